Background: an optimization exercise with open tools, aiming at small area, a short achievable clock period and few clock cycles per item. Do not read the settings as production practice.
At most, simulation tests tie the RTL to the original design; equivalence was not proved.
The runs stand in the order in which they began. Some may have run side by side, so a run need not build on the results above it, and the first need not be the original design.
The series may have gaps, and a smaller design here may also do less where the tests do not look.
No functional check of the RTL was part of runs 6 to 8, 13 and 22.
No activity file was given, so power comes from the tool's default toggle rates.

`flow/run.sh`:
```
#!/bin/bash
# synth_recipe.tcl (not shown) runs the flow's synth.tcl, then flattens the netlist and writes it again
# the make line also repeats each setting of config.mk as NAME=value (left out here)
make -C /OpenROAD-flow-scripts/flow DESIGN_CONFIG=/design/flow/config.mk WORK_HOME=/design/flow/orfs CLKGATE_MAP_FILE= SYNTH_SCRIPT=/design/flow/synth_recipe.tcl finish
```
`flow/config.mk`:
```
export PLATFORM = sky130hd
export DESIGN_NAME = rv_core_top
export DESIGN_NICKNAME = rv_core_top
export VERILOG_FILES = /design/flow/design.v
export SDC_FILE = /design/flow/constraint.sdc
export NUM_CORES = 4
export LEC_CHECK = 0
export CAP_MARGIN = 20
export CORE_MARGIN = 2
export CORE_UTILIZATION = 30
export SLEW_MARGIN = 20
```
`flow/constraint.sdc`:
```
create_clock -name core_clock -period 6.5 [get_ports {CLK}]
set_input_delay 1.3000 -clock core_clock [delete_from_list [all_inputs] [get_ports {CLK}]]
set_output_delay 1.3000 -clock core_clock [all_outputs]
set_load 0.01 [all_outputs]
```
`flow/design.v`:
```
package rv_pkg;
	parameter int XLEN   = 32;
	parameter int REG_AW = 5;
	parameter logic [6:0] OP_R     = 7'b0110011;
	parameter logic [6:0] OP_IMM   = 7'b0010011;
	parameter logic [6:0] OP_LOAD  = 7'b0000011;
	parameter logic [6:0] OP_STORE = 7'b0100011;
	parameter logic [2:0] F3_ADD  = 3'b000;
	parameter logic [2:0] F3_SLL  = 3'b001;
	parameter logic [2:0] F3_SLT  = 3'b010;
	parameter logic [2:0] F3_SLTU = 3'b011;
	parameter logic [2:0] F3_XOR  = 3'b100;
	parameter logic [2:0] F3_SR   = 3'b101;
	parameter logic [2:0] F3_OR   = 3'b110;
	parameter logic [2:0] F3_AND  = 3'b111;
	typedef enum logic [3:0] {
		ALU_ADD  = 4'd0,
		ALU_SUB  = 4'd1,
		ALU_SLL  = 4'd2,
		ALU_SLT  = 4'd3,
		ALU_SLTU = 4'd4,
		ALU_XOR  = 4'd5,
		ALU_SRL  = 4'd6,
		ALU_SRA  = 4'd7,
		ALU_OR   = 4'd8,
		ALU_AND  = 4'd9
	} alu_op_e;
endpackage
`timescale 1ns/1ps
import rv_pkg::*;
module rv_alu (
	input  rv_pkg::alu_op_e         op,
	input  logic [XLEN-1:0] a,
	input  logic [XLEN-1:0] b,
	output logic [XLEN-1:0] result
);
	logic [4:0] shamt;
	logic       lt_s;
	logic       lt_u;
	assign shamt = b[4:0];
	assign lt_s  = $signed(a) < $signed(b);
	assign lt_u  = a < b;
	always_comb begin
		case (op)
			ALU_ADD:  result = a + b;
			ALU_SUB:  result = a - b;
			ALU_SLL:  result = a << shamt;
			ALU_SLT:  result = {{(XLEN-1){1'b0}}, lt_s};
			ALU_SLTU: result = {{(XLEN-1){1'b0}}, lt_u};
			ALU_XOR:  result = a ^ b;
			ALU_SRL:  result = a >> shamt;
			ALU_SRA:  result = XLEN'($signed(a) >>> shamt);
			ALU_OR:   result = a | b;
			ALU_AND:  result = a & b;
			default:  result = '0;
		endcase
	end
endmodule
`timescale 1ns/1ps
import rv_pkg::*;
module rv_fetch #(
	parameter int IMEM_AW = 12
) (
	input  logic               CLK,
	input  logic               RSTn,
	input  logic [XLEN-1:0]    i_mem_rdata,
	output logic [IMEM_AW-1:0] i_mem_addr,
	output logic               if_valid,
	output logic [XLEN-1:0]    if_instr,
	output logic [IMEM_AW-1:0] if_pc
);
	logic [IMEM_AW-1:0] pc;
	assign i_mem_addr = pc;
	always_ff @(posedge CLK) begin
		if (RSTn) begin
			pc       <= '0;
			if_valid <= 1'b0;
		end else begin
			pc       <= pc + IMEM_AW'(4);
			if_valid <= 1'b1;
		end
	end
	always_ff @(posedge CLK) begin
		if_instr <= i_mem_rdata;
		if_pc    <= pc;
	end
endmodule
`timescale 1ns/1ps
import rv_pkg::*;
module rv_decode #(
	parameter int IMEM_AW = 12
) (
	input  logic               CLK,
	input  logic               RSTn,
	input  logic               if_valid,
	input  logic [XLEN-1:0]    if_instr,
	input  logic [IMEM_AW-1:0] if_pc,
	input  logic [XLEN-1:0]    rf_rd1,
	input  logic [XLEN-1:0]    rf_rd2,
	input  logic               wb_we,
	input  logic [REG_AW-1:0]  wb_wa,
	input  logic [XLEN-1:0]    wb_wd,
	output logic [REG_AW-1:0]  rf_ra1,
	output logic [REG_AW-1:0]  rf_ra2,
	output logic               id_valid,
	output logic [XLEN-1:0]    id_op_a,
	output logic [XLEN-1:0]    id_op_b_reg,
	output logic [XLEN-1:0]    id_imm,
	output logic               id_use_imm,
	output rv_pkg::alu_op_e            id_alu_op,
	output logic [REG_AW-1:0]  id_rs1,
	output logic [REG_AW-1:0]  id_rs2,
	output logic [REG_AW-1:0]  id_rd,
	output logic               id_reg_we,
	output logic               id_store,
	output logic               id_load,
	output logic [IMEM_AW-1:0] id_pc
);
	function automatic logic fwd_hit(
		input logic              we,
		input logic [REG_AW-1:0] rd,
		input logic [REG_AW-1:0] rs
	);
		fwd_hit = we && (rd != '0) && (rd == rs);
	endfunction
	logic [6:0]        opcode;
	logic [2:0]        f3;
	logic [REG_AW-1:0] rd;
	logic [XLEN-1:0]   imm;
	logic [XLEN-1:0]   rs1_val;
	logic [XLEN-1:0]   rs2_val;
	logic              is_alu;
	logic              reg_we;
	rv_pkg::alu_op_e           alu_op;
	assign opcode = if_instr[6:0];
	assign f3     = if_instr[14:12];
	assign rd     = if_instr[11:7];
	assign rf_ra1 = if_instr[19:15];
	assign rf_ra2 = if_instr[24:20];
	assign imm = (opcode == OP_STORE) ?
		{{20{if_instr[31]}}, if_instr[31:25], if_instr[11:7]} :
		{{20{if_instr[31]}}, if_instr[31:20]};
	assign is_alu = (opcode == OP_R) || (opcode == OP_IMM);
	assign reg_we = (is_alu || (opcode == OP_LOAD)) && (rd != '0);
	always_comb begin
		alu_op = ALU_ADD;
		if (is_alu) begin
			case (f3)
				F3_ADD:  alu_op = (opcode == OP_R && if_instr[30]) ? ALU_SUB : ALU_ADD;
				F3_SLL:  alu_op = ALU_SLL;
				F3_SLT:  alu_op = ALU_SLT;
				F3_SLTU: alu_op = ALU_SLTU;
				F3_XOR:  alu_op = ALU_XOR;
				F3_SR:   alu_op = if_instr[30] ? ALU_SRA : ALU_SRL;
				F3_OR:   alu_op = ALU_OR;
				F3_AND:  alu_op = ALU_AND;
				default: alu_op = ALU_ADD;
			endcase
		end
	end
	assign rs1_val = fwd_hit(wb_we, wb_wa, rf_ra1) ? wb_wd : rf_rd1;
	assign rs2_val = fwd_hit(wb_we, wb_wa, rf_ra2) ? wb_wd : rf_rd2;
	always_ff @(posedge CLK) begin
		if (RSTn) begin
			id_valid  <= 1'b0;
			id_reg_we <= 1'b0;
			id_store  <= 1'b0;
		end else begin
			id_valid  <= if_valid;
			id_reg_we <= if_valid && reg_we;
			id_store  <= if_valid && (opcode == OP_STORE);
		end
	end
	always_ff @(posedge CLK) begin
		id_op_a     <= rs1_val;
		id_op_b_reg <= rs2_val;
		id_imm      <= imm;
		id_use_imm  <= (opcode != OP_R);
		id_alu_op   <= alu_op;
		id_rs1      <= rf_ra1;
		id_rs2      <= rf_ra2;
		id_rd       <= rd;
		id_load     <= (opcode == OP_LOAD);
		id_pc       <= if_pc;
	end
endmodule
`timescale 1ns/1ps
import rv_pkg::*;
module rv_execute #(
	parameter int IMEM_AW = 12
) (
	input  logic               CLK,
	input  logic               RSTn,
	input  logic               id_valid,
	input  logic [XLEN-1:0]    id_op_a,
	input  logic [XLEN-1:0]    id_op_b_reg,
	input  logic [XLEN-1:0]    id_imm,
	input  logic               id_use_imm,
	input  rv_pkg::alu_op_e            id_alu_op,
	input  logic [REG_AW-1:0]  id_rs1,
	input  logic [REG_AW-1:0]  id_rs2,
	input  logic [REG_AW-1:0]  id_rd,
	input  logic               id_reg_we,
	input  logic               id_store,
	input  logic               id_load,
	input  logic [IMEM_AW-1:0] id_pc,
	input  logic               mem_fwd_we,
	input  logic [REG_AW-1:0]  mem_fwd_rd,
	input  logic [XLEN-1:0]    mem_fwd_val,
	input  logic               wb_we,
	input  logic [REG_AW-1:0]  wb_wa,
	input  logic [XLEN-1:0]    wb_wd,
	output logic               ex_valid,
	output logic [XLEN-1:0]    ex_result,
	output logic [XLEN-1:0]    ex_store_data,
	output logic [REG_AW-1:0]  ex_rd,
	output logic               ex_reg_we,
	output logic               ex_store,
	output logic               ex_load,
	output logic [IMEM_AW-1:0] ex_pc
);
	function automatic logic fwd_hit(
		input logic              we,
		input logic [REG_AW-1:0] rd,
		input logic [REG_AW-1:0] rs
	);
		fwd_hit = we && (rd != '0) && (rd == rs);
	endfunction
	logic [XLEN-1:0] fwd_a;
	logic [XLEN-1:0] fwd_b;
	logic [XLEN-1:0] alu_b;
	logic [XLEN-1:0] alu_y;
	always_comb begin
		if (fwd_hit(mem_fwd_we, mem_fwd_rd, id_rs1))
			fwd_a = mem_fwd_val;
		else if (fwd_hit(wb_we, wb_wa, id_rs1))
			fwd_a = wb_wd;
		else
			fwd_a = id_op_a;
		if (fwd_hit(mem_fwd_we, mem_fwd_rd, id_rs2))
			fwd_b = mem_fwd_val;
		else if (fwd_hit(wb_we, wb_wa, id_rs2))
			fwd_b = wb_wd;
		else
			fwd_b = id_op_b_reg;
	end
	assign alu_b = id_use_imm ? id_imm : fwd_b;
	rv_alu u_alu (
		.op     (id_alu_op),
		.a      (fwd_a),
		.b      (alu_b),
		.result (alu_y)
	);
	always_ff @(posedge CLK) begin
		if (RSTn) begin
			ex_valid  <= 1'b0;
			ex_reg_we <= 1'b0;
			ex_store  <= 1'b0;
		end else begin
			ex_valid  <= id_valid;
			ex_reg_we <= id_reg_we;
			ex_store  <= id_store;
		end
	end
	always_ff @(posedge CLK) begin
		ex_result     <= alu_y;
		ex_store_data <= fwd_b;
		ex_rd         <= id_rd;
		ex_load       <= id_load;
		ex_pc         <= id_pc;
	end
endmodule
`timescale 1ns/1ps
import rv_pkg::*;
module rv_mem_wb #(
	parameter int IMEM_AW = 12,
	parameter int DMEM_AW = 12
) (
	input  logic               CLK,
	input  logic               RSTn,
	input  logic               ex_valid,
	input  logic [XLEN-1:0]    ex_result,
	input  logic [XLEN-1:0]    ex_store_data,
	input  logic [REG_AW-1:0]  ex_rd,
	input  logic               ex_reg_we,
	input  logic               ex_store,
	input  logic               ex_load,
	input  logic [IMEM_AW-1:0] ex_pc,
	input  logic [XLEN-1:0]    d_mem_rdata,
	output logic [DMEM_AW-1:0] d_mem_addr,
	output logic [XLEN-1:0]    d_mem_wdata,
	output logic               d_mem_we,
	output logic               mem_fwd_we,
	output logic [REG_AW-1:0]  mem_fwd_rd,
	output logic [XLEN-1:0]    mem_fwd_val,
	output logic               rf_we,
	output logic [REG_AW-1:0]  rf_wa,
	output logic [XLEN-1:0]    rf_wd,
	output logic [31:0]        num_inst
);
	logic               wb_valid;
	logic               wb_reg_we;
	logic [REG_AW-1:0]  wb_rd;
	logic [XLEN-1:0]    wb_val;
	assign d_mem_addr  = ex_result[DMEM_AW+1:2];
	assign d_mem_wdata = ex_store_data;
	assign d_mem_we    = ex_valid && ex_store;
	assign mem_fwd_we  = ex_valid && ex_reg_we;
	assign mem_fwd_rd  = ex_rd;
	assign mem_fwd_val = ex_load ? d_mem_rdata : ex_result;
	always_ff @(posedge CLK) begin
		if (RSTn) begin
			wb_valid  <= 1'b0;
			wb_reg_we <= 1'b0;
		end else begin
			wb_valid  <= ex_valid;
			wb_reg_we <= mem_fwd_we;
		end
	end
	always_ff @(posedge CLK) begin
		wb_rd  <= ex_rd;
		wb_val <= mem_fwd_val;
	end
	assign rf_we = wb_valid && wb_reg_we;
	assign rf_wa = wb_rd;
	assign rf_wd = wb_val;
	always_ff @(posedge CLK) begin
		if (RSTn)
			num_inst <= '0;
		else if (wb_valid)
			num_inst <= num_inst + 32'd1;
	end
endmodule
`timescale 1ns/1ps
import rv_pkg::*;
module rv_core_top #(
	parameter int IMEM_AW = 12,
	parameter int DMEM_AW = 12
) (
	input  logic               CLK,
	input  logic               RSTn,
	output logic [IMEM_AW-1:0] i_mem_addr,
	input  logic [XLEN-1:0]    i_mem_rdata,
	output logic [REG_AW-1:0]  rf_ra1,
	output logic [REG_AW-1:0]  rf_ra2,
	input  logic [XLEN-1:0]    rf_rd1,
	input  logic [XLEN-1:0]    rf_rd2,
	output logic               rf_we,
	output logic [REG_AW-1:0]  rf_wa,
	output logic [XLEN-1:0]    rf_wd,
	output logic [DMEM_AW-1:0] d_mem_addr,
	output logic [XLEN-1:0]    d_mem_wdata,
	output logic               d_mem_we,
	input  logic [XLEN-1:0]    d_mem_rdata,
	output logic [31:0]        num_inst
);
	logic               if_valid;
	logic [XLEN-1:0]    if_instr;
	logic [IMEM_AW-1:0] if_pc;
	logic               id_valid;
	logic [XLEN-1:0]    id_op_a;
	logic [XLEN-1:0]    id_op_b_reg;
	logic [XLEN-1:0]    id_imm;
	logic               id_use_imm;
	rv_pkg::alu_op_e            id_alu_op;
	logic [REG_AW-1:0]  id_rs1;
	logic [REG_AW-1:0]  id_rs2;
	logic [REG_AW-1:0]  id_rd;
	logic               id_reg_we;
	logic               id_store;
	logic               id_load;
	logic [IMEM_AW-1:0] id_pc;
	logic               ex_valid;
	logic [XLEN-1:0]    ex_result;
	logic [XLEN-1:0]    ex_store_data;
	logic [REG_AW-1:0]  ex_rd;
	logic               ex_reg_we;
	logic               ex_store;
	logic               ex_load;
	logic [IMEM_AW-1:0] ex_pc;
	logic               mem_fwd_we;
	logic [REG_AW-1:0]  mem_fwd_rd;
	logic [XLEN-1:0]    mem_fwd_val;
	rv_fetch #(.IMEM_AW(IMEM_AW)) u_fetch (
		.CLK         (CLK),
		.RSTn        (RSTn),
		.i_mem_rdata (i_mem_rdata),
		.i_mem_addr  (i_mem_addr),
		.if_valid    (if_valid),
		.if_instr    (if_instr),
		.if_pc       (if_pc)
	);
	rv_decode #(.IMEM_AW(IMEM_AW)) u_decode (
		.CLK         (CLK),
		.RSTn        (RSTn),
		.if_valid    (if_valid),
		.if_instr    (if_instr),
		.if_pc       (if_pc),
		.rf_rd1      (rf_rd1),
		.rf_rd2      (rf_rd2),
		.wb_we       (rf_we),
		.wb_wa       (rf_wa),
		.wb_wd       (rf_wd),
		.rf_ra1      (rf_ra1),
		.rf_ra2      (rf_ra2),
		.id_valid    (id_valid),
		.id_op_a     (id_op_a),
		.id_op_b_reg (id_op_b_reg),
		.id_imm      (id_imm),
		.id_use_imm  (id_use_imm),
		.id_alu_op   (id_alu_op),
		.id_rs1      (id_rs1),
		.id_rs2      (id_rs2),
		.id_rd       (id_rd),
		.id_reg_we   (id_reg_we),
		.id_store    (id_store),
		.id_load     (id_load),
		.id_pc       (id_pc)
	);
	rv_execute #(.IMEM_AW(IMEM_AW)) u_execute (
		.CLK           (CLK),
		.RSTn          (RSTn),
		.id_valid      (id_valid),
		.id_op_a       (id_op_a),
		.id_op_b_reg   (id_op_b_reg),
		.id_imm        (id_imm),
		.id_use_imm    (id_use_imm),
		.id_alu_op     (id_alu_op),
		.id_rs1        (id_rs1),
		.id_rs2        (id_rs2),
		.id_rd         (id_rd),
		.id_reg_we     (id_reg_we),
		.id_store      (id_store),
		.id_load       (id_load),
		.id_pc         (id_pc),
		.mem_fwd_we    (mem_fwd_we),
		.mem_fwd_rd    (mem_fwd_rd),
		.mem_fwd_val   (mem_fwd_val),
		.wb_we         (rf_we),
		.wb_wa         (rf_wa),
		.wb_wd         (rf_wd),
		.ex_valid      (ex_valid),
		.ex_result     (ex_result),
		.ex_store_data (ex_store_data),
		.ex_rd         (ex_rd),
		.ex_reg_we     (ex_reg_we),
		.ex_store      (ex_store),
		.ex_load       (ex_load),
		.ex_pc         (ex_pc)
	);
	rv_mem_wb #(.IMEM_AW(IMEM_AW), .DMEM_AW(DMEM_AW)) u_mem_wb (
		.CLK           (CLK),
		.RSTn          (RSTn),
		.ex_valid      (ex_valid),
		.ex_result     (ex_result),
		.ex_store_data (ex_store_data),
		.ex_rd         (ex_rd),
		.ex_reg_we     (ex_reg_we),
		.ex_store      (ex_store),
		.ex_load       (ex_load),
		.ex_pc         (ex_pc),
		.d_mem_rdata   (d_mem_rdata),
		.d_mem_addr    (d_mem_addr),
		.d_mem_wdata   (d_mem_wdata),
		.d_mem_we      (d_mem_we),
		.mem_fwd_we    (mem_fwd_we),
		.mem_fwd_rd    (mem_fwd_rd),
		.mem_fwd_val   (mem_fwd_val),
		.rf_we         (rf_we),
		.rf_wa         (rf_wa),
		.rf_wd         (rf_wd),
		.num_inst      (num_inst)
	);
endmodule
```
==> results of run 1 <==
[where the power goes]
part | internal (uW) | switching [uW] | leakage [uW]
Combinational | 553 | 822 | 0.00638
Sequential | 1890 | 134 | 0.00240
Clock | 1080 | 806 | 0.000514
[layout make-up]
class,instances,area (um^2)
Antenna cell,2,5.005
Clock buffer,37,828.3
Clock inverter,21,244.0
Fill cell,6467,39140
Inverter,106,397.9
Multi-Input combinational cell,1819,12230
Sequential cell,287,5747
Tap cell,846,1059
Timing Repair Buffer,379,3543
[cells by family (layout without fill, tap and decap cells)]
group | count (synthesis) | after routing | synth area share [%]
DFF | 287 | 287 | 29.96
other | 1 | 4 | 0.01955
and+or+nand+nor | 769 | 769 | 18.96
AOI/OAI and AO/OA | 705 | 705 | 24.49
adders and majority gates | 104 | 104 | 6.863
muxes | 167 | 167 | 9.661
xor gates and xnor gates | 72 | 72 | 3.288
buffers and inverters | 302 | 543 | 6.758
[through the flow]
step                      power, uW  util, %
after floorplan                2735        -
after global placement         3395    36.34
after detailed placement       3393    36.34
after CTS                      5273    38.04
after global routing           5468    38.05
final                          5285    38.06
[how the worst min path moves through the flow]
| stage | endpoint |
|---|---|
| finish | u_execute.ex_load |
| global route | u_execute.ex_rd[2] |
| CTS | u_execute.ex_rd[0] |
| detailed placement | u_execute.ex_load |
| global placement | u_execute.ex_rd[2] |
| floorplan | u_decode.id_imm[11] |
[per-layer routing]
metal / wire length [um] / track usage (%)
met1: 39350 / 35.94
met2: 43500 / 45.41
met3: 7860 / 5.152
met4: 5972 / 14.70
met5: 38 / 0
[placed cells by master, fill, tap and decap left out, types with 19 or more instances in the layout]
cell type and count:
buf_4 111, nand2_1 195, a21o_1 30, inv_1 101
nand3_1 180, nor2_1 169, xnor2_1 26, xor2_1 46
a211oi_1 19, mux2_2 111, o21ai_0 179, clkdlybuf4s50_1 264
a221oi_1 28, nor3_1 77, mux2i_1 52, a31oi_1 55
o211ai_1 51, nand4_1 27, o221ai_1 23, clkbuf_16 31
a21oi_1 129, dfxtp_1 286, ha_1 102
[worst register-to-register path, cell delays in order (launching register included)]
cell and delay (ns):
dfxtp_1 0.36, or4_1 0.63, o211ai_2 0.41, nor2_4 0.23
buf_12 0.23, o21ai_0 0.71, a21o_1 0.38, inv_1 0.12
ha_1 0.25, nor2_1 0.11, a221oi_1 0.13, o311ai_0 0.33
o311ai_0 0.23, buf_4 0.22, a211oi_1 0.44, a21oi_1 0.15
buf_4 0.16, o21ai_0 0.24, mux2i_1 0.21, nor2_1 0.05
or4_1 0.50
==> results.py, run 1 <==
metrics = {
    "die": {
        "die_x_um": 256.9,
        "die_area_mm2": 0.06597,
        "fp.coreArea_mm2": 0.06320,
        "ios": 267,
        "die_h_um": 256.9,
        "rows": 92,
        "initial_utilization_pct": 30.35,
    },
    "flow_run": {
        "cap_violations": 0,
    },
    "logic_synthesis": {
        "synth_edf_count": 0,
        "yosys.cell_count.top_type": "dfxtp_1",
        "synthTopCellsByCount": "dfxtp_1 (287), nand2_1 (196), nand3_1 (180), o21ai_0 (179), nor2_1 (170)",
        "yosysTopAreaCell": "dfxtp_1",
        "postSynthCellCount": 2407,
        "synth_area_per_cell_um2": 7.968,
        "syn_area_mm2": 0.01918,
        "ys.flop_type": "dfxtp_1",
        "yosysUniqueCellTypes": 94,
        "ys_warn_count": 5,
        "ys_ff_latch": 287,
        "ys_seq_area_share_pct": 29.96,
        "netlist.area_leader.share_pct": 29.96,
        "synthArstFlopShare_pct": 0,
        "yosys-top-cells-area": "dfxtp_1 (30%), ha_1 (6.7%), mux2_2 (6.5%), nand3_1 (4.7%), o21ai_0 (4.7%)",
    },
    "placed_design": {
        "dp_cells": 3436,
        "dp_slack_ns": 0.2975,
        "dp_hpwl_um": 74420,
        "dpl-instance-area_mm2": 0.02297,
        "place.gp.congestion": 1.049,
        "io_buffers": 264,
    },
    "critical_path": {
        "slowest_stage": "o21ai_0",
        "crit_path_start": "u_execute.ex_rd[1]",
        "r2r_end": "u_execute.ex_result[29]",
        "reg2reg_from": "u_execute.ex_rd[1]",
        "cp-start-kind": "flip-flop",
        "slowest_delay_ns": 0.71,
        "required_ns": 6.98,
        "rr_worst_depth": 20,
        "critPathTopFamily": "compound AO/OA/AOI/OAI gates",
        "critPathBufInv": 4,
        "crit_arrival_ns": 6.69,
        "cp.depth": 20,
        "cp-end-kind": "flip-flop",
        "worstSetupEndpoint": "u_execute.ex_result[29]",
        "r2r_setup_slack_ns": 0.29,
        "critical_path.max_fanout": 42,
        "critPathKind": "flip-flop to flip-flop",
        "crit_path_cell_trace": "or4_1 -> o211ai_2 -> nor2_4 -> buf_12 -> o21ai_0 -> a21o_1 -> inv_1 -> ha_1 -> nor2_1 -> a221oi_1 -> o311ai_0 -> o311ai_0 -> buf_4 -> a211oi_1 -> a21oi_1 -> buf_4 -> o21ai_0 -> mux2i_1 -> nor2_1 -> or4_1",
    },
    "global_route": {
        "grt_usage_pct": 28.21,
        "antenna_found_initial": 5,
        "overflow": 0,
        "grt_pass1_wl_um": 140200,
        "grt_pass1_vias": 20020,
        "grt_max_degree": 79,
    },
    "cts": {
        "cts_root_buf": "clkbuf_16",
        "cts_hold_buf": 0,
        "cts_buffers": 31,
        "cts.clk_slew.worst_paths_ns": 0.06,
        "clk_latency_ns": 0.62,
        "cts_resized": 0,
        "clock_path_buffers": 3,
        "cts_setup_buffers": 0,
        "h-tree-depth": 1,
        "clock_sinks": 287,
        "cts_tree": "built",
    },
    "sta": {
        "hold_violations": 0,
        "max_freq_mhz": 161.0,
        "rsz0062_at_grt": "no",
        "setup_viol": 0,
        "fin_crit_sh_pct": 95.58,
        "worst_slack_ns": 0.2875,
        "post-route-min-period_ns": 6.212,
        "fin_skew_ns": 0.04881,
        "max-slew-margin-rel_pct": 35.07,
        "maxSlewViolCount": 0,
        "hold_ws_ns": 0.3272,
        "setup_tns_ns": 0,
        "worst_slew_pin_slew_ns": 0.9694,
    },
    "routing": {
        "drt_iter0_markers": 2542,
        "routed_wl_um": 96730,
        "postRouteAntennaNets": 0,
        "drcViolationCount": 0,
        "vias_per_cell": 5.973,
        "wl_per_cell_um": 27.66,
        "vias": 20890,
        "drtPass1Iterations": 6,
    },
    "power": {
        "p_leak_uw": 0.009298,
        "p_per_area_mw_per_mm2": 219.7,
        "ir_worst_vdd_v": 0.0002031,
    },
    "final_layout": {
        "stdcell_count": 3497,
        "final_layout_size_suffix_gt1_share_pct": 12.57,
        "num-nets-final": 2858,
        "area_growth_pct": 25.40,
        "fin_area_mm2": 0.02405,
    },
    "min_path": {
        "hold_path_class": "flip-flop to flip-flop",
        "hold_start": "u_decode.id_load",
        "whs_path_depth": 0,
    },
    "outcome": {
        "status": "complete, no violations",
    },
}
Testbench counts, summed over its fixed seeds: cycles 4,832, instructions 4,800.
==> run 2: changes to the inputs <==
==> flow/design.v (replaced) <==
package rv_pkg;
	parameter int XLEN   = 32;
	parameter int REG_AW = 5;
	parameter logic [6:0] OP_R     = 7'b0110011;
	parameter logic [6:0] OP_IMM   = 7'b0010011;
	parameter logic [6:0] OP_LOAD  = 7'b0000011;
	parameter logic [6:0] OP_STORE = 7'b0100011;
	parameter logic [2:0] F3_ADD  = 3'b000;
	parameter logic [2:0] F3_SLL  = 3'b001;
	parameter logic [2:0] F3_SLT  = 3'b010;
	parameter logic [2:0] F3_SLTU = 3'b011;
	parameter logic [2:0] F3_XOR  = 3'b100;
	parameter logic [2:0] F3_SR   = 3'b101;
	parameter logic [2:0] F3_OR   = 3'b110;
	parameter logic [2:0] F3_AND  = 3'b111;
	typedef enum logic [3:0] {
		ALU_ADD  = 4'd0,
		ALU_SUB  = 4'd1,
		ALU_SLL  = 4'd2,
		ALU_SLT  = 4'd3,
		ALU_SLTU = 4'd4,
		ALU_XOR  = 4'd5,
		ALU_SRL  = 4'd6,
		ALU_SRA  = 4'd7,
		ALU_OR   = 4'd8,
		ALU_AND  = 4'd9
	} alu_op_e;
endpackage
`timescale 1ns/1ps
import rv_pkg::*;
module rv_alu (
	input  logic [2:0]      f3,
	input  logic            alt,      
	input  logic            is_alu,   
	input  logic            is_r,     
	input  logic [XLEN-1:0] a,
	input  logic [XLEN-1:0] b,
	output logic [XLEN-1:0] result,
	output logic [XLEN-1:0] sum
);
	logic            sub;
	logic [XLEN-1:0] bx;
	logic            cout;
	logic            lt_s;
	logic            lt_u;
	logic            left;
	logic            fill;
	logic [XLEN-1:0] a_rev;
	logic [XLEN-1:0] sh_in;
	logic [XLEN-1:0] sh_out;
	logic [XLEN-1:0] sh_rev;
	assign sub = is_alu && ((f3 == F3_ADD && alt && is_r) || f3 == F3_SLT || f3 == F3_SLTU);
	assign bx  = b ^ {XLEN{sub}};
	assign {cout, sum} = {1'b0, a} + {1'b0, bx} + {{XLEN{1'b0}}, sub};
	assign lt_u = !cout;
	assign lt_s = (a[XLEN-1] ^ b[XLEN-1]) ? a[XLEN-1] : sum[XLEN-1];
	always_comb begin
		for (int i = 0; i < XLEN; i++)
			a_rev[i] = a[XLEN-1-i];
	end
	assign left   = !f3[2];
	assign fill   = alt && a[XLEN-1];
	assign sh_in  = left ? a_rev : a;
	assign sh_out = XLEN'($signed({fill, sh_in}) >>> b[4:0]);
	always_comb begin
		for (int i = 0; i < XLEN; i++)
			sh_rev[i] = sh_out[XLEN-1-i];
	end
	always_comb begin
		case (f3)
			F3_ADD:  result = sum;
			F3_SLL:  result = sh_rev;
			F3_SLT:  result = {{(XLEN-1){1'b0}}, lt_s};
			F3_SLTU: result = {{(XLEN-1){1'b0}}, lt_u};
			F3_XOR:  result = a ^ b;
			F3_SR:   result = sh_out;
			F3_OR:   result = a | b;
			default: result = a & b;
		endcase
	end
endmodule
`timescale 1ns/1ps
import rv_pkg::*;
module rv_fetch #(
	parameter int IMEM_AW = 12
) (
	input  logic               CLK,
	input  logic               RSTn,
	output logic [31:0]        count,
	output logic [IMEM_AW-1:0] i_mem_addr
);
	always_ff @(posedge CLK) begin
		if (RSTn)
			count <= '0;
		else
			count <= count + 32'd1;
	end
	assign i_mem_addr = {count[IMEM_AW-3:0], 2'b00};
endmodule
`timescale 1ns/1ps
import rv_pkg::*;
module rv_decode (
	input  logic [XLEN-1:0] instr,
	output logic            is_alu,
	output logic            is_r,
	output logic            is_load,
	output logic            is_store,
	output logic [XLEN-1:0] imm
);
	assign is_alu   = instr[4];
	assign is_r     = instr[4] && instr[5];
	assign is_load  = !instr[4] && !instr[5];
	assign is_store = !instr[4] && instr[5];
	assign imm = {{20{instr[31]}}, instr[31:25], is_store ? instr[11:7] : instr[24:20]};
endmodule
`timescale 1ns/1ps
import rv_pkg::*;
module rv_execute #(
	parameter int DMEM_AW = 12
) (
	input  logic [XLEN-1:0]    instr,
	input  logic [XLEN-1:0]    rf_rd1,
	input  logic [XLEN-1:0]    rf_rd2,
	input  logic [XLEN-1:0]    d_mem_rdata,
	output logic [REG_AW-1:0]  rf_ra1,
	output logic [REG_AW-1:0]  rf_ra2,
	output logic               rf_we,
	output logic [REG_AW-1:0]  rf_wa,
	output logic [XLEN-1:0]    rf_wd,
	output logic [DMEM_AW-1:0] d_mem_addr,
	output logic [XLEN-1:0]    d_mem_wdata,
	output logic               d_mem_we
);
	logic            is_alu;
	logic            is_r;
	logic            is_load;
	logic            is_store;
	logic [XLEN-1:0] imm;
	logic [XLEN-1:0] b;
	logic [XLEN-1:0] alu_y;
	logic [XLEN-1:0] sum;
	rv_decode u_decode (
		.instr    (instr),
		.is_alu   (is_alu),
		.is_r     (is_r),
		.is_load  (is_load),
		.is_store (is_store),
		.imm      (imm)
	);
	assign rf_ra1 = instr[19:15];
	assign rf_ra2 = instr[24:20];
	assign b      = is_r ? rf_rd2 : imm;
	rv_alu u_alu (
		.f3     (instr[14:12]),
		.alt    (instr[30]),
		.is_alu (is_alu),
		.is_r   (is_r),
		.a      (rf_rd1),
		.b      (b),
		.result (alu_y),
		.sum    (sum)
	);
	rv_mem_wb #(.DMEM_AW(DMEM_AW)) u_mem_wb (
		.rd          (instr[11:7]),
		.is_alu      (is_alu),
		.is_load     (is_load),
		.is_store    (is_store),
		.alu_y       (alu_y),
		.sum         (sum),
		.rs2_val     (rf_rd2),
		.d_mem_rdata (d_mem_rdata),
		.rf_we       (rf_we),
		.rf_wa       (rf_wa),
		.rf_wd       (rf_wd),
		.d_mem_addr  (d_mem_addr),
		.d_mem_wdata (d_mem_wdata),
		.d_mem_we    (d_mem_we)
	);
endmodule
`timescale 1ns/1ps
import rv_pkg::*;
module rv_mem_wb #(
	parameter int DMEM_AW = 12
) (
	input  logic [REG_AW-1:0]  rd,
	input  logic               is_alu,
	input  logic               is_load,
	input  logic               is_store,
	input  logic [XLEN-1:0]    alu_y,
	input  logic [XLEN-1:0]    sum,
	input  logic [XLEN-1:0]    rs2_val,
	input  logic [XLEN-1:0]    d_mem_rdata,
	output logic               rf_we,
	output logic [REG_AW-1:0]  rf_wa,
	output logic [XLEN-1:0]    rf_wd,
	output logic [DMEM_AW-1:0] d_mem_addr,
	output logic [XLEN-1:0]    d_mem_wdata,
	output logic               d_mem_we
);
	assign d_mem_addr  = sum[DMEM_AW+1:2];
	assign d_mem_wdata = rs2_val;
	assign d_mem_we    = is_store;
	assign rf_we = (is_alu || is_load) && (rd != '0);
	assign rf_wa = rd;
	assign rf_wd = is_load ? d_mem_rdata : alu_y;
endmodule
`timescale 1ns/1ps
import rv_pkg::*;
module rv_core_top #(
	parameter int IMEM_AW = 12,
	parameter int DMEM_AW = 12
) (
	input  logic               CLK,
	input  logic               RSTn,
	output logic [IMEM_AW-1:0] i_mem_addr,
	input  logic [XLEN-1:0]    i_mem_rdata,
	output logic [REG_AW-1:0]  rf_ra1,
	output logic [REG_AW-1:0]  rf_ra2,
	input  logic [XLEN-1:0]    rf_rd1,
	input  logic [XLEN-1:0]    rf_rd2,
	output logic               rf_we,
	output logic [REG_AW-1:0]  rf_wa,
	output logic [XLEN-1:0]    rf_wd,
	output logic [DMEM_AW-1:0] d_mem_addr,
	output logic [XLEN-1:0]    d_mem_wdata,
	output logic               d_mem_we,
	input  logic [XLEN-1:0]    d_mem_rdata,
	output logic [31:0]        num_inst
);
	logic [31:0] count;
	rv_fetch #(.IMEM_AW(IMEM_AW)) u_fetch (
		.CLK        (CLK),
		.RSTn       (RSTn),
		.count      (count),
		.i_mem_addr (i_mem_addr)
	);
	assign num_inst = count;
	rv_execute #(.DMEM_AW(DMEM_AW)) u_execute (
		.instr       (i_mem_rdata),
		.rf_rd1      (rf_rd1),
		.rf_rd2      (rf_rd2),
		.d_mem_rdata (d_mem_rdata),
		.rf_ra1      (rf_ra1),
		.rf_ra2      (rf_ra2),
		.rf_we       (rf_we),
		.rf_wa       (rf_wa),
		.rf_wd       (rf_wd),
		.d_mem_addr  (d_mem_addr),
		.d_mem_wdata (d_mem_wdata),
		.d_mem_we    (d_mem_we)
	);
endmodule
==> run 2 against run 1 <==
Compared with the run above:
- critical path depth increased by 3
- clock power decreased by 86%
- fmax decreased by 3.1%
- critical endpoint is now rf_wd[0]
- power decreased by 60%
- hold slack improved by 0.15 ns
- via count decreased by 40%
- largest cell class unchanged
- final area decreased by 38%
==> results.py, run 2 <==
metrics = {
    "outcome": {
        "status": "complete, no violations",
    },
    "logic_synthesis": {
        "synthArstFlopShare_pct": 0,
        "yosys.cell_count.top_type": "a21oi_1",
        "ys_warn_count": 2,
        "postSynthCellCount": 1407,
        "syn_area_mm2": 0.009821,
        "ys_seq_area_share_pct": 6.523,
        "yosys-top-cells-area": "ha_1 (12%), a21oi_1 (8.0%), mux2i_1 (6.9%), dfxtp_1 (6.5%), mux4_2 (5.0%)",
        "yosysTopAreaCell": "ha_1",
        "synthTopCellsByCount": "a21oi_1 (156), nor2_1 (126), nand2_1 (124), ha_1 (96), o21ai_0 (75)",
        "netlist.area_leader.share_pct": 12.23,
        "ys_ff_latch": 32,
        "synth_area_per_cell_um2": 6.980,
        "ys.flop_type": "dfxtp_1",
        "yosysUniqueCellTypes": 80,
        "synth_edf_count": 0,
    },
    "power": {
        "swShare_pct": 44.34,
        "ir_worst_vdd_v": 0.0001300,
        "p_comb_share_pct": 78.4,
        "p_seq_share_pct": 9.4,
        "internal_power_uw": 1181,
        "p_leak_uw": 0.006584,
        "p_per_area_mw_per_mm2": 142.8,
        "clkPwrFrac_pct": 12.2,
        "p_switching_uw": 940.9,
    },
    "cts": {
        "cts_hold_buf": 0,
        "cts_tree": "built",
        "clock_path_buffers": 2,
        "h-tree-depth": 2,
        "cts_buffers": 5,
        "clk_latency_ns": 0.27,
        "cts.clk_slew.worst_paths_ns": 0.05,
        "cts_root_buf": "clkbuf_16",
        "clock_sinks": 32,
    },
    "placed_design": {
        "io_buffers": 249,
        "dp_cells": 2228,
        "dp_slack_ns": -0.7863,
        "place.gp.congestion": 0.9835,
        "dp_hpwl_um": 38500,
    },
    "sta": {
        "hold_ws_ns": 0.4791,
        "fin_crit_sh_pct": 98.68,
        "max_freq_mhz": 155.9,
        "setup_viol": 0,
        "fin_skew_ns": 0.002773,
        "worst_slew_pin_slew_ns": 0.8096,
        "hold_violations": 0,
        "post-route-min-period_ns": 6.415,
        "max-slew-margin-rel_pct": 46.03,
        "worst_slack_ns": 0.08549,
        "maxSlewViolCount": 0,
    },
    "die": {
        "initial_utilization_pct": 30.34,
        "fp.coreArea_mm2": 0.03237,
        "ios": 267,
        "die_x_um": 184.9,
        "die_h_um": 184.9,
        "die_area_mm2": 0.03420,
        "rows": 66,
    },
    "routing": {
        "drcViolationCount": 0,
        "drt_iter0_markers": 1195,
        "postRouteAntennaNets": 0,
        "vias": 12460,
        "vias_per_cell": 5.540,
        "routed_wl_um": 47450,
        "wl_per_cell_um": 21.09,
        "drtPass1Iterations": 7,
    },
    "global_route": {
        "grt_pass1_wl_um": 71370,
        "overflow": 0,
        "grt_pass1_vias": 12000,
        "antenna_found_initial": 0,
        "grt_max_degree": 51,
        "grt_usage_pct": 26.91,
    },
    "final_layout": {
        "most-common-layout-cells": "buf_4 (287), clkdlybuf4s50_1 (213), a21oi_1 (141)",
        "largest_reg_flops": 32,
        "num-nets-final": 2034,
        "area_growth_pct": 51.25,
        "stdcell_count": 2250,
        "final_common_cell": "buf_4",
        "largestRegisters": "u_fetch.count (32)",
        "final_layout_size_suffix_gt1_share_pct": 23.67,
        "top_register": "u_fetch.count",
        "diodes": 0,
        "final_core_util_pct": 45.89,
    },
    "flow_run": {
        "cap_violations": 0,
    },
    "min_path": {
        "hold_start": "u_fetch.count[0]",
        "hold_path_class": "flip-flop to flip-flop",
        "whs_endpoint": "u_fetch.count[0]",
        "whs_path_depth": 1,
    },
    "critical_path": {
        "timing.critical_path.mode_cell": "buf_4",
        "crit_path_cell_trace": "buf_4 -> buf_6 -> mux2i_4 -> a21o_1 -> buf_4 -> nor2_2 -> nor2_2 -> fa_2 -> nor2b_4 -> o311ai_2 -> buf_4 -> nand3_4 -> a221oi_2 -> buf_4 -> o31a_1 -> buf_4 -> buf_4 -> nand2b_1 -> a31o_2 -> nor3_2 -> or4_1 -> a21o_1 -> buf_2",
        "r2r_setup_slack_ns": 4.13,
        "slowest_stage": "or4_1",
        "reg2reg_from": "u_fetch.count[3]",
        "rr_worst_depth": 10,
        "crit_arrival_ns": 5.11,
        "required_ns": 5.20,
        "cp-start-kind": "input port",
        "r2r_end": "u_fetch.count[31]",
        "critPathKind": "input port to output port",
        "critical_path.max_fanout": 4,
        "cp-end-kind": "output port",
        "slowest_delay_ns": 0.42,
    },
}
==> run 2: power groups by stage <==
stage	Sequential (uW)	Clock [uW]	Combinational, uW
2_1_floorplan	205	0	777
3_3_place_gp	204	0	1570
3_5_place_dp	204	0	1580
4_1_cts	200	264	1610
5_1_grt	200	272	1780
6_report	200	259	1660
==> run 2: metrics by stage <==
stage               total power, uW  setup TNS [ns]  cell area (um^2)
finish                         2122               0             14850
global route                   2248        -0.01569             14850
global placement               1774          -11.61             14260
CTS                            2079               0             14650
floorplan                     981.6        -0.05112              9869
detailed placement             1781          -11.94             14260
==> run 2: layout make-up <==
class	instances	area, um^2
Clock buffer	6	128.9
Clock inverter	2	35.03
Fill cell	3331	17520
Inverter	73	274.0
Multi-Input combinational cell	1146	8423
Sequential cell	32	640.6
Tap cell	442	553.0
Timing Repair Buffer	549	4800
==> run 2: routing by layer <==
metal | share of wire (%) | track usage, % | vias to the layer above
li1 | - | - | 5917
met1 | 44 | 36.77 | 5944
met2 | 47 | 44.73 | 526
met3 | 6.3 | 2.713 | 77
met4 | 3.0 | 7.778 | 0
met5 | 0 | 0 | -
==> run 2: worst max-delay path: cells and delay by family <==
family | cells | cell delay (ns)
buffers and inverters | 8 | 1.15
AOI/OAI and AO/OA | 6 | 1.12
and+or+nand+nor | 7 | 0.97
adders and majority gates | 1 | 0.38
muxes | 1 | 0.17
==> run 2: cells by family after synthesis <==
kind of cell	after synthesis	share of synthesized area (%)
AND/OR/NAND/NOR	425	20.03
buffers and inverters	230	11.48
adder cells (fa/ha/maj)	97	12.43
other	1	0.03818
flip-flops	32	6.523
multiplexers	100	13.15
XOR/XNOR	76	6.778
AO/OA/AOI/OAI	446	29.57
==> run 2: what timing repair did <==
| action | 4_1_cts | 5_1_grt |
|---|---|---|
| setup endpoints to repair | 30 | 27 |
| resized for setup | 79 | 53 |
| pin swaps | 20 | 27 |
| setup buffers | 11 | 4 |
==> run 2: worst max path at each step <==
| stage | depth (start not counted) | from | end | slack [ns] |
|---|---|---|---|---|
| after floorplan | 22 | i_mem_rdata[5] | rf_wd[28] | -0.05 |
| after global placement | 22 | i_mem_rdata[4] | rf_wd[0] | -0.73 |
| after detailed placement | 22 | i_mem_rdata[4] | rf_wd[0] | -0.79 |
| after CTS | 20 | i_mem_rdata[30] | rf_wd[30] | 0.007 |
| after global routing | 20 | i_mem_rdata[5] | rf_wd[28] | -0.01 |
| final | 23 | i_mem_rdata[4] | rf_wd[0] | 0.09 |
Testbench counts for the RTL of run 2, summed over its fixed seeds: cycles 4,800, instructions 4,800.
==> run 3: changes to the inputs <==
==> flow/design.v (replaced) <==
package rv_pkg;
	parameter int XLEN   = 32;
	parameter int REG_AW = 5;
	parameter logic [6:0] OP_R     = 7'b0110011;
	parameter logic [6:0] OP_IMM   = 7'b0010011;
	parameter logic [6:0] OP_LOAD  = 7'b0000011;
	parameter logic [6:0] OP_STORE = 7'b0100011;
	parameter logic [2:0] F3_ADD  = 3'b000;
	parameter logic [2:0] F3_SLL  = 3'b001;
	parameter logic [2:0] F3_SLT  = 3'b010;
	parameter logic [2:0] F3_SLTU = 3'b011;
	parameter logic [2:0] F3_XOR  = 3'b100;
	parameter logic [2:0] F3_SR   = 3'b101;
	parameter logic [2:0] F3_OR   = 3'b110;
	parameter logic [2:0] F3_AND  = 3'b111;
	typedef enum logic [3:0] {
		ALU_ADD  = 4'd0,
		ALU_SUB  = 4'd1,
		ALU_SLL  = 4'd2,
		ALU_SLT  = 4'd3,
		ALU_SLTU = 4'd4,
		ALU_XOR  = 4'd5,
		ALU_SRL  = 4'd6,
		ALU_SRA  = 4'd7,
		ALU_OR   = 4'd8,
		ALU_AND  = 4'd9
	} alu_op_e;
endpackage
`timescale 1ns/1ps
import rv_pkg::*;
module rv_alu (
	input  logic [2:0]      f3,
	input  logic            sub,      
	input  logic            alt,      
	input  logic [XLEN-1:0] a,
	input  logic [XLEN-1:0] b,
	output logic [XLEN-1:0] result
);
	logic [XLEN-1:0] bx;
	logic [XLEN-1:0] sum;
	logic            cout;
	logic            lt_s;
	logic            lt_u;
	logic            left;
	logic            fill;
	logic [XLEN-1:0] a_rev;
	logic [XLEN-1:0] sh_in;
	logic [XLEN-1:0] sh_out;
	logic [XLEN-1:0] sh_rev;
	assign bx  = b ^ {XLEN{sub}};
	assign {cout, sum} = {1'b0, a} + {1'b0, bx} + {{XLEN{1'b0}}, sub};
	assign lt_u = !cout;
	assign lt_s = (a[XLEN-1] ^ b[XLEN-1]) ? a[XLEN-1] : sum[XLEN-1];
	always_comb begin
		for (int i = 0; i < XLEN; i++)
			a_rev[i] = a[XLEN-1-i];
	end
	assign left   = !f3[2];
	assign fill   = alt && a[XLEN-1];
	assign sh_in  = left ? a_rev : a;
	assign sh_out = XLEN'($signed({fill, sh_in}) >>> b[4:0]);
	always_comb begin
		for (int i = 0; i < XLEN; i++)
			sh_rev[i] = sh_out[XLEN-1-i];
	end
	always_comb begin
		case (f3)
			F3_ADD:  result = sum;
			F3_SLL:  result = sh_rev;
			F3_SLT:  result = {{(XLEN-1){1'b0}}, lt_s};
			F3_SLTU: result = {{(XLEN-1){1'b0}}, lt_u};
			F3_XOR:  result = a ^ b;
			F3_SR:   result = sh_out;
			F3_OR:   result = a | b;
			default: result = a & b;
		endcase
	end
endmodule
`timescale 1ns/1ps
import rv_pkg::*;
module rv_fetch #(
	parameter int IMEM_AW = 12
) (
	input  logic               CLK,
	input  logic               RSTn,
	output logic [IMEM_AW-1:0] i_mem_addr,
	output logic [31:0]        num_inst
);
	logic [IMEM_AW-3:0] pc;
	logic               e_valid;
	logic               w_valid;
	always_ff @(posedge CLK) begin
		if (RSTn) begin
			pc       <= '0;
			e_valid  <= 1'b0;
			w_valid  <= 1'b0;
			num_inst <= '0;
		end else begin
			pc       <= pc + 1'b1;
			e_valid  <= 1'b1;
			w_valid  <= e_valid;
			num_inst <= num_inst + {31'd0, w_valid};
		end
	end
	assign i_mem_addr = {pc, 2'b00};
endmodule
`timescale 1ns/1ps
import rv_pkg::*;
module rv_decode (
	input  logic              CLK,
	input  logic              RSTn,
	input  logic [XLEN-1:0]   instr,
	input  logic [XLEN-1:0]   rf_rd1,
	input  logic [XLEN-1:0]   rf_rd2,
	output logic [REG_AW-1:0] rf_ra1,
	output logic [REG_AW-1:0] rf_ra2,
	input  logic [XLEN-1:0]   e_fwd,
	input  logic              w_we,
	input  logic [REG_AW-1:0] w_rd,
	input  logic [XLEN-1:0]   w_fwd,
	output logic [XLEN-1:0]   e_a,
	output logic [XLEN-1:0]   e_b,
	output logic [11:0]       e_imm,
	output logic [2:0]        e_f3,
	output logic              e_sub,
	output logic              e_alt,
	output logic              e_load,
	output logic              e_store,
	output logic              e_we,
	output logic [REG_AW-1:0] e_rd
);
	logic            is_alu;
	logic            is_r;
	logic            is_load;
	logic            is_store;
	logic [2:0]      f3;
	logic [REG_AW-1:0] rd;
	logic [XLEN-1:0] rs1_val;
	logic [XLEN-1:0] rs2_val;
	assign is_alu   = instr[4];
	assign is_r     = instr[4] && instr[5];
	assign is_load  = !instr[4] && !instr[5];
	assign is_store = !instr[4] && instr[5];
	assign f3       = instr[14:12];
	assign rd       = instr[11:7];
	assign rf_ra1   = instr[19:15];
	assign rf_ra2   = instr[24:20];
	always_comb begin
		if (e_we && e_rd == rf_ra1)
			rs1_val = e_fwd;
		else if (w_we && w_rd == rf_ra1)
			rs1_val = w_fwd;
		else
			rs1_val = rf_rd1;
		if (e_we && e_rd == rf_ra2)
			rs2_val = e_fwd;
		else if (w_we && w_rd == rf_ra2)
			rs2_val = w_fwd;
		else
			rs2_val = rf_rd2;
	end
	always_ff @(posedge CLK) begin
		if (RSTn) begin
			e_we    <= 1'b0;
			e_store <= 1'b0;
		end else begin
			e_we    <= (is_alu || is_load) && (rd != '0);
			e_store <= is_store;
		end
	end
	always_ff @(posedge CLK) begin
		e_a     <= rs1_val;
		e_b     <= (instr[5]) ? rs2_val : {{20{instr[31]}}, instr[31:20]};
		e_imm   <= {instr[31:25], is_store ? instr[11:7] : instr[24:20]};
		e_f3    <= f3;
		e_sub   <= (is_r && f3 == F3_ADD && instr[30]) || (f3 == F3_SLT) || (f3 == F3_SLTU);
		e_alt   <= instr[30];
		e_load  <= is_load;
		e_rd    <= rd;
	end
endmodule
`timescale 1ns/1ps
import rv_pkg::*;
module rv_execute #(
	parameter int DMEM_AW = 12
) (
	input  logic [XLEN-1:0]    e_a,
	input  logic [XLEN-1:0]    e_b,
	input  logic [11:0]        e_imm,
	input  logic [2:0]         e_f3,
	input  logic               e_sub,
	input  logic               e_alt,
	input  logic               e_load,
	input  logic               e_store,
	input  logic [XLEN-1:0]    d_mem_rdata,
	output logic [DMEM_AW-1:0] d_mem_addr,
	output logic [XLEN-1:0]    d_mem_wdata,
	output logic               d_mem_we,
	output logic [XLEN-1:0]    e_out
);
	logic [XLEN-1:0]    alu_y;
	logic [DMEM_AW+1:0] ea;
	rv_alu u_alu (
		.f3     (e_f3),
		.sub    (e_sub),
		.alt    (e_alt),
		.a      (e_a),
		.b      (e_b),
		.result (alu_y)
	);
	assign ea          = e_a[DMEM_AW+1:0] + {{(DMEM_AW-10){e_imm[11]}}, e_imm};
	assign d_mem_addr  = ea[DMEM_AW+1:2];
	assign d_mem_wdata = e_b;
	assign d_mem_we    = e_store;
	assign e_out = e_load ? d_mem_rdata : alu_y;
endmodule
`timescale 1ns/1ps
import rv_pkg::*;
module rv_mem_wb (
	input  logic              CLK,
	input  logic              RSTn,
	input  logic              e_we,
	input  logic [REG_AW-1:0] e_rd,
	input  logic [XLEN-1:0]   e_out,
	output logic              rf_we,
	output logic [REG_AW-1:0] rf_wa,
	output logic [XLEN-1:0]   rf_wd
);
	always_ff @(posedge CLK) begin
		if (RSTn)
			rf_we <= 1'b0;
		else
			rf_we <= e_we;
	end
	always_ff @(posedge CLK) begin
		rf_wa <= e_rd;
		rf_wd <= e_out;
	end
endmodule
`timescale 1ns/1ps
import rv_pkg::*;
module rv_core_top #(
	parameter int IMEM_AW = 12,
	parameter int DMEM_AW = 12
) (
	input  logic               CLK,
	input  logic               RSTn,
	output logic [IMEM_AW-1:0] i_mem_addr,
	input  logic [XLEN-1:0]    i_mem_rdata,
	output logic [REG_AW-1:0]  rf_ra1,
	output logic [REG_AW-1:0]  rf_ra2,
	input  logic [XLEN-1:0]    rf_rd1,
	input  logic [XLEN-1:0]    rf_rd2,
	output logic               rf_we,
	output logic [REG_AW-1:0]  rf_wa,
	output logic [XLEN-1:0]    rf_wd,
	output logic [DMEM_AW-1:0] d_mem_addr,
	output logic [XLEN-1:0]    d_mem_wdata,
	output logic               d_mem_we,
	input  logic [XLEN-1:0]    d_mem_rdata,
	output logic [31:0]        num_inst
);
	logic [XLEN-1:0]   e_a;
	logic [XLEN-1:0]   e_b;
	logic [11:0]       e_imm;
	logic [2:0]        e_f3;
	logic              e_sub;
	logic              e_alt;
	logic              e_load;
	logic              e_store;
	logic              e_we;
	logic [REG_AW-1:0] e_rd;
	logic [XLEN-1:0]   e_out;
	rv_fetch #(.IMEM_AW(IMEM_AW)) u_fetch (
		.CLK        (CLK),
		.RSTn       (RSTn),
		.i_mem_addr (i_mem_addr),
		.num_inst   (num_inst)
	);
	rv_decode u_decode (
		.CLK     (CLK),
		.RSTn    (RSTn),
		.instr   (i_mem_rdata),
		.rf_rd1  (rf_rd1),
		.rf_rd2  (rf_rd2),
		.rf_ra1  (rf_ra1),
		.rf_ra2  (rf_ra2),
		.e_fwd   (e_out),
		.w_we    (rf_we),
		.w_rd    (rf_wa),
		.w_fwd   (rf_wd),
		.e_a     (e_a),
		.e_b     (e_b),
		.e_imm   (e_imm),
		.e_f3    (e_f3),
		.e_sub   (e_sub),
		.e_alt   (e_alt),
		.e_load  (e_load),
		.e_store (e_store),
		.e_we    (e_we),
		.e_rd    (e_rd)
	);
	rv_execute #(.DMEM_AW(DMEM_AW)) u_execute (
		.e_a         (e_a),
		.e_b         (e_b),
		.e_imm       (e_imm),
		.e_f3        (e_f3),
		.e_sub       (e_sub),
		.e_alt       (e_alt),
		.e_load      (e_load),
		.e_store     (e_store),
		.d_mem_rdata (d_mem_rdata),
		.d_mem_addr  (d_mem_addr),
		.d_mem_wdata (d_mem_wdata),
		.d_mem_we    (d_mem_we),
		.e_out       (e_out)
	);
	rv_mem_wb u_mem_wb (
		.CLK   (CLK),
		.RSTn  (RSTn),
		.e_we  (e_we),
		.e_rd  (e_rd),
		.e_out (e_out),
		.rf_we (rf_we),
		.rf_wa (rf_wa),
		.rf_wd (rf_wd)
	);
endmodule
==> run 3 against run 2 <==
Compared with the run above:
- clock skew is 0.020 ns higher
- first-iteration DRC count shrank 3.0%
- die area rose by 47%
- largest cell class unchanged
==> results.py, run 3 <==
metrics = {
    "final_layout": {
        "fill_cells": 4839,
        "final_layout_size_suffix_gt1_share_pct": 8.155,
        "num-nets-final": 2190,
        "area_growth_pct": 24.87,
        "most-common-layout-cells": "clkdlybuf4s50_1 (259), dfxtp_1 (165), nor2_1 (151)",
        "diodes": 0,
        "final_common_cell": "clkdlybuf4s50_1",
    },
    "logic_synthesis": {
        "yosys-top-cells-area": "dfxtp_1 (23%), ha_1 (9.5%), xor2_1 (5.1%), mux2i_1 (4.9%), mux4_2 (4.8%)",
        "yosysUniqueCellTypes": 93,
        "synth_area_per_cell_um2": 8.226,
        "synth_comb_area_leader": "compound AO/OA/AOI/OAI gates",
        "ys.flop_type": "dfxtp_1",
        "synth_edf_count": 0,
        "synthArstFlopShare_pct": 0,
        "yosysTopAreaCell": "dfxtp_1",
        "syn_area_mm2": 0.01453,
        "synth_compound_area_share_pct": 22.21,
        "netlist.area_leader.share_pct": 23.43,
        "yosys.area_share.adder_pct": 9.612,
        "ys_warn_count": 4,
        "yosys.area_share.simple_pct": 16.71,
        "synthMuxAreaShare_pct": 13.81,
        "synth-xor-area-share_pct": 6.994,
        "ys_seq_area_share_pct": 23.43,
        "yosys.cell_count.top_type": "dfxtp_1",
        "postSynthCellCount": 1766,
        "ys_ff_latch": 170,
        "synthTopCellsByCount": "dfxtp_1 (170), nor2_1 (152), a21oi_1 (133), nand2_1 (117), ha_1 (110)",
    },
    "cts": {
        "cts_setup_buffers": 0,
        "cts_root_buf": "clkbuf_16",
        "cts.clk_slew.worst_paths_ns": 0.07,
        "cts_buffers": 17,
        "cts_resized": 0,
        "clk_latency_ns": 0.45,
        "clock_path_buffers": 2,
        "cts_hold_buf": 0,
        "h-tree-depth": 4,
        "clock_sinks": 170,
        "cts_tree": "built",
    },
    "flow_run": {
        "cap_violations": 0,
    },
    "die": {
        "ios": 267,
        "die_h_um": 224.1,
        "fp.coreArea_mm2": 0.04775,
        "initial_utilization_pct": 30.42,
        "die_area_mm2": 0.05020,
        "rows": 80,
        "die_x_um": 224.1,
    },
    "power": {
        "ir_worst_vdd_v": 0.0001871,
        "p_per_area_mw_per_mm2": 215.1,
        "p_leak_uw": 0.007291,
    },
    "global_route": {
        "grt_pass1_vias": 14480,
        "grt_max_degree": 58,
        "overflow": 0,
        "antenna_found_initial": 2,
        "grt_pass1_wl_um": 94840,
        "grt_usage_pct": 25.24,
    },
    "critical_path": {
        "crit_path_cell_trace": "ha_1 -> a31o_2 -> a21oi_1 -> o21ai_0 -> nor4_1 -> o31ai_1 -> o21a_1 -> o21a_1 -> nor2_1 -> xnor2_1 -> clkdlybuf4s50_1",
        "r2r_setup_slack_ns": 1.88,
        "critPathTopFamily": "compound AO/OA/AOI/OAI gates",
        "rr_worst_depth": 11,
        "reg2reg_from": "u_decode.e_sub",
        "required_ns": 5.20,
        "critical_path.max_fanout": 11,
        "crit_arrival_ns": 3.82,
        "slowest_stage": "dfxtp_1",
        "slowest_delay_ns": 0.68,
        "r2r_end": "u_decode.e_b[28]",
        "timing.critical_path.mode_cell": "o21a_1",
        "critPathKind": "flip-flop to output port",
        "cp-start-kind": "flip-flop",
        "crit_path_start": "u_decode.e_a[1]",
        "critPathBufInv": 1,
        "cp-end-kind": "output port",
    },
    "sta": {
        "worst_slew_pin_slew_ns": 1.091,
        "fin_crit_sh_pct": 78.78,
        "setup_tns_ns": 0,
        "max_freq_mhz": 195.3,
        "setup_viol": 0,
        "maxSlewViolCount": 0,
        "max-slew-margin-rel_pct": 26.60,
        "fin_skew_ns": 0.02236,
        "hold_violations": 0,
        "rsz0062_at_grt": "no",
        "hold_ws_ns": 0.4018,
        "worst_slack_ns": 1.379,
        "post-route-min-period_ns": 5.121,
    },
    "min_path": {
        "whs_endpoint": "u_mem_wb.rf_wa[0]",
        "hold_start": "u_decode.e_rd[0]",
        "hold_path_class": "flip-flop to flip-flop",
        "whs_path_depth": 0,
    },
    "routing": {
        "postRouteAntennaNets": 0,
        "vias": 14830,
        "vias_per_cell": 5.755,
        "drtPass1Iterations": 5,
        "drt_iter0_markers": 1159,
        "wl_per_cell_um": 25.07,
        "routed_wl_um": 64610,
        "drcViolationCount": 0,
    },
    "placed_design": {
        "place.gp.congestion": 1.011,
        "dp_hpwl_um": 50220,
        "io_buffers": 259,
        "dp_slack_ns": 1.866,
    },
    "outcome": {
        "status": "complete, no violations",
    },
}
run 3: per-layer routing:
layer / up-vias / GRT usage, % / wire (um)
met3: 113 / 6.099 / 5131
li1: 6781 / - / -
met2: 675 / 41.33 / 29820
met1: 7257 / 32.48 / 27600
met4: 4 / 8.366 / 2025
met5: - / 0 / 27
run 3: cell families after synthesis:
family | Yosys count
buf+inv | 234
other cells | 1
xor+xnor | 116
mux | 144
simple gates | 504
fa+ha+maj | 111
flops | 170
compound gates | 486
run 3: how the worst max path moves through the flow:
stage                     slack [ns]          endpoint  depth (start not counted)
final                           1.38    d_mem_addr[11]                         11
after CTS                       1.37    d_mem_addr[11]                         11
after global routing            1.15     d_mem_addr[8]                         11
after global placement          1.93    d_mem_addr[11]                         11
after floorplan                 2.72  u_decode.e_b[27]                         14
after detailed placement        1.87    d_mem_addr[11]                         11
run 3: stage by stage:
| stage | instance area [um^2] | instances | total power [uW] | util, % |
|---|---|---|---|---|
| global route | 18140 | 2577 | 4074 | 37.99 |
| finish | 18140 | 2577 | 3902 | 37.99 |
| global placement | 17490 | 2544 | 2766 | 36.63 |
| floorplan | 14530 | 1767 | 2135 | - |
| detailed placement | 17490 | 2544 | 2771 | 36.63 |
| CTS | 18120 | 2576 | 3891 | 37.96 |
run 3: final cells by class:
class | count | area [um^2] | share of cell area, %
Inverter | 108 | 405.4 | 2.235
Tap cell | 615 | 769.5 | 4.242
Multi-Input combinational cell | 1363 | 10090 | 55.64
Clock buffer | 20 | 446.7 | 2.463
Sequential cell | 170 | 3412 | 18.81
Timing Repair Buffer | 289 | 2825 | 15.58
Clock inverter | 12 | 187.7 | 1.035
run 3: power by group:
part	total [uW]	internal, uW	switching, uW
logic	1530	653	873
registers	1260	1120	142
clock network	1110	660	453
total	3900	2430	1470
Testbench counts for the RTL of run 3, summed over its fixed seeds: cycles 4,816, instructions 4,800.
==> run 4: changes to the inputs <==
--- a/flow/config.mk
+++ b/flow/config.mk
@@ -8,4 +8,5 @@
 export CAP_MARGIN = 20
 export CORE_MARGIN = 2
 export CORE_UTILIZATION = 30
+export SETUP_SLACK_MARGIN = 2
 export SLEW_MARGIN = 20
==> run 4 against run 3 <==
Compared with the run above:
- hold slack worse by 0.00058 ns
- clock power about the same
- power up 0.16%
- critical endpoint is now u_decode.e_b[28]
==> results.py, run 4 <==
metrics = {
    "outcome": {
        "status": "complete, no violations",
    },
    "power": {
        "ir_worst_vdd_v": 0.0001872,
        "clkPwrFrac_pct": 28.5,
        "p_per_area_mw_per_mm2": 214.6,
        "total_power_uw": 3909,
        "p_seq_share_pct": 32.2,
        "p_switching_uw": 1473,
        "p_leak_uw": 0.007327,
        "swShare_pct": 37.69,
        "p_comb_share_pct": 39.3,
        "internal_power_uw": 2436,
    },
    "critical_path": {
        "crit_path_cell_trace": "buf_4 -> xor2_1 -> ha_1 -> nand3_1 -> or2_2 -> a311oi_2 -> o21ai_0 -> o22a_1 -> o311ai_1 -> nand2_1 -> o211ai_1",
        "slowest_delay_ns": 0.67,
        "crit_arrival_ns": 4.65,
        "r2r_setup_slack_ns": 2.20,
        "required_ns": 6.85,
        "cp-end-kind": "flip-flop",
        "critPathKind": "flip-flop to flip-flop",
        "cp-start-kind": "flip-flop",
        "critPathTopFamily": "compound AO/OA/AOI/OAI gates",
        "critPathBufInv": 1,
        "critical_path.max_fanout": 17,
        "slowest_stage": "o311ai_1",
    },
    "logic_synthesis": {
        "netlist.area_leader.share_pct": 23.43,
        "ys_warn_count": 4,
        "yosys.cell_count.top_type": "dfxtp_1",
        "ys_ff_latch": 170,
        "synth_edf_count": 0,
        "syn_area_mm2": 0.01453,
        "ys_seq_area_share_pct": 23.43,
        "postSynthCellCount": 1766,
        "yosys-top-cells-area": "dfxtp_1 (23%), ha_1 (9.5%), xor2_1 (5.1%), mux2i_1 (4.9%), mux4_2 (4.8%)",
        "yosysTopAreaCell": "dfxtp_1",
        "yosysUniqueCellTypes": 93,
        "ys.flop_type": "dfxtp_1",
        "synthArstFlopShare_pct": 0,
        "synthTopCellsByCount": "dfxtp_1 (170), nor2_1 (152), a21oi_1 (133), nand2_1 (117), ha_1 (110)",
        "synth_area_per_cell_um2": 8.226,
    },
    "die": {
        "rows": 80,
        "die_area_mm2": 0.05020,
        "ios": 267,
        "die_h_um": 224.1,
        "initial_utilization_pct": 30.42,
        "die_x_um": 224.1,
        "fp.coreArea_mm2": 0.04775,
    },
    "routing": {
        "vias_per_cell": 5.747,
        "wl_per_cell_um": 25.03,
        "vias": 14830,
        "routed_wl_um": 64590,
        "postRouteAntennaNets": 0,
        "drt_iter0_markers": 1191,
        "drtPass1Iterations": 5,
        "drcViolationCount": 0,
    },
    "cts": {
        "cts.clk_slew.worst_paths_ns": 0.07,
        "cts_root_buf": "clkbuf_16",
        "cts_hold_buf": 0,
        "cts_tree": "built",
        "clock_path_buffers": 2,
        "clock_sinks": 170,
        "clk_latency_ns": 0.46,
        "h-tree-depth": 4,
        "cts_buffers": 17,
    },
    "min_path": {
        "hold_path_class": "flip-flop to flip-flop",
    },
    "sta": {
        "rsz0062_at_grt": "no",
        "maxSlewViolCount": 0,
        "max-slew-margin-rel_pct": 27.53,
        "setup_viol": 0,
        "post-route-min-period_ns": 4.298,
        "fin_crit_sh_pct": 66.12,
        "fin_skew_ns": 0.02252,
        "max_freq_mhz": 232.7,
        "setup_tns_ns": 0,
        "worst_slew_pin_slew_ns": 1.087,
        "worst_slack_ns": 2.202,
        "hold_violations": 0,
        "hold_ws_ns": 0.4013,
    },
    "final_layout": {
        "most-common-layout-cells": "clkdlybuf4s50_1 (256), dfxtp_1 (159), nor2_1 (151)",
        "final_common_cell": "clkdlybuf4s50_1",
        "final_layout_size_suffix_gt1_share_pct": 8.804,
        "num-nets-final": 2193,
        "fin_area_mm2": 0.01821,
        "diodes": 0,
        "area_growth_pct": 25.38,
        "fill_cells": 4837,
    },
    "flow_run": {
        "cap_violations": 0,
    },
    "global_route": {
        "antenna_found_initial": 2,
        "grt_max_degree": 58,
        "overflow": 0,
        "grt_pass1_wl_um": 94900,
        "grt_pass1_vias": 14490,
        "grt_usage_pct": 25.25,
    },
    "placed_design": {
        "dp_hpwl_um": 50220,
        "place.gp.congestion": 1.011,
        "dp_slack_ns": 1.866,
        "dpl-instance-area_mm2": 0.01749,
        "io_buffers": 259,
    },
}
## run 4: timing repair
action / 4_1_cts / 5_1_grt
setup buffers: 0 / 3
pin swaps: 1 / 0
resized for setup: 13 / 7
endpoints found under the setup margin: 7 / 6
## run 4: area by class of cell
cell class / count / area, um^2 / share of cell area, %
multi-input cells: 1363 / 10120 / 55.56
flip-flops and latches: 170 / 3425 / 18.80
inverters: 108 / 405.4 / 2.226
repair buffers: 292 / 2860 / 15.70
clock buffers: 20 / 446.7 / 2.452
clock inverters: 12 / 187.7 / 1.030
well taps: 615 / 769.5 / 4.225
## run 4: power groups by stage
stage	clock (uW)	sequential [uW]	combinational, uW
global placement	0	1280	1480
floorplan	0	1240	897
global route	1170	1270	1640
detailed placement	0	1280	1490
CTS	1130	1260	1500
finish	1110	1260	1530
## run 4: cell families after synthesis
family / Yosys count / share of synthesized area [%]
other: 1 / 0.02582
flip-flops: 170 / 23.43
multiplexers: 144 / 13.81
buffers and inverters: 234 / 7.209
AND/OR/NAND/NOR: 504 / 16.71
adder cells (fa/ha/maj): 111 / 9.612
XOR/XNOR: 116 / 6.994
AO/OA/AOI/OAI: 486 / 22.21
## run 4: worst register-to-register path: stages, from the launching register on
cell and delay [ns]:
dfxtp_2 0.64, buf_4 0.42, xor2_1 0.13, ha_1 0.39, nand3_1 0.17, or2_2 0.36
a311oi_2 0.51, o21ai_0 0.40, o22a_1 0.27, o311ai_1 0.67, nand2_1 0.11, o211ai_1 0.13
## run 4: worst paths after layout
kind                        to        startpoint  depth (start not counted)
max           u_decode.e_b[28]    u_decode.e_sub                         11
min          u_mem_wb.rf_wa[0]  u_decode.e_rd[0]                          0
max reg2reg   u_decode.e_b[28]    u_decode.e_sub                         11
min reg2reg  u_mem_wb.rf_wa[0]  u_decode.e_rd[0]                          0
## run 4: per-stage QoR
stage / util [%] / cells
4_1_cts: 38.02 / 2576
3_5_place_dp: 36.63 / 2544
5_1_grt: 38.15 / 2580
3_3_place_gp: 36.63 / 2544
6_report: 38.15 / 2580
2_1_floorplan: - / 1767
## run 4: per-layer routing
| metal | GRT usage [%] | up-vias | share of wire [%] |
|---|---|---|---|
| li1 | - | 6782 | - |
| met5 | 0 | - | 0.042 |
| met1 | 32.48 | 7219 | 42 |
| met3 | 6.099 | 125 | 8.4 |
| met2 | 41.37 | 698 | 46 |
| met4 | 8.387 | 4 | 3.3 |
==> run 5: changes to the inputs <==
--- a/flow/config.mk
+++ b/flow/config.mk
@@ -8,5 +8,5 @@
 export CAP_MARGIN = 20
 export CORE_MARGIN = 2
 export CORE_UTILIZATION = 30
-export SETUP_SLACK_MARGIN = 2
+export SETUP_SLACK_MARGIN = 3
 export SLEW_MARGIN = 20
==> run 5 against run 4 <==
Compared with the run above:
- global-route usage is 0.22 points higher
- hold slack worse by 0.0025 ns
- via count is 0.43% higher
- register-to-register slack better by 0.84 ns
- core utilization is 1.2 points higher
- count of clock-buffer cells in the layout is 2 lower
- power is 0.56% lower
- first-iteration DRC count is 19% higher
==> results.py, run 5 <==
metrics = {
    "placed_design": {
        "io_buffers": 259,
        "place.gp.congestion": 0.9908,
        "dp_hpwl_um": 49890,
    },
    "cts": {
        "clock_path_buffers": 2,
        "cts_hold_buf": 0,
        "cts_tree": "built",
        "cts.clk_slew.worst_paths_ns": 0.07,
        "cts_root_buf": "clkbuf_16",
        "h-tree-depth": 4,
        "clk_latency_ns": 0.45,
        "clock_sinks": 170,
        "cts_buffers": 17,
    },
    "logic_synthesis": {
        "synth_edf_count": 0,
        "yosysUniqueCellTypes": 93,
        "yosys-top-cells-area": "dfxtp_1 (23%), ha_1 (9.5%), xor2_1 (5.1%), mux2i_1 (4.9%), mux4_2 (4.8%)",
        "synth_area_per_cell_um2": 8.226,
        "yosysTopAreaCell": "dfxtp_1",
        "netlist.area_leader.share_pct": 23.43,
        "synthArstFlopShare_pct": 0,
        "ys_ff_latch": 170,
        "syn_area_mm2": 0.01453,
        "synthTopCellsByCount": "dfxtp_1 (170), nor2_1 (152), a21oi_1 (133), nand2_1 (117), ha_1 (110)",
        "yosys.cell_count.top_type": "dfxtp_1",
        "ys_seq_area_share_pct": 23.43,
        "ys_warn_count": 4,
        "ys.flop_type": "dfxtp_1",
        "postSynthCellCount": 1766,
    },
    "sta": {
        "max_freq_mhz": 249.9,
        "max-slew-margin-rel_pct": 31.51,
        "rsz0062_at_grt": "yes",
        "fin_skew_ns": 0.01190,
        "setup_viol": 0,
        "post-route-min-period_ns": 4.001,
        "worst_slew_pin_slew_ns": 1.024,
        "hold_violations": 0,
        "fin_crit_sh_pct": 61.56,
        "maxSlewViolCount": 0,
        "setup_tns_ns": 0,
    },
    "final_layout": {
        "fill_cells": 4793,
        "final_layout_size_suffix_gt1_share_pct": 13.60,
        "diodes": 0,
        "area_growth_pct": 29.20,
        "num-nets-final": 2213,
        "final_common_cell": "clkdlybuf4s50_1",
        "most-common-layout-cells": "clkdlybuf4s50_1 (233), dfxtp_1 (155), nor2_1 (149)",
        "final_core_util_pct": 39.31,
    },
    "flow_run": {
        "cap_violations": 0,
    },
    "routing": {
        "vias_per_cell": 5.728,
        "drt_iter0_markers": 1422,
        "wl_per_cell_um": 25.04,
        "vias": 14890,
        "routed_wl_um": 65110,
        "drcViolationCount": 0,
        "postRouteAntennaNets": 0,
        "drtPass1Iterations": 5,
    },
    "global_route": {
        "grt_pass1_wl_um": 96430,
        "grt_max_degree": 53,
        "grt_pass1_vias": 14710,
        "grt_usage_pct": 25.47,
        "overflow": 0,
        "antenna_found_initial": 3,
    },
    "critical_path": {
        "critPathKind": "flip-flop to output port",
        "crit_arrival_ns": 2.70,
        "cp-start-kind": "flip-flop",
        "slowest_delay_ns": 0.50,
        "slowest_stage": "dfxtp_2",
        "timing.critical_path.mode_cell": "o21a_1",
        "critical_path.max_fanout": 9,
        "crit_path_cell_trace": "ha_1 -> or2_2 -> a21oi_1 -> o31ai_2 -> o21a_1 -> o21a_1 -> nor2_1 -> xnor2_1 -> buf_2",
        "required_ns": 5.20,
        "cp-end-kind": "output port",
        "rr_worst_depth": 10,
    },
    "outcome": {
        "status": "complete, no violations",
    },
    "power": {
        "total_power_uw": 3887,
        "ir_worst_vdd_v": 0.0002029,
        "p_leak_uw": 0.007533,
        "p_per_area_mw_per_mm2": 207.1,
    },
    "min_path": {
        "hold_path_class": "flip-flop to flip-flop",
        "whs_path_depth": 0,
    },
    "die": {
        "die_h_um": 224.1,
        "die_area_mm2": 0.05020,
        "initial_utilization_pct": 30.42,
        "die_x_um": 224.1,
        "ios": 267,
        "fp.coreArea_mm2": 0.04775,
        "rows": 80,
    },
}
-- run 5: cell counts after synthesis --
Identical to the previous run, type by type.
-- run 5: kinds of logic (layout without fill, tap and decap cells) --
group | Yosys count | after routing | share of synthesized area (%)
XOR/XNOR | 116 | 116 | 6.994
multiplexers | 144 | 144 | 13.81
AO/OA/AOI/OAI | 486 | 486 | 22.21
buffers and inverters | 234 | 452 | 7.209
other | 1 | 2 | 0.02582
AND/OR/NAND/NOR | 504 | 504 | 16.71
flip-flops | 170 | 170 | 23.43
adder cells (fa/ha/maj) | 111 | 111 | 9.612
-- run 5: what timing repair did --
action	4_1_cts	5_1_grt
pin swaps	18	9
resized for setup	136	44
setup buffers	17	9
endpoints found under the setup margin	117	53
-- run 5: metrics by stage --
step / setup slack [ns] / hold WS (ns) / cell area (um^2) / instances
floorplan: 3.006 / 0.3732 / 14550 / 1767
CTS: 2.496 / 0.3955 / 18550 / 2591
global placement: 2.130 / 0.3852 / 17490 / 2542
detailed placement: 2.103 / 0.3840 / 17490 / 2542
global route: 2.344 / 0.4082 / 18770 / 2600
finish: 2.499 / 0.3987 / 18770 / 2600
-- run 5: worst paths after layout --
| path | slack [ns] | start | end |
|---|---|---|---|
| worst max-delay path | 2.50 | u_decode.e_a[6] | d_mem_addr[11] |
| worst min-delay path | 0.40 | u_decode.e_rd[2] | u_mem_wb.rf_wa[2] |
| worst max register to register | 3.04 | u_decode.e_b[1] | u_decode.e_a[17] |
| worst min register to register | 0.40 | u_decode.e_rd[2] | u_mem_wb.rf_wa[2] |
-- run 5: layer usage --
layer | global-route usage, % | up-vias | wire, um
met5 | 0 | - | 27
met4 | 7.699 | 4 | 1881
met3 | 6.204 | 113 | 5628
met2 | 42.16 | 702 | 30340
met1 | 32.67 | 7249 | 27230
li1 | - | 6824 | -
-- run 5: final cells by class --
type / instances / area [um^2] / area share (%)
Clock buffer: 18 / 439.2 / 2.340
Clock inverter: 14 / 135.1 / 0.7200
Inverter: 108 / 410.4 / 2.187
Multi-Input combinational cell: 1363 / 10520 / 56.07
Sequential cell: 170 / 3442 / 18.34
Tap cell: 615 / 769.5 / 4.100
Timing Repair Buffer: 312 / 3048 / 16.24
-- run 5: report_power, final --
part / total [uW] / switching, uW / internal (uW) / leakage [uW]
Combinational: 1630 / 929 / 697 / 0.00584
Sequential: 1250 / 131 / 1120 / 0.00142
Clock: 1010 / 464 / 544 / 0.000276
Total: 3890 / 1520 / 2360 / 0.00753
-- run 5: critical path, delay by kind of cell (launching register included) --
| family | cells | cell delay [ns] |
|---|---|---|
| flops | 1 | 0.50 |
| fa+ha+maj | 1 | 0.33 |
| simple gates | 2 | 0.41 |
| compound gates | 4 | 0.71 |
| buf+inv | 1 | 0.16 |
| xor+xnor | 1 | 0.13 |
==> run 6: changes to the inputs <==
--- a/flow/design.v
+++ b/flow/design.v
@@ -89,6 +89,18 @@
 	logic [IMEM_AW-3:0] pc;
 	logic               e_valid;
 	logic               w_valid;
+	logic [31:0] inc;
+	logic [3:0]  blk;
+	always_comb begin
+		blk[0] = w_valid;
+		for (int k = 1; k < 4; k++)
+			blk[k] = blk[k-1] && (&num_inst[8*k-8 +: 8]);
+		for (int k = 0; k < 4; k++) begin
+			inc[8*k] = blk[k];
+			for (int i = 1; i < 8; i++)
+				inc[8*k+i] = inc[8*k+i-1] && num_inst[8*k+i-1];
+		end
+	end
 	always_ff @(posedge CLK) begin
 		if (RSTn) begin
 			pc       <= '0;
@@ -99,7 +111,7 @@
 			pc       <= pc + 1'b1;
 			e_valid  <= 1'b1;
 			w_valid  <= e_valid;
-			num_inst <= num_inst + {31'd0, w_valid};
+			num_inst <= num_inst ^ inc;
 		end
 	end
 	assign i_mem_addr = {pc, 2'b00};
@@ -119,6 +131,7 @@
 	input  logic [REG_AW-1:0] w_rd,
 	input  logic [XLEN-1:0]   w_fwd,
 	output logic [XLEN-1:0]   e_a,
+	output logic [13:0]       e_base,
 	output logic [XLEN-1:0]   e_b,
 	output logic [11:0]       e_imm,
 	output logic [2:0]        e_f3,
@@ -170,6 +183,7 @@
 	end
 	always_ff @(posedge CLK) begin
 		e_a     <= rs1_val;
+		e_base  <= rs1_val[13:0] & {14{!instr[4]}};
 		e_b     <= (instr[5]) ? rs2_val : {{20{instr[31]}}, instr[31:20]};
 		e_imm   <= {instr[31:25], is_store ? instr[11:7] : instr[24:20]};
 		e_f3    <= f3;
@@ -185,6 +199,7 @@
 	parameter int DMEM_AW = 12
 ) (
 	input  logic [XLEN-1:0]    e_a,
+	input  logic [DMEM_AW+1:0] e_base,
 	input  logic [XLEN-1:0]    e_b,
 	input  logic [11:0]        e_imm,
 	input  logic [2:0]         e_f3,
@@ -199,7 +214,12 @@
 	output logic [XLEN-1:0]    e_out
 );
 	logic [XLEN-1:0]    alu_y;
-	logic [DMEM_AW+1:0] ea;
+	localparam int AW = DMEM_AW + 2;
+	logic [AW-1:0] ea;
+	logic [AW-1:0] off;
+	logic [AW-1:0] g;
+	logic [AW-1:0] p;
+	logic [AW-1:0] cg;
 	rv_alu u_alu (
 		.f3     (e_f3),
 		.sub    (e_sub),
@@ -208,7 +228,25 @@
 		.b      (e_b),
 		.result (alu_y)
 	);
-	assign ea          = e_a[DMEM_AW+1:0] + {{(DMEM_AW-10){e_imm[11]}}, e_imm};
+	assign off = {{(DMEM_AW-10){e_imm[11]}}, e_imm};
+	always_comb begin
+		logic [AW-1:0] pp;
+		g  = e_base & off;
+		p  = e_base ^ off;
+		cg = g;
+		pp = p;
+		for (int l = 0; (1 << l) < AW; l++) begin
+			for (int i = AW - 1; i >= 0; i--) begin
+				if ((i >> l) & 1) begin
+					cg[i] = cg[i] | (pp[i] & cg[((i >> l) << l) - 1]);
+					pp[i] = pp[i] & pp[((i >> l) << l) - 1];
+				end
+			end
+		end
+		ea[0] = p[0];
+		for (int i = 1; i < AW; i++)
+			ea[i] = p[i] ^ cg[i-1];
+	end
 	assign d_mem_addr  = ea[DMEM_AW+1:2];
 	assign d_mem_wdata = e_b;
 	assign d_mem_we    = e_store;
@@ -261,6 +299,7 @@
 	output logic [31:0]        num_inst
 );
 	logic [XLEN-1:0]   e_a;
+	logic [13:0]       e_base;
 	logic [XLEN-1:0]   e_b;
 	logic [11:0]       e_imm;
 	logic [2:0]        e_f3;
@@ -290,6 +329,7 @@
 		.w_rd    (rf_wa),
 		.w_fwd   (rf_wd),
 		.e_a     (e_a),
+		.e_base  (e_base),
 		.e_b     (e_b),
 		.e_imm   (e_imm),
 		.e_f3    (e_f3),
@@ -302,6 +342,7 @@
 	);
 	rv_execute #(.DMEM_AW(DMEM_AW)) u_execute (
 		.e_a         (e_a),
+		.e_base      (e_base),
 		.e_b         (e_b),
 		.e_imm       (e_imm),
 		.e_f3        (e_f3),
==> run 6 against run 5 <==
Compared with the run above:
- largest cell class unchanged
- critical path type unchanged
- final area grew 9.1%
- combinational power increased by about 10%
- power rose by 8.7%
- still clean
- synthesized cell count is 6.7% higher
- clock skew is 0.0030 ns higher
==> results.py, run 6 <==
metrics = {
    "placed_design": {
        "place.gp.congestion": 1.010,
        "dp_slack_ns": 1.969,
        "dp_hpwl_um": 58500,
        "io_buffers": 259,
    },
    "logic_synthesis": {
        "syn_area_mm2": 0.01579,
        "ys_warn_count": 5,
        "yosys.area_share.adder_pct": 11.28,
        "synth_comb_area_leader": "compound AO/OA/AOI/OAI gates",
        "synth_edf_count": 0,
        "yosys-top-cells-area": "dfxtp_1 (23%), ha_1 (11%), mux4_2 (7.0%), mux2i_1 (6.8%), a21oi_1 (4.9%)",
        "synth_area_per_cell_um2": 8.377,
        "synth-xor-area-share_pct": 4.826,
        "yosys.area_share.simple_pct": 15.30,
        "yosysUniqueCellTypes": 79,
        "yosysTopAreaCell": "dfxtp_1",
        "ys_ff_latch": 184,
        "synthMuxAreaShare_pct": 16.55,
        "yosys.cell_count.top_type": "dfxtp_1",
        "postSynthCellCount": 1885,
        "ys_seq_area_share_pct": 23.33,
        "synthArstFlopShare_pct": 0,
        "synthTopCellsByCount": "dfxtp_1 (184), nor2_1 (158), a21oi_1 (154), ha_1 (136), nand2_1 (118)",
        "ys.flop_type": "dfxtp_1",
        "synth_compound_area_share_pct": 21.70,
        "netlist.area_leader.share_pct": 23.33,
    },
    "cts": {
        "cts_buffers": 17,
        "cts.clk_slew.worst_paths_ns": 0.07,
        "cts_root_buf": "clkbuf_16",
        "clock_sinks": 184,
        "h-tree-depth": 4,
        "cts_tree": "built",
        "clock_path_buffers": 2,
        "clk_latency_ns": 0.46,
    },
    "die": {
        "rows": 84,
        "die_x_um": 233.4,
        "fp.coreArea_mm2": 0.05234,
        "die_h_um": 233.4,
        "die_area_mm2": 0.05448,
        "ios": 267,
        "initial_utilization_pct": 30.17,
    },
    "critical_path": {
        "crit_arrival_ns": 2.65,
        "rr_worst_depth": 7,
        "r2r_setup_slack_ns": 3.00,
        "required_ns": 5.20,
        "cp-end-kind": "output port",
        "slowest_stage": "fa_2",
        "critPathKind": "flip-flop to output port",
        "critPathBufInv": 4,
        "r2r_end": "u_decode.e_a[24]",
        "reg2reg_from": "u_decode.e_a[26]",
        "critPathTopFamily": "adder cells",
        "critical_path.max_fanout": 3,
        "crit_path_cell_trace": "ha_4 -> a31o_4 -> a21oi_4 -> o211ai_1 -> nand2_1 -> buf_4 -> buf_6 -> fa_2 -> inv_1 -> buf_2",
        "slowest_delay_ns": 0.54,
        "cp-start-kind": "flip-flop",
    },
    "min_path": {
        "hold_start": "u_decode.e_rd[3]",
        "whs_path_depth": 0,
        "whs_endpoint": "u_mem_wb.rf_wa[3]",
        "hold_path_class": "flip-flop to flip-flop",
    },
    "sta": {
        "max_freq_mhz": 252.9,
        "rsz0062_at_grt": "yes",
        "fin_crit_sh_pct": 60.83,
        "post-route-min-period_ns": 3.954,
        "max-slew-margin-rel_pct": 36.44,
        "fin_skew_ns": 0.01495,
        "hold_violations": 0,
        "worst_slack_ns": 2.546,
        "worst_slew_pin_slew_ns": 0.9512,
        "maxSlewViolCount": 0,
        "setup_tns_ns": 0,
        "setup_viol": 0,
    },
    "routing": {
        "vias_per_cell": 5.927,
        "met3_length_um": 7952,
        "drcViolationCount": 0,
        "met1Wirelength_um": 33250,
        "wl_per_cell_um": 27.96,
        "routed.top_layer": "met4",
        "vias": 16630,
        "drtPass1Iterations": 6,
        "routed_wl_um": 78440,
        "drt_iter0_markers": 2100,
        "dr_wl_met2_um": 34420,
        "postRouteAntennaNets": 0,
    },
    "final_layout": {
        "fill_cells": 5385,
        "final_common_cell": "clkdlybuf4s50_1",
        "area_growth_pct": 29.71,
        "num-nets-final": 2372,
        "most-common-layout-cells": "clkdlybuf4s50_1 (236), dfxtp_1 (157), nor2_1 (146)",
        "final_layout_size_suffix_gt1_share_pct": 17.07,
    },
    "global_route": {
        "antenna_found_initial": 2,
        "grt_usage_pct": 28.10,
        "grt_pass1_vias": 16020,
        "grt_pass1_wl_um": 111600,
        "overflow": 0,
        "grt_max_degree": 60,
    },
    "outcome": {
        "status": "complete, no violations",
    },
    "power": {
        "total_power_uw": 4223,
        "ir_worst_vdd_v": 0.0001926,
        "p_per_area_mw_per_mm2": 206.2,
        "p_leak_uw": 0.008414,
    },
    "flow_run": {
        "cap_violations": 0,
    },
}
run 6: cell types whose count changed after synthesis, sizes merged, moves of 14 or more:
cell    before  now
a21oi      134  154
ha         110  136
xor2        85   64
nor2b       35   55
mux2i       71  107
dfxtp      170  184
or3         24    9
clkbuf      71   87
run 6: cell type report:
cell class / count / area [um^2] / area share, %
multi-input combinational: 1450 / 11600 / 56.65
timing repair buffer: 334 / 3267 / 15.95
clock inverter: 13 / 132.6 / 0.6475
sequential: 184 / 3732 / 18.22
clock buffer: 19 / 442.9 / 2.162
antenna: 2 / 5.005 / 0.02443
tap: 688 / 860.8 / 4.203
inverter: 115 / 437.9 / 2.138
run 6: logic make-up after synthesis:
logic type / count (synthesis)
compound gates: 521
xor+xnor: 87
fa+ha+maj: 140
buf+inv: 252
flops: 184
mux: 195
other cells: 1
simple gates: 505
run 6: metrics by stage:
step           utilization (%)  area, um^2  cells  hold slack (ns)
5_1_grt                  39.12       20480   2803           0.3970
4_1_cts                  38.08       19930   2784           0.3923
6_report                 39.13       20480   2805           0.3935
2_1_floorplan                -       15810   1886           0.3732
3_5_place_dp             36.02       18850   2729           0.3794
3_3_place_gp             36.02       18850   2729           0.3847
run 6: worst max-delay path by stage:
| stage | start | to | slack [ns] | cells past startpoint |
|---|---|---|---|---|
| 3_5_place_dp | u_decode.e_b[0] | u_decode.e_b[0] | 1.97 | 10 |
| 4_1_cts | u_decode.e_imm[1] | d_mem_addr[11] | 2.51 | 11 |
| 5_1_grt | u_decode.e_imm[1] | d_mem_addr[11] | 2.44 | 11 |
| 6_report | u_decode.e_base[1] | d_mem_addr[6] | 2.55 | 10 |
| 3_3_place_gp | u_decode.e_b[0] | u_decode.e_b[0] | 2.05 | 10 |
| 2_1_floorplan | u_decode.e_b[1] | u_decode.e_b[19] | 3.01 | 14 |
run 6: per-layer routing:
layer / track usage [%] / vias up
li1: - / 7288
met1: 37.52 / 8226
met2: 43.82 / 930
met3: 7.544 / 181
met4: 9.078 / 0
met5: 0 / -
run 6: where the power goes:
group / internal (uW) / total (uW) / leakage [uW] / switching (uW)
Clock: 550 / 1030 / 0.000284 / 484
Combinational: 760 / 1800 / 0.00659 / 1040
Sequential: 1210 / 1390 / 0.00154 / 176
Total: 2520 / 4220 / 0.00841 / 1700
run 6: worst reg2reg max path, cell delays in order, from the launching register on:
cell,delay (ns)
dfxtp_1,0.87
mux2i_1,0.21
mux4_2,0.60
mux2_2,0.33
o21ai_0,0.48
a211oi_2,0.25
a221o_2,0.47
o21ai_0,0.21
run 6: repair_timing:
action                     4_1_cts  5_1_grt
hold endpoints to repair         0        0
setup endpoints to repair      131       85
hold buffers                     0        0
gates cloned                     0        1
setup buffers                   23       18
gates resized for setup        139      106
pin swaps                       17       26
==> run 7: changes to the inputs <==
--- a/flow/config.mk
+++ b/flow/config.mk
@@ -8,5 +8,5 @@
 export CAP_MARGIN = 20
 export CORE_MARGIN = 2
 export CORE_UTILIZATION = 30
-export SETUP_SLACK_MARGIN = 3
+export SETUP_SLACK_MARGIN = 4
 export SLEW_MARGIN = 20
==> run 7 against run 6 <==
Compared with the run above:
- still clean
- routed wire length increased by 9.4%
- setup slack worse by 0.0093 ns
- hold slack got worse by 0.0079 ns
- sequential power about the same
- synthesized cell count stayed put
- largest cell class unchanged
==> results.py, run 7 <==
metrics = {
    "die": {
        "fp.coreArea_mm2": 0.05234,
        "die_area_mm2": 0.05448,
        "ios": 267,
        "die_x_um": 233.4,
        "rows": 84,
        "initial_utilization_pct": 30.17,
        "die_h_um": 233.4,
    },
    "logic_synthesis": {
        "synth_comb_area_leader": "compound AO/OA/AOI/OAI gates",
        "syn_area_mm2": 0.01579,
        "synthMuxAreaShare_pct": 16.55,
        "ys.flop_type": "dfxtp_1",
        "synthTopCellsByCount": "dfxtp_1 (184), nor2_1 (158), a21oi_1 (154), ha_1 (136), nand2_1 (118)",
        "yosysTopAreaCell": "dfxtp_1",
        "yosys.cell_count.top_type": "dfxtp_1",
        "yosysUniqueCellTypes": 79,
        "synthArstFlopShare_pct": 0,
        "synth_compound_area_share_pct": 21.70,
        "ys_seq_area_share_pct": 23.33,
        "yosys.area_share.simple_pct": 15.30,
        "synth_edf_count": 0,
        "yosys-top-cells-area": "dfxtp_1 (23%), ha_1 (11%), mux4_2 (7.0%), mux2i_1 (6.8%), a21oi_1 (4.9%)",
        "postSynthCellCount": 1885,
        "yosys.area_share.adder_pct": 11.28,
        "netlist.area_leader.share_pct": 23.33,
        "synth-xor-area-share_pct": 4.826,
        "ys_warn_count": 5,
        "ys_ff_latch": 184,
        "synth_area_per_cell_um2": 8.377,
    },
    "power": {
        "p_per_area_mw_per_mm2": 196.8,
        "p_leak_uw": 0.01037,
        "internal_power_uw": 2857,
        "p_comb_share_pct": 50.4,
        "clkPwrFrac_pct": 21.5,
        "p_seq_share_pct": 28.1,
        "swShare_pct": 41.56,
        "ir_worst_vdd_v": 0.0002727,
        "p_switching_uw": 2032,
    },
    "routing": {
        "routed_wl_um": 85810,
        "drtPass1Iterations": 6,
        "drcViolationCount": 0,
        "wl_per_cell_um": 28.63,
        "postRouteAntennaNets": 0,
        "vias": 18050,
        "drt_iter0_markers": 2091,
        "vias_per_cell": 6.022,
    },
    "placed_design": {
        "dp_hpwl_um": 57010,
        "dp_slack_ns": 1.956,
        "io_buffers": 259,
        "place.gp.congestion": 1.040,
    },
    "cts": {
        "clock_path_buffers": 2,
        "cts_buffers": 17,
        "cts.clk_slew.worst_paths_ns": 0.08,
        "clk_latency_ns": 0.47,
        "clock_sinks": 184,
        "cts_tree": "built",
        "cts_root_buf": "clkbuf_16",
        "h-tree-depth": 4,
    },
    "global_route": {
        "grt_pass1_vias": 17660,
        "overflow": 0,
        "grt_usage_pct": 30.20,
        "grt_max_degree": 77,
        "grt_pass1_wl_um": 119700,
        "antenna_found_initial": 3,
    },
    "sta": {
        "worst_slack_ns": 2.537,
        "fin_skew_ns": 0.01294,
        "maxSlewViolCount": 0,
        "max_freq_mhz": 252.3,
        "setup_viol": 0,
        "hold_violations": 0,
        "hold_ws_ns": 0.3856,
        "fin_crit_sh_pct": 60.97,
        "max-slew-margin-rel_pct": 28.45,
        "setup_tns_ns": 0,
        "worst_slew_pin_slew_ns": 1.073,
        "rsz0062_at_grt": "yes",
        "post-route-min-period_ns": 3.963,
    },
    "outcome": {
        "status": "complete, no violations",
    },
    "final_layout": {
        "area_growth_pct": 57.34,
        "most-common-layout-cells": "buf_4 (154), nor2_1 (128), a21oi_1 (114)",
        "final_layout_size_suffix_gt1_share_pct": 38.06,
        "final_common_cell": "buf_4",
        "fill_cells": 4863,
        "num-nets-final": 2564,
    },
    "critical_path": {
        "critPathKind": "flip-flop to output port",
        "crit_arrival_ns": 2.66,
        "critical_path.max_fanout": 3,
        "cp-start-kind": "flip-flop",
        "required_ns": 5.20,
        "crit_path_start": "u_decode.e_imm[1]",
        "reg2reg_from": "u_decode.e_sub",
        "cp-end-kind": "output port",
    },
    "min_path": {
        "hold_start": "u_decode.e_rd[3]",
        "hold_path_class": "flip-flop to flip-flop",
    },
    "flow_run": {
        "cap_violations": 0,
    },
}
## run 7: cell types whose count changed in the layout (fill, tap and decap cells not counted), moves of 19 or more
cell             change
a21oi_1             -28
ha_4                +19
dfxtp_1             -53
buf_4               +93
buf_12              +19
dlygate4sd2_1       +77
clkdlybuf4s50_1    -124
dfxtp_2             +32
ha_1                -22
o21ai_0             -24
buf_6               +81
dfxtp_4             +21
## run 7: repair_timing
item | CTS | global route
endpoints found under the setup margin | 261 | 168
hold buffers | 0 | 0
pin swaps | 141 | 96
cloned | 19 | 2
setup buffers | 153 | 60
resized for setup | 834 | 216
## run 7: critical path, stage by stage (launching register included)
cell and delay (ns):
dfxtp_2 0.34, ha_4 0.23, a31o_4 0.24, a21oi_4 0.14
o211ai_1 0.13, nand2_1 0.14, o21ai_2 0.07, o21a_2 0.27
o21a_1 0.21, nor2_2 0.12, xnor2_1 0.14, buf_4 0.17
## run 7: path summary, 6_finish.rpt
path	endpoint	depth (start not counted)	slack, ns
max	d_mem_addr[11]	11	2.54
min	u_mem_wb.rf_wa[3]	0	0.39
min reg2reg	u_mem_wb.rf_wa[3]	0	0.39
max reg2reg	u_decode.e_b[31]	14	2.96
## run 7: routing by layer
layer	track usage [%]	share of wire (%)	vias to the layer above
met1	38.08	39	8865
met5	0	0.13	-
met2	47.15	45	1203
met4	15.31	5.4	4
met3	8.252	11	291
li1	-	-	7685
## run 7: metrics by stage
| stage | util (%) | instance area [um^2] | instances | total power, uW |
|---|---|---|---|---|
| final | 47.47 | 24840 | 2997 | 4889 |
| after global routing | 47.46 | 24840 | 2995 | 5044 |
| after detailed placement | 36.37 | 19040 | 2729 | 3023 |
| after floorplan | - | 16210 | 1886 | 2337 |
| after CTS | 44.58 | 23330 | 2933 | 4584 |
| after global placement | 36.35 | 19020 | 2728 | 3013 |
## run 7: final cells by class
| cell class | instances | area, um^2 | share of cell area (%) |
|---|---|---|---|
| tap | 688 | 860.8 | 3.465 |
| clock buffer | 17 | 425.4 | 1.712 |
| multi-input combinational | 1455 | 13640 | 54.92 |
| inverter | 115 | 451.7 | 1.818 |
| timing repair buffer | 521 | 5448 | 21.93 |
| sequential | 184 | 3851 | 15.50 |
| antenna | 2 | 5.005 | 0.02015 |
| clock inverter | 15 | 158.9 | 0.6396 |
## run 7: kinds of logic (layout without fill, tap and decap cells)
group | count (synthesis) | count (layout)
simple gates | 505 | 510
other cells | 1 | 4
flops | 184 | 184
mux | 195 | 195
buf+inv | 252 | 668
compound gates | 521 | 521
xor+xnor | 87 | 87
fa+ha+maj | 140 | 140
## run 7: power groups by stage
stage          clock (uW)  combinational (uW)  sequential (uW)
6_report             1050                2460             1380
5_1_grt              1110                2560             1380
4_1_cts              1060                2160             1360
3_3_place_gp            0                1610             1400
2_1_floorplan           0                1000             1330
3_5_place_dp            0                1620             1400
==> run 8: changes to the inputs <==
--- a/flow/design.v
+++ b/flow/design.v
@@ -41,13 +41,21 @@
 	logic            cout;
 	logic            lt_s;
 	logic            lt_u;
-	logic            left;
 	logic            fill;
 	logic [XLEN-1:0] a_rev;
 	logic [XLEN-1:0] sh_in;
-	logic [XLEN-1:0] sh_out;
-	logic [XLEN-1:0] sh_rev;
-	assign bx  = b ^ {XLEN{sub}};
+	logic [XLEN-1:0] shr;
+	logic [XLEN-1:0] shl;
+	logic [XLEN-1:0] lg;
+	logic            t1;
+	logic            t3;
+	logic            s_add;
+	logic            s_sll;
+	logic            s_slt;
+	logic            s_sltu;
+	logic            s_sr;
+	logic            s_lg;
+	assign bx = b ^ {XLEN{sub}};
 	assign {cout, sum} = {1'b0, a} + {1'b0, bx} + {{XLEN{1'b0}}, sub};
 	assign lt_u = !cout;
 	assign lt_s = (a[XLEN-1] ^ b[XLEN-1]) ? a[XLEN-1] : sum[XLEN-1];
@@ -55,26 +63,27 @@
 		for (int i = 0; i < XLEN; i++)
 			a_rev[i] = a[XLEN-1-i];
 	end
-	assign left   = !f3[2];
-	assign fill   = alt && a[XLEN-1];
-	assign sh_in  = left ? a_rev : a;
-	assign sh_out = XLEN'($signed({fill, sh_in}) >>> b[4:0]);
+	assign fill  = alt && a[XLEN-1];
+	assign sh_in = f3[2] ? a : a_rev;
+	assign shr   = XLEN'($signed({fill, sh_in}) >>> b[4:0]);
 	always_comb begin
 		for (int i = 0; i < XLEN; i++)
-			sh_rev[i] = sh_out[XLEN-1-i];
+			shl[i] = shr[XLEN-1-i];
 	end
+	assign t1 = !(f3[1] && f3[0]);
+	assign t3 = f3[1];
 	always_comb begin
-		case (f3)
-			F3_ADD:  result = sum;
-			F3_SLL:  result = sh_rev;
-			F3_SLT:  result = {{(XLEN-1){1'b0}}, lt_s};
-			F3_SLTU: result = {{(XLEN-1){1'b0}}, lt_u};
-			F3_XOR:  result = a ^ b;
-			F3_SR:   result = sh_out;
-			F3_OR:   result = a | b;
-			default: result = a & b;
-		endcase
+		for (int i = 0; i < XLEN; i++)
+			lg[i] = a[i] ? (b[i] ? t3 : t1) : (b[i] ? t1 : 1'b0);
 	end
+	assign s_add  = (f3 == F3_ADD);
+	assign s_sll  = (f3 == F3_SLL);
+	assign s_slt  = (f3 == F3_SLT);
+	assign s_sltu = (f3 == F3_SLTU);
+	assign s_sr   = (f3 == F3_SR);
+	assign s_lg   = f3[2] && (f3[1] || !f3[0]);
+	assign result = ({XLEN{s_add}} & sum) | ({XLEN{s_sll}} & shl) | ({XLEN{s_sr}} & shr)
+		| ({XLEN{s_lg}} & lg) | {{(XLEN-1){1'b0}}, (s_slt && lt_s) || (s_sltu && lt_u)};
 endmodule
 `timescale 1ns/1ps
 import rv_pkg::*;
--- a/flow/config.mk
+++ b/flow/config.mk
@@ -5,8 +5,9 @@
 export SDC_FILE = /design/flow/constraint.sdc
 export NUM_CORES = 4
 export LEC_CHECK = 0
+export ABC_AREA = 1
 export CAP_MARGIN = 20
 export CORE_MARGIN = 2
 export CORE_UTILIZATION = 30
-export SETUP_SLACK_MARGIN = 4
+export SETUP_SLACK_MARGIN = 3
 export SLEW_MARGIN = 20
==> run 8 against run 7 <==
Compared with the run above:
- still clean
- register-to-register slack improved by 0.30 ns
- die area fell by 13%
- setup slack improved by 0.12 ns
- critical endpoint is now d_mem_addr[6]
==> results.py, run 8 <==
metrics = {
    "placed_design": {
        "dpl-instance-area_mm2": 0.01662,
        "dp_slack_ns": 2.316,
        "place.gp.congestion": 1.006,
        "io_buffers": 259,
        "dp_hpwl_um": 48910,
        "dp_cells": 2911,
    },
    "min_path": {
        "whs_path_depth": 0,
        "whs_endpoint": "u_mem_wb.rf_wa[3]",
        "hold_path_class": "flip-flop to flip-flop",
        "hold_start": "u_decode.e_rd[3]",
    },
    "power": {
        "ir_worst_vdd_v": 0.0001497,
        "p_per_area_mw_per_mm2": 215.2,
        "total_power_uw": 3732,
        "swShare_pct": 39.98,
        "clkPwrFrac_pct": 27.9,
        "p_comb_share_pct": 35.9,
        "p_leak_uw": 0.007945,
        "p_seq_share_pct": 36.2,
        "p_switching_uw": 1492,
        "internal_power_uw": 2240,
    },
    "global_route": {
        "overflow": 0,
        "grt_max_degree": 65,
        "antenna_found_initial": 2,
        "grt_pass1_wl_um": 91100,
        "grt_usage_pct": 25.64,
        "grt_pass1_vias": 14510,
    },
    "sta": {
        "max-slew-margin-rel_pct": 33.95,
        "setup_tns_ns": 0,
        "worst_slew_pin_slew_ns": 0.9884,
        "worst_slack_ns": 2.660,
        "fin_skew_ns": 0.01755,
        "max_freq_mhz": 260.4,
        "rsz0062_at_grt": "yes",
        "setup_viol": 0,
        "hold_violations": 0,
        "fin_crit_sh_pct": 59.08,
        "maxSlewViolCount": 0,
        "post-route-min-period_ns": 3.840,
    },
    "critical_path": {
        "cp-start-kind": "flip-flop",
        "r2r_setup_slack_ns": 3.26,
        "cp-end-kind": "output port",
        "slowest_delay_ns": 0.42,
        "slowest_stage": "fa_2",
        "crit_path_cell_trace": "ha_4 -> a31o_4 -> nand3_2 -> nand2_2 -> nand3_2 -> nand2_2 -> a21o_1 -> a21o_1 -> inv_1 -> fa_2 -> inv_1 -> buf_2",
        "r2r_end": "u_decode.e_b[11]",
        "required_ns": 5.20,
        "rr_worst_depth": 15,
        "critical_path.max_fanout": 2,
        "reg2reg_from": "u_decode.e_b[2]",
        "crit_arrival_ns": 2.54,
        "critPathKind": "flip-flop to output port",
    },
    "die": {
        "fp.coreArea_mm2": 0.04519,
        "die_area_mm2": 0.04725,
        "rows": 78,
        "initial_utilization_pct": 30.23,
        "die_x_um": 217.4,
        "die_h_um": 217.4,
        "ios": 267,
    },
    "logic_synthesis": {
        "netlist.area_leader.share_pct": 26.97,
        "synth_area_per_cell_um2": 6.365,
        "syn_area_mm2": 0.01366,
        "ys_seq_area_share_pct": 26.97,
        "yosys-top-cells-area": "dfxtp_1 (27%), nand2_1 (15%), nand3_1 (12%), ha_1 (7.3%), inv_1 (5.4%)",
        "yosysTopAreaCell": "dfxtp_1",
        "synthTopCellsByCount": "nand2_1 (554), nand3_1 (324), inv_1 (195), dfxtp_1 (184), o21ai_0 (142)",
        "synth_edf_count": 0,
        "yosys.cell_count.top_type": "nand2_1",
        "ys_ff_latch": 184,
        "postSynthCellCount": 2146,
        "yosysUniqueCellTypes": 47,
        "ys_warn_count": 5,
        "synthArstFlopShare_pct": 0,
        "ys.flop_type": "dfxtp_1",
    },
    "final_layout": {
        "final_common_cell": "nand2_1",
        "fin_area_mm2": 0.01735,
        "area_growth_pct": 26.99,
        "diodes": 0,
        "most-common-layout-cells": "nand2_1 (549), nand3_1 (318), clkdlybuf4s50_1 (237)",
        "num-nets-final": 2553,
        "stdcell_count": 2952,
        "final_layout_size_suffix_gt1_share_pct": 6.675,
    },
    "routing": {
        "drt_iter0_markers": 1564,
        "drcViolationCount": 0,
        "postRouteAntennaNets": 0,
        "vias_per_cell": 5.273,
        "drtPass1Iterations": 5,
        "routed_wl_um": 62120,
        "wl_per_cell_um": 21.04,
        "vias": 15570,
    },
    "cts": {
        "clk_latency_ns": 0.46,
        "h-tree-depth": 4,
        "clock_sinks": 184,
        "cts_tree": "built",
        "cts.clk_slew.worst_paths_ns": 0.08,
        "clock_path_buffers": 2,
        "cts_root_buf": "clkbuf_16",
        "cts_buffers": 17,
    },
    "outcome": {
        "status": "complete, no violations",
    },
    "flow_run": {
        "cap_violations": 0,
    },
}
-- run 8: cell count changes after synthesis, moves of 28 or more --
cell	change
a211oi_1	-45
a21o_1	-32
a21oi_1	-41
ha_1	-56
inv_1	+85
mux2_2	-37
mux2i_1	-107
mux4_2	-49
nand2_1	+436
nand3_1	+293
nor2b_1	-55
nor3_1	-28
o21ai_0	+53
or2_2	+28
-- run 8: final cells by class --
cell class / count / area (um^2)
Clock inverter: 15 / 160.2
Inverter: 211 / 800.8
Tap cell: 600 / 750.7
Sequential cell: 184 / 3691
Multi-Input combinational cell: 1638 / 8753
Clock buffer: 17 / 425.4
Timing Repair Buffer: 287 / 2764
Fill cell: 4813 / 27840
-- run 8: power groups by stage --
stage / logic, uW / registers, uW / clock network (uW)
final: 1340 / 1350 / 1040
after global routing: 1470 / 1360 / 1100
after CTS: 1310 / 1350 / 1060
after detailed placement: 1310 / 1370 / 0
after global placement: 1310 / 1370 / 0
after floorplan: 791 / 1320 / 0
-- run 8: layer usage --
| metal | vias up | part of all wire [%] | GRT usage (%) |
|---|---|---|---|
| met3 | 60 | 8.6 | 5.982 |
| met5 | - | 0.021 | 0 |
| met2 | 652 | 46 | 41.55 |
| li1 | 7527 | - | - |
| met1 | 7324 | 43 | 34.11 |
| met4 | 2 | 2.2 | 6.758 |
-- run 8: per-stage QoR --
step | util [%] | hold slack (ns)
2_1_floorplan | - | 0.3308
3_3_place_gp | 36.79 | 0.3362
3_5_place_dp | 36.79 | 0.3380
4_1_cts | 38.11 | 0.3565
5_1_grt | 38.39 | 0.3574
6_report | 38.39 | 0.3564
-- run 8: logic make-up after synthesis --
kind of cell | share of synthesized area (%)
AOI/OAI and AO/OA | 14.39
xor gates and xnor gates | 3.462
adders and majority gates | 9.013
buffers and inverters | 9.792
DFF | 26.97
muxes | 0.1649
other | 0.02745
and+or+nand+nor | 36.18
-- run 8: how the worst max path moves through the flow --
stage                       start               end  slack [ns]  depth (start not counted)
5_1_grt        u_decode.e_base[1]     d_mem_addr[6]        2.56                         12
3_3_place_gp      i_mem_rdata[23]  u_decode.e_b[22]        2.35                         11
2_1_floorplan  u_decode.e_base[1]     d_mem_addr[6]        3.21                         11
3_5_place_dp      i_mem_rdata[23]  u_decode.e_b[22]        2.32                         11
6_report        u_decode.e_imm[1]     d_mem_addr[6]        2.66                         12
4_1_cts         u_decode.e_imm[1]     d_mem_addr[6]        2.58                         12
-- run 8: worst max-delay path: cells and delay by family (launching register included) --
family                     cells  cell delay [ns]
adders and majority gates      2             0.65
AOI/OAI and AO/OA              3             0.60
DFF                            1             0.33
and+or+nand+nor                4             0.26
buffers and inverters          3             0.25
-- run 8: what timing repair did --
action | CTS | global route
gates cloned | 0 | 1
pin swaps | 4 | 5
gates resized for setup | 68 | 20
endpoints found under the setup margin | 45 | 44
setup buffers | 3 | 5
hold buffers | 0 | 0
==> run 9: changes to the inputs <==
--- a/flow/design.v
+++ b/flow/design.v
@@ -92,14 +92,15 @@
 ) (
 	input  logic               CLK,
 	input  logic               RSTn,
+	input  logic               stall,
 	output logic [IMEM_AW-1:0] i_mem_addr,
 	output logic [31:0]        num_inst
 );
 	logic [IMEM_AW-3:0] pc;
 	logic               e_valid;
 	logic               w_valid;
-	logic [31:0] inc;
-	logic [3:0]  blk;
+	logic [31:0]        inc;
+	logic [3:0]         blk;
 	always_comb begin
 		blk[0] = w_valid;
 		for (int k = 1; k < 4; k++)
@@ -117,8 +118,8 @@
 			w_valid  <= 1'b0;
 			num_inst <= '0;
 		end else begin
-			pc       <= pc + 1'b1;
-			e_valid  <= 1'b1;
+			pc       <= pc + {{(IMEM_AW-3){1'b0}}, !stall};
+			e_valid  <= !stall;
 			w_valid  <= e_valid;
 			num_inst <= num_inst ^ inc;
 		end
@@ -136,13 +137,14 @@
 	output logic [REG_AW-1:0] rf_ra1,
 	output logic [REG_AW-1:0] rf_ra2,
 	input  logic [XLEN-1:0]   e_fwd,
+	input  logic [XLEN-1:0]   d_mem_rdata,
 	input  logic              w_we,
 	input  logic [REG_AW-1:0] w_rd,
 	input  logic [XLEN-1:0]   w_fwd,
+	output logic              stall,
 	output logic [XLEN-1:0]   e_a,
-	output logic [13:0]       e_base,
 	output logic [XLEN-1:0]   e_b,
-	output logic [11:0]       e_imm,
+	output logic [13:0]       e_ea,
 	output logic [2:0]        e_f3,
 	output logic              e_sub,
 	output logic              e_alt,
@@ -151,14 +153,18 @@
 	output logic              e_we,
 	output logic [REG_AW-1:0] e_rd
 );
-	logic            is_alu;
-	logic            is_r;
-	logic            is_load;
-	logic            is_store;
-	logic [2:0]      f3;
+	logic              is_alu;
+	logic              is_r;
+	logic              is_load;
+	logic              is_store;
+	logic [2:0]        f3;
 	logic [REG_AW-1:0] rd;
-	logic [XLEN-1:0] rs1_val;
-	logic [XLEN-1:0] rs2_val;
+	logic              hit_e1;
+	logic              hit_e2;
+	logic [XLEN-1:0]   rf_w1;
+	logic [XLEN-1:0]   rf_w2;
+	logic [13:0]       base;
+	logic [13:0]       off;
 	assign is_alu   = instr[4];
 	assign is_r     = instr[4] && instr[5];
 	assign is_load  = !instr[4] && !instr[5];
@@ -167,34 +173,29 @@
 	assign rd       = instr[11:7];
 	assign rf_ra1   = instr[19:15];
 	assign rf_ra2   = instr[24:20];
-	always_comb begin
-		if (e_we && e_rd == rf_ra1)
-			rs1_val = e_fwd;
-		else if (w_we && w_rd == rf_ra1)
-			rs1_val = w_fwd;
-		else
-			rs1_val = rf_rd1;
-		if (e_we && e_rd == rf_ra2)
-			rs2_val = e_fwd;
-		else if (w_we && w_rd == rf_ra2)
-			rs2_val = w_fwd;
-		else
-			rs2_val = rf_rd2;
-	end
+	assign hit_e1 = e_we && e_rd == rf_ra1;
+	assign hit_e2 = e_we && e_rd == rf_ra2;
+	assign rf_w1 = (w_we && w_rd == rf_ra1) ? w_fwd : rf_rd1;
+	assign rf_w2 = (w_we && w_rd == rf_ra2) ? w_fwd : rf_rd2;
+	assign base  = (hit_e1 && e_load) ? d_mem_rdata[13:0] : rf_w1[13:0];
+	assign stall = !instr[4] && hit_e1 && !e_load;
+	assign off = {{2{instr[31]}}, instr[31:25], is_store ? instr[11:7] : instr[24:20]};
 	always_ff @(posedge CLK) begin
 		if (RSTn) begin
 			e_we    <= 1'b0;
 			e_store <= 1'b0;
 		end else begin
-			e_we    <= (is_alu || is_load) && (rd != '0);
-			e_store <= is_store;
+			e_we    <= (is_alu || is_load) && (rd != '0) && !stall;
+			e_store <= is_store && !stall;
 		end
 	end
 	always_ff @(posedge CLK) begin
-		e_a     <= rs1_val;
-		e_base  <= rs1_val[13:0] & {14{!instr[4]}};
-		e_b     <= (instr[5]) ? rs2_val : {{20{instr[31]}}, instr[31:20]};
-		e_imm   <= {instr[31:25], is_store ? instr[11:7] : instr[24:20]};
+		e_a     <= hit_e1 ? e_fwd : rf_w1;
+		if (!instr[5])
+			e_b <= {{20{instr[31]}}, instr[31:20]};
+		else
+			e_b <= hit_e2 ? e_fwd : rf_w2;
+		e_ea    <= base + off;
 		e_f3    <= f3;
 		e_sub   <= (is_r && f3 == F3_ADD && instr[30]) || (f3 == F3_SLT) || (f3 == F3_SLTU);
 		e_alt   <= instr[30];
@@ -208,9 +209,8 @@
 	parameter int DMEM_AW = 12
 ) (
 	input  logic [XLEN-1:0]    e_a,
-	input  logic [DMEM_AW+1:0] e_base,
 	input  logic [XLEN-1:0]    e_b,
-	input  logic [11:0]        e_imm,
+	input  logic [13:0]        e_ea,
 	input  logic [2:0]         e_f3,
 	input  logic               e_sub,
 	input  logic               e_alt,
@@ -220,15 +220,9 @@
 	output logic [DMEM_AW-1:0] d_mem_addr,
 	output logic [XLEN-1:0]    d_mem_wdata,
 	output logic               d_mem_we,
+	output logic [XLEN-1:0]    alu_y,
 	output logic [XLEN-1:0]    e_out
 );
-	logic [XLEN-1:0]    alu_y;
-	localparam int AW = DMEM_AW + 2;
-	logic [AW-1:0] ea;
-	logic [AW-1:0] off;
-	logic [AW-1:0] g;
-	logic [AW-1:0] p;
-	logic [AW-1:0] cg;
 	rv_alu u_alu (
 		.f3     (e_f3),
 		.sub    (e_sub),
@@ -237,26 +231,7 @@
 		.b      (e_b),
 		.result (alu_y)
 	);
-	assign off = {{(DMEM_AW-10){e_imm[11]}}, e_imm};
-	always_comb begin
-		logic [AW-1:0] pp;
-		g  = e_base & off;
-		p  = e_base ^ off;
-		cg = g;
-		pp = p;
-		for (int l = 0; (1 << l) < AW; l++) begin
-			for (int i = AW - 1; i >= 0; i--) begin
-				if ((i >> l) & 1) begin
-					cg[i] = cg[i] | (pp[i] & cg[((i >> l) << l) - 1]);
-					pp[i] = pp[i] & pp[((i >> l) << l) - 1];
-				end
-			end
-		end
-		ea[0] = p[0];
-		for (int i = 1; i < AW; i++)
-			ea[i] = p[i] ^ cg[i-1];
-	end
-	assign d_mem_addr  = ea[DMEM_AW+1:2];
+	assign d_mem_addr  = e_ea[DMEM_AW+1:2];
 	assign d_mem_wdata = e_b;
 	assign d_mem_we    = e_store;
 	assign e_out = e_load ? d_mem_rdata : alu_y;
@@ -308,9 +283,9 @@
 	output logic [31:0]        num_inst
 );
 	logic [XLEN-1:0]   e_a;
-	logic [13:0]       e_base;
 	logic [XLEN-1:0]   e_b;
-	logic [11:0]       e_imm;
+	logic [13:0]       e_ea;
+	logic              stall;
 	logic [2:0]        e_f3;
 	logic              e_sub;
 	logic              e_alt;
@@ -322,6 +297,7 @@
 	rv_fetch #(.IMEM_AW(IMEM_AW)) u_fetch (
 		.CLK        (CLK),
 		.RSTn       (RSTn),
+		.stall      (stall),
 		.i_mem_addr (i_mem_addr),
 		.num_inst   (num_inst)
 	);
@@ -334,13 +310,14 @@
 		.rf_ra1  (rf_ra1),
 		.rf_ra2  (rf_ra2),
 		.e_fwd   (e_out),
+		.d_mem_rdata (d_mem_rdata),
+		.stall   (stall),
 		.w_we    (rf_we),
 		.w_rd    (rf_wa),
 		.w_fwd   (rf_wd),
 		.e_a     (e_a),
-		.e_base  (e_base),
 		.e_b     (e_b),
-		.e_imm   (e_imm),
+		.e_ea    (e_ea),
 		.e_f3    (e_f3),
 		.e_sub   (e_sub),
 		.e_alt   (e_alt),
@@ -351,9 +328,8 @@
 	);
 	rv_execute #(.DMEM_AW(DMEM_AW)) u_execute (
 		.e_a         (e_a),
-		.e_base      (e_base),
 		.e_b         (e_b),
-		.e_imm       (e_imm),
+		.e_ea        (e_ea),
 		.e_f3        (e_f3),
 		.e_sub       (e_sub),
 		.e_alt       (e_alt),
@@ -363,6 +339,7 @@
 		.d_mem_addr  (d_mem_addr),
 		.d_mem_wdata (d_mem_wdata),
 		.d_mem_we    (d_mem_we),
+		.alu_y       (),
 		.e_out       (e_out)
 	);
 	rv_mem_wb u_mem_wb (
--- a/flow/config.mk
+++ b/flow/config.mk
@@ -8,6 +8,6 @@
 export ABC_AREA = 1
 export CAP_MARGIN = 20
 export CORE_MARGIN = 2
-export CORE_UTILIZATION = 30
-export SETUP_SLACK_MARGIN = 3
+export CORE_UTILIZATION = 50
+export SETUP_SLACK_MARGIN = 3.3
 export SLEW_MARGIN = 20
==> run 9 against run 8 <==
Compared with the run above:
- clock power about the same
- hold slack worse by 0.00076 ns
- via count up 15%
- critical path type is now input port to flip-flop
- global-route usage grew 19 points
- power is 4.7% higher
- cell count decreased by 4.3%
- register-to-register slack improved by 0.08 ns
- setup slack better by 0.30 ns
==> results.py, run 9 <==
metrics = {
    "logic_synthesis": {
        "ys.flop_type": "dfxtp_1",
        "synth_area_per_cell_um2": 6.138,
        "synthArstFlopShare_pct": 0,
        "netlist.area_leader.share_pct": 25.12,
        "yosysUniqueCellTypes": 43,
        "synth_edf_count": 0,
        "postSynthCellCount": 2220,
        "ys_warn_count": 4,
        "syn_area_mm2": 0.01363,
        "yosys.cell_count.top_type": "nand2_1",
        "synthTopCellsByCount": "nand2_1 (621), nand3_1 (333), inv_1 (209), dfxtp_1 (171), nor2_1 (150)",
        "ys_ff_latch": 171,
        "ys_seq_area_share_pct": 25.12,
        "yosys-top-cells-area": "dfxtp_1 (25%), nand2_1 (17%), nand3_1 (12%), ha_1 (7.4%), inv_1 (5.8%)",
        "yosysTopAreaCell": "dfxtp_1",
    },
    "flow_run": {
        "cap_violations": 0,
    },
    "final_layout": {
        "diodes": 0,
        "fill_cells": 2141,
        "fin_area_mm2": 0.01841,
        "most-common-layout-cells": "nand2_1 (588), nand3_1 (325), clkdlybuf4s50_1 (237)",
        "final_layout_size_suffix_gt1_share_pct": 12.08,
        "area_growth_pct": 35.11,
        "final_common_cell": "nand2_1",
        "multi_input_area_mm2": 0.009574,
        "ff_latch_area_mm2": 0.003436,
        "num-nets-final": 2682,
    },
    "die": {
        "die_h_um": 169.1,
        "fp.coreArea_mm2": 0.02688,
        "rows": 60,
        "die_area_mm2": 0.02859,
        "ios": 267,
        "initial_utilization_pct": 50.70,
        "die_x_um": 169.1,
    },
    "cts": {
        "clk_latency_ns": 0.45,
        "clock_sinks": 171,
        "h-tree-depth": 4,
        "cts_tree": "built",
        "cts.clk_slew.worst_paths_ns": 0.07,
        "cts_buffers": 17,
        "cts_root_buf": "clkbuf_16",
        "clock_path_buffers": 2,
        "cts_hold_buf": 0,
    },
    "placed_design": {
        "dpl-instance-area_mm2": 0.01636,
        "dp_hpwl_um": 46670,
        "io_buffers": 259,
        "place.gp.congestion": 1.026,
    },
    "critical_path": {
        "critPathTopFamily": "simple AND/OR/NAND/NOR gates",
        "crit_arrival_ns": 3.92,
        "cp-start-kind": "input port",
        "critPathBufInv": 4,
        "cp-end-kind": "flip-flop",
        "timing.critical_path.mode_cell": "nand2_2",
        "critPathKind": "input port to flip-flop",
        "critical_path.max_fanout": 12,
        "slowest_delay_ns": 0.36,
        "required_ns": 6.88,
        "crit_path_cell_trace": "buf_8 -> buf_4 -> o21ai_0 -> nor3_1 -> nand2_2 -> inv_4 -> buf_12 -> nand2_4 -> mux2_4 -> ha_4 -> nand2_4 -> nor3_2 -> nand3_1 -> nand2_2 -> nand3_2 -> nand2_2 -> nand2_1 -> nand2_1",
        "slowest_stage": "mux2_4",
    },
    "routing": {
        "vias_per_cell": 6.328,
        "vias": 17870,
        "drcViolationCount": 0,
        "drt_iter0_markers": 2838,
        "drtPass1Iterations": 6,
        "routed_wl_um": 69100,
        "postRouteAntennaNets": 0,
        "wl_per_cell_um": 24.47,
    },
    "global_route": {
        "grt_usage_pct": 45.06,
        "grt_pass1_vias": 16500,
        "grt_pass1_wl_um": 97290,
        "overflow": 0,
        "grt_max_degree": 65,
        "antenna_found_initial": 0,
    },
    "sta": {
        "post-route-min-period_ns": 3.536,
        "fin_crit_sh_pct": 54.40,
        "max_freq_mhz": 282.8,
        "setup_viol": 0,
        "hold_ws_ns": 0.3557,
        "maxSlewViolCount": 0,
        "hold_violations": 0,
        "max-slew-margin-rel_pct": 43.67,
        "fin_skew_ns": 0.01475,
        "setup_tns_ns": 0,
        "worst_slew_pin_slew_ns": 0.8397,
        "rsz0062_at_grt": "yes",
    },
    "power": {
        "p_leak_uw": 0.008586,
        "p_per_area_mw_per_mm2": 212.2,
        "ir_worst_vdd_v": 0.0001654,
    },
    "min_path": {
        "hold_path_class": "flip-flop to flip-flop",
    },
    "outcome": {
        "status": "complete, no violations",
    },
}
run 9: cell types whose count changed in the layout (fill, tap and decap cells not counted), sizes merged, moves of 10 or more:
| cell | previous run | this run |
|---|---|---|
| o21ai | 155 | 173 |
| o211ai | 26 | 15 |
| nand2 | 559 | 625 |
| nand3 | 325 | 335 |
| dfxtp | 184 | 171 |
| buf | 38 | 80 |
| or2 | 36 | 20 |
| nor2 | 136 | 150 |
run 9: power by group:
group / switching (uW) / total, uW / internal [uW]
Sequential: 146 / 1290 / 1140
Combinational: 965 / 1590 / 621
Clock: 509 / 1030 / 525
Total: 1620 / 3910 / 2290
run 9: layout make-up:
type                            instances  area share (%)
Multi-Input combinational cell       1716           52.01
Timing Repair Buffer                  340           18.92
Sequential cell                       171           18.66
Inverter                              220           4.724
Clock buffer                           18           2.386
Tap cell                              341           2.318
Clock inverter                         14          0.8224
Timing Repair inverter                  4          0.1563
run 9: path summary, 6_finish.rpt:
path | from | end | slack [ns] | cells after the start
worst max register to register | u_decode.e_sub | u_decode.e_b[13] | 3.34 | 16
worst min-delay path | u_decode.e_rd[0] | u_mem_wb.rf_wa[0] | 0.36 | 0
worst min register to register | u_decode.e_rd[0] | u_mem_wb.rf_wa[0] | 0.36 | 0
worst max-delay path | i_mem_rdata[18] | u_decode.e_ea[11] | 2.96 | 18
run 9: worst register-to-register path: cells and delay by family (launching register included):
| family | cells | cell delay, ns |
|---|---|---|
| buffers and inverters | 2 | 0.28 |
| xor gates and xnor gates | 1 | 0.15 |
| AOI/OAI and AO/OA | 2 | 0.57 |
| and+or+nand+nor | 10 | 1.25 |
| DFF | 1 | 0.38 |
| adders and majority gates | 1 | 0.37 |
run 9: cell families after synthesis:
kind of cell    share of synthesized area (%)
xor+xnor                                3.278
mux                                    0.4867
fa+ha+maj                               8.613
compound gates                          14.36
buf+inv                                 10.22
other cells                           0.02752
simple gates                            37.89
flops                                   25.12
run 9: through the flow:
step	worst slack, ns	instances	power (uW)	util, %
final	2.964	2824	3907	68.50
after global routing	2.911	2824	4041	68.50
after CTS	3.078	2797	3734	66.29
after detailed placement	1.652	2724	2651	60.87
after global placement	1.687	2724	2637	60.87
after floorplan	3.049	2221	2073	-
run 9: what timing repair did:
action | 4_1_cts | 5_1_grt
setup buffers | 30 | 23
pin swaps | 30 | 33
resized for setup | 156 | 94
setup endpoints to repair | 99 | 67
gates cloned | 11 | 4
run 9: per-layer routing:
| layer | track usage, % | up-vias | wire length [um] |
|---|---|---|---|
| met4 | 29.39 | 0 | 5981 |
| met5 | 0 | - | 0 |
| met1 | 54.10 | 8147 | 24080 |
| met2 | 71.86 | 1456 | 30120 |
| met3 | 11.22 | 404 | 8921 |
| li1 | - | 7864 | - |
Testbench counts for the RTL of run 9, summed over its fixed seeds: cycles 4,853, instructions 4,800.
==> run 10: changes to the inputs <==
--- a/flow/config.mk
+++ b/flow/config.mk
@@ -8,6 +8,6 @@
 export ABC_AREA = 1
 export CAP_MARGIN = 20
 export CORE_MARGIN = 2
-export CORE_UTILIZATION = 50
-export SETUP_SLACK_MARGIN = 3.3
+export CORE_UTILIZATION = 30
+export SETUP_SLACK_MARGIN = 3
 export SLEW_MARGIN = 20
==> run 10 against run 9 <==
Compared with the run above:
- still clean
- sequential share of layout area rose by 0.51 points
- power fell by 3.2%
- critical path depth fell by 16
- global-route usage fell by 17 points
- via count fell by 8.1%
- combinational power fell by 9%
- non-clock buffer count fell by 34
- count of clock-buffer cells in the layout did not move
- synthesized area did not move
- first-iteration DRC count fell by 44%
- sequential cell count did not move
- critical endpoint is now rf_ra2[1]
- largest cell class unchanged
- largest power group unchanged
==> results.py, run 10 <==
metrics = {
    "sta": {
        "rsz0062_at_grt": "yes",
        "hold_violations": 0,
        "worst_slew_pin_slew_ns": 0.9584,
        "max_freq_mhz": 289.9,
        "hold_ws_ns": 0.3533,
        "post-route-min-period_ns": 3.449,
        "setup_tns_ns": 0,
        "max-slew-margin-rel_pct": 35.95,
        "fin_crit_sh_pct": 53.07,
        "fin_skew_ns": 0.02030,
        "setup_viol": 0,
        "maxSlewViolCount": 0,
    },
    "final_layout": {
        "num-nets-final": 2642,
        "fill_cells": 4853,
        "stdcell_count": 3045,
        "most-common-layout-cells": "nand2_1 (614), nand3_1 (330), clkdlybuf4s50_1 (246)",
        "area_growth_pct": 31.49,
        "ff_latch_area_mm2": 0.003435,
        "multi_input_area_mm2": 0.009145,
        "final_common_cell": "nand2_1",
        "final_layout_size_suffix_gt1_share_pct": 7.450,
    },
    "power": {
        "swShare_pct": 41.04,
        "p_switching_uw": 1552,
        "internal_power_uw": 2230,
        "total_power_uw": 3782,
        "p_per_area_mw_per_mm2": 211.1,
        "p_seq_share_pct": 34.5,
        "ir_worst_vdd_v": 0.0001638,
        "clkPwrFrac_pct": 27.2,
        "p_comb_share_pct": 38.4,
        "p_leak_uw": 0.008279,
    },
    "logic_synthesis": {
        "synthArstFlopShare_pct": 0,
        "synth_edf_count": 0,
        "ys_seq_area_share_pct": 25.12,
        "yosysUniqueCellTypes": 43,
        "netlist.area_leader.share_pct": 25.12,
        "ys_warn_count": 4,
        "ys.flop_type": "dfxtp_1",
        "ys_ff_latch": 171,
        "syn_area_mm2": 0.01363,
        "yosys.cell_count.top_type": "nand2_1",
        "postSynthCellCount": 2220,
        "synthTopCellsByCount": "nand2_1 (621), nand3_1 (333), inv_1 (209), dfxtp_1 (171), nor2_1 (150)",
        "synth_area_per_cell_um2": 6.138,
        "yosys-top-cells-area": "dfxtp_1 (25%), nand2_1 (17%), nand3_1 (12%), ha_1 (7.4%), inv_1 (5.8%)",
        "yosysTopAreaCell": "dfxtp_1",
    },
    "routing": {
        "drcViolationCount": 0,
        "drt_iter0_markers": 1597,
        "wl_per_cell_um": 22.71,
        "vias": 16420,
        "vias_per_cell": 5.392,
        "drtPass1Iterations": 6,
        "postRouteAntennaNets": 0,
        "routed_wl_um": 69150,
    },
    "cts": {
        "cts_root_buf": "clkbuf_16",
        "clock_sinks": 171,
        "h-tree-depth": 4,
        "cts_buffers": 17,
        "clk_latency_ns": 0.46,
        "clock_path_buffers": 2,
        "cts_tree": "built",
        "cts.clk_slew.worst_paths_ns": 0.08,
    },
    "critical_path": {
        "reg2reg_from": "u_decode.e_b[0]",
        "crit_arrival_ns": 2.15,
        "critPathKind": "input port to output port",
        "cp-start-kind": "input port",
        "cp-end-kind": "output port",
        "critical_path.max_fanout": 5,
        "slowest_stage": "clkdlybuf4s50_1",
        "critPathTopFamily": "buffers and inverters",
        "crit_path_cell_trace": "clkdlybuf4s15_2 -> clkdlybuf4s50_1",
        "crit_path_start": "i_mem_rdata[21]",
        "slowest_delay_ns": 0.58,
        "required_ns": 5.20,
        "r2r_setup_slack_ns": 3.14,
        "critPathBufInv": 2,
    },
    "global_route": {
        "busiest_layer": "met2",
        "grt_pass1_vias": 15470,
        "met1_usage_pct": 36.42,
        "antenna_found_initial": 7,
        "grt_pass1_wl_um": 99330,
        "gr-usage-met3_pct": 7.575,
        "grt_max_degree": 65,
        "overflow": 0,
        "grt_use_met2_pct": 45.47,
        "grt_usage_pct": 28.41,
    },
    "die": {
        "initial_utilization_pct": 30.22,
        "rows": 78,
        "die_x_um": 217.1,
        "ios": 267,
        "die_h_um": 217.1,
        "fp.coreArea_mm2": 0.04509,
        "die_area_mm2": 0.04714,
    },
    "min_path": {
        "hold_path_class": "flip-flop to flip-flop",
        "hold_start": "u_decode.e_rd[0]",
    },
    "outcome": {
        "status": "complete, no violations",
    },
    "placed_design": {
        "io_buffers": 259,
        "dp_hpwl_um": 52470,
        "place.gp.congestion": 1.012,
        "dp_cells": 2983,
    },
    "flow_run": {
        "cap_violations": 0,
    },
}
run 10: cell counts after synthesis:
Identical to the previous run, type by type.
run 10: path summary, 6_finish.rpt:
path,endpoint,cells past startpoint
hold / removal,u_mem_wb.rf_wa[0],0
setup reg to reg,u_decode.e_b[0],21
setup / recovery,rf_ra2[1],2
hold reg to reg,u_mem_wb.rf_wa[0],0
run 10: area by class of cell:
type | count | area share (%)
diodes | 2 | 0.02793
clock buffers | 18 | 2.451
clock inverters | 14 | 0.8171
inverters | 220 | 4.721
multi-input cells | 1713 | 51.04
flip-flops and latches | 171 | 19.17
well taps | 600 | 4.190
repair buffers | 306 | 17.54
repair inverters | 1 | 0.04190
run 10: per-layer routing:
metal	wire, um	up-vias
li1	-	7803
met1	28970	7695
met2	30640	787
met3	6911	121
met4	2561	12
met5	67	-
run 10: logic make-up after synthesis:
| logic type | share of synthesized area, % |
|---|---|
| fa+ha+maj | 8.613 |
| xor+xnor | 3.278 |
| buf+inv | 10.22 |
| other cells | 0.02752 |
| flops | 25.12 |
| simple gates | 37.89 |
| compound gates | 14.36 |
| mux | 0.4867 |
run 10: power groups by stage:
| stage | Combinational (uW) | Sequential (uW) | Clock, uW |
|---|---|---|---|
| 2_1_floorplan | 805 | 1260 | 0 |
| 3_3_place_gp | 1360 | 1320 | 0 |
| 3_5_place_dp | 1370 | 1320 | 0 |
| 4_1_cts | 1410 | 1290 | 1040 |
| 5_1_grt | 1580 | 1300 | 1080 |
| 6_report | 1450 | 1300 | 1030 |
run 10: what timing repair did:
item,CTS,global route
gates resized for setup,92,37
setup buffers,18,3
endpoints found under the setup margin,84,53
pin swaps,20,13
hold buffers,0,0
cloned,4,2
run 10: metrics by stage:
stage,util [%],cell area [um^2],setup WS [ns]
floorplan,-,13700,2.990
global placement,36.89,16630,1.506
detailed placement,36.89,16630,1.506
CTS,39.31,17720,2.956
global route,39.72,17910,2.928
finish,39.74,17920,3.051
==> run 11: changes to the inputs <==
--- a/flow/config.mk
+++ b/flow/config.mk
@@ -9,5 +9,5 @@
 export CAP_MARGIN = 20
 export CORE_MARGIN = 2
 export CORE_UTILIZATION = 30
-export SETUP_SLACK_MARGIN = 3
+export SETUP_SLACK_MARGIN = 3.4
 export SLEW_MARGIN = 20
==> run 11 against run 10 <==
Compared with the run above:
- cell count rose by 1.7%
- routed wire length rose by 1.2%
- count of clock-buffer cells in the layout did not move
- sequential cell count did not move
- register-to-register slack improved by 0.33 ns
- sequential share of layout area fell by 0.79 points
- via count rose by 1.9%
==> results.py, run 11 <==
metrics = {
    "critical_path": {
        "critical_path.max_fanout": 6,
        "cp-end-kind": "flip-flop",
        "required_ns": 6.85,
        "critPathTopFamily": "compound AO/OA/AOI/OAI gates",
        "crit_arrival_ns": 3.82,
        "critPathKind": "input port to flip-flop",
        "crit_path_cell_trace": "buf_8 -> xor2_1 -> a211oi_2 -> nand3_4 -> buf_12 -> nand2_4 -> o21ai_4 -> mux2_4 -> ha_4 -> a21oi_1 -> o21ai_1 -> a21oi_1 -> nand2_2 -> buf_4 -> xor2_1",
        "cp-start-kind": "input port",
        "slowest_stage": "mux2_4",
        "slowest_delay_ns": 0.28,
        "critPathBufInv": 3,
    },
    "die": {
        "fp.coreArea_mm2": 0.04509,
        "ios": 267,
        "rows": 78,
        "die_area_mm2": 0.04714,
        "die_x_um": 217.1,
        "die_h_um": 217.1,
        "initial_utilization_pct": 30.22,
    },
    "cts": {
        "h-tree-depth": 4,
        "cts.clk_slew.worst_paths_ns": 0.08,
        "clk_latency_ns": 0.46,
        "clock_path_buffers": 2,
        "cts_root_buf": "clkbuf_16",
        "cts_buffers": 17,
        "cts_tree": "built",
        "cts_hold_buf": 0,
        "clock_sinks": 171,
    },
    "routing": {
        "postRouteAntennaNets": 0,
        "drtPass1Iterations": 6,
        "drcViolationCount": 0,
        "drt_iter0_markers": 1832,
        "vias_per_cell": 5.402,
        "routed_wl_um": 70000,
        "wl_per_cell_um": 22.60,
        "vias": 16730,
    },
    "final_layout": {
        "final_core_util_pct": 41.53,
        "most-common-layout-cells": "nand2_1 (593), nand3_1 (327), clkdlybuf4s50_1 (238)",
        "fin_area_mm2": 0.01872,
        "stdcell_count": 3097,
        "area_growth_pct": 37.42,
        "final_common_cell": "nand2_1",
        "num-nets-final": 2695,
        "final_layout_size_suffix_gt1_share_pct": 11.90,
    },
    "logic_synthesis": {
        "synthArstFlopShare_pct": 0,
        "yosysUniqueCellTypes": 43,
        "ys_warn_count": 4,
        "yosys-top-cells-area": "dfxtp_1 (25%), nand2_1 (17%), nand3_1 (12%), ha_1 (7.4%), inv_1 (5.8%)",
        "synth_edf_count": 0,
        "netlist.area_leader.share_pct": 25.12,
        "postSynthCellCount": 2220,
        "ys_seq_area_share_pct": 25.12,
        "synth_area_per_cell_um2": 6.138,
        "synthTopCellsByCount": "nand2_1 (621), nand3_1 (333), inv_1 (209), dfxtp_1 (171), nor2_1 (150)",
        "ys.flop_type": "dfxtp_1",
        "syn_area_mm2": 0.01363,
        "ys_ff_latch": 171,
        "yosys.cell_count.top_type": "nand2_1",
        "yosysTopAreaCell": "dfxtp_1",
    },
    "placed_design": {
        "place.gp.congestion": 1.000,
        "io_buffers": 259,
        "dp_cells": 2984,
        "dpl-instance-area_mm2": 0.01669,
        "dp_hpwl_um": 51920,
    },
    "min_path": {
        "hold_path_class": "flip-flop to flip-flop",
    },
    "global_route": {
        "grt_pass1_vias": 16000,
        "overflow": 0,
        "grt_max_degree": 65,
        "grt_pass1_wl_um": 100700,
        "grt_usage_pct": 28.63,
        "antenna_found_initial": 4,
    },
    "power": {
        "p_leak_uw": 0.008646,
        "p_per_area_mw_per_mm2": 208.1,
        "ir_worst_vdd_v": 0.0001543,
    },
    "sta": {
        "setup_viol": 0,
        "worst_slew_pin_slew_ns": 0.9731,
        "fin_skew_ns": 0.01573,
        "maxSlewViolCount": 0,
        "max-slew-margin-rel_pct": 34.97,
        "setup_tns_ns": 0,
        "fin_crit_sh_pct": 53.41,
        "hold_violations": 0,
        "hold_ws_ns": 0.3635,
        "post-route-min-period_ns": 3.472,
        "rsz0062_at_grt": "yes",
        "max_freq_mhz": 288.1,
    },
    "flow_run": {
        "cap_violations": 0,
    },
    "outcome": {
        "status": "complete, no violations",
    },
}
[run 11: layout make-up]
type                            instances  area, um^2
Clock buffer                           18       429.2
Antenna cell                            1       2.502
Tap cell                              600       750.7
Timing Repair Buffer                  356        3631
Sequential cell                       171        3442
Inverter                              220       875.8
Timing Repair inverter                  3       26.28
Fill cell                            4788       26360
Multi-Input combinational cell       1714        9397
Clock inverter                         14       170.2
[run 11: kinds of logic after synthesis]
logic type	synth area share, %
and+or+nand+nor	37.89
adders and majority gates	8.613
DFF	25.12
buffers and inverters	10.22
muxes	0.4867
AOI/OAI and AO/OA	14.36
xor gates and xnor gates	3.278
other	0.02752
[run 11: final timing paths]
path,from,end,slack [ns],depth (start not counted)
max,i_mem_rdata[18],u_decode.e_ea[9],3.03,15
min,u_decode.e_rd[0],u_mem_wb.rf_wa[0],0.36,0
max reg2reg,u_decode.e_sub,u_decode.e_b[4],3.47,14
min reg2reg,u_decode.e_rd[0],u_mem_wb.rf_wa[0],0.36,0
[run 11: what timing repair did]
item / CTS / global route
setup endpoints to repair: 125 / 86
setup buffers: 42 / 25
hold endpoints to repair: 0 / 0
gates resized for setup: 172 / 90
gates cloned: 9 / 3
pin swaps: 25 / 38
[run 11: metrics by stage]
step / setup slack [ns] / power (uW)
floorplan: 3.049 / 2073
global placement: 1.824 / 2681
detailed placement: 1.769 / 2679
CTS: 3.096 / 3800
global route: 2.918 / 4085
finish: 3.028 / 3896
[run 11: per-layer routing]
layer / up-vias / track usage (%) / wire length [um]
li1: 7922 / - / -
met1: 7833 / 36.61 / 29060
met2: 826 / 44.98 / 30450
met3: 145 / 7.365 / 6920
met4: 4 / 13.36 / 3526
met5: - / 0 / 30
[run 11: power by group]
| group | switching [uW] | total, uW | internal, uW |
|---|---|---|---|
| logic | 925 | 1550 | 623 |
| clock network | 531 | 1050 | 523 |
| registers | 152 | 1290 | 1140 |
==> run 12: changes to the inputs <==
--- a/flow/config.mk
+++ b/flow/config.mk
@@ -9,5 +9,6 @@
 export CAP_MARGIN = 20
 export CORE_MARGIN = 2
 export CORE_UTILIZATION = 30
-export SETUP_SLACK_MARGIN = 3.4
+export SETUP_SLACK_MARGIN = 3.2
 export SLEW_MARGIN = 20
+export TNS_END_PERCENT = 5
==> run 12 against run 11 <==
Compared with the run above:
- still clean
- sequential power about the same
- sequential cell count unchanged
- synthesized area unchanged
- via count decreased by 0.41%
- die area unchanged
- non-clock buffer count decreased by 11
- fmax increased by 0.58%
- synthesized cell count unchanged
- routed wire length decreased by 0.11%
- count of clock-buffer cells in the layout decreased by 1
==> results.py, run 12 <==
metrics = {
    "critical_path": {
        "critPathTopFamily": "buffers and inverters",
        "critical_path.max_fanout": 5,
        "crit_arrival_ns": 2.15,
        "crit_path_cell_trace": "clkdlybuf4s15_2 -> clkdlybuf4s50_1",
        "critPathBufInv": 2,
        "cp-end-kind": "output port",
        "slowest_stage": "clkdlybuf4s50_1",
        "cp-start-kind": "input port",
        "required_ns": 5.20,
        "critPathKind": "input port to output port",
        "slowest_delay_ns": 0.57,
    },
    "logic_synthesis": {
        "yosysTopAreaCell": "dfxtp_1",
        "ys.flop_type": "dfxtp_1",
        "synthArstFlopShare_pct": 0,
        "synth_edf_count": 0,
        "synth_compound_area_share_pct": 14.36,
        "synth_area_per_cell_um2": 6.138,
        "yosys-top-cells-area": "dfxtp_1 (25%), nand2_1 (17%), nand3_1 (12%), ha_1 (7.4%), inv_1 (5.8%)",
        "syn_area_mm2": 0.01363,
        "ys_warn_count": 4,
        "yosys.area_share.adder_pct": 8.613,
        "synth-xor-area-share_pct": 3.278,
        "synthMuxAreaShare_pct": 0.4867,
        "synthTopCellsByCount": "nand2_1 (621), nand3_1 (333), inv_1 (209), dfxtp_1 (171), nor2_1 (150)",
        "ys_seq_area_share_pct": 25.12,
        "ys_ff_latch": 171,
        "yosysUniqueCellTypes": 43,
        "netlist.area_leader.share_pct": 25.12,
        "synth_comb_area_leader": "simple AND/OR/NAND/NOR gates",
        "yosys.area_share.simple_pct": 37.89,
        "yosys.cell_count.top_type": "nand2_1",
        "postSynthCellCount": 2220,
    },
    "sta": {
        "setup_viol": 0,
        "setup_tns_ns": 0,
        "fin_skew_ns": 0.009721,
        "worst_slew_pin_slew_ns": 0.9097,
        "max_freq_mhz": 289.7,
        "max-slew-margin-rel_pct": 39.21,
        "post-route-min-period_ns": 3.452,
        "maxSlewViolCount": 0,
        "hold_violations": 0,
        "fin_crit_sh_pct": 53.10,
        "worst_slack_ns": 3.048,
        "rsz0062_at_grt": "yes",
    },
    "final_layout": {
        "area_growth_pct": 35.88,
        "most-common-layout-cells": "nand2_1 (601), nand3_1 (329), clkdlybuf4s50_1 (246)",
        "num-nets-final": 2686,
        "final_layout_size_suffix_gt1_share_pct": 10.25,
        "fill_cells": 4836,
        "final_common_cell": "nand2_1",
        "fin_area_mm2": 0.01851,
    },
    "flow_run": {
        "cap_violations": 0,
    },
    "die": {
        "initial_utilization_pct": 30.22,
        "die_h_um": 217.1,
        "rows": 78,
        "die_area_mm2": 0.04714,
        "fp.coreArea_mm2": 0.04509,
        "die_x_um": 217.1,
        "ios": 267,
    },
    "global_route": {
        "grt_pass1_wl_um": 99450,
        "grt_max_degree": 65,
        "grt_usage_pct": 28.39,
        "overflow": 0,
        "antenna_found_initial": 7,
        "grt_pass1_vias": 15830,
    },
    "cts": {
        "clk_latency_ns": 0.45,
        "clock_sinks": 171,
        "cts.clk_slew.worst_paths_ns": 0.07,
        "h-tree-depth": 4,
        "clock_path_buffers": 2,
        "cts_root_buf": "clkbuf_16",
        "cts_buffers": 17,
        "cts_tree": "built",
    },
    "placed_design": {
        "dp_slack_ns": 1.538,
        "dp_hpwl_um": 51670,
        "dpl-instance-area_mm2": 0.01664,
        "place.gp.congestion": 0.9673,
        "io_buffers": 259,
    },
    "routing": {
        "wl_per_cell_um": 22.64,
        "postRouteAntennaNets": 0,
        "vias": 16660,
        "routed_wl_um": 69920,
        "vias_per_cell": 5.395,
        "drcViolationCount": 0,
        "drt_iter0_markers": 1824,
        "drtPass1Iterations": 7,
    },
    "outcome": {
        "status": "complete, no violations",
    },
    "power": {
        "ir_worst_vdd_v": 0.0001684,
        "total_power_uw": 3869,
        "p_per_area_mw_per_mm2": 209.0,
        "p_leak_uw": 0.008517,
    },
    "min_path": {
        "hold_path_class": "flip-flop to flip-flop",
    },
}
-- run 12: cell counts after synthesis --
Identical to the previous run, type by type.
-- run 12: metal layers --
metal | global-route usage, % | up-vias | routed length, um
li1 | - | 7868 | -
met1 | 37.26 | 7778 | 29270
met2 | 44.53 | 881 | 30810
met3 | 6.219 | 128 | 6734
met4 | 12.65 | 6 | 3067
met5 | 0 | - | 39
-- run 12: repair_timing --
item,4_1_cts,5_1_grt
hold buffers,0,0
resized for setup,131,60
setup buffers,26,31
gates cloned,6,8
pin swaps,25,26
setup endpoints to repair,106,113
-- run 12: final timing paths --
path | slack, ns | end | startpoint | cells past startpoint
max | 3.05 | rf_ra2[3] | i_mem_rdata[23] | 2
min | 0.38 | u_mem_wb.rf_wa[0] | u_decode.e_rd[0] | 0
max reg2reg | 3.28 | u_decode.e_b[0] | u_decode.e_b[1] | 23
min reg2reg | 0.38 | u_mem_wb.rf_wa[0] | u_decode.e_rd[0] | 0
-- run 12: through the flow --
stage          cells  hold WS (ns)  util [%]
6_report        3088        0.3815     41.06
5_1_grt         3087        0.3889     41.06
4_1_cts         3048        0.3764     39.81
3_5_place_dp    2984        0.3681     36.91
3_3_place_gp    2984        0.3655     36.91
2_1_floorplan   2221        0.3308         -
-- run 12: cell type report --
| type | instances | area (um^2) | area share [%] |
|---|---|---|---|
| Multi-Input combinational cell | 1715 | 9303 | 50.25 |
| Timing Repair Buffer | 345 | 3541 | 19.13 |
| Sequential cell | 171 | 3432 | 18.54 |
| Inverter | 220 | 864.6 | 4.670 |
| Tap cell | 600 | 750.7 | 4.055 |
| Clock buffer | 17 | 425.4 | 2.298 |
| Clock inverter | 15 | 167.7 | 0.9056 |
| Timing Repair inverter | 4 | 27.53 | 0.1487 |
| Antenna cell | 1 | 2.502 | 0.01352 |
-- run 12: power by group --
| part | internal (uW) | switching (uW) |
|---|---|---|
| clock | 552 | 509 |
| sequential | 1140 | 151 |
| combinational | 602 | 915 |
| total | 2290 | 1570 |
-- run 12: kinds of logic after synthesis --
group / Yosys count
compound gates: 357
other cells: 1
fa+ha+maj: 96
flops: 171
buf+inv: 337
mux: 6
simple gates: 1201
xor+xnor: 51
==> run 13: changes to the inputs <==
--- a/flow/design.v
+++ b/flow/design.v
@@ -153,6 +153,28 @@
 	output logic              e_we,
 	output logic [REG_AW-1:0] e_rd
 );
+	function automatic logic [13:0] add14(
+		input logic [13:0] x,
+		input logic [13:0] y
+	);
+		logic [13:0] g;
+		logic [13:0] p;
+		logic [13:0] pp;
+		g  = x & y;
+		p  = x ^ y;
+		pp = p;
+		for (int l = 0; l < 4; l++) begin
+			for (int i = 13; i >= 0; i--) begin
+				if ((i >> l) & 1) begin
+					g[i]  = g[i] | (pp[i] & g[((i >> l) << l) - 1]);
+					pp[i] = pp[i] & pp[((i >> l) << l) - 1];
+				end
+			end
+		end
+		add14[0] = p[0];
+		for (int i = 1; i < 14; i++)
+			add14[i] = p[i] ^ g[i-1];
+	endfunction
 	logic              is_alu;
 	logic              is_r;
 	logic              is_load;
@@ -163,7 +185,9 @@
 	logic              hit_e2;
 	logic [XLEN-1:0]   rf_w1;
 	logic [XLEN-1:0]   rf_w2;
-	logic [13:0]       base;
+	logic [13:0]       ea_rf;
+	logic [13:0]       ea_w;
+	logic [13:0]       ea_ld;
 	logic [13:0]       off;
 	assign is_alu   = instr[4];
 	assign is_r     = instr[4] && instr[5];
@@ -177,9 +201,11 @@
 	assign hit_e2 = e_we && e_rd == rf_ra2;
 	assign rf_w1 = (w_we && w_rd == rf_ra1) ? w_fwd : rf_rd1;
 	assign rf_w2 = (w_we && w_rd == rf_ra2) ? w_fwd : rf_rd2;
-	assign base  = (hit_e1 && e_load) ? d_mem_rdata[13:0] : rf_w1[13:0];
+	assign ea_rf = add14(rf_rd1[13:0], off);
+	assign ea_w  = add14(w_fwd[13:0], off);
+	assign ea_ld = add14(d_mem_rdata[13:0], off);
 	assign stall = !instr[4] && hit_e1 && !e_load;
-	assign off = {{2{instr[31]}}, instr[31:25], is_store ? instr[11:7] : instr[24:20]};
+	assign off = {{2{instr[31]}}, instr[31:25], instr[5] ? instr[11:7] : instr[24:20]};
 	always_ff @(posedge CLK) begin
 		if (RSTn) begin
 			e_we    <= 1'b0;
@@ -195,7 +221,12 @@
 			e_b <= {{20{instr[31]}}, instr[31:20]};
 		else
 			e_b <= hit_e2 ? e_fwd : rf_w2;
-		e_ea    <= base + off;
+		if (hit_e1 && e_load)
+			e_ea <= ea_ld;
+		else if (w_we && w_rd == rf_ra1)
+			e_ea <= ea_w;
+		else
+			e_ea <= ea_rf;
 		e_f3    <= f3;
 		e_sub   <= (is_r && f3 == F3_ADD && instr[30]) || (f3 == F3_SLT) || (f3 == F3_SLTU);
 		e_alt   <= instr[30];
==> flow/flow/run.sh (new file) <==
#!/bin/bash
# The standard layout (standard.sh, the standard flow's own ORFS run) with one change:
# the buffer that global placement puts on every input and output port is
# the smallest plain buffer, sky130_fd_sc_hd__buf_1, instead of ORFS's
# default pick (a clkdlybuf4s50_1 delay cell). Every port still gets its
# own buffer. ORFS writes each step's full log under orfs/logs/; the make
# output goes to standard.log here.
set -euo pipefail
export BUFFER_PORTS_ARGS="-buffer_cell sky130_fd_sc_hd__buf_1"
bash standard.sh finish > standard.log 2>&1 || { tail -50 standard.log; exit 1; }
tail -5 standard.log
==> flow/standard.sh (new file) <==
#!/bin/bash
# synth_recipe.tcl (not shown) runs the flow's synth.tcl, then flattens the netlist and writes it again
# the make line also repeats each setting of config.mk as NAME=value (left out here)
make -C /OpenROAD-flow-scripts/flow DESIGN_CONFIG=/design/flow/config.mk WORK_HOME=/design/flow/orfs CLKGATE_MAP_FILE= SYNTH_SCRIPT=/design/flow/synth_recipe.tcl "${@:-finish}"
--- a/flow/config.mk
+++ b/flow/config.mk
@@ -9,6 +9,5 @@
 export CAP_MARGIN = 20
 export CORE_MARGIN = 2
 export CORE_UTILIZATION = 30
-export SETUP_SLACK_MARGIN = 3.2
+export SETUP_SLACK_MARGIN = 3
 export SLEW_MARGIN = 20
-export TNS_END_PERCENT = 5
removed: flow/run.sh
==> run 13 against run 12 <==
Compared with the run above:
- die area increased by 7.4%
- combinational power decreased by 9%
- synthesized area up 7.5%
- largest power group unchanged
- highest routed layer unchanged
==> results.py, run 13 <==
metrics = {
    "sta": {
        "hold_violations": 0,
        "fin_crit_sh_pct": 52.01,
        "max-slew-margin-rel_pct": 28.33,
        "post-route-min-period_ns": 3.380,
        "worst_slew_pin_slew_ns": 1.073,
        "setup_tns_ns": 0,
        "fin_skew_ns": 0.01062,
        "maxSlewViolCount": 0,
        "max_freq_mhz": 295.8,
        "rsz0062_at_grt": "yes",
        "setup_viol": 0,
    },
    "final_layout": {
        "final_core_util_pct": 34.51,
        "final_common_cell": "nand2_1",
        "fill_cells": 5251,
        "area_growth_pct": 12.94,
        "final_layout_size_suffix_gt1_share_pct": 6.061,
        "num-nets-final": 2740,
        "stdcell_count": 3124,
        "most-common-layout-cells": "nand2_1 (632), nand3_1 (345), buf_1 (258)",
    },
    "logic_synthesis": {
        "yosys.area_share.simple_pct": 37.83,
        "yosysTopAreaCell": "dfxtp_1",
        "yosys.cell_count.top_type": "nand2_1",
        "ys_warn_count": 4,
        "synth_edf_count": 0,
        "synthTopCellsByCount": "nand2_1 (632), nand3_1 (347), inv_1 (195), dfxtp_1 (171), nor2_1 (164)",
        "synthMuxAreaShare_pct": 0,
        "synth_comb_area_leader": "simple AND/OR/NAND/NOR gates",
        "synth-xor-area-share_pct": 3.467,
        "yosys.area_share.adder_pct": 11.36,
        "syn_area_mm2": 0.01465,
        "synth_compound_area_share_pct": 13.86,
        "postSynthCellCount": 2310,
        "netlist.area_leader.share_pct": 23.36,
        "ys_seq_area_share_pct": 23.36,
        "yosysUniqueCellTypes": 52,
        "synth_area_per_cell_um2": 6.343,
        "ys_ff_latch": 171,
        "yosys-top-cells-area": "dfxtp_1 (23%), nand2_1 (16%), nand3_1 (12%), ha_1 (9.0%), inv_1 (5.0%)",
        "synthArstFlopShare_pct": 0,
        "ys.flop_type": "dfxtp_1",
    },
    "power": {
        "p_leak_uw": 0.007674,
        "p_per_area_mw_per_mm2": 223.4,
        "ir_worst_vdd_v": 0.0002106,
    },
    "global_route": {
        "grt_usage_pct": 25.88,
        "overflow": 0,
        "grt_pass1_wl_um": 97910,
        "grt_max_degree": 56,
        "antenna_found_initial": 2,
        "grt_pass1_vias": 15740,
    },
    "placed_design": {
        "io_buffers": 259,
        "dp_cells": 3089,
        "dp_hpwl_um": 51740,
        "place.gp.congestion": 0.9868,
    },
    "critical_path": {
        "cp-end-kind": "flip-flop",
        "critical_path.max_fanout": 38,
        "critPathKind": "input port to flip-flop",
        "cp-start-kind": "input port",
        "required_ns": 6.90,
        "crit_arrival_ns": 3.78,
    },
    "die": {
        "ios": 267,
        "initial_utilization_pct": 30.56,
        "die_area_mm2": 0.05062,
        "rows": 80,
        "die_h_um": 225.0,
        "fp.coreArea_mm2": 0.04795,
        "die_x_um": 225.0,
    },
    "cts": {
        "cts_tree": "built",
        "clock_path_buffers": 2,
        "cts_buffers": 17,
        "clk_latency_ns": 0.47,
        "cts.clk_slew.worst_paths_ns": 0.07,
        "h-tree-depth": 4,
        "cts_hold_buf": 0,
        "clock_sinks": 171,
        "cts_root_buf": "clkbuf_16",
    },
    "outcome": {
        "status": "complete, no violations",
    },
    "routing": {
        "wl_per_cell_um": 21.27,
        "drtPass1Iterations": 6,
        "vias": 16900,
        "drcViolationCount": 0,
        "postRouteAntennaNets": 0,
        "vias_per_cell": 5.409,
        "routed_wl_um": 66460,
        "drt_iter0_markers": 1552,
    },
    "min_path": {
        "hold_path_class": "flip-flop to flip-flop",
    },
    "flow_run": {
        "cap_violations": 0,
    },
}
==> run 13: cell count changes in the layout (fill, tap and decap cells not counted), moves of 18 or more <==
| cell | previous run | this run |
|---|---|---|
| a21oi_1 | 96 | 114 |
| buf_1 | 0 | 258 |
| buf_4 | 65 | 21 |
| clkdlybuf4s50_1 | 246 | 0 |
| ha_1 | 72 | 105 |
| nand2_1 | 601 | 632 |
| o21ai_1 | 38 | 14 |
==> run 13: worst paths after layout <==
| kind | startpoint | end | depth (start not counted) | slack, ns |
|---|---|---|---|---|
| min | u_decode.e_rd[1] | u_mem_wb.rf_wa[1] | 0 | 0.38 |
| min reg2reg | u_decode.e_rd[1] | u_mem_wb.rf_wa[1] | 0 | 0.38 |
| max reg2reg | u_decode.e_f3[1] | u_decode.e_b[12] | 11 | 3.18 |
| max | i_mem_rdata[5] | u_decode.e_ea[9] | 14 | 3.12 |
==> run 13: worst max-delay path: stages <==
cell,delay (ns)
clkbuf_2,0.13
buf_6,0.34
nand2_1,0.09
nand2_1,0.16
ha_1,0.29
a21oi_1,0.18
o21ai_2,0.12
nand2_1,0.08
nand2_1,0.16
fa_1,0.43
xnor2_1,0.13
o21ai_0,0.17
a21oi_1,0.06
a21oi_1,0.14
==> run 13: routing by layer <==
metal / GRT usage (%) / vias to the layer above / share of wire, % / wire length [um]
li1: - / 8070 / - / -
met1: 32.97 / 7893 / 42 / 27870
met2: 40.68 / 782 / 44 / 29490
met3: 6.297 / 147 / 8.6 / 5689
met4: 12.56 / 5 / 4.9 / 3277
met5: 1.662 / - / 0.19 / 127
==> run 13: area by class of cell <==
type / count / area [um^2] / share of cell area (%)
antenna: 1 / 2.502 / 0.01512
clock buffer: 17 / 425.4 / 2.571
clock inverter: 15 / 142.6 / 0.8620
inverter: 213 / 817.0 / 4.938
multi-input combinational: 1809 / 9779 / 59.10
sequential: 171 / 3430 / 20.73
tap: 615 / 769.5 / 4.650
timing repair buffer: 283 / 1181 / 7.138
==> run 13: where the power goes <==
part           total (uW)  internal, uW  switching (uW)
Clock                1030           511             516
Combinational        1380           446             932
Sequential           1290          1140             153
Total                3700          2100            1600
==> run 13: cells by family (layout without fill, tap and decap cells) <==
logic type	Yosys count	in the layout
flops	171	171
simple gates	1264	1264
buf+inv	331	528
compound gates	355	355
fa+ha+maj	130	130
other cells	1	3
xor+xnor	58	58
==> run 13: stage by stage <==
| step | hold WS [ns] | total power (uW) | setup slack (ns) | instance area (um^2) |
|---|---|---|---|---|
| finish | 0.3847 | 3696 | 3.120 | 16550 |
| global route | 0.3876 | 3912 | 2.877 | 16540 |
| CTS | 0.3862 | 3678 | 3.003 | 16480 |
| detailed placement | 0.3787 | 2656 | 2.409 | 15910 |
| global placement | 0.3677 | 2644 | 2.422 | 15910 |
| floorplan | 0.3510 | 2176 | 3.008 | 14660 |
==> run 13: timing repair <==
action                                  in CTS  in global routing
pin swaps                                    0                  1
endpoints found under the setup margin      19                 21
gates resized for setup                      3                 14
setup buffers                                0                  2
==> run 14: changes to the inputs <==
--- a/flow/design.v
+++ b/flow/design.v
@@ -153,28 +153,6 @@
 	output logic              e_we,
 	output logic [REG_AW-1:0] e_rd
 );
-	function automatic logic [13:0] add14(
-		input logic [13:0] x,
-		input logic [13:0] y
-	);
-		logic [13:0] g;
-		logic [13:0] p;
-		logic [13:0] pp;
-		g  = x & y;
-		p  = x ^ y;
-		pp = p;
-		for (int l = 0; l < 4; l++) begin
-			for (int i = 13; i >= 0; i--) begin
-				if ((i >> l) & 1) begin
-					g[i]  = g[i] | (pp[i] & g[((i >> l) << l) - 1]);
-					pp[i] = pp[i] & pp[((i >> l) << l) - 1];
-				end
-			end
-		end
-		add14[0] = p[0];
-		for (int i = 1; i < 14; i++)
-			add14[i] = p[i] ^ g[i-1];
-	endfunction
 	logic              is_alu;
 	logic              is_r;
 	logic              is_load;
@@ -185,9 +163,7 @@
 	logic              hit_e2;
 	logic [XLEN-1:0]   rf_w1;
 	logic [XLEN-1:0]   rf_w2;
-	logic [13:0]       ea_rf;
-	logic [13:0]       ea_w;
-	logic [13:0]       ea_ld;
+	logic [13:0]       base;
 	logic [13:0]       off;
 	assign is_alu   = instr[4];
 	assign is_r     = instr[4] && instr[5];
@@ -201,11 +177,9 @@
 	assign hit_e2 = e_we && e_rd == rf_ra2;
 	assign rf_w1 = (w_we && w_rd == rf_ra1) ? w_fwd : rf_rd1;
 	assign rf_w2 = (w_we && w_rd == rf_ra2) ? w_fwd : rf_rd2;
-	assign ea_rf = add14(rf_rd1[13:0], off);
-	assign ea_w  = add14(w_fwd[13:0], off);
-	assign ea_ld = add14(d_mem_rdata[13:0], off);
+	assign base  = (hit_e1 && e_load) ? d_mem_rdata[13:0] : rf_w1[13:0];
 	assign stall = !instr[4] && hit_e1 && !e_load;
-	assign off = {{2{instr[31]}}, instr[31:25], instr[5] ? instr[11:7] : instr[24:20]};
+	assign off = {{2{instr[31]}}, instr[31:25], is_store ? instr[11:7] : instr[24:20]};
 	always_ff @(posedge CLK) begin
 		if (RSTn) begin
 			e_we    <= 1'b0;
@@ -221,12 +195,7 @@
 			e_b <= {{20{instr[31]}}, instr[31:20]};
 		else
 			e_b <= hit_e2 ? e_fwd : rf_w2;
-		if (hit_e1 && e_load)
-			e_ea <= ea_ld;
-		else if (w_we && w_rd == rf_ra1)
-			e_ea <= ea_w;
-		else
-			e_ea <= ea_rf;
+		e_ea    <= base + off;
 		e_f3    <= f3;
 		e_sub   <= (is_r && f3 == F3_ADD && instr[30]) || (f3 == F3_SLT) || (f3 == F3_SLTU);
 		e_alt   <= instr[30];
==> run 14 against run 13 <==
Compared with the run above:
- die area is 6.9% lower
- core utilization is 0.94 points higher
- sequential cell count stayed put
- first-iteration DRC count is 13% lower
- routed wire length is 0.95% lower
- combinational power is 7% lower
- cell count is 3.2% lower
- register-to-register slack hardly changed
- critical endpoint is now u_decode.e_ea[12]
- sequential power hardly changed
- largest power group is now registers
- critical path type unchanged
==> results.py, run 14 <==
metrics = {
    "outcome": {
        "status": "complete, no violations",
    },
    "power": {
        "swShare_pct": 42.22,
        "clkPwrFrac_pct": 28.6,
        "ir_worst_vdd_v": 0.0001749,
        "p_seq_share_pct": 35.9,
        "internal_power_uw": 2087,
        "p_per_area_mw_per_mm2": 226.0,
        "p_comb_share_pct": 35.5,
        "p_leak_uw": 0.007406,
        "p_switching_uw": 1525,
    },
    "logic_synthesis": {
        "netlist.area_leader.share_pct": 25.12,
        "synth_area_per_cell_um2": 6.138,
        "yosys-top-cells-area": "dfxtp_1 (25%), nand2_1 (17%), nand3_1 (12%), ha_1 (7.4%), inv_1 (5.8%)",
        "yosysUniqueCellTypes": 43,
        "ys_warn_count": 4,
        "synthTopCellsByCount": "nand2_1 (621), nand3_1 (333), inv_1 (209), dfxtp_1 (171), nor2_1 (150)",
        "yosysTopAreaCell": "dfxtp_1",
        "ys_ff_latch": 171,
        "syn_area_mm2": 0.01363,
        "synthArstFlopShare_pct": 0,
        "yosys.cell_count.top_type": "nand2_1",
        "ys_seq_area_share_pct": 25.12,
        "postSynthCellCount": 2220,
        "ys.flop_type": "dfxtp_1",
        "synth_edf_count": 0,
    },
    "global_route": {
        "antenna_found_initial": 6,
        "overflow": 0,
        "grt_pass1_wl_um": 95650,
        "grt_pass1_vias": 15390,
        "grt_usage_pct": 27.09,
        "grt_max_degree": 65,
    },
    "die": {
        "ios": 267,
        "rows": 78,
        "die_x_um": 217.1,
        "initial_utilization_pct": 30.22,
        "die_h_um": 217.1,
        "die_area_mm2": 0.04714,
        "fp.coreArea_mm2": 0.04509,
    },
    "final_layout": {
        "num-nets-final": 2622,
        "ff_latch_area_mm2": 0.003433,
        "final_common_cell": "nand2_1",
        "final_layout_size_suffix_gt1_share_pct": 6.067,
        "multi_input_area_mm2": 0.009049,
        "fin_area_mm2": 0.01599,
        "fill_cells": 5007,
        "area_growth_pct": 17.32,
        "final_core_util_pct": 35.45,
        "most-common-layout-cells": "nand2_1 (615), nand3_1 (329), buf_1 (254)",
    },
    "min_path": {
        "hold_path_class": "flip-flop to flip-flop",
        "whs_path_depth": 0,
        "hold_start": "u_decode.e_rd[0]",
    },
    "cts": {
        "cts_root_buf": "clkbuf_16",
        "cts_hold_buf": 0,
        "h-tree-depth": 4,
        "cts_tree": "built",
        "clock_path_buffers": 2,
        "cts.clk_slew.worst_paths_ns": 0.07,
        "clock_sinks": 171,
        "clk_latency_ns": 0.46,
        "cts_buffers": 17,
    },
    "critical_path": {
        "slowest_stage": "ha_1",
        "critPathKind": "input port to flip-flop",
        "critical_path.max_fanout": 22,
        "cp-end-kind": "flip-flop",
        "slowest_delay_ns": 0.33,
        "required_ns": 6.85,
        "timing.critical_path.mode_cell": "nand2_1",
        "crit_arrival_ns": 3.76,
        "crit_path_start": "i_mem_rdata[18]",
        "cp-start-kind": "input port",
        "rr_worst_depth": 14,
        "reg2reg_from": "u_decode.e_b[1]",
        "crit_path_cell_trace": "clkbuf_2 -> xor2_1 -> a211oi_2 -> nand3_4 -> buf_12 -> o21ai_1 -> nand2_1 -> o21ai_2 -> ha_1 -> a21o_1 -> a21oi_1 -> nor2_1 -> a211oi_2 -> nand2_1 -> nand2_1 -> nand2_1",
    },
    "routing": {
        "postRouteAntennaNets": 0,
        "vias_per_cell": 5.342,
        "drt_iter0_markers": 1349,
        "vias": 16150,
        "drtPass1Iterations": 5,
        "routed_wl_um": 65820,
        "wl_per_cell_um": 21.77,
        "drcViolationCount": 0,
    },
    "sta": {
        "maxSlewViolCount": 0,
        "max-slew-margin-rel_pct": 32.09,
        "fin_skew_ns": 0.02357,
        "post-route-min-period_ns": 3.418,
        "hold_ws_ns": 0.3576,
        "setup_viol": 0,
        "max_freq_mhz": 292.6,
        "worst_slew_pin_slew_ns": 1.016,
        "rsz0062_at_grt": "yes",
        "hold_violations": 0,
        "setup_tns_ns": 0,
        "fin_crit_sh_pct": 52.59,
    },
    "placed_design": {
        "dp_hpwl_um": 50740,
        "dpl-instance-area_mm2": 0.01500,
        "place.gp.congestion": 1.002,
        "io_buffers": 259,
    },
    "flow_run": {
        "cap_violations": 0,
    },
}
run 14: cell count changes in the layout (fill, tap and decap cells not counted), sizes merged, moves of 11 or more:
| cell | delta |
|---|---|
| ha | -24 |
| nand2 | -24 |
| nand3 | -24 |
| nor2 | -15 |
| o21ai | +23 |
| xnor2 | -11 |
run 14: per-layer routing:
layer | up-vias | share of wire [%] | track usage [%]
met5 | - | 0.084 | 0
met4 | 8 | 4.4 | 12.05
met3 | 130 | 8.8 | 6.485
met2 | 759 | 44 | 41.99
met1 | 7511 | 43 | 35.62
li1 | 7746 | - | -
run 14: logic make-up (layout without fill, tap and decap cells):
kind of cell	Yosys count	in the layout	share of synthesized area, %
buffers and inverters	337	539	10.22
DFF	171	171	25.12
other	1	3	0.02752
xor gates and xnor gates	51	51	3.278
adders and majority gates	96	96	8.613
AOI/OAI and AO/OA	357	357	14.36
and+or+nand+nor	1201	1201	37.89
muxes	6	6	0.4867
run 14: final timing paths:
| kind | to | slack (ns) |
|---|---|---|
| worst min-delay path | u_mem_wb.rf_wa[0] | 0.36 |
| worst max register to register | u_decode.e_b[1] | 3.19 |
| worst max-delay path | u_decode.e_ea[12] | 3.08 |
| worst min register to register | u_mem_wb.rf_wa[0] | 0.36 |
run 14: timing repair:
action,4_1_cts,5_1_grt
cloned,1,4
resized for setup,30,45
setup endpoints to repair,71,109
setup buffers,2,3
pin swaps,2,7
run 14: critical path, delay by kind of cell:
kind | cells | cell delay (ns)
compound gates | 6 | 1.16
fa+ha+maj | 1 | 0.33
xor+xnor | 1 | 0.18
buf+inv | 2 | 0.30
simple gates | 6 | 0.48
run 14: area by class of cell:
class / instances / share of cell area [%]
multi-input cells: 1713 / 56.61
diodes: 1 / 0.01565
repair buffers: 284 / 7.929
inverters: 220 / 5.385
flip-flops and latches: 171 / 21.48
clock buffers: 19 / 2.833
well taps: 600 / 4.696
repair inverters: 3 / 0.1409
clock inverters: 13 / 0.9158
run 14: through the flow:
step / power, uW / setup WS [ns] / std cells
finish: 3612 / 3.082 / 3024
floorplan: 2068 / 2.990 / 2221
detailed placement: 2534 / 1.831 / 2981
global placement: 2533 / 1.865 / 2981
CTS: 3580 / 2.982 / 3016
global route: 3811 / 2.948 / 3023
run 14: power by group through the flow:
stage	registers, uW	clock network (uW)	logic (uW)
finish	1300	1030	1280
global route	1300	1090	1420
CTS	1290	1050	1240
detailed placement	1310	0	1220
global placement	1310	0	1220
floorplan	1260	0	805
Testbench counts for the RTL of run 14, summed over its fixed seeds: cycles 4,853, instructions 4,800.
==> run 15: changes to the inputs <==
--- a/flow/config.mk
+++ b/flow/config.mk
@@ -9,5 +9,5 @@
 export CAP_MARGIN = 20
 export CORE_MARGIN = 2
 export CORE_UTILIZATION = 30
-export SETUP_SLACK_MARGIN = 3
+export SETUP_SLACK_MARGIN = 3.3
 export SLEW_MARGIN = 20
==> run 15 against run 14 <==
Compared with the run above:
- clock power about the same
- global-route usage is 0.29 points higher
- count of clock-buffer cells in the layout shrank 1
- synthesized cell count is the same
- synthesized area unchanged
- critical path depth unchanged
- largest power group is now combinational logic
- die area is the same
- routed wire length increased by 4.3%
- first-iteration DRC count grew 26%
- critical endpoint is now u_decode.e_ea[11]
- critical path type unchanged
- sequential share of layout area decreased by 1.3 points
==> results.py, run 15 <==
metrics = {
    "outcome": {
        "status": "complete, no violations",
    },
    "cts": {
        "cts.clk_slew.worst_paths_ns": 0.07,
        "cts_root_buf": "clkbuf_16",
        "clk_latency_ns": 0.46,
        "cts_tree": "built",
        "clock_path_buffers": 2,
        "cts_buffers": 17,
        "h-tree-depth": 4,
        "clock_sinks": 171,
    },
    "critical_path": {
        "critical_path.max_fanout": 6,
        "crit_arrival_ns": 3.69,
        "slowest_stage": "ha_4",
        "critPathBufInv": 2,
        "slowest_delay_ns": 0.29,
        "critPathTopFamily": "simple AND/OR/NAND/NOR gates",
        "cp-start-kind": "input port",
        "required_ns": 6.85,
        "crit_path_cell_trace": "buf_8 -> xor2_1 -> a211oi_2 -> nand3_2 -> buf_12 -> nand2_4 -> o21ai_4 -> mux2_4 -> ha_4 -> nand4_1 -> nor3_2 -> nand3_1 -> nand2_2 -> nand3_2 -> nand3_2 -> nand2_1",
        "critPathKind": "input port to flip-flop",
        "timing.critical_path.mode_cell": "nand3_2",
        "cp-end-kind": "flip-flop",
    },
    "global_route": {
        "grt_pass1_wl_um": 96760,
        "overflow": 0,
        "grt_max_degree": 65,
        "grt_pass1_vias": 15500,
        "grt_usage_pct": 27.38,
        "antenna_found_initial": 5,
    },
    "logic_synthesis": {
        "ys_ff_latch": 171,
        "synthTopCellsByCount": "nand2_1 (621), nand3_1 (333), inv_1 (209), dfxtp_1 (171), nor2_1 (150)",
        "netlist.area_leader.share_pct": 25.12,
        "synth_area_per_cell_um2": 6.138,
        "postSynthCellCount": 2220,
        "yosysTopAreaCell": "dfxtp_1",
        "ys.flop_type": "dfxtp_1",
        "ys_seq_area_share_pct": 25.12,
        "synth_edf_count": 0,
        "yosysUniqueCellTypes": 43,
        "yosys-top-cells-area": "dfxtp_1 (25%), nand2_1 (17%), nand3_1 (12%), ha_1 (7.4%), inv_1 (5.8%)",
        "syn_area_mm2": 0.01363,
        "synthArstFlopShare_pct": 0,
        "ys_warn_count": 4,
        "yosys.cell_count.top_type": "nand2_1",
    },
    "sta": {
        "fin_skew_ns": 0.01647,
        "maxSlewViolCount": 0,
        "worst_slew_pin_slew_ns": 1.017,
        "post-route-min-period_ns": 3.343,
        "setup_viol": 0,
        "rsz0062_at_grt": "yes",
        "max-slew-margin-rel_pct": 32.05,
        "max_freq_mhz": 299.2,
        "hold_violations": 0,
        "fin_crit_sh_pct": 51.43,
        "setup_tns_ns": 0,
    },
    "final_layout": {
        "final_core_util_pct": 37.82,
        "num-nets-final": 2684,
        "final_layout_size_suffix_gt1_share_pct": 11.19,
        "most-common-layout-cells": "nand2_1 (592), nand3_1 (324), buf_1 (253)",
        "fill_cells": 5001,
        "final_common_cell": "nand2_1",
        "area_growth_pct": 25.16,
    },
    "routing": {
        "vias_per_cell": 5.489,
        "routed_wl_um": 68630,
        "drtPass1Iterations": 5,
        "vias": 16940,
        "drcViolationCount": 0,
        "postRouteAntennaNets": 0,
        "drt_iter0_markers": 1704,
        "wl_per_cell_um": 22.24,
    },
    "die": {
        "die_area_mm2": 0.04714,
        "die_x_um": 217.1,
        "ios": 267,
        "initial_utilization_pct": 30.22,
        "rows": 78,
        "die_h_um": 217.1,
        "fp.coreArea_mm2": 0.04509,
    },
    "flow_run": {
        "cap_violations": 0,
    },
    "placed_design": {
        "place.gp.congestion": 0.9794,
        "dp_hpwl_um": 51080,
        "io_buffers": 259,
    },
    "power": {
        "ir_worst_vdd_v": 0.0002197,
        "p_leak_uw": 0.007845,
        "p_per_area_mw_per_mm2": 217.5,
    },
    "min_path": {
        "hold_path_class": "flip-flop to flip-flop",
    },
}
-- run 15: cell counts after synthesis --
No cell type changed its count.
-- run 15: worst paths after layout --
check | slack, ns | to | from | cells past startpoint
max | 3.16 | u_decode.e_ea[11] | i_mem_rdata[18] | 16
min | 0.36 | u_mem_wb.rf_wa[0] | u_decode.e_rd[0] | 0
max reg2reg | 3.37 | u_decode.e_b[17] | u_decode.e_a[16] | 12
min reg2reg | 0.36 | u_mem_wb.rf_wa[0] | u_decode.e_rd[0] | 0
-- run 15: kinds of logic (layout without fill, tap and decap cells) --
group | after synthesis | in the layout | synth area share [%]
DFF | 171 | 171 | 25.12
adders and majority gates | 96 | 96 | 8.613
buffers and inverters | 337 | 599 | 10.22
xor gates and xnor gates | 51 | 51 | 3.278
muxes | 6 | 6 | 0.4867
and+or+nand+nor | 1201 | 1203 | 37.89
other | 1 | 3 | 0.02752
AOI/OAI and AO/OA | 357 | 357 | 14.36
-- run 15: report_power, final --
part | internal, uW | switching (uW) | leakage, uW
sequential | 1140 | 149 | 0.00143
combinational | 470 | 919 | 0.00614
clock | 544 | 487 | 0.000280
total | 2150 | 1550 | 0.00784
-- run 15: cell type report --
| type | count | area, um^2 | share of cell area, % |
|---|---|---|---|
| timing repair inverter | 5 | 33.78 | 0.1981 |
| antenna | 1 | 2.502 | 0.01467 |
| clock buffer | 18 | 429.2 | 2.517 |
| timing repair buffer | 342 | 1918 | 11.25 |
| sequential | 171 | 3438 | 20.16 |
| inverter | 220 | 872.1 | 5.114 |
| tap | 600 | 750.7 | 4.402 |
| multi-input combinational | 1715 | 9459 | 55.47 |
| clock inverter | 14 | 150.1 | 0.8804 |
-- run 15: metrics by stage --
step	instance area, um^2	total power, uW	hold slack (ns)	std cells	setup slack (ns)
2_1_floorplan	13750	2073	0.3308	2221	3.049
3_3_place_gp	15050	2534	0.3399	2981	1.898
3_5_place_dp	15060	2537	0.3428	2982	1.876
4_1_cts	16230	3609	0.3562	3042	3.117
5_1_grt	17050	3898	0.3613	3085	3.034
6_report	17050	3709	0.3561	3086	3.157
-- run 15: routing by layer --
layer	wire length [um]	track usage, %	vias up
met5	34	0	-
met3	6696	5.688	158
li1	-	-	7867
met1	28270	35.80	8005
met4	3376	12.05	6
met2	30260	43.42	904
-- run 15: timing repair --
action                     4_1_cts  5_1_grt
cloned                           6        9
pin swaps                       21       45
gates resized for setup         88      111
setup endpoints to repair      118       69
hold buffers                     0        0
setup buffers                   22       34
==> run 16: changes to the inputs <==
--- a/flow/config.mk
+++ b/flow/config.mk
@@ -9,5 +9,5 @@
 export CAP_MARGIN = 20
 export CORE_MARGIN = 2
 export CORE_UTILIZATION = 30
-export SETUP_SLACK_MARGIN = 3.3
+export SETUP_SLACK_MARGIN = 2.8
 export SLEW_MARGIN = 20
==> run 16 against run 15 <==
Compared with the run above:
- core utilization fell by 2.8 points
- fmax fell by 5.0%
- synthesized cell count did not move
- clock skew fell by 0.0029 ns
- sequential power barely moved
- critical path depth did not move
- power fell by 3.2%
- register-to-register slack got worse by 0.34 ns
- largest power group is now registers
==> results.py, run 16 <==
metrics = {
    "outcome": {
        "status": "complete, no violations",
    },
    "min_path": {
        "whs_endpoint": "u_mem_wb.rf_wa[0]",
        "hold_path_class": "flip-flop to flip-flop",
        "hold_start": "u_decode.e_rd[0]",
        "whs_path_depth": 0,
    },
    "die": {
        "ios": 267,
        "initial_utilization_pct": 30.22,
        "die_h_um": 217.1,
        "fp.coreArea_mm2": 0.04509,
        "die_area_mm2": 0.04714,
        "rows": 78,
        "die_x_um": 217.1,
    },
    "logic_synthesis": {
        "synthArstFlopShare_pct": 0,
        "yosys.cell_count.top_type": "nand2_1",
        "ys_warn_count": 4,
        "ys_seq_area_share_pct": 25.12,
        "synthTopCellsByCount": "nand2_1 (621), nand3_1 (333), inv_1 (209), dfxtp_1 (171), nor2_1 (150)",
        "yosysTopAreaCell": "dfxtp_1",
        "synth_area_per_cell_um2": 6.138,
        "postSynthCellCount": 2220,
        "yosysUniqueCellTypes": 43,
        "ys_ff_latch": 171,
        "synth_edf_count": 0,
        "syn_area_mm2": 0.01363,
        "ys.flop_type": "dfxtp_1",
        "yosys-top-cells-area": "dfxtp_1 (25%), nand2_1 (17%), nand3_1 (12%), ha_1 (7.4%), inv_1 (5.8%)",
        "netlist.area_leader.share_pct": 25.12,
    },
    "final_layout": {
        "final_common_cell": "nand2_1",
        "most-common-layout-cells": "nand2_1 (617), nand3_1 (331), buf_1 (257)",
        "final_layout_size_suffix_gt1_share_pct": 5.124,
        "area_growth_pct": 15.75,
        "num-nets-final": 2619,
        "final_core_util_pct": 34.98,
    },
    "sta": {
        "fin_crit_sh_pct": 54.12,
        "max-slew-margin-rel_pct": 37.05,
        "hold_violations": 0,
        "setup_viol": 0,
        "setup_tns_ns": 0,
        "max_freq_mhz": 284.3,
        "post-route-min-period_ns": 3.518,
        "fin_skew_ns": 0.01355,
        "rsz0062_at_grt": "no",
        "worst_slew_pin_slew_ns": 0.9442,
        "maxSlewViolCount": 0,
    },
    "critical_path": {
        "cp-end-kind": "flip-flop",
        "r2r_setup_slack_ns": 3.03,
        "critPathKind": "input port to flip-flop",
        "required_ns": 6.85,
        "crit_arrival_ns": 3.87,
        "r2r_end": "u_decode.e_b[10]",
        "reg2reg_from": "u_decode.e_b[0]",
        "rr_worst_depth": 20,
        "cp-start-kind": "input port",
        "critical_path.max_fanout": 45,
    },
    "global_route": {
        "antenna_found_initial": 3,
        "grt_pass1_wl_um": 93800,
        "grt_max_degree": 65,
        "grt_pass1_vias": 15490,
        "met1_usage_pct": 33.32,
        "busiest_layer": "met2",
        "grt_usage_pct": 26.49,
        "overflow": 0,
        "gr-usage-met3_pct": 7.547,
        "grt_use_met2_pct": 42.58,
    },
    "routing": {
        "drtPass1Iterations": 6,
        "drcViolationCount": 0,
        "vias": 16200,
        "vias_per_cell": 5.361,
        "postRouteAntennaNets": 0,
        "wl_per_cell_um": 21.13,
        "drt_iter0_markers": 1836,
        "routed_wl_um": 63840,
    },
    "placed_design": {
        "place.gp.congestion": 1.023,
        "dp_hpwl_um": 50810,
        "io_buffers": 259,
    },
    "cts": {
        "cts.clk_slew.worst_paths_ns": 0.07,
        "cts_buffers": 17,
        "cts_tree": "built",
        "cts_root_buf": "clkbuf_16",
        "clock_path_buffers": 2,
        "h-tree-depth": 4,
        "clock_sinks": 171,
        "clk_latency_ns": 0.46,
    },
    "power": {
        "ir_worst_vdd_v": 0.0001744,
        "p_per_area_mw_per_mm2": 227.7,
        "p_leak_uw": 0.007367,
    },
    "flow_run": {
        "cap_violations": 0,
    },
}
==> run 16: worst max-delay path by stage <==
stage	startpoint	to	depth (start not counted)	slack [ns]
final	i_mem_rdata[18]	u_decode.e_ea[11]	16	2.98
after global routing	i_mem_rdata[18]	u_decode.e_ea[13]	17	2.77
after CTS	i_mem_rdata[17]	u_decode.e_ea[11]	17	2.82
after detailed placement	i_mem_rdata[17]	u_decode.e_ea[8]	18	1.81
after global placement	i_mem_rdata[17]	u_decode.e_ea[12]	19	1.81
after floorplan	i_mem_rdata[18]	u_decode.e_ea[10]	13	2.81
==> run 16: critical path, cell delays in order <==
cell and delay, ns:
buf_1 0.12, xor2_1 0.18, a211oi_2 0.25, nand3_2 0.13
buf_12 0.21, nand2_1 0.07, o21ai_0 0.12, mux2_2 0.32
ha_2 0.38, nand4_1 0.11, nor3_1 0.16, nand3_1 0.12
nand2_2 0.15, nand3_1 0.10, nand3_1 0.08, nand2_1 0.05
==> run 16: what timing repair did <==
action / in CTS / in global routing
setup buffers: 1 / 4
pin swaps: 0 / 1
gates resized for setup: 10 / 37
cloned: 0 / 0
setup endpoints to repair: 40 / 62
hold buffers: 0 / 0
==> run 16: kinds of logic (layout without fill, tap and decap cells) <==
| kind of cell | after synthesis | count (layout) | share of synthesized area, % |
|---|---|---|---|
| and+or+nand+nor | 1201 | 1201 | 37.89 |
| other | 1 | 3 | 0.02752 |
| buffers and inverters | 337 | 536 | 10.22 |
| AOI/OAI and AO/OA | 357 | 357 | 14.36 |
| muxes | 6 | 6 | 0.4867 |
| DFF | 171 | 171 | 25.12 |
| xor gates and xnor gates | 51 | 51 | 3.278 |
| adders and majority gates | 96 | 96 | 8.613 |
==> run 16: area by class of cell <==
type                            count  area (um^2)
Fill cell                        5099        29320
Multi-Input combinational cell   1713         8936
Sequential cell                   171         3430
Timing Repair Buffer              284         1226
Inverter                          220        845.8
Tap cell                          600        750.7
Clock buffer                       18        439.2
Clock inverter                     14        141.4
Antenna cell                        1        2.502
==> run 16: metal layers <==
| metal | routed length, um | vias to the layer above | share of wire [%] |
|---|---|---|---|
| li1 | - | 7728 | - |
| met1 | 26060 | 7583 | 41 |
| met2 | 28530 | 771 | 45 |
| met3 | 6923 | 112 | 11 |
| met4 | 2318 | 2 | 3.6 |
| met5 | 13 | - | 0.020 |
==> run 16: where the power goes <==
part	total (uW)	switching, uW	internal, uW
Sequential	1280	143	1140
Clock	1050	523	525
Combinational	1260	860	402
Total	3590	1520	2070
==> run 16: through the flow <==
| step | cell area [um^2] | setup slack (ns) | std cells | power (uW) | hold WS [ns] |
|---|---|---|---|---|---|
| 6_report | 15770 | 2.982 | 3021 | 3592 | 0.3546 |
| 5_1_grt | 15770 | 2.766 | 3020 | 3794 | 0.3749 |
| 4_1_cts | 15570 | 2.816 | 3015 | 3562 | 0.3541 |
| 3_5_place_dp | 14960 | 1.808 | 2982 | 2515 | 0.3397 |
| 3_3_place_gp | 14960 | 1.808 | 2982 | 2509 | 0.3407 |
| 2_1_floorplan | 13630 | 2.805 | 2221 | 2062 | 0.3308 |
==> run 17: changes to the inputs <==
--- a/flow/config.mk
+++ b/flow/config.mk
@@ -9,5 +9,6 @@
 export CAP_MARGIN = 20
 export CORE_MARGIN = 2
 export CORE_UTILIZATION = 30
-export SETUP_SLACK_MARGIN = 2.8
+export CTS_BUF_LIST = sky130_fd_sc_hd__clkbuf_2 sky130_fd_sc_hd__clkbuf_4 sky130_fd_sc_hd__clkbuf_8
+export SETUP_SLACK_MARGIN = 3
 export SLEW_MARGIN = 20
==> run 17 against run 16 <==
Compared with the run above:
- cell count rose by 0.13%
- hold slack improved by 0.0037 ns
- critical path type unchanged
- core utilization rose by 0.058 points
- power fell by 6.5%
- register-to-register slack improved by 0.13 ns
- still clean
- highest routed layer unchanged
- count of clock-buffer cells in the layout rose by 1
==> results.py, run 17 <==
metrics = {
    "outcome": {
        "status": "complete, no violations",
    },
    "power": {
        "total_power_uw": 3357,
        "p_per_area_mw_per_mm2": 212.5,
        "ir_worst_vdd_v": 0.0001584,
        "p_leak_uw": 0.007332,
    },
    "final_layout": {
        "num-nets-final": 2622,
        "most-common-layout-cells": "nand2_1 (616), nand3_1 (329), buf_1 (254)",
        "final_layout_size_suffix_gt1_share_pct": 6.108,
        "final_common_cell": "nand2_1",
        "area_growth_pct": 15.94,
        "stdcell_count": 3025,
        "fill_cells": 5019,
    },
    "cts": {
        "h-tree-depth": 4,
        "cts_root_buf": "clkbuf_8",
        "clock_sinks": 171,
        "cts_buffers": 17,
        "cts.clk_slew.worst_paths_ns": 0.10,
        "clk_latency_ns": 0.51,
        "cts_tree": "built",
        "clock_path_buffers": 2,
    },
    "die": {
        "die_h_um": 217.1,
        "die_x_um": 217.1,
        "ios": 267,
        "initial_utilization_pct": 30.22,
        "rows": 78,
        "fp.coreArea_mm2": 0.04509,
        "die_area_mm2": 0.04714,
    },
    "sta": {
        "rsz0062_at_grt": "yes",
        "max_freq_mhz": 296.8,
        "worst_slew_pin_slew_ns": 0.9735,
        "max-slew-margin-rel_pct": 34.94,
        "setup_tns_ns": 0,
        "hold_violations": 0,
        "fin_crit_sh_pct": 51.83,
        "post-route-min-period_ns": 3.369,
        "maxSlewViolCount": 0,
        "setup_viol": 0,
        "fin_skew_ns": 0.02522,
    },
    "routing": {
        "drtPass1Iterations": 6,
        "drcViolationCount": 0,
        "postRouteAntennaNets": 0,
        "wl_per_cell_um": 21.68,
        "drt_iter0_markers": 1524,
        "vias": 16190,
        "routed_wl_um": 65580,
        "vias_per_cell": 5.353,
    },
    "logic_synthesis": {
        "ys.flop_type": "dfxtp_1",
        "synth_edf_count": 0,
        "ys_seq_area_share_pct": 25.12,
        "yosysTopAreaCell": "dfxtp_1",
        "netlist.area_leader.share_pct": 25.12,
        "ys_warn_count": 4,
        "yosys-top-cells-area": "dfxtp_1 (25%), nand2_1 (17%), nand3_1 (12%), ha_1 (7.4%), inv_1 (5.8%)",
        "yosysUniqueCellTypes": 43,
        "postSynthCellCount": 2220,
        "synthTopCellsByCount": "nand2_1 (621), nand3_1 (333), inv_1 (209), dfxtp_1 (171), nor2_1 (150)",
        "ys_ff_latch": 171,
        "synthArstFlopShare_pct": 0,
        "synth_area_per_cell_um2": 6.138,
        "yosys.cell_count.top_type": "nand2_1",
        "syn_area_mm2": 0.01363,
    },
    "flow_run": {
        "cap_violations": 0,
    },
    "placed_design": {
        "dp_cells": 2981,
        "dp_hpwl_um": 50740,
        "place.gp.congestion": 1.002,
        "io_buffers": 259,
    },
    "critical_path": {
        "worstSetupEndpoint": "u_decode.e_ea[11]",
        "r2r_setup_slack_ns": 3.16,
        "critPathKind": "input port to flip-flop",
        "cp-start-kind": "input port",
        "crit_path_start": "i_mem_rdata[18]",
        "r2r_end": "u_decode.e_b[12]",
        "reg2reg_from": "u_decode.e_b[0]",
        "cp-end-kind": "flip-flop",
        "crit_arrival_ns": 3.77,
        "rr_worst_depth": 20,
        "required_ns": 6.90,
        "critical_path.max_fanout": 22,
    },
    "global_route": {
        "grt_max_degree": 65,
        "overflow": 0,
        "grt_usage_pct": 26.93,
        "grt_pass1_vias": 15340,
        "antenna_found_initial": 6,
        "grt_pass1_wl_um": 95240,
    },
    "min_path": {
        "hold_path_class": "flip-flop to flip-flop",
    },
}
-- run 17: cell counts after synthesis --
No cell type changed its count.
-- run 17: what timing repair did --
action	CTS	global route
setup buffers	1	5
setup endpoints to repair	69	109
pin swaps	0	7
gates resized for setup	25	53
hold buffers	0	0
cloned	0	4
-- run 17: worst min-delay path by stage --
stage / startpoint / to / slack, ns / depth (start not counted)
floorplan: u_decode.e_rd[0] / u_mem_wb.rf_wa[0] / 0.33 / 0
global placement: u_decode.e_rd[0] / u_mem_wb.rf_wa[0] / 0.33 / 0
detailed placement: u_decode.e_rd[0] / u_mem_wb.rf_wa[0] / 0.34 / 0
CTS: u_decode.e_rd[0] / u_mem_wb.rf_wa[0] / 0.36 / 0
global route: u_decode.e_rd[0] / u_mem_wb.rf_wa[0] / 0.36 / 0
finish: u_decode.e_rd[0] / u_mem_wb.rf_wa[0] / 0.36 / 0
-- run 17: metrics by stage --
step / util (%) / hold slack [ns] / setup slack [ns] / area, um^2
5_1_grt: 35.03 / 0.3640 / 2.933 / 15790
3_3_place_gp: 33.27 / 0.3336 / 1.865 / 15000
2_1_floorplan: - / 0.3308 / 2.990 / 13700
3_5_place_dp: 33.27 / 0.3435 / 1.831 / 15000
6_report: 35.04 / 0.3583 / 3.131 / 15800
4_1_cts: 34.35 / 0.3601 / 2.964 / 15490
-- run 17: worst max-delay path, cell delays in order --
cell	delay [ns]
clkbuf_2	0.13
xor2_1	0.18
a211oi_2	0.33
nand3_4	0.13
buf_12	0.18
nand2_1	0.07
o21ai_0	0.12
mux2_4	0.30
ha_4	0.26
a21oi_2	0.13
o21ai_0	0.11
a21oi_1	0.17
nand2_2	0.10
nand3_1	0.09
nand2_1	0.06
nand2_1	0.05
nand2_1	0.05
-- run 17: where the power goes --
part           internal, uW  switching, uW
combinational           411            873
clock                   311            468
sequential             1140            153
-- run 17: logic make-up (layout without fill, tap and decap cells) --
group / Yosys count / in the layout / share of synthesized area, %
flops: 171 / 171 / 25.12
xor+xnor: 51 / 51 / 3.278
fa+ha+maj: 96 / 96 / 8.613
simple gates: 1201 / 1201 / 37.89
compound gates: 357 / 357 / 14.36
mux: 6 / 6 / 0.4867
buf+inv: 337 / 539 / 10.22
other cells: 1 / 4 / 0.02752
-- run 17: layout make-up --
cell class                 count  area [um^2]  area share (%)
multi-input combinational   1713         9069           57.41
sequential                   171         3433           21.73
timing repair buffer         285         1262           7.991
inverter                     220        857.1           5.425
tap                          600        750.7           4.752
clock buffer                  19        261.5           1.655
clock inverter                13        146.4          0.9267
timing repair inverter         2        12.51         0.07920
antenna                        2        5.005         0.03168
-- run 17: routing by layer --
metal  wire, um  track usage, %
met1      27810           35.48
met2      28490           41.75
met3       6247           6.261
met4       2971           12.10
met5         56               0
==> run 18: changes to the inputs <==
--- a/flow/config.mk
+++ b/flow/config.mk
@@ -9,6 +9,6 @@
 export CAP_MARGIN = 20
 export CORE_MARGIN = 2
 export CORE_UTILIZATION = 30
-export CTS_BUF_LIST = sky130_fd_sc_hd__clkbuf_2 sky130_fd_sc_hd__clkbuf_4 sky130_fd_sc_hd__clkbuf_8
-export SETUP_SLACK_MARGIN = 3
+export CTS_BUF_LIST = sky130_fd_sc_hd__clkbuf_4 sky130_fd_sc_hd__clkbuf_8
+export SETUP_SLACK_MARGIN = 3.1
 export SLEW_MARGIN = 20
==> run 18 against run 17 <==
Compared with the run above:
- sequential cell count unchanged
- setup slack improved by 0.012 ns
- synthesized area is the same
- register-to-register slack gained 0.05 ns
- via count grew 1.4%
- count of clock-buffer cells in the layout decreased by 2
- synthesized cell count did not move
- die area did not move
- critical path type unchanged
- largest cell class unchanged
==> results.py, run 18 <==
metrics = {
    "routing": {
        "drt_iter0_markers": 1579,
        "postRouteAntennaNets": 0,
        "vias_per_cell": 5.395,
        "vias": 16430,
        "drtPass1Iterations": 6,
        "drcViolationCount": 0,
        "routed_wl_um": 65570,
        "wl_per_cell_um": 21.53,
    },
    "placed_design": {
        "dp_slack_ns": 1.896,
        "dp_hpwl_um": 51150,
        "place.gp.congestion": 1.012,
        "dpl-instance-area_mm2": 0.01505,
        "io_buffers": 259,
    },
    "logic_synthesis": {
        "postSynthCellCount": 2220,
        "ys_ff_latch": 171,
        "synth_edf_count": 0,
        "ys_seq_area_share_pct": 25.12,
        "yosysUniqueCellTypes": 43,
        "yosysTopAreaCell": "dfxtp_1",
        "synthArstFlopShare_pct": 0,
        "synthTopCellsByCount": "nand2_1 (621), nand3_1 (333), inv_1 (209), dfxtp_1 (171), nor2_1 (150)",
        "netlist.area_leader.share_pct": 25.12,
        "yosys.cell_count.top_type": "nand2_1",
        "ys.flop_type": "dfxtp_1",
        "ys_warn_count": 4,
        "syn_area_mm2": 0.01363,
        "synth_area_per_cell_um2": 6.138,
        "yosys-top-cells-area": "dfxtp_1 (25%), nand2_1 (17%), nand3_1 (12%), ha_1 (7.4%), inv_1 (5.8%)",
    },
    "final_layout": {
        "most-common-layout-cells": "nand2_1 (606), nand3_1 (330), buf_1 (255)",
        "final_layout_size_suffix_gt1_share_pct": 7.289,
        "area_growth_pct": 17.75,
        "fin_area_mm2": 0.01604,
        "num-nets-final": 2641,
        "ff_latch_area_mm2": 0.003435,
        "fill_cells": 5111,
        "multi_input_area_mm2": 0.009081,
        "final_common_cell": "nand2_1",
    },
    "min_path": {
        "hold_path_class": "flip-flop to flip-flop",
    },
    "cts": {
        "h-tree-depth": 4,
        "clock_path_buffers": 2,
        "cts.clk_slew.worst_paths_ns": 0.11,
        "cts_root_buf": "clkbuf_8",
        "cts_buffers": 17,
        "cts_tree": "built",
        "clock_sinks": 171,
        "clk_latency_ns": 0.51,
    },
    "die": {
        "die_x_um": 217.1,
        "initial_utilization_pct": 30.22,
        "rows": 78,
        "ios": 267,
        "die_area_mm2": 0.04714,
        "fp.coreArea_mm2": 0.04509,
        "die_h_um": 217.1,
    },
    "global_route": {
        "grt_usage_pct": 26.62,
        "grt_max_degree": 65,
        "grt_pass1_wl_um": 94070,
        "antenna_found_initial": 6,
        "overflow": 0,
        "grt_pass1_vias": 15300,
    },
    "sta": {
        "setup_viol": 0,
        "rsz0062_at_grt": "yes",
        "maxSlewViolCount": 0,
        "max_freq_mhz": 297.9,
        "post-route-min-period_ns": 3.357,
        "max-slew-margin-rel_pct": 37.64,
        "setup_tns_ns": 0,
        "worst_slew_pin_slew_ns": 0.9331,
        "hold_violations": 0,
        "fin_skew_ns": 0.02840,
        "worst_slack_ns": 3.143,
        "fin_crit_sh_pct": 51.65,
    },
    "power": {
        "p_switching_uw": 1504,
        "p_per_area_mw_per_mm2": 214.1,
        "p_comb_share_pct": 38.1,
        "ir_worst_vdd_v": 0.0001906,
        "p_seq_share_pct": 37.4,
        "internal_power_uw": 1931,
        "clkPwrFrac_pct": 24.5,
        "swShare_pct": 43.79,
        "p_leak_uw": 0.007462,
    },
    "critical_path": {
        "cp-start-kind": "input port",
        "critical_path.max_fanout": 6,
        "cp-end-kind": "flip-flop",
        "r2r_setup_slack_ns": 3.21,
        "required_ns": 6.91,
        "critPathKind": "input port to flip-flop",
        "crit_arrival_ns": 3.77,
    },
    "outcome": {
        "status": "complete, no violations",
    },
    "flow_run": {
        "cap_violations": 0,
    },
}
-- run 18: area by class of cell --
type | count | area share [%]
Antenna cell | 3 | 0.04679
Timing Repair Buffer | 304 | 9.109
Inverter | 220 | 5.381
Sequential cell | 171 | 21.41
Multi-Input combinational cell | 1713 | 56.60
Clock buffer | 17 | 1.458
Timing Repair inverter | 2 | 0.09358
Clock inverter | 15 | 1.224
Tap cell | 600 | 4.679
-- run 18: final timing paths --
check                    from                 to  cells after the start
min          u_decode.e_rd[0]  u_mem_wb.rf_wa[0]                      0
min reg2reg  u_decode.e_rd[0]  u_mem_wb.rf_wa[0]                      0
max           i_mem_rdata[18]  u_decode.e_ea[12]                     16
max reg2reg   u_decode.e_b[0]   u_decode.e_b[26]                     22
-- run 18: kinds of logic after synthesis --
logic type	after synthesis	synth area share, %
muxes	6	0.4867
adders and majority gates	96	8.613
DFF	171	25.12
xor gates and xnor gates	51	3.278
and+or+nand+nor	1201	37.89
AOI/OAI and AO/OA	357	14.36
other	1	0.02752
buffers and inverters	337	10.22
-- run 18: power groups by stage --
stage	logic, uW	registers (uW)	clock network, uW
detailed placement	1230	1300	0
global placement	1220	1300	0
floorplan	808	1260	0
finish	1310	1280	843
global route	1440	1290	894
CTS	1240	1280	852
-- run 18: per-layer routing --
layer | vias to the layer above | global-route usage [%] | routed length [um]
met4 | 6 | 10.46 | 2535
met3 | 111 | 6.583 | 6317
met2 | 788 | 42.44 | 29420
li1 | 7796 | - | -
met5 | - | 0 | 39
met1 | 7727 | 34.45 | 27260
-- run 18: repair_timing --
action,4_1_cts,5_1_grt
resized for setup,19,74
pin swaps,0,10
endpoints found under the setup margin,63,63
setup buffers,2,17
gates cloned,0,6
hold buffers,0,0
-- run 18: through the flow --
stage	instances	hold slack [ns]	util [%]	power, uW
finish	3045	0.3647	35.58	3434
global route	3042	0.3732	35.57	3625
CTS	3018	0.3655	34.50	3370
detailed placement	2984	0.3517	33.37	2531
global placement	2984	0.3428	33.37	2526
floorplan	2221	0.3308	-	2071
-- run 18: critical path, cell delays in order --
cell       delay (ns)
clkbuf_2         0.12
xor2_1           0.17
a211oi_2         0.26
nand3_4          0.20
clkbuf_16        0.22
o21ai_1          0.20
nand2_1          0.09
o21ai_2          0.11
ha_1             0.32
a21o_1           0.21
a21oi_1          0.13
nor2_1           0.07
a211oi_2         0.17
nand2_1          0.09
nand2_1          0.06
nand2_1          0.05
==> run 19: changes to the inputs <==
--- a/flow/config.mk
+++ b/flow/config.mk
@@ -10,5 +10,5 @@
 export CORE_MARGIN = 2
 export CORE_UTILIZATION = 30
 export CTS_BUF_LIST = sky130_fd_sc_hd__clkbuf_4 sky130_fd_sc_hd__clkbuf_8
-export SETUP_SLACK_MARGIN = 3.1
+export SETUP_SLACK_MARGIN = 3
 export SLEW_MARGIN = 20
==> run 19 against run 18 <==
Compared with the run above:
- hold slack got worse by 0.0064 ns
- die area unchanged
- synthesized cell count unchanged
- count of clock-buffer cells in the layout increased by 2
- critical endpoint is now u_decode.e_ea[11]
- cell count decreased by 0.66%
- register-to-register slack got worse by 0.05 ns
- setup slack got worse by 0.012 ns
- first-iteration DRC count decreased by 3.5%
- sequential cell count unchanged
- largest power group is now registers
- fmax decreased by 0.36%
- routed wire length about the same
- clock skew decreased by 0.0032 ns
==> results.py, run 19 <==
metrics = {
    "global_route": {
        "antenna_found_initial": 6,
        "grt_pass1_vias": 15340,
        "grt_usage_pct": 26.93,
        "grt_max_degree": 65,
        "grt_pass1_wl_um": 95240,
        "overflow": 0,
    },
    "critical_path": {
        "cp-end-kind": "flip-flop",
        "cp-start-kind": "input port",
        "required_ns": 6.90,
        "critical_path.max_fanout": 22,
        "critPathKind": "input port to flip-flop",
        "crit_arrival_ns": 3.77,
    },
    "final_layout": {
        "final_layout_size_suffix_gt1_share_pct": 6.108,
        "final_common_cell": "nand2_1",
        "num-nets-final": 2622,
        "area_growth_pct": 15.94,
        "fin_area_mm2": 0.01580,
        "most-common-layout-cells": "nand2_1 (616), nand3_1 (329), buf_1 (254)",
        "stdcell_count": 3025,
        "final_core_util_pct": 35.04,
    },
    "sta": {
        "max_freq_mhz": 296.8,
        "setup_viol": 0,
        "max-slew-margin-rel_pct": 34.94,
        "maxSlewViolCount": 0,
        "worst_slew_pin_slew_ns": 0.9735,
        "rsz0062_at_grt": "yes",
        "fin_crit_sh_pct": 51.83,
        "hold_violations": 0,
        "setup_tns_ns": 0,
        "fin_skew_ns": 0.02522,
        "post-route-min-period_ns": 3.369,
    },
    "placed_design": {
        "dp_hpwl_um": 50740,
        "place.gp.congestion": 1.002,
        "dp_cells": 2981,
        "dpl-instance-area_mm2": 0.01500,
        "io_buffers": 259,
    },
    "power": {
        "internal_power_uw": 1863,
        "clkPwrFrac_pct": 23.2,
        "p_seq_share_pct": 38.5,
        "ir_worst_vdd_v": 0.0001584,
        "p_per_area_mw_per_mm2": 212.5,
        "p_comb_share_pct": 38.3,
        "total_power_uw": 3357,
        "p_switching_uw": 1494,
        "p_leak_uw": 0.007332,
        "swShare_pct": 44.51,
    },
    "cts": {
        "h-tree-depth": 4,
        "clock_path_buffers": 2,
        "cts.clk_slew.worst_paths_ns": 0.10,
        "cts_root_buf": "clkbuf_8",
        "clock_sinks": 171,
        "cts_tree": "built",
        "cts_buffers": 17,
        "clk_latency_ns": 0.51,
    },
    "logic_synthesis": {
        "yosys-top-cells-area": "dfxtp_1 (25%), nand2_1 (17%), nand3_1 (12%), ha_1 (7.4%), inv_1 (5.8%)",
        "ys_ff_latch": 171,
        "synthTopCellsByCount": "nand2_1 (621), nand3_1 (333), inv_1 (209), dfxtp_1 (171), nor2_1 (150)",
        "synth_area_per_cell_um2": 6.138,
        "ys.flop_type": "dfxtp_1",
        "synthArstFlopShare_pct": 0,
        "yosysTopAreaCell": "dfxtp_1",
        "postSynthCellCount": 2220,
        "syn_area_mm2": 0.01363,
        "ys_seq_area_share_pct": 25.12,
        "netlist.area_leader.share_pct": 25.12,
        "synth_edf_count": 0,
        "ys_warn_count": 4,
        "yosys.cell_count.top_type": "nand2_1",
        "yosysUniqueCellTypes": 43,
    },
    "die": {
        "die_h_um": 217.1,
        "fp.coreArea_mm2": 0.04509,
        "die_x_um": 217.1,
        "ios": 267,
        "rows": 78,
        "die_area_mm2": 0.04714,
        "initial_utilization_pct": 30.22,
    },
    "routing": {
        "wl_per_cell_um": 21.68,
        "drtPass1Iterations": 6,
        "drt_iter0_markers": 1524,
        "postRouteAntennaNets": 0,
        "vias": 16190,
        "drcViolationCount": 0,
        "vias_per_cell": 5.353,
        "routed_wl_um": 65580,
    },
    "outcome": {
        "status": "complete, no violations",
    },
    "min_path": {
        "hold_path_class": "flip-flop to flip-flop",
    },
    "flow_run": {
        "cap_violations": 0,
    },
}
-- run 19: cell counts after synthesis --
No cell type changed its count.
-- run 19: logic make-up after synthesis --
kind of cell | synth area share [%]
AO/OA/AOI/OAI | 14.36
XOR/XNOR | 3.278
adder cells (fa/ha/maj) | 8.613
buffers and inverters | 10.22
flip-flops | 25.12
multiplexers | 0.4867
other | 0.02752
AND/OR/NAND/NOR | 37.89
-- run 19: per-layer routing --
metal	share of wire, %	track usage (%)	wire length (um)
met1	42	35.48	27810
met2	43	41.75	28490
met3	9.5	6.261	6247
met4	4.5	12.10	2971
met5	0.085	0	56
-- run 19: final timing paths --
kind	to	slack, ns	from	cells past startpoint
hold / removal	u_mem_wb.rf_wa[0]	0.36	u_decode.e_rd[0]	0
setup reg to reg	u_decode.e_b[12]	3.16	u_decode.e_b[0]	20
setup / recovery	u_decode.e_ea[11]	3.13	i_mem_rdata[18]	17
hold reg to reg	u_mem_wb.rf_wa[0]	0.36	u_decode.e_rd[0]	0
-- run 19: layout make-up --
cell class	instances	area, um^2
antenna	2	5.005
fill	5019	29290
inverter	220	857.1
clock inverter	13	146.4
sequential	171	3433
timing repair buffer	285	1262
clock buffer	19	261.5
multi-input combinational	1713	9069
timing repair inverter	2	12.51
tap	600	750.7
-- run 19: power by group through the flow --
stage	clock [uW]	combinational (uW)	sequential (uW)
floorplan	0	805	1260
global placement	0	1220	1310
detailed placement	0	1220	1310
CTS	797	1230	1290
global route	833	1420	1300
finish	779	1280	1290
-- run 19: stage by stage --
step	hold WS [ns]	setup slack, ns
finish	0.3583	3.131
global route	0.3640	2.933
CTS	0.3601	2.964
detailed placement	0.3435	1.831
global placement	0.3336	1.865
floorplan	0.3308	2.990
-- run 19: critical path: stages --
cell	delay, ns
clkbuf_2	0.13
xor2_1	0.18
a211oi_2	0.33
nand3_4	0.13
buf_12	0.18
nand2_1	0.07
o21ai_0	0.12
mux2_4	0.30
ha_4	0.26
a21oi_2	0.13
o21ai_0	0.11
a21oi_1	0.17
nand2_2	0.10
nand3_1	0.09
nand2_1	0.06
nand2_1	0.05
nand2_1	0.05
-- run 19: timing repair --
action | 4_1_cts | 5_1_grt
setup endpoints to repair | 69 | 109
pin swaps | 0 | 7
setup buffers | 1 | 5
resized for setup | 25 | 53
gates cloned | 0 | 4
hold buffers | 0 | 0
==> run 20: changes to the inputs <==
--- a/flow/config.mk
+++ b/flow/config.mk
@@ -10,5 +10,6 @@
 export CORE_MARGIN = 2
 export CORE_UTILIZATION = 30
 export CTS_BUF_LIST = sky130_fd_sc_hd__clkbuf_4 sky130_fd_sc_hd__clkbuf_8
+export GPL_TIMING_DRIVEN = 0
 export SETUP_SLACK_MARGIN = 3
 export SLEW_MARGIN = 20
==> run 20 against run 19 <==
Compared with the run above:
- non-clock buffer count up 107
- routed wire length up 13%
- combinational power up 8%
- power up 3.3%
- core utilization up 1.3 points
- largest power group is now combinational logic
- fmax down 4.6%
- synthesized area unchanged
==> results.py, run 20 <==
metrics = {
    "outcome": {
        "status": "complete, no violations",
    },
    "sta": {
        "fin_skew_ns": 0.02576,
        "post-route-min-period_ns": 3.533,
        "setup_viol": 0,
        "max-slew-margin-rel_pct": 41.14,
        "max_freq_mhz": 283.0,
        "maxSlewViolCount": 0,
        "rsz0062_at_grt": "yes",
        "setup_tns_ns": 0,
        "fin_crit_sh_pct": 54.36,
        "hold_violations": 0,
        "worst_slew_pin_slew_ns": 0.8756,
    },
    "critical_path": {
        "critPathKind": "input port to flip-flop",
        "crit_path_start": "i_mem_rdata[16]",
        "crit_path_cell_trace": "buf_2 -> inv_1 -> o21ai_0 -> nor3_2 -> nand2_1 -> inv_2 -> nand2_4 -> buf_8 -> buf_6 -> o21ai_2 -> ha_1 -> a21o_1 -> a21oi_1 -> nor2_1 -> a211oi_2 -> nand2_1 -> nand2_1 -> nand2_1",
        "cp-start-kind": "input port",
        "timing.critical_path.mode_cell": "nand2_1",
        "required_ns": 6.90,
        "r2r_setup_slack_ns": 3.17,
        "slowest_stage": "ha_1",
        "slowest_delay_ns": 0.35,
        "critPathBufInv": 5,
        "r2r_end": "u_decode.e_b[9]",
        "crit_arrival_ns": 3.93,
        "cp-end-kind": "flip-flop",
        "rr_worst_depth": 16,
        "critPathTopFamily": "compound AO/OA/AOI/OAI gates",
        "critical_path.max_fanout": 10,
        "reg2reg_from": "u_decode.e_b[4]",
    },
    "power": {
        "ir_worst_vdd_v": 0.0001123,
        "p_leak_uw": 0.007662,
        "total_power_uw": 3469,
        "p_per_area_mw_per_mm2": 211.8,
    },
    "global_route": {
        "grt_max_degree": 18,
        "grt_pass1_wl_um": 106400,
        "overflow": 0,
        "grt_usage_pct": 30.74,
        "antenna_found_initial": 5,
        "grt_pass1_vias": 16280,
    },
    "flow_run": {
        "cap_violations": 0,
    },
    "routing": {
        "wl_per_cell_um": 23.67,
        "vias": 16930,
        "drtPass1Iterations": 5,
        "drcViolationCount": 0,
        "vias_per_cell": 5.408,
        "postRouteAntennaNets": 0,
        "drt_iter0_markers": 1653,
        "routed_wl_um": 74100,
    },
    "logic_synthesis": {
        "netlist.area_leader.share_pct": 25.12,
        "ys_ff_latch": 171,
        "yosys-top-cells-area": "dfxtp_1 (25%), nand2_1 (17%), nand3_1 (12%), ha_1 (7.4%), inv_1 (5.8%)",
        "synth_edf_count": 0,
        "ys.flop_type": "dfxtp_1",
        "syn_area_mm2": 0.01363,
        "ys_warn_count": 4,
        "ys_seq_area_share_pct": 25.12,
        "yosysTopAreaCell": "dfxtp_1",
        "synthArstFlopShare_pct": 0,
        "yosysUniqueCellTypes": 43,
        "postSynthCellCount": 2220,
        "yosys.cell_count.top_type": "nand2_1",
        "synthTopCellsByCount": "nand2_1 (621), nand3_1 (333), inv_1 (209), dfxtp_1 (171), nor2_1 (150)",
        "synth_area_per_cell_um2": 6.138,
    },
    "cts": {
        "clk_latency_ns": 0.50,
        "cts_hold_buf": 0,
        "cts_tree": "built",
        "clock_sinks": 171,
        "cts.clk_slew.worst_paths_ns": 0.10,
        "cts_root_buf": "clkbuf_8",
        "clock_path_buffers": 2,
        "h-tree-depth": 4,
        "cts_buffers": 17,
    },
    "final_layout": {
        "num-nets-final": 2728,
        "final_common_cell": "nand2_1",
        "most-common-layout-cells": "nand2_1 (612), nand3_1 (329), buf_1 (259)",
        "area_growth_pct": 20.21,
        "final_layout_size_suffix_gt1_share_pct": 8.066,
    },
    "min_path": {
        "whs_endpoint": "u_mem_wb.rf_wa[0]",
        "hold_start": "u_decode.e_rd[0]",
        "whs_path_depth": 0,
        "hold_path_class": "flip-flop to flip-flop",
    },
    "die": {
        "die_h_um": 217.1,
        "ios": 267,
        "die_x_um": 217.1,
        "fp.coreArea_mm2": 0.04509,
        "initial_utilization_pct": 30.22,
        "rows": 78,
        "die_area_mm2": 0.04714,
    },
    "placed_design": {
        "place.gp.congestion": 1.001,
        "io_buffers": 257,
        "dp_hpwl_um": 60790,
    },
}
## run 20: cell counts after synthesis
Identical to the previous run, type by type.
## run 20: final cells by class
class	count	area [um^2]
Antenna cell	1	2.502
Buffer	117	644.4
Clock buffer	19	255.2
Clock inverter	13	151.4
Fill cell	5101	28710
Inverter	220	829.5
Multi-Input combinational cell	1714	9164
Sequential cell	171	3426
Tap cell	600	750.7
Timing Repair Buffer	275	1156
## run 20: worst max-delay path by stage
stage / slack (ns) / depth (start not counted) / endpoint
floorplan: 2.99 / 13 / u_decode.e_ea[10]
global placement: 1.78 / 17 / u_decode.e_ea[12]
detailed placement: 1.74 / 17 / u_decode.e_ea[12]
CTS: 2.92 / 19 / u_decode.e_ea[12]
global route: 2.88 / 19 / u_decode.e_ea[12]
finish: 2.97 / 18 / u_decode.e_ea[12]
## run 20: kinds of logic (layout without fill, tap and decap cells)
kind of cell / Yosys count / in the layout / share of synthesized area (%)
compound gates: 357 / 357 / 14.36
xor+xnor: 51 / 51 / 3.278
fa+ha+maj: 96 / 96 / 8.613
buf+inv: 337 / 644 / 10.22
flops: 171 / 171 / 25.12
mux: 6 / 6 / 0.4867
other cells: 1 / 3 / 0.02752
simple gates: 1201 / 1202 / 37.89
## run 20: what timing repair did
item,4_1_cts,5_1_grt
setup buffers,6,11
setup endpoints to repair,90,55
resized for setup,49,81
gates cloned,1,1
pin swaps,6,18
## run 20: routing by layer
metal  vias to the layer above  global-route usage, %  part of all wire (%)
met5                         -                      0                 0.078
met4                        10                  12.01                   4.1
met3                       119                  6.443                   8.8
met2                       804                  49.60                    45
met1                      8042                  40.04                    42
li1                       7952                      -                     -
## run 20: metrics by stage
step	setup slack [ns]	hold WS, ns	util [%]	instances	area (um^2)
finish	2.967	0.3806	36.33	3130	16380
global route	2.879	0.3906	36.32	3129	16380
CTS	2.924	0.3716	35.55	3117	16030
detailed placement	1.742	0.3454	34.19	3078	15410
global placement	1.781	0.3421	34.19	3078	15410
floorplan	2.990	0.3308	-	2221	13700
## run 20: power breakdown
group          switching (uW)  leakage [uW]  internal (uW)
Clock                     461      0.000206            337
Sequential                155       0.00143           1140
Combinational             939       0.00603            437
Total                    1550       0.00766           1910
==> run 21: changes to the inputs <==
--- a/flow/config.mk
+++ b/flow/config.mk
@@ -10,6 +10,6 @@
 export CORE_MARGIN = 2
 export CORE_UTILIZATION = 30
 export CTS_BUF_LIST = sky130_fd_sc_hd__clkbuf_4 sky130_fd_sc_hd__clkbuf_8
-export GPL_TIMING_DRIVEN = 0
 export SETUP_SLACK_MARGIN = 3
 export SLEW_MARGIN = 20
+export TNS_END_PERCENT = 10
==> run 21 against run 20 <==
Compared with the run above:
- largest power group is now registers
- still clean on timing, DRC and antenna
- combinational power fell by 7%
- sequential power barely moved
- count of clock-buffer cells in the layout is 1 lower
- synthesized cell count unchanged
- highest routed layer unchanged
- largest cell class unchanged
==> results.py, run 21 <==
metrics = {
    "outcome": {
        "status": "complete, no violations",
    },
    "power": {
        "p_per_area_mw_per_mm2": 212.0,
        "ir_worst_vdd_v": 0.0001901,
        "p_leak_uw": 0.007463,
    },
    "cts": {
        "cts_buffers": 17,
        "clock_sinks": 171,
        "cts_hold_buf": 0,
        "cts_tree": "built",
        "cts_root_buf": "clkbuf_8",
        "clk_latency_ns": 0.51,
        "h-tree-depth": 4,
        "cts.clk_slew.worst_paths_ns": 0.10,
        "clock_path_buffers": 2,
    },
    "routing": {
        "vias_per_cell": 5.379,
        "vias": 16360,
        "drt_iter0_markers": 1864,
        "postRouteAntennaNets": 0,
        "drcViolationCount": 0,
        "routed_wl_um": 65000,
        "wl_per_cell_um": 21.37,
        "drtPass1Iterations": 7,
    },
    "logic_synthesis": {
        "yosys.area_share.simple_pct": 37.89,
        "synth_edf_count": 0,
        "synthMuxAreaShare_pct": 0.4867,
        "yosysTopAreaCell": "dfxtp_1",
        "syn_area_mm2": 0.01363,
        "yosys-top-cells-area": "dfxtp_1 (25%), nand2_1 (17%), nand3_1 (12%), ha_1 (7.4%), inv_1 (5.8%)",
        "postSynthCellCount": 2220,
        "synth_compound_area_share_pct": 14.36,
        "yosysUniqueCellTypes": 43,
        "ys_ff_latch": 171,
        "yosys.cell_count.top_type": "nand2_1",
        "yosys.area_share.adder_pct": 8.613,
        "ys_warn_count": 4,
        "ys_seq_area_share_pct": 25.12,
        "synth-xor-area-share_pct": 3.278,
        "synthArstFlopShare_pct": 0,
        "ys.flop_type": "dfxtp_1",
        "synth_area_per_cell_um2": 6.138,
        "netlist.area_leader.share_pct": 25.12,
        "synthTopCellsByCount": "nand2_1 (621), nand3_1 (333), inv_1 (209), dfxtp_1 (171), nor2_1 (150)",
        "synth_comb_area_leader": "simple AND/OR/NAND/NOR gates",
    },
    "final_layout": {
        "most-common-layout-cells": "nand2_1 (614), nand3_1 (329), buf_1 (254)",
        "final_layout_size_suffix_gt1_share_pct": 6.514,
        "final_common_cell": "nand2_1",
        "fill_cells": 5045,
        "area_growth_pct": 16.94,
        "num-nets-final": 2640,
    },
    "critical_path": {
        "crit_path_cell_trace": "clkbuf_2 -> xor2_1 -> a211oi_2 -> nand3_4 -> buf_12 -> nand2_1 -> o21ai_0 -> mux2_4 -> ha_4 -> nand4_1 -> nor3_2 -> nand3_1 -> nand2_2 -> nand2_1 -> nand3b_1 -> nand2_1",
        "critPathBufInv": 2,
        "critical_path.max_fanout": 6,
        "critPathKind": "input port to flip-flop",
        "critPathTopFamily": "simple AND/OR/NAND/NOR gates",
        "cp-start-kind": "input port",
        "timing.critical_path.mode_cell": "nand2_1",
        "slowest_delay_ns": 0.32,
        "cp-end-kind": "flip-flop",
        "slowest_stage": "a211oi_2",
        "crit_arrival_ns": 3.91,
        "required_ns": 6.91,
    },
    "die": {
        "fp.coreArea_mm2": 0.04509,
        "die_h_um": 217.1,
        "rows": 78,
        "ios": 267,
        "die_x_um": 217.1,
        "die_area_mm2": 0.04714,
        "initial_utilization_pct": 30.22,
    },
    "global_route": {
        "grt_pass1_vias": 15330,
        "grt_usage_pct": 26.57,
        "overflow": 0,
        "antenna_found_initial": 5,
        "grt_max_degree": 65,
        "grt_pass1_wl_um": 94370,
    },
    "sta": {
        "fin_crit_sh_pct": 53.88,
        "worst_slew_pin_slew_ns": 0.9307,
        "maxSlewViolCount": 0,
        "setup_tns_ns": 0,
        "rsz0062_at_grt": "yes",
        "setup_viol": 0,
        "hold_violations": 0,
        "fin_skew_ns": 0.02336,
        "max-slew-margin-rel_pct": 37.88,
        "hold_ws_ns": 0.3626,
        "max_freq_mhz": 285.5,
        "post-route-min-period_ns": 3.502,
    },
    "placed_design": {
        "dp_hpwl_um": 50480,
        "place.gp.congestion": 1.023,
        "io_buffers": 259,
    },
    "min_path": {
        "hold_path_class": "flip-flop to flip-flop",
    },
    "flow_run": {
        "cap_violations": 0,
    },
}
[run 21: cell count changes in the layout (fill, tap and decap cells not counted), sizes merged]
cell,change
clkbuf,-53
buf,-36
clkinv,+3
inv,-2
clkinvlp,+1
nand3,-1
[run 21: worst paths after layout]
| check | from | endpoint | slack (ns) | cells past startpoint |
|---|---|---|---|---|
| worst max-delay path | i_mem_rdata[18] | u_decode.e_ea[13] | 3.00 | 16 |
| worst min-delay path | u_decode.e_rd[0] | u_mem_wb.rf_wa[0] | 0.36 | 0 |
| worst max register to register | u_decode.e_b[1] | u_decode.e_b[1] | 3.20 | 13 |
| worst min register to register | u_decode.e_rd[0] | u_mem_wb.rf_wa[0] | 0.36 | 0 |
[run 21: final cells by class]
class	instances	area (um^2)	area share, %
Multi-Input combinational cell	1713	9037	56.72
Sequential cell	171	3432	21.54
Timing Repair Buffer	304	1444	9.062
Inverter	220	840.8	5.277
Tap cell	600	750.7	4.711
Clock buffer	18	247.7	1.555
Clock inverter	14	171.4	1.076
Timing Repair inverter	1	7.507	0.04711
Antenna cell	1	2.502	0.01570
[run 21: worst reg2reg max path, cell delays in order, from the launching register on]
cell and delay [ns]:
dfxtp_2 0.73, clkinvlp_4 0.56, nand3_1 0.26, nand2_1 0.07, nand2_1 0.08, nand2_1 0.07
a21oi_1 0.33, o21ai_0 0.26, nand2_1 0.13, nand3_1 0.22, o21ai_1 0.26, nand2_1 0.08
nand2_1 0.09, nand2_1 0.06
[run 21: routing by layer]
layer  vias to the layer above  part of all wire [%]  track usage [%]  wire length, um
met4                         6                   4.4            10.75             2834
met5                         -                 0.069                0               45
li1                       7770                     -                -                -
met2                       865                    44            41.60            28460
met1                      7576                    41            35.19            26720
met3                       147                    11            6.080             6946
[run 21: where the power goes]
part	switching [uW]	internal [uW]
clock network	464	337
logic	873	420
registers	145	1140
total	1480	1900
[run 21: metrics by stage]
| stage | worst slack, ns | utilization (%) | instances | cell area [um^2] | power, uW |
|---|---|---|---|---|---|
| 6_report | 2.998 | 35.34 | 3042 | 15930 | 3379 |
| 5_1_grt | 2.814 | 35.33 | 3041 | 15930 | 3571 |
| 4_1_cts | 2.915 | 34.40 | 3019 | 15510 | 3321 |
| 3_5_place_dp | 1.861 | 33.34 | 2985 | 15030 | 2520 |
| 3_3_place_gp | 1.924 | 33.34 | 2985 | 15030 | 2518 |
| 2_1_floorplan | 2.988 | - | 2221 | 13700 | 2068 |
[run 21: logic make-up (layout without fill, tap and decap cells)]
logic type,after synthesis,in the layout
buffers and inverters,337,557
AO/OA/AOI/OAI,357,357
other,1,3
adder cells (fa/ha/maj),96,96
flip-flops,171,171
AND/OR/NAND/NOR,1201,1201
XOR/XNOR,51,51
multiplexers,6,6
[run 21: what timing repair did]
item                                   in CTS  in global routing
setup buffers                               1                 17
gates cloned                                1                  5
endpoints found under the hold margin       0                  0
resized for setup                          14                 57
setup endpoints to repair                  51                 81
pin swaps                                   0                 20
==> run 22: changes to the inputs <==
--- a/flow/design.v
+++ b/flow/design.v
@@ -56,7 +56,210 @@
 	logic            s_sr;
 	logic            s_lg;
 	assign bx = b ^ {XLEN{sub}};
-	assign {cout, sum} = {1'b0, a} + {1'b0, bx} + {{XLEN{1'b0}}, sub};
+	logic [XLEN-1:0] p;
+	logic [XLEN-1:0] g;
+	logic [XLEN-1:0] c;
+	assign p = a ^ bx;
+	assign g = a & bx;
+	logic [32:0] G0, P0;
+	assign G0 = {g, sub};
+	assign P0 = {p, 1'b0};
+	wire gn1 = G0[1] | (P0[1] & G0[0]);
+	wire pn1 = P0[1] & P0[0];
+	wire gn2 = G0[3] | (P0[3] & G0[2]);
+	wire pn2 = P0[3] & P0[2];
+	wire gn3 = G0[5] | (P0[5] & G0[4]);
+	wire pn3 = P0[5] & P0[4];
+	wire gn4 = G0[7] | (P0[7] & G0[6]);
+	wire pn4 = P0[7] & P0[6];
+	wire gn5 = G0[9] | (P0[9] & G0[8]);
+	wire pn5 = P0[9] & P0[8];
+	wire gn6 = G0[11] | (P0[11] & G0[10]);
+	wire pn6 = P0[11] & P0[10];
+	wire gn7 = G0[13] | (P0[13] & G0[12]);
+	wire pn7 = P0[13] & P0[12];
+	wire gn8 = G0[15] | (P0[15] & G0[14]);
+	wire pn8 = P0[15] & P0[14];
+	wire gn9 = G0[17] | (P0[17] & G0[16]);
+	wire pn9 = P0[17] & P0[16];
+	wire gn10 = G0[19] | (P0[19] & G0[18]);
+	wire pn10 = P0[19] & P0[18];
+	wire gn11 = G0[21] | (P0[21] & G0[20]);
+	wire pn11 = P0[21] & P0[20];
+	wire gn12 = G0[23] | (P0[23] & G0[22]);
+	wire pn12 = P0[23] & P0[22];
+	wire gn13 = G0[25] | (P0[25] & G0[24]);
+	wire pn13 = P0[25] & P0[24];
+	wire gn14 = G0[27] | (P0[27] & G0[26]);
+	wire pn14 = P0[27] & P0[26];
+	wire gn15 = G0[29] | (P0[29] & G0[28]);
+	wire pn15 = P0[29] & P0[28];
+	wire gn16 = G0[31] | (P0[31] & G0[30]);
+	wire pn16 = P0[31] & P0[30];
+	wire gn17 = G0[2] | (P0[2] & gn1);
+	wire pn17 = P0[2] & pn1;
+	wire gn18 = gn2 | (pn2 & gn1);
+	wire pn18 = pn2 & pn1;
+	wire gn19 = G0[6] | (P0[6] & gn3);
+	wire pn19 = P0[6] & pn3;
+	wire gn20 = gn4 | (pn4 & gn3);
+	wire pn20 = pn4 & pn3;
+	wire gn21 = G0[10] | (P0[10] & gn5);
+	wire pn21 = P0[10] & pn5;
+	wire gn22 = gn6 | (pn6 & gn5);
+	wire pn22 = pn6 & pn5;
+	wire gn23 = G0[14] | (P0[14] & gn7);
+	wire pn23 = P0[14] & pn7;
+	wire gn24 = gn8 | (pn8 & gn7);
+	wire pn24 = pn8 & pn7;
+	wire gn25 = G0[18] | (P0[18] & gn9);
+	wire pn25 = P0[18] & pn9;
+	wire gn26 = gn10 | (pn10 & gn9);
+	wire pn26 = pn10 & pn9;
+	wire gn27 = G0[22] | (P0[22] & gn11);
+	wire pn27 = P0[22] & pn11;
+	wire gn28 = gn12 | (pn12 & gn11);
+	wire pn28 = pn12 & pn11;
+	wire gn29 = G0[26] | (P0[26] & gn13);
+	wire pn29 = P0[26] & pn13;
+	wire gn30 = gn14 | (pn14 & gn13);
+	wire pn30 = pn14 & pn13;
+	wire gn31 = G0[30] | (P0[30] & gn15);
+	wire pn31 = P0[30] & pn15;
+	wire gn32 = gn16 | (pn16 & gn15);
+	wire pn32 = pn16 & pn15;
+	wire gn33 = G0[4] | (P0[4] & gn18);
+	wire pn33 = P0[4] & pn18;
+	wire gn34 = gn3 | (pn3 & gn18);
+	wire pn34 = pn3 & pn18;
+	wire gn35 = gn19 | (pn19 & gn18);
+	wire pn35 = pn19 & pn18;
+	wire gn36 = gn20 | (pn20 & gn18);
+	wire pn36 = pn20 & pn18;
+	wire gn37 = G0[12] | (P0[12] & gn22);
+	wire pn37 = P0[12] & pn22;
+	wire gn38 = gn7 | (pn7 & gn22);
+	wire pn38 = pn7 & pn22;
+	wire gn39 = gn23 | (pn23 & gn22);
+	wire pn39 = pn23 & pn22;
+	wire gn40 = gn24 | (pn24 & gn22);
+	wire pn40 = pn24 & pn22;
+	wire gn41 = G0[20] | (P0[20] & gn26);
+	wire pn41 = P0[20] & pn26;
+	wire gn42 = gn11 | (pn11 & gn26);
+	wire pn42 = pn11 & pn26;
+	wire gn43 = gn27 | (pn27 & gn26);
+	wire pn43 = pn27 & pn26;
+	wire gn44 = gn28 | (pn28 & gn26);
+	wire pn44 = pn28 & pn26;
+	wire gn45 = G0[28] | (P0[28] & gn30);
+	wire pn45 = P0[28] & pn30;
+	wire gn46 = gn15 | (pn15 & gn30);
+	wire pn46 = pn15 & pn30;
+	wire gn47 = gn31 | (pn31 & gn30);
+	wire pn47 = pn31 & pn30;
+	wire gn48 = gn32 | (pn32 & gn30);
+	wire pn48 = pn32 & pn30;
+	wire gn49 = G0[8] | (P0[8] & gn36);
+	wire pn49 = P0[8] & pn36;
+	wire gn50 = gn5 | (pn5 & gn36);
+	wire pn50 = pn5 & pn36;
+	wire gn51 = gn21 | (pn21 & gn36);
+	wire pn51 = pn21 & pn36;
+	wire gn52 = gn22 | (pn22 & gn36);
+	wire pn52 = pn22 & pn36;
+	wire gn53 = gn37 | (pn37 & gn36);
+	wire pn53 = pn37 & pn36;
+	wire gn54 = gn38 | (pn38 & gn36);
+	wire pn54 = pn38 & pn36;
+	wire gn55 = gn39 | (pn39 & gn36);
+	wire pn55 = pn39 & pn36;
+	wire gn56 = gn40 | (pn40 & gn36);
+	wire pn56 = pn40 & pn36;
+	wire gn57 = G0[24] | (P0[24] & gn44);
+	wire pn57 = P0[24] & pn44;
+	wire gn58 = gn13 | (pn13 & gn44);
+	wire pn58 = pn13 & pn44;
+	wire gn59 = gn29 | (pn29 & gn44);
+	wire pn59 = pn29 & pn44;
+	wire gn60 = gn30 | (pn30 & gn44);
+	wire pn60 = pn30 & pn44;
+	wire gn61 = gn45 | (pn45 & gn44);
+	wire pn61 = pn45 & pn44;
+	wire gn62 = gn46 | (pn46 & gn44);
+	wire pn62 = pn46 & pn44;
+	wire gn63 = gn47 | (pn47 & gn44);
+	wire pn63 = pn47 & pn44;
+	wire gn64 = gn48 | (pn48 & gn44);
+	wire pn64 = pn48 & pn44;
+	wire gn65 = G0[16] | (P0[16] & gn56);
+	wire pn65 = P0[16] & pn56;
+	wire gn66 = gn9 | (pn9 & gn56);
+	wire pn66 = pn9 & pn56;
+	wire gn67 = gn25 | (pn25 & gn56);
+	wire pn67 = pn25 & pn56;
+	wire gn68 = gn26 | (pn26 & gn56);
+	wire pn68 = pn26 & pn56;
+	wire gn69 = gn41 | (pn41 & gn56);
+	wire pn69 = pn41 & pn56;
+	wire gn70 = gn42 | (pn42 & gn56);
+	wire pn70 = pn42 & pn56;
+	wire gn71 = gn43 | (pn43 & gn56);
+	wire pn71 = pn43 & pn56;
+	wire gn72 = gn44 | (pn44 & gn56);
+	wire pn72 = pn44 & pn56;
+	wire gn73 = gn57 | (pn57 & gn56);
+	wire pn73 = pn57 & pn56;
+	wire gn74 = gn58 | (pn58 & gn56);
+	wire pn74 = pn58 & pn56;
+	wire gn75 = gn59 | (pn59 & gn56);
+	wire pn75 = pn59 & pn56;
+	wire gn76 = gn60 | (pn60 & gn56);
+	wire pn76 = pn60 & pn56;
+	wire gn77 = gn61 | (pn61 & gn56);
+	wire pn77 = pn61 & pn56;
+	wire gn78 = gn62 | (pn62 & gn56);
+	wire pn78 = pn62 & pn56;
+	wire gn79 = gn63 | (pn63 & gn56);
+	wire pn79 = pn63 & pn56;
+	wire gn80 = gn64 | (pn64 & gn56);
+	wire pn80 = pn64 & pn56;
+	wire gn81 = G0[32] | (P0[32] & gn80);
+	wire pn81 = P0[32] & pn80;
+	assign c[0] = G0[0];
+	assign c[1] = gn1;
+	assign c[2] = gn17;
+	assign c[3] = gn18;
+	assign c[4] = gn33;
+	assign c[5] = gn34;
+	assign c[6] = gn35;
+	assign c[7] = gn36;
+	assign c[8] = gn49;
+	assign c[9] = gn50;
+	assign c[10] = gn51;
+	assign c[11] = gn52;
+	assign c[12] = gn53;
+	assign c[13] = gn54;
+	assign c[14] = gn55;
+	assign c[15] = gn56;
+	assign c[16] = gn65;
+	assign c[17] = gn66;
+	assign c[18] = gn67;
+	assign c[19] = gn68;
+	assign c[20] = gn69;
+	assign c[21] = gn70;
+	assign c[22] = gn71;
+	assign c[23] = gn72;
+	assign c[24] = gn73;
+	assign c[25] = gn74;
+	assign c[26] = gn75;
+	assign c[27] = gn76;
+	assign c[28] = gn77;
+	assign c[29] = gn78;
+	assign c[30] = gn79;
+	assign c[31] = gn80;
+	assign cout = gn81;
+	assign sum = p ^ c;
 	assign lt_u = !cout;
 	assign lt_s = (a[XLEN-1] ^ b[XLEN-1]) ? a[XLEN-1] : sum[XLEN-1];
 	always_comb begin
--- a/flow/config.mk
+++ b/flow/config.mk
@@ -12,4 +12,3 @@
 export CTS_BUF_LIST = sky130_fd_sc_hd__clkbuf_4 sky130_fd_sc_hd__clkbuf_8
 export SETUP_SLACK_MARGIN = 3
 export SLEW_MARGIN = 20
-export TNS_END_PERCENT = 10
==> run 22 against run 21 <==
Compared with the run above:
- still clean
- final area fell by 0.53%
- register-to-register slack got worse by 0.29 ns
- combinational power rose by 3%
- first-iteration DRC count fell by 6.9%
- non-clock buffer count rose by 14
- clock power fell by 2.6%
- power fell by 0.69%
- sequential share of layout area rose by 0.090 points
- critical path depth rose by 5
- sequential cell count did not move
- sequential power fell by 3%
==> results.py, run 22 <==
metrics = {
    "outcome": {
        "status": "complete, no violations",
    },
    "routing": {
        "wl_per_cell_um": 19.27,
        "drcViolationCount": 0,
        "vias": 15390,
        "routed_wl_um": 56100,
        "vias_per_cell": 5.287,
        "drt_iter0_markers": 1736,
        "postRouteAntennaNets": 0,
        "drtPass1Iterations": 6,
    },
    "logic_synthesis": {
        "synth_edf_count": 0,
        "yosys.area_share.adder_pct": 8.727,
        "postSynthCellCount": 2094,
        "synthArstFlopShare_pct": 0,
        "syn_area_mm2": 0.01323,
        "ys_ff_latch": 171,
        "synth_compound_area_share_pct": 14.05,
        "yosys.cell_count.top_type": "nand2_1",
        "ys_warn_count": 4,
        "ys_seq_area_share_pct": 25.87,
        "ys.flop_type": "dfxtp_1",
        "synth-xor-area-share_pct": 3.640,
        "synth_comb_area_leader": "simple AND/OR/NAND/NOR gates",
        "synth_area_per_cell_um2": 6.319,
        "yosys-top-cells-area": "dfxtp_1 (26%), nand2_1 (15%), nand3_1 (13%), ha_1 (6.8%), o21ai_0 (6.2%)",
        "netlist.area_leader.share_pct": 25.87,
        "yosysTopAreaCell": "dfxtp_1",
        "synthTopCellsByCount": "nand2_1 (533), nand3_1 (338), inv_1 (210), dfxtp_1 (171), o21ai_0 (163)",
        "yosysUniqueCellTypes": 57,
        "yosys.area_share.simple_pct": 36.53,
        "synthMuxAreaShare_pct": 0.4160,
    },
    "final_layout": {
        "most-common-layout-cells": "nand2_1 (519), nand3_1 (333), buf_1 (255)",
        "final_layout_size_suffix_gt1_share_pct": 10.53,
        "fin_area_mm2": 0.01585,
        "diodes": 0,
        "final_common_cell": "nand2_1",
        "stdcell_count": 2911,
        "final_core_util_pct": 36.63,
        "area_growth_pct": 19.78,
        "num-nets-final": 2520,
    },
    "critical_path": {
        "critical_path.max_fanout": 6,
        "cp-start-kind": "flip-flop",
        "required_ns": 6.90,
        "crit_arrival_ns": 3.99,
        "cp-end-kind": "flip-flop",
        "critPathKind": "flip-flop to flip-flop",
    },
    "global_route": {
        "grt_usage_pct": 23.49,
        "busiest_layer": "met2",
        "met1_usage_pct": 30.74,
        "grt_pass1_wl_um": 84340,
        "gr-usage-met3_pct": 4.851,
        "grt_pass1_vias": 14440,
        "overflow": 0,
        "grt_use_met2_pct": 37.95,
        "grt_max_degree": 65,
        "antenna_found_initial": 1,
    },
    "cts": {
        "cts_root_buf": "clkbuf_8",
        "clk_latency_ns": 0.50,
        "cts_buffers": 17,
        "cts.clk_slew.worst_paths_ns": 0.10,
        "clock_sinks": 171,
        "clock_path_buffers": 2,
        "cts_tree": "built",
        "h-tree-depth": 4,
    },
    "placed_design": {
        "dpl-instance-area_mm2": 0.01457,
        "dp_cells": 2840,
        "io_buffers": 259,
        "place.gp.congestion": 0.9547,
        "dp_hpwl_um": 42510,
    },
    "die": {
        "initial_utilization_pct": 30.58,
        "ios": 267,
        "fp.coreArea_mm2": 0.04327,
        "die_area_mm2": 0.04580,
        "rows": 76,
        "die_h_um": 214.0,
        "die_x_um": 214.0,
    },
    "sta": {
        "fin_skew_ns": 0.01825,
        "worst_slew_pin_slew_ns": 1.143,
        "max-slew-margin-rel_pct": 23.73,
        "rsz0062_at_grt": "yes",
        "hold_violations": 0,
        "post-route-min-period_ns": 3.591,
        "max_freq_mhz": 278.5,
        "setup_tns_ns": 0,
        "fin_crit_sh_pct": 55.24,
        "setup_viol": 0,
        "maxSlewViolCount": 0,
    },
    "min_path": {
        "hold_path_class": "flip-flop to flip-flop",
    },
    "power": {
        "p_leak_uw": 0.007468,
        "p_per_area_mw_per_mm2": 211.7,
        "ir_worst_vdd_v": 0.0001631,
    },
    "flow_run": {
        "cap_violations": 0,
    },
}
[run 22: final cells by class]
class	count	area, um^2
clock buffers	19	255.2
clock inverters	13	131.4
fillers	4729	27420
inverters	222	840.8
multi-input cells	1583	8906
flip-flops and latches	171	3428
well taps	585	732.0
repair buffers	318	1556
[run 22: metrics by stage]
stage          power (uW)  setup slack [ns]  hold WS (ns)
2_1_floorplan        2026             3.005        0.3510
3_3_place_gp         2395             2.030        0.3609
3_5_place_dp         2404             1.907        0.3632
4_1_cts              3287             2.932        0.3757
5_1_grt              3541             2.779        0.3864
6_report             3355             2.909        0.3789
[run 22: final timing paths]
check	slack [ns]	cells after the start	startpoint	endpoint
setup reg to reg	2.91	21	u_decode.e_sub	u_decode.e_b[0]
hold / removal	0.38	0	u_decode.e_rd[1]	u_mem_wb.rf_wa[1]
hold reg to reg	0.38	0	u_decode.e_rd[1]	u_mem_wb.rf_wa[1]
setup / recovery	2.91	21	u_decode.e_sub	u_decode.e_b[0]
[run 22: worst max-delay path, stage by stage, from the launching register on]
cell and delay, ns:
dfxtp_4 0.44, buf_8 0.18, xor2_1 0.16, ha_1 0.33
nand2_1 0.07, inv_2 0.09, nand3_4 0.08, nor3_4 0.21
nand2_4 0.09, nand2_8 0.10, nand3_4 0.09, nand2_4 0.09
a21oi_4 0.08, fa_1 0.55, a211oi_1 0.09, a32o_2 0.25
a21oi_2 0.16, nand3_2 0.13, o21ai_2 0.10, nand2_1 0.06
nand2_1 0.09, nand2_1 0.04
[run 22: power by group]
group | internal, uW | switching (uW)
Sequential | 1140 | 110
Clock | 327 | 452
Combinational | 466 | 860
[run 22: routing by layer]
metal / vias up / part of all wire, %
met3: 114 / 8.0
met1: 7227 / 43
met4: 2 / 3.7
met2: 686 / 45
li1: 7361 / -
met5: - / 0.021
[run 22: cells by family after synthesis]
family,count (synthesis)
xor+xnor,55
other cells,1
fa+ha+maj,92
mux,5
simple gates,1090
buf+inv,341
flops,171
compound gates,339
[run 22: what timing repair did]
| item | 4_1_cts | 5_1_grt |
|---|---|---|
| setup buffers | 27 | 9 |
| resized for setup | 79 | 70 |
| endpoints found under the setup margin | 20 | 22 |
| pin swaps | 20 | 34 |
| hold buffers | 0 | 0 |
| gates cloned | 2 | 1 |
==> run 23: changes to the inputs <==
==> flow/design.v: back to that of run 9 <==
--- a/flow/config.mk
+++ b/flow/config.mk
@@ -8,7 +8,7 @@
 export ABC_AREA = 1
 export CAP_MARGIN = 20
 export CORE_MARGIN = 2
-export CORE_UTILIZATION = 30
+export CORE_UTILIZATION = 40
 export CTS_BUF_LIST = sky130_fd_sc_hd__clkbuf_4 sky130_fd_sc_hd__clkbuf_8
 export SETUP_SLACK_MARGIN = 3
 export SLEW_MARGIN = 20
==> run 23 against run 22 <==
Compared with the run above:
- critical path type is now input port to flip-flop
- power grew 0.44%
- cell count fell by 0.79%
- routed wire length increased by 12%
- combinational power hardly changed
- core utilization increased by 10 points
- clock skew decreased by 0.00063 ns
- via count grew 5.5%
- register-to-register slack gained 0.18 ns
- setup slack improved by 0.11 ns
- sequential cell count did not move
- highest routed layer is now met4
- hold slack got worse by 0.027 ns
==> results.py, run 23 <==
metrics = {
    "placed_design": {
        "io_buffers": 259,
        "place.gp.congestion": 1.040,
        "dp_hpwl_um": 48140,
    },
    "routing": {
        "vias_per_cell": 5.619,
        "drcViolationCount": 0,
        "drt_iter0_markers": 1671,
        "drtPass1Iterations": 6,
        "routed_wl_um": 62590,
        "vias": 16230,
        "postRouteAntennaNets": 0,
        "wl_per_cell_um": 21.67,
    },
    "sta": {
        "setup_tns_ns": 0,
        "setup_viol": 0,
        "hold_violations": 0,
        "fin_skew_ns": 0.01761,
        "max-slew-margin-rel_pct": 28.25,
        "rsz0062_at_grt": "yes",
        "fin_crit_sh_pct": 53.60,
        "worst_slew_pin_slew_ns": 1.075,
        "hold_ws_ns": 0.3514,
        "maxSlewViolCount": 0,
        "max_freq_mhz": 287.0,
        "post-route-min-period_ns": 3.484,
    },
    "outcome": {
        "status": "complete, no violations",
    },
    "logic_synthesis": {
        "ys_warn_count": 4,
        "synth_area_per_cell_um2": 6.138,
        "postSynthCellCount": 2220,
        "yosys-top-cells-area": "dfxtp_1 (25%), nand2_1 (17%), nand3_1 (12%), ha_1 (7.4%), inv_1 (5.8%)",
        "synthArstFlopShare_pct": 0,
        "ys.flop_type": "dfxtp_1",
        "yosysTopAreaCell": "dfxtp_1",
        "yosys.cell_count.top_type": "nand2_1",
        "netlist.area_leader.share_pct": 25.12,
        "synthTopCellsByCount": "nand2_1 (621), nand3_1 (333), inv_1 (209), dfxtp_1 (171), nor2_1 (150)",
        "ys_seq_area_share_pct": 25.12,
        "syn_area_mm2": 0.01363,
        "synth_edf_count": 0,
        "yosysUniqueCellTypes": 43,
        "ys_ff_latch": 171,
    },
    "final_layout": {
        "final_layout_size_suffix_gt1_share_pct": 7.260,
        "area_growth_pct": 15.95,
        "final_common_cell": "nand2_1",
        "ff_latch_area_mm2": 0.003433,
        "num-nets-final": 2637,
        "most-common-layout-cells": "nand2_1 (605), nand3_1 (327), buf_1 (254)",
        "multi_input_area_mm2": 0.009123,
        "fill_cells": 3666,
    },
    "critical_path": {
        "critical_path.max_fanout": 6,
        "crit_arrival_ns": 3.88,
        "critPathKind": "input port to flip-flop",
        "required_ns": 6.89,
        "critPathBufInv": 2,
        "cp-end-kind": "flip-flop",
        "cp-start-kind": "input port",
        "crit_path_cell_trace": "buf_6 -> xor2_2 -> a211oi_2 -> nand3_4 -> clkbuf_16 -> o21ai_0 -> nand2_1 -> o21ai_1 -> ha_2 -> a21oi_4 -> o21bai_1 -> a21oi_1 -> nand2_1 -> nand2_1 -> nand2_1",
        "slowest_delay_ns": 0.40,
        "critPathTopFamily": "compound AO/OA/AOI/OAI gates",
        "timing.critical_path.mode_cell": "nand2_1",
        "slowest_stage": "ha_2",
    },
    "global_route": {
        "grt_usage_pct": 33.80,
        "overflow": 0,
        "antenna_found_initial": 3,
        "grt_pass1_vias": 14820,
        "grt_pass1_wl_um": 90580,
        "grt_max_degree": 65,
    },
    "min_path": {
        "hold_path_class": "flip-flop to flip-flop",
    },
    "cts": {
        "cts_hold_buf": 0,
        "clock_sinks": 171,
        "cts_tree": "built",
        "h-tree-depth": 4,
        "cts.clk_slew.worst_paths_ns": 0.11,
        "clk_latency_ns": 0.49,
        "cts_root_buf": "clkbuf_8",
        "clock_path_buffers": 2,
        "cts_buffers": 17,
    },
    "die": {
        "die_h_um": 188.6,
        "initial_utilization_pct": 40.63,
        "die_area_mm2": 0.03556,
        "rows": 67,
        "ios": 267,
        "die_x_um": 188.6,
        "fp.coreArea_mm2": 0.03353,
    },
    "flow_run": {
        "cap_violations": 0,
    },
    "power": {
        "p_per_area_mw_per_mm2": 213.3,
        "ir_worst_vdd_v": 0.0001349,
        "p_leak_uw": 0.007416,
        "total_power_uw": 3370,
    },
}
[run 23: cell types whose count changed after synthesis, moves of 11 or more]
cell / delta
nor2_1: +30
a21oi_1: +21
nor3_1: +11
o21ai_0: -26
o211ai_1: +14
nand2_1: +88
[run 23: area by class of cell]
| type | instances | area share, % |
|---|---|---|
| Multi-Input combinational cell | 1713 | 57.74 |
| Sequential cell | 171 | 21.73 |
| Timing Repair Buffer | 299 | 8.862 |
| Inverter | 220 | 5.362 |
| Tap cell | 448 | 3.548 |
| Clock buffer | 17 | 1.481 |
| Clock inverter | 15 | 1.132 |
| Timing Repair inverter | 3 | 0.1109 |
| Antenna cell | 2 | 0.03168 |
[run 23: power breakdown]
part	total (uW)	switching [uW]	leakage (uW)	internal, uW
clock	775	481	0.000204	293
combinational	1310	878	0.00578	427
sequential	1290	149	0.00143	1140
[run 23: worst paths after layout]
kind / end / slack (ns) / startpoint / cells past startpoint
setup / recovery: u_decode.e_ea[13] / 3.02 / i_mem_rdata[18] / 15
hold / removal: u_mem_wb.rf_wa[0] / 0.35 / u_decode.e_rd[0] / 0
setup reg to reg: u_decode.e_a[7] / 3.09 / u_decode.e_f3[1] / 10
hold reg to reg: u_mem_wb.rf_wa[0] / 0.35 / u_decode.e_rd[0] / 0
[run 23: per-stage QoR]
step,std cells,util [%],setup WS [ns],instance area (um^2)
6_report,2888,47.12,3.016,15800
5_1_grt,2886,47.10,2.840,15790
4_1_cts,2862,45.68,2.994,15320
3_5_place_dp,2827,44.13,2.021,14800
3_3_place_gp,2827,44.13,2.053,14800
2_1_floorplan,2221,-,2.990,13700
[run 23: kinds of logic (layout without fill, tap and decap cells)]
family                   Yosys count  after routing  share of synthesized area (%)
XOR/XNOR                          51             51                          3.278
adder cells (fa/ha/maj)           96             96                          8.613
other                              1              4                        0.02752
AND/OR/NAND/NOR                 1201           1201                          37.89
multiplexers                       6              6                         0.4867
buffers and inverters            337            554                          10.22
AO/OA/AOI/OAI                    357            357                          14.36
flip-flops                       171            171                          25.12
[run 23: timing repair]
item                                    4_1_cts  5_1_grt
endpoints found under the setup margin       81       55
setup buffers                                 1       19
resized for setup                            27       72
pin swaps                                     1       19
cloned                                        2        5
[run 23: per-layer routing]
metal | vias to the layer above | routed length (um) | global-route usage [%]
met5 | - | 0 | 0
met4 | 0 | 2956 | 14.75
met3 | 137 | 5609 | 7.674
met2 | 801 | 27590 | 53.76
met1 | 7524 | 26430 | 43.81
li1 | 7767 | - | -
Testbench counts for the RTL of run 23, summed over its fixed seeds: cycles 4,853, instructions 4,800.
==> run 24: changes to the inputs <==
--- a/flow/config.mk
+++ b/flow/config.mk
@@ -8,7 +8,7 @@
 export ABC_AREA = 1
 export CAP_MARGIN = 20
 export CORE_MARGIN = 2
-export CORE_UTILIZATION = 40
+export CORE_UTILIZATION = 22
 export CTS_BUF_LIST = sky130_fd_sc_hd__clkbuf_4 sky130_fd_sc_hd__clkbuf_8
 export SETUP_SLACK_MARGIN = 3
 export SLEW_MARGIN = 20
==> run 24 against run 23 <==
Compared with the run above:
- still clean on timing, DRC and antenna
- power is 1.8% higher
- sequential share of layout area is 0.32 points lower
- sequential power hardly changed
- combinational power hardly changed
- routed wire length is 0.73% higher
- sequential cell count stayed put
- register-to-register slack better by 0.07 ns
- critical path depth stayed put
==> results.py, run 24 <==
metrics = {
    "critical_path": {
        "required_ns": 6.88,
        "cp-end-kind": "flip-flop",
        "critical_path.max_fanout": 23,
        "cp-start-kind": "input port",
        "crit_arrival_ns": 3.75,
        "critPathKind": "input port to flip-flop",
    },
    "power": {
        "p_per_area_mw_per_mm2": 214.0,
        "p_leak_uw": 0.007353,
        "ir_worst_vdd_v": 0.0001594,
    },
    "die": {
        "rows": 91,
        "die_h_um": 252.9,
        "ios": 267,
        "fp.coreArea_mm2": 0.06148,
        "initial_utilization_pct": 22.16,
        "die_x_um": 252.9,
        "die_area_mm2": 0.06394,
    },
    "placed_design": {
        "dp_slack_ns": 2.015,
        "io_buffers": 259,
        "place.gp.congestion": 1.044,
        "dp_hpwl_um": 49970,
        "dp_cells": 3169,
    },
    "sta": {
        "hold_violations": 0,
        "post-route-min-period_ns": 3.367,
        "worst_slew_pin_slew_ns": 1.031,
        "max-slew-margin-rel_pct": 30.66,
        "setup_viol": 0,
        "setup_tns_ns": 0,
        "max_freq_mhz": 297.0,
        "worst_slack_ns": 3.133,
        "maxSlewViolCount": 0,
        "rsz0062_at_grt": "yes",
        "hold_ws_ns": 0.3786,
        "fin_skew_ns": 0.01993,
        "fin_crit_sh_pct": 51.80,
    },
    "global_route": {
        "grt_max_degree": 65,
        "overflow": 0,
        "grt_pass1_wl_um": 90780,
        "grt_pass1_vias": 14540,
        "antenna_found_initial": 4,
        "grt_usage_pct": 18.97,
    },
    "routing": {
        "drt_iter0_markers": 1901,
        "vias": 16180,
        "wl_per_cell_um": 19.59,
        "postRouteAntennaNets": 0,
        "drtPass1Iterations": 8,
        "routed_wl_um": 63040,
        "drcViolationCount": 0,
        "vias_per_cell": 5.027,
    },
    "logic_synthesis": {
        "yosys.cell_count.top_type": "nand2_1",
        "ys_ff_latch": 171,
        "yosysUniqueCellTypes": 43,
        "postSynthCellCount": 2220,
        "ys.flop_type": "dfxtp_1",
        "ys_seq_area_share_pct": 25.12,
        "ys_warn_count": 4,
        "synthTopCellsByCount": "nand2_1 (621), nand3_1 (333), inv_1 (209), dfxtp_1 (171), nor2_1 (150)",
        "synth_edf_count": 0,
        "netlist.area_leader.share_pct": 25.12,
        "synth_area_per_cell_um2": 6.138,
        "yosys-top-cells-area": "dfxtp_1 (25%), nand2_1 (17%), nand3_1 (12%), ha_1 (7.4%), inv_1 (5.8%)",
        "synthArstFlopShare_pct": 0,
        "syn_area_mm2": 0.01363,
        "yosysTopAreaCell": "dfxtp_1",
    },
    "final_layout": {
        "num-nets-final": 2627,
        "stdcell_count": 3218,
        "area_growth_pct": 17.69,
        "diodes": 0,
        "most-common-layout-cells": "nand2_1 (613), nand3_1 (330), buf_1 (255)",
        "final_common_cell": "nand2_1",
        "final_layout_size_suffix_gt1_share_pct": 6.013,
        "fill_cells": 7010,
    },
    "cts": {
        "cts_buffers": 17,
        "cts_tree": "built",
        "cts.clk_slew.worst_paths_ns": 0.11,
        "clk_latency_ns": 0.51,
        "clock_path_buffers": 2,
        "clock_sinks": 171,
        "cts_hold_buf": 0,
        "h-tree-depth": 4,
        "cts_root_buf": "clkbuf_8",
    },
    "flow_run": {
        "cap_violations": 0,
    },
    "min_path": {
        "hold_path_class": "flip-flop to flip-flop",
    },
    "outcome": {
        "status": "complete, no violations",
    },
}
[run 24: changes by cell type in the layout (fill, tap and decap cells not counted), moves of 4 or more]
cell / delta
o21ai_0: +10
buf_4: -9
nand2_1: +8
clkinv_8: -6
nand2_2: -6
o21ai_1: -6
mux2_2: +4
mux2_4: -4
[run 24: cell families after synthesis]
group                    synth area share, %
XOR/XNOR                               3.278
other                                0.02752
multiplexers                          0.4867
adder cells (fa/ha/maj)                8.613
AND/OR/NAND/NOR                        37.89
AO/OA/AOI/OAI                          14.36
flip-flops                             25.12
buffers and inverters                  10.22
[run 24: repair_timing]
action | 4_1_cts | 5_1_grt
pin swaps | 0 | 7
gates cloned | 1 | 4
setup buffers | 2 | 10
gates resized for setup | 14 | 46
endpoints found under the setup margin | 67 | 50
[run 24: critical path, stage by stage]
cell and delay (ns):
buf_1 0.11, xor2_1 0.17, a211oi_2 0.26, nand3_4 0.12, buf_12 0.18, nand2_1 0.06, o21ai_0 0.12, mux2_2 0.32
ha_4 0.27, a21oi_1 0.17, o21ai_0 0.12, a21oi_1 0.17, nand2_2 0.10, buf_4 0.14, xor2_1 0.13
[run 24: power breakdown]
part | switching (uW) | leakage, uW | internal, uW | total (uW)
Combinational | 877 | 0.00570 | 416 | 1290
Sequential | 144 | 0.00143 | 1140 | 1280
Clock | 442 | 0.000226 | 411 | 853
[run 24: cell type report]
cell class	count	area [um^2]	area share (%)
Inverter	220	852.1	5.314
Timing Repair Buffer	289	1326	8.271
Clock inverter	13	175.2	1.092
Timing Repair inverter	3	17.52	0.1092
Clock buffer	19	261.5	1.631
Sequential cell	171	3433	21.41
Tap cell	790	988.4	6.164
Multi-Input combinational cell	1713	8981	56.01
[run 24: per-layer routing]
layer	global-route usage (%)	vias to the layer above	part of all wire, %
met5	0	-	0.041
met2	30.25	903	44
met3	4.708	107	12
li1	-	7749	-
met1	25.20	7413	41
met4	5.511	4	2.9
[run 24: worst paths after layout]
check             slack [ns]        startpoint  cells past startpoint                 to
setup reg to reg        3.16   u_decode.e_b[0]                     21   u_decode.e_b[30]
setup / recovery        3.13   i_mem_rdata[18]                     15   u_decode.e_ea[9]
hold reg to reg         0.38  u_decode.e_rd[0]                      0  u_mem_wb.rf_wa[0]
hold / removal          0.38  u_decode.e_rd[0]                      0  u_mem_wb.rf_wa[0]
[run 24: through the flow]
stage                     total power, uW  area (um^2)  util (%)
after CTS                            3387        15750     25.61
after floorplan                      2068        13700         -
after global placement               2528        15220     24.76
final                                3431        16040     26.08
after detailed placement             2527        15220     24.76
after global routing                 3623        16040     26.08

[separate check: timing with driven ports]
No port has a modelled driver above. Below, the same layouts with a new extraction and two added sets of constraints. Step 1 assumes that a clkbuf_16 drives the clock port and a buf_2 every other input. Step 2, shift: input delay + t, output delay - t, t = (earliest + latest rising clock arrival at the registers) / 2. This alone moves slack from input paths to output paths. Three values: ideal, step 1, step 2; two values: the first two.
| run | shift t [ns] | slack for setup (ns) | hold slack, ns |
|---|---|---|---|
| run 1 | 0.653 | 0.288 / 0.288 / 0.201 | 0.327 / 0.327 / 0.327 |
| run 2 | 0.297 | 0.085 / 0.062 / 0.062 | 0.479 / 0.479 / 0.479 |
| run 3 | 0.493 | 1.379 / 1.330 / 1.823 | 0.402 / 0.402 / 0.402 |
| run 4 | 0.492 | 2.202 / 2.202 / 1.981 | 0.401 / 0.401 / 0.401 |
| run 5 | 0.499 | 2.499 / 2.449 / 2.735 | 0.399 / 0.399 / 0.399 |
| run 6 | 0.499 | 2.546 / 2.495 / 2.670 | 0.394 / 0.394 / 0.394 |
| run 7 | 0.516 | 2.537 / 2.482 / 2.964 | 0.386 / 0.386 / 0.386 |
| run 8 | 0.502 | 2.660 / 2.608 / 2.758 | 0.356 / 0.356 / 0.356 |
| run 9 | 0.488 | 2.964 / 2.960 / 2.472 | 0.356 / 0.356 / 0.356 |
| run 10 | 0.503 | 3.051 / 3.026 / 2.601 | 0.353 / 0.353 / 0.353 |
| run 11 | 0.502 | 3.028 / 3.042 / 2.539 | 0.364 / 0.364 / 0.364 |
| run 12 | 0.499 | 3.048 / 3.023 / 2.612 | 0.382 / 0.382 / 0.382 |
| run 13 | 0.518 | 3.120 / 3.149 / 2.631 | 0.385 / 0.385 / 0.385 |
| run 14 | 0.502 | 3.082 / 3.112 / 2.610 | 0.358 / 0.358 / 0.358 |
| run 15 | 0.498 | 3.157 / 3.170 / 2.672 | 0.356 / 0.356 / 0.356 |
| run 16 | 0.503 | 2.982 / 2.961 / 2.458 | 0.355 / 0.355 / 0.355 |
| run 17 | 0.538 | 3.131 / 3.137 / 2.598 | 0.358 / 0.358 / 0.358 |
| run 18 | 0.549 | 3.143 / 3.143 / 2.594 | 0.365 / 0.365 / 0.365 |
| run 19 | 0.538 | 3.131 / 3.137 / 2.598 | 0.358 / 0.358 / 0.358 |
| run 20 | 0.542 | 2.967 / 2.996 / 2.454 | 0.381 / 0.381 / 0.381 |
| run 21 | 0.544 | 2.998 / 3.020 / 2.475 | 0.363 / 0.363 / 0.363 |
| run 22 | 0.540 | 2.909 / 2.909 / 2.652 | 0.379 / 0.379 / 0.379 |
| run 23 | 0.529 | 3.016 / 3.005 / 2.476 | 0.351 / 0.351 / 0.351 |
| run 24 | 0.544 | 3.133 / 3.136 / 2.592 | 0.379 / 0.379 / 0.379 |
After both steps every run listed still meets setup and hold. For run 18, which loses most, drivers alone change the setup slack by 0.000 ns; drivers and shift together by -0.549 ns.
